Background: an optimization exercise with open tools, aiming at small area. Do not read the settings as production practice. RTL that was checked went through simulation tests only; none was proved equivalent to the original. Order is by start time. A run may have started before the one above it ended, and the first run may already hold edits. The series may have gaps, and a smaller design here may also do less where the tests do not look. For runs 5, 6, 11 and 12, only the layout was checked, not whether the RTL still works. Power and IR drop assume default switching activity. No driver is modelled on the clock port, so clocking that relies on it looks cheaper here than on a real chip.

<file path="design.v">
module decode_issue_queue #(
  parameter int DEPTH = 8
) (
  input  logic        clk,
  input  logic        resetn,
  input  logic        flush,
  input  logic [1:0]  in_en,
  input  logic [63:0] in_instr,
  input  logic [63:0] in_pcplus4,
  input  logic [1:0]  in_exc,
  input  logic [1:0]  in_pred,
  output logic        in_ready,
  output logic [1:0]  out_valid,
  output logic [63:0] out_instr,
  output logic [63:0] out_pcplus4,
  output logic [1:0]  out_exc,
  output logic [1:0]  out_pred,
  input  logic        out_ready
);
  localparam int PW = $clog2(DEPTH);
  localparam int CW = PW + 1;
  localparam int EW = 66;   
  typedef struct packed {
    logic [31:0] instr;
    logic [31:0] pc4;
    logic        exc;
    logic        pred;
  } entry_t;
  logic [DEPTH*EW-1:0] w_mem;
  logic [PW-1:0] r_head, r_tail;
  logic [PW-1:0] w_head1, w_tail1;
  logic [CW-1:0] r_count;
  entry_t        w_in0, w_in1;
  entry_t        w_e0, w_e1;
  logic [CW-1:0] w_npush, w_npop;
  logic          w_ge1, w_ge2, w_br0;
  function automatic logic f_br(input logic [5:0] op, input logic [5:0] fn);
    f_br = (op >= 6'h01 && op <= 6'h07) || (op == 6'h00 && (fn == 6'h08 || fn == 6'h09));
  endfunction
  assign w_in0 = {in_instr[31:0],  in_pcplus4[31:0],  in_exc[0], in_pred[0]};
  assign w_in1 = {in_instr[63:32], in_pcplus4[63:32], in_exc[1], in_pred[1]};
  assign w_head1  = r_head + PW'(1);
  assign w_e0     = w_mem[r_head * EW +: EW];
  assign w_e1     = w_mem[w_head1 * EW +: EW];
  assign w_ge1    = (r_count != '0);
  assign w_ge2    = (r_count >= CW'(2));
  assign w_br0    = f_br(w_e0.instr[31:26], w_e0.instr[5:0]);
  assign in_ready = (r_count <= CW'(DEPTH - 2));
  function automatic logic f_ser(input logic [5:0] op, input logic [5:0] fn);
    f_ser = (op == 6'h10) || (op == 6'h00 && (fn == 6'h0C || fn == 6'h0D));
  endfunction
  function automatic logic f_md(input logic [5:0] op, input logic [5:0] fn);
    f_md = (op == 6'h00) && (fn[5:3] == 3'b011 || fn[5:2] == 4'b0100);
  endfunction
  function automatic logic [4:0] f_dest(input logic [5:0] op, input logic [4:0] rt,
                                        input logic [4:0] rd);
    logic [4:0] d;
    d = 5'd0;
    if (op == 6'h00)                                d = rd;
    else if (op == 6'h03)                           d = 5'd31;
    else if (op[5:3] == 3'b001 || op[5:3] == 3'b100) d = rt;
    else if (op == 6'h01 && rt[4])                  d = 5'd31;
    f_dest = d;
  endfunction
  function automatic logic f_rt_src(input logic [5:0] op);
    f_rt_src = (op == 6'h00) || (op == 6'h04) || (op == 6'h05) || (op[5:3] == 3'b101);
  endfunction
  logic [5:0] w_op0, w_op1, w_fn0, w_fn1;
  logic [4:0] w_dest0, w_rs1, w_rt1;
  logic       w_raw, w_exc, w_pair_ok;
  assign w_op0   = w_e0.instr[31:26];
  assign w_fn0   = w_e0.instr[5:0];
  assign w_op1   = w_e1.instr[31:26];
  assign w_fn1   = w_e1.instr[5:0];
  assign w_rs1   = w_e1.instr[25:21];
  assign w_rt1   = w_e1.instr[20:16];
  assign w_dest0 = f_dest(w_op0, w_e0.instr[20:16], w_e0.instr[15:11]);
  assign w_raw   = (w_dest0 != 5'd0) &&
                   (w_dest0 == w_rs1 || (f_rt_src(w_op1) && w_dest0 == w_rt1));
  assign w_exc   = w_e0.exc | w_e1.exc;
  always_comb begin
    w_pair_ok = 1'b1;
    if (w_br0)
      w_pair_ok = !(w_raw || w_exc);
    else if (f_br(w_op1, w_fn1) || (w_e0.instr[31] && w_e1.instr[31]) ||
             f_ser(w_op0, w_fn0) || f_ser(w_op1, w_fn1) ||
             (f_md(w_op0, w_fn0) && f_md(w_op1, w_fn1)) || w_raw || w_exc)
      w_pair_ok = 1'b0;
  end
  assign out_valid[1] = w_ge2 && w_pair_ok;
  assign out_valid[0] = w_br0 ? (w_ge2 && w_pair_ok) : w_ge1;
  assign w_npush = in_ready  ? (CW'(in_en[0]) + CW'(in_en[1]))         : '0;
  assign w_npop  = out_ready ? (CW'(out_valid[0]) + CW'(out_valid[1])) : '0;
  always_ff @(posedge clk or negedge resetn) begin
    if (!resetn) begin
      r_head  <= '0;
      r_tail  <= '0;
      r_count <= '0;
    end else if (flush) begin
      r_head  <= '0;
      r_tail  <= '0;
      r_count <= '0;
    end else begin
      r_tail  <= r_tail + PW'(w_npush);
      r_head  <= r_head + PW'(w_npop);
      r_count <= r_count + w_npush - w_npop;
    end
  end
  assign w_tail1 = r_tail + PW'(1);
  for (genvar i = 0; i < DEPTH; i++) begin : g_ent
    entry_t r_ent;
    always_ff @(posedge clk or negedge resetn) begin
      if (!resetn)
        r_ent <= '0;
      else if (!flush) begin
        if (in_ready && in_en[0] && r_tail == PW'(i))          r_ent <= w_in0;
        if (in_ready && in_en[1] && w_tail1 == PW'(i))         r_ent <= w_in1;
      end
    end
    assign w_mem[i * EW +: EW] = r_ent;
  end
  assign out_instr   = {w_e1.instr, w_e0.instr};
  assign out_pcplus4 = {w_e1.pc4, w_e0.pc4};
  assign out_exc     = {w_e1.exc, w_e0.exc};
  assign out_pred    = {w_e1.pred, w_e0.pred};
endmodule
</file>
<file path="run.sh">
#!/bin/bash
# synth_recipe.tcl (not shown) runs the flow's synth.tcl, then flattens the netlist and writes it again
# the make line also repeats each setting of config.mk as NAME=value (left out here)
make -C /OpenROAD-flow-scripts/flow DESIGN_CONFIG=/design/flow/config.mk WORK_HOME=/design/flow/orfs CLKGATE_MAP_FILE= SYNTH_SCRIPT=/design/flow/synth_recipe.tcl finish
</file>
<file path="config.mk">
export PLATFORM = sky130hd
export DESIGN_NAME = decode_issue_queue
export DESIGN_NICKNAME = decode_issue_queue
export VERILOG_FILES = /design/flow/design.v
export SDC_FILE = /design/flow/constraint.sdc
export NUM_CORES = 4
export LEC_CHECK = 0
export CAP_MARGIN = 20
export CORE_MARGIN = 2
export CORE_UTILIZATION = 40
export SLEW_MARGIN = 20
</file>
<file path="constraint.sdc">
create_clock -name core_clock -period 6.0 [get_ports {clk}]
set_input_delay 1.2000 -clock core_clock [delete_from_list [all_inputs] [get_ports {clk}]]
set_output_delay 1.2000 -clock core_clock [all_outputs]
set_load 0.01 [all_outputs]
</file>
==> results of run 1 <==
## per-layer routing
metal | up-vias | global-route usage [%]
met3 | 172 | 5.535
met2 | 796 | 40.80
met1 | 12610 | 34.36
met5 | - | 0
met4 | 12 | 7.591
li1 | 11340 | -
## through the flow
step                instances  setup slack, ns
floorplan                3125            1.106
global placement         4211           0.5224
detailed placement       4211           0.5019
CTS                      4327          0.08584
global route             4334          0.01203
finish                   4334           0.1158
## area by class of cell
| cell class | instances | area share [%] |
|---|---|---|
| Multi-Input combinational cell | 2166 | 47.84 |
| Sequential cell | 538 | 34.19 |
| Timing Repair Buffer | 339 | 8.617 |
| Clock buffer | 93 | 4.829 |
| Tap cell | 1134 | 3.601 |
| Clock inverter | 23 | 0.5493 |
| Inverter | 36 | 0.3429 |
| Antenna cell | 5 | 0.03175 |
## state kept, by name, summed over array words and instances, names as in the netlist
name         flops
g_ent.r_ent    528
r_count          4
r_head           3
r_tail           3
## kinds of logic after synthesis
| logic type | Yosys count | synth area share [%] |
|---|---|---|
| mux | 923 | 37.51 |
| simple gates | 628 | 7.567 |
| compound gates | 580 | 8.901 |
| flops | 538 | 39.77 |
| buf+inv | 421 | 5.064 |
| xor+xnor | 18 | 0.4658 |
| fa+ha+maj | 17 | 0.7171 |
## critical path: cells and delay by family, from the launching register on
family / cells / cell delay (ns)
flops: 1 / 0.56
mux: 2 / 0.68
buf+inv: 3 / 1.37
fa+ha+maj: 1 / 0.51
simple gates: 1 / 0.39
compound gates: 2 / 0.56
## placed cells by master, fill, tap and decap left out, types with 14 or more instances in the layout
cell / netlist / final
mux2i_1: 546 / 544
dfrtp_1: 538 / 535
nand2_1: 282 / 278
nor2_1: 279 / 276
a21oi_1: 274 / 272
o21ai_0: 271 / 271
clkdlybuf4s50_1: 0 / 271
mux4_2: 264 / 264
mux2_2: 111 / 111
clkbuf_16: 0 / 66
buf_4: 3 / 51
inv_1: 35 / 35
clkbuf_8: 0 / 15
xnor2_1: 15 / 14
## final timing paths
check                           cells past startpoint              start            endpoint  slack, ns
worst max-delay path                                9          r_head[0]        out_valid[0]       0.12
min in group asynchronous                           1             resetn  g_ent[3].r_ent[57]       0.53
worst min register to register                      2  g_ent[3].r_ent[9]   g_ent[3].r_ent[9]       0.50
worst min-delay path                                2  g_ent[3].r_ent[9]   g_ent[3].r_ent[9]       0.50
max in group asynchronous                           2             resetn  g_ent[7].r_ent[31]       4.20
worst max register to register                     20          r_head[0]          r_count[3]       0.70
## cell usage after synthesis, drive strengths merged (4+ instances only)
| cell type | count | area share [%] |
|---|---|---|
| mux2i | 548 | 16 |
| dfrtp | 538 | 40 |
| nand2 | 282 | 3.1 |
| nor2 | 280 | 3.2 |
| a21oi | 274 | 4.1 |
| o21ai | 272 | 4.0 |
| mux4 | 264 | 18 |
| clkbuf | 237 | 2.6 |
| buf | 148 | 2.0 |
| mux2 | 111 | 3.7 |
| inv | 36 | 0.40 |
| xnor2 | 15 | 0.39 |
| ha | 13 | 0.48 |
| nand3 | 9 | 0.15 |
| nor2b | 9 | 0.17 |
| nand4 | 7 | 0.13 |
| a31oi | 6 | 0.11 |
| and2 | 6 | 0.11 |
| nor3 | 6 | 0.089 |
| nand2b | 5 | 0.092 |
| nor3b | 5 | 0.11 |
| nor4 | 5 | 0.092 |
| fa | 4 | 0.24 |
| o22ai | 4 | 0.074 |
## report_power, final
part / switching, uW / internal (uW) / total, uW
Clock: 1690 / 2310 / 4000
Combinational: 4830 / 5190 / 10000
Sequential: 1260 / 5190 / 6450
## timing repair
| action | in CTS | in global routing |
|---|---|---|
| setup buffers | 0 | 2 |
| hold buffers | 0 | 0 |
| pin swaps | 0 | 1 |
| endpoints found under the hold margin | 0 | 0 |
| gates resized for setup | 3 | 8 |
| endpoints found under the setup margin | 2 | 2 |
==> reports/qor.csv, run 1 <==
stage,metric,value,unit
routing,wl_met1,46910,um
sta,maxSlewHeadroom,21.85,%
sta,worst_pin_slew,1.172,ns
sta,final.hold.worst_slack,0.4961,ns
yosys,synthesis.area,33850,sq um
clock_network,cts_buffer_depth,3,
yosys,post_synth_inst_count,3125,
place,port_buffers,272,
yosys,ys_seq_elements,538,
setup_path,crit_path_start_kind,flop,
finish,area_taken_by_multi_input_logic_gates,18850,sq um
yosys,syn-num-nets,3280,
routing,wl_met3,7782,um
yosys,synthDistinctLibCells,64,
setup_path,ordered_list_of_cells_on_the_worst_path,ha_4 > buf_4 > buf_4 > mux4_2 > mux2_2 > nor3_2 > o31ai_2 > o2bb2ai_1 > clkdlybuf4s50_1,
routing,route.detailed.wl_per_inst,25.29,um
place,place.gp.congestion,0.8844,
setup_path,timing.critical_path.arrival,4.68,ns
floorplan,core-area,83690,sq um
sta,maxSlewViolCount,0,
yosys,synth_async_sr_flop_share,100.0,%
setup_path,critPathKind,flop to output port,
setup_path,end_kind,output port,
clock_network,clkSlewWorstSetupHoldPaths,0.06,ns
floorplan,fp.dieArea,86970,sq um
finish,register_area,13470,sq um
clock_network,clock_latency,0.63,ns
sta,final.setup.tns,0,ns
yosys,number_of_enable_type_register_cells_in_the_synthesized_netlist,0,
routing,top_layer,met5,
routing,met2_routed_wl,51930,um
finish,finalCoreUtilization,47.09,%
floorplan,fp.dieH,294.9,um
finish,design_area,39410,sq um
sta,hold_viol_final,0,
routing,antenna_violating_nets_post_route,0,
routing,drt-total-wl,109600,um
grt,grt_overflow_total,0,
sta,final_min_period_over_clock_period,98.07,%
floorplan,ios,273,
grt,grt_pass1_vias,25250,
routing,route.vias.total,24930,
place,placement.cell_area,37210,sq um
power_and_ir_drop,worst_ir_drop_vdd,0.2708,mV
grt,grt_start_max_net_pins,150,
sta,finalSetupViolations,0,
clock_network,ctsRootBufferMaster,clkbuf_16,
sta,timing.fmax,0.1699,GHz
finish,drive_gt1_share,18.25,%
power_and_ir_drop,static-leakage-power,0.01705,uW
yosys,portion_of_the_post_synthesis_area_used_by_sequential_elements,39.77,%
grt,number_of_antenna_violations_at_the_first_check_in_global_routing,11,
routing,drc_errors,0,
sta,worst_clock_skew,0.02149,ns
clock_network,tritoncts_buffers,66,
setup_path,critPathRequiredTime,4.80,ns
yosys,yosysWarnings,1,
routing,vias_per_cell,5.751,
setup_path,cpMostUsedCell,buf_4,
finish,fillerInstances,7679,
outcome,outcome,"complete, no violations",
floorplan,rows,106,
clock_network,clock-sinks,538,
power_and_ir_drop,p_per_area,519.5,nW/um^2
setup_path,cpPeakStageDelay,0.63,ns
sta,grt_setup_unrepaired,no,
power_and_ir_drop,power,20470,uW
clock_network,cts_tree,done,
clock_network,htreeDepth,3,
finish,nets_final,3302,
floorplan,die_w,294.9,um
routing,firstDrtPassIters,5,
floorplan,start_util,40.45,%
setup_path,critical-path-slowest-cell,clkdlybuf4s50_1,
min_path,worst_hold_path_type,flop to flop,
grt,grt_first_pass_wirelength,165800,um
grt,groute.usage.overall,25.35,%
routing,drc_marker_count_from_the_first_detailed_route_iteration,1866,
yosys,top_ff_cell_synth,dfrtp_1,
setup_path,crit_path_max_fanout,30,
yosys,synthesis.area_per_instance,10.83,sq um
place,dp_hpwl,64890,um
sta,timing.final.crit_period,5.884,ns
finish,syn_to_final_growth,16.42,%
flow_run,drv.max_cap_violation_count,0,
==> inputs of run 2 (changes only) <==
--- a/design.v
+++ b/design.v
@@ -21,3 +21,5 @@
   localparam int CW = PW + 1;
-  localparam int EW = 66;   
+  localparam int RW = PW - 1;       
+  localparam int NR = DEPTH / 2;    
+  localparam int EW = 66;           
   typedef struct packed {
@@ -28,10 +30,10 @@
   } entry_t;
-  logic [DEPTH*EW-1:0] w_mem;
   logic [PW-1:0] r_head, r_tail;
-  logic [PW-1:0] w_head1, w_tail1;
   logic [CW-1:0] r_count;
-  entry_t        w_in0, w_in1;
+  entry_t        w_in0, w_in1, w_din_ev, w_din_od;
+  entry_t        w_rd_ev, w_rd_od;
   entry_t        w_e0, w_e1;
   logic [CW-1:0] w_npush, w_npop;
-  logic          w_ge1, w_ge2, w_br0;
+  logic          w_ge1, w_ge2, w_br0, w_push;
+  logic [RW-1:0] w_trow, w_trow1, w_hrow, w_hrow_ev;
   function automatic logic f_br(input logic [5:0] op, input logic [5:0] fn);
@@ -41,5 +43,27 @@
   assign w_in1 = {in_instr[63:32], in_pcplus4[63:32], in_exc[1], in_pred[1]};
-  assign w_head1  = r_head + PW'(1);
-  assign w_e0     = w_mem[r_head * EW +: EW];
-  assign w_e1     = w_mem[w_head1 * EW +: EW];
+  assign w_din_ev = r_tail[0] ? w_in1 : w_in0;
+  assign w_din_od = r_tail[0] ? w_in0 : w_in1;
+  assign w_trow   = r_tail[PW-1:1];
+  assign w_trow1  = r_tail[PW-1:1] + RW'(1);
+  assign w_push   = in_ready;
+  logic [NR*EW-1:0] w_ev, w_od;
+  for (genvar r = 0; r < NR; r++) begin : g_row
+    entry_t r_ev, r_od;
+    logic   w_we_ev, w_we_od;
+    assign w_we_ev = w_push && (r_tail[0] ? (in_en[1] && w_trow1 == RW'(r))
+                                          : (in_en[0] && w_trow  == RW'(r)));
+    assign w_we_od = w_push && w_trow == RW'(r) && (r_tail[0] ? in_en[0] : in_en[1]);
+    always_ff @(posedge clk) begin
+      if (w_we_ev) r_ev <= w_din_ev;
+      if (w_we_od) r_od <= w_din_od;
+    end
+    assign w_ev[r * EW +: EW] = r_ev;
+    assign w_od[r * EW +: EW] = r_od;
+  end
+  assign w_hrow    = r_head[PW-1:1];
+  assign w_hrow_ev = r_head[PW-1:1] + RW'(r_head[0]);
+  assign w_rd_ev   = w_ev[w_hrow_ev * EW +: EW];
+  assign w_rd_od   = w_od[w_hrow * EW +: EW];
+  assign w_e0      = r_head[0] ? w_rd_od : w_rd_ev;
+  assign w_e1      = r_head[0] ? w_rd_ev : w_rd_od;
   assign w_ge1    = (r_count != '0);
@@ -108,15 +132,2 @@
   end
-  assign w_tail1 = r_tail + PW'(1);
-  for (genvar i = 0; i < DEPTH; i++) begin : g_ent
-    entry_t r_ent;
-    always_ff @(posedge clk or negedge resetn) begin
-      if (!resetn)
-        r_ent <= '0;
-      else if (!flush) begin
-        if (in_ready && in_en[0] && r_tail == PW'(i))          r_ent <= w_in0;
-        if (in_ready && in_en[1] && w_tail1 == PW'(i))         r_ent <= w_in1;
-      end
-    end
-    assign w_mem[i * EW +: EW] = r_ent;
-  end
   assign out_instr   = {w_e1.instr, w_e0.instr};
==> reports/qor.csv, run 2 <==
stage,metric,value,unit,change
finish,syn_to_final_growth,24.15,%,
yosys,synthesis.area_per_instance,16.66,sq um,+54%
setup_path,timing.critical_path.max_delay_family,buffers and inverters,,
sta,maxSlewViolCount,0,,unchanged
setup_path,ordered_list_of_cells_on_the_worst_path,ha_4 > xor2_4 > buf_4 > buf_12 > mux4_2 > mux2_4 > nor4_4 > buf_6 > a32oi_1 > a41oi_1 > a21oi_2 > nor4_2 > o31ai_1 > buf_4 > dlymetal6s2s_1,,
clock_network,cts_buffer_depth,3,,unchanged
min_path,worst_hold_path_type,flop to flop,,
grt,grt_overflow_total,0,,unchanged
sta,timing.final.crit_period,5.646,ns,-0.2386 ns
sta,maxSlewHeadroom,28.11,%,+6.3 points
clock_network,tritoncts_buffers,56,,-15%
floorplan,ios,273,,unchanged
setup_path,end_kind,output port,,
clock_network,ctsRootBufferMaster,clkbuf_16,,
yosys,synthesis.area,23800,sq um,-30%
flow_run,drv.max_cap_violation_count,0,,unchanged
clock_network,clkSlewWorstSetupHoldPaths,0.06,ns,about the same
sta,timing.fmax,0.1771,GHz,+4.2%
yosys,post_synth_inst_count,1429,,-54%
clock_network,htreeDepth,2,,-1
sta,final_min_period_over_clock_period,94.09,%,-4.0 points
setup_path,critPathRequiredTime,4.80,ns,about the same
place,dp_hpwl,37800,um,-42%
setup_path,timing.critical_path.arrival,4.45,ns,-0.23 ns
setup_path,timing.critical_path.buf_inv,5,,+2
finish,drive_gt1_share,23.72,%,+5.5 points
min_path,hold_path_depth,2,,unchanged
yosys,synth.largest_area_cell,edfxtp_1,,
sta,finalSetupViolations,0,,unchanged
clock_network,clock_latency,0.60,ns,-0.03 ns
grt,groute.usage.overall,19.10,%,-6.3 points
floorplan,fp.dieH,247.9,um,-16%
clock_network,cts-hold-fix-buffers,0,,unchanged
grt,grt_first_pass_wirelength,85990,um,-48%
finish,mostFrequentLayoutCell,edfxtp_1,,
setup_path,cpPeakStageDelay,0.53,ns,-0.10 ns
routing,firstDrtPassIters,5,,unchanged
clock_network,clock-sinks,538,,unchanged
finish,registers_with_the_most_flip_flops,"g_row.r_ev (264), g_row.r_od (264), r_count (4)",,
grt,grt_start_max_net_pins,126,,-16%
routing,drc_marker_count_from_the_first_detailed_route_iteration,981,,-47%
routing,route.detailed.wl_per_inst,23.42,um,-7.4%
sta,final.setup.tns,0,ns,unchanged
yosys,top_ff_cell_synth,edfxtp_1,,
sta,grt_setup_unrepaired,no,,
routing,drt-total-wl,59590,um,-46%
sta,worst_clock_skew,0.01803,ns,-0.003464 ns
finish,fillerInstances,4895,,-36%
place,port_buffers,272,,unchanged
routing,route.vias.total,13790,,-45%
place,place.gp.congestion,0.8808,,-0.41%
yosys,ys_seq_elements,538,,unchanged
setup_path,crit_path_start_kind,flop,,
yosys,post-synth-top-area-fraction,66.61,%,+27 points
yosys,synthTopCellsByArea,"edfxtp_1 (67%), mux4_2 (12%), mux2_2 (6.4%), nand2_1 (5.3%), dfrtp_1 (1.1%)",,
sta,worst_pin_slew,1.075,ns,-0.09736 ns
yosys,number_of_enable_type_register_cells_in_the_synthesized_netlist,528,,+528
routing,drc_errors,0,,unchanged
routing,antenna_violating_nets_post_route,0,,unchanged
power_and_ir_drop,p_per_area,545.8,nW/um^2,+5.1%
finish,nets_final,1887,,-43%
floorplan,fp.dieArea,61470,sq um,-29%
routing,vias_per_cell,5.419,,-5.8%
power_and_ir_drop,static-leakage-power,0.01007,uW,-41%
floorplan,start_util,40.40,%,-0.042 points
finish,finalCoreUtilization,50.16,%,+3.1 points
yosys,synthTopCellsByCount,"edfxtp_1 (528), nand2_1 (335), mux2_2 (135)",,
setup_path,critPathKind,flop to output port,,
yosys,yosysMostFrequentCell,edfxtp_1,,
floorplan,rows,89,,-16%
power_and_ir_drop,worst_ir_drop_vdd,0.3159,mV,+17%
yosys,synth_async_sr_flop_share,1.859,%,-98 points
sta,final.hold.worst_slack,0.6607,ns,+0.1646 ns
setup_path,cpMostUsedCell,buf_4,,
finish,final_cell_mix,"edfxtp_1 (528), nand2_1 (335), clkdlybuf4s50_1 (270), mux2_2 (135), mux4_2 (127)",,
finish,diodes,0,,-5
floorplan,die_w,247.9,um,-16%
grt,grt_pass1_vias,13830,,-45%
clock_network,cts_tree,done,,
yosys,yosysWarnings,1,,unchanged
setup_path,worst-path-stages,15,,+6
floorplan,core-area,58910,sq um,-30%
grt,number_of_antenna_violations_at_the_first_check_in_global_routing,5,,-6
setup_path,crit_path_max_fanout,14,,-53%
yosys,synthDistinctLibCells,60,,-6.3%
yosys,syn-num-nets,1582,,-52%
yosys,portion_of_the_post_synthesis_area_used_by_sequential_elements,67.67,%,+28 points
setup_path,critical-path-slowest-cell,dfrtp_4,,
setup_path,worst_r2r_path_depth,24,,+20%
outcome,outcome,"complete, no violations",,
sta,hold_viol_final,0,,unchanged
[run 2: cell type report]
type	count	area, sq um	area share (%)
Clock inverter	26	240.2	0.8130
Sequential cell	538	16120	54.55
Multi-Input combinational cell	780	7377	24.97
Tap cell	773	967.2	3.273
Timing Repair Buffer	321	3232	10.94
Clock buffer	69	1471	4.979
Inverter	37	141.4	0.4785
[run 2: stage by stage]
stage	setup WS [ns]	power [uW]	std cells	cell area [sq um]
floorplan	0.7085	9590	1429	23820
global placement	0.2307	12710	2436	27580
detailed placement	0.2097	12790	2436	27580
CTS	0.01436	16250	2538	29460
global route	0.1732	16990	2544	29550
finish	0.3544	16130	2544	29550
[run 2: cells by family (layout without fill, tap and decap cells)]
group | count (synthesis) | in the layout | synth area share (%)
buffers and inverters | 111 | 453 | 1.961
AND/OR/NAND/NOR | 405 | 405 | 7.086
AO/OA/AOI/OAI | 51 | 51 | 1.567
multiplexers | 295 | 295 | 20.29
XOR/XNOR | 14 | 14 | 0.5152
adder cells (fa/ha/maj) | 15 | 15 | 0.9147
flip-flops | 538 | 538 | 67.67
[run 2: worst reg2reg max path, delay by kind of cell (launching register included)]
kind / cells / cell delay (ns)
multiplexers: 2 / 0.64
XOR/XNOR: 2 / 0.29
adder cells (fa/ha/maj): 4 / 1.11
AND/OR/NAND/NOR: 4 / 0.95
AO/OA/AOI/OAI: 6 / 1.03
buffers and inverters: 6 / 0.78
flip-flops: 1 / 0.53
[run 2: metal layers]
layer	up-vias	share of wire, %	GRT usage, %
met5	-	0.097	0
met4	10	1.6	4.033
met3	75	7.2	4.055
met2	451	49	31.84
met1	7120	42	25.92
li1	6131	-	-
[run 2: worst paths after layout]
path	start	slack (ns)	endpoint
min reg2reg	r_count[0]	0.66	r_count[0]
min in group asynchronous	resetn	0.94	r_count[3]
max reg2reg	r_head[1]	0.55	r_count[3]
max	r_head[1]	0.35	out_valid[0]
max in group asynchronous	resetn	4.67	r_head[0]
min	r_count[0]	0.66	r_count[0]
[run 2: report_power, final]
part           internal (uW)  switching [uW]
combinational           3580            4070
clock                   1900            1380
sequential              5010             191
[run 2: timing repair]
action	CTS	global route
gates cloned	0	2
pin swaps	2	2
resized for setup	20	5
endpoints found under the setup margin	2	2
setup buffers	7	3
==> inputs of run 3 (changes only) <==
==> flow/run.sh (new file) <==
#!/bin/bash
# The standard layout (standard.sh, standard synthesis unchanged) with two knobs:
# port buffers use the smallest buffer cell, and CTS uses small clock buffers without dummy loads.
set -euo pipefail
export BUFFER_PORTS_ARGS="-buffer_cell sky130_fd_sc_hd__buf_1"
export CTS_ARGS="-sink_clustering_enable -repair_clock_nets -dont_use_dummy_load -buf_list {sky130_fd_sc_hd__clkbuf_4 sky130_fd_sc_hd__clkbuf_8}"
bash standard.sh finish > flow_make.log 2>&1
==> standard.sh (new file) <==
#!/bin/bash
# synth_recipe.tcl (not shown) runs the flow's synth.tcl, then flattens the netlist and writes it again
# the make line also repeats each setting of config.mk as NAME=value (left out here)
make -C /OpenROAD-flow-scripts/flow DESIGN_CONFIG=/design/flow/config.mk WORK_HOME=/design/flow/orfs CLKGATE_MAP_FILE= SYNTH_SCRIPT=/design/flow/synth_recipe.tcl "${@:-finish}"
removed: run.sh
==> reports/qor.csv, run 3 <==
stage,metric,value,unit,change
setup_path,crit_path_start_kind,flop,,
finish,fillerInstances,5127,,+4.7%
sta,grt_setup_unrepaired,no,,
yosys,synthSimpleGateAreaFrac,7.086,%,unchanged
finish,syn_to_final_growth,14.38,%,
yosys,synthXorXnorAreaFrac,0.5152,%,unchanged
routing,antenna_violating_nets_post_route,0,,unchanged
sta,finalSetupViolations,0,,unchanged
yosys,portion_of_the_post_synthesis_area_used_by_sequential_elements,67.67,%,unchanged
setup_path,worst-path-stages,12,,-3
setup_path,cpMostUsedCell,nor4_4,,
routing,route.detailed.wl_per_inst,23.46,um,+0.17%
sta,worst_pin_slew,0.8879,ns,-0.1870 ns
finish,area_taken_by_multi_input_logic_gates,7391,sq um,+0.19%
place,placement.cell_area,25860,sq um,-6.2%
routing,vias_per_cell,5.415,,about the same
routing,firstDrtPassIters,5,,unchanged
clock_network,clock-sinks,538,,unchanged
finish,nets_final,1912,,+1.3%
yosys,synth_async_sr_flop_share,1.859,%,unchanged
sta,maxSlewHeadroom,40.80,%,+13 points
finish,register_area,16120,sq um,unchanged
yosys,yosysMostFrequentCell,edfxtp_1,,
yosys,top_ff_cell_synth,edfxtp_1,,
floorplan,die_w,247.9,um,unchanged
place,place.gp.congestion,0.9167,,+4.1%
flow_run,drv.max_cap_violation_count,0,,unchanged
setup_path,critical-path-slowest-cell,or4_4,,
finish,final_cell_count_no_fill,2530,,-0.55%
grt,grt_overflow_total,0,,unchanged
sta,hold_viol_final,0,,unchanged
finish,finalCoreUtilization,46.22,%,-3.9 points
routing,drc_marker_count_from_the_first_detailed_route_iteration,887,,-9.6%
clock_network,cts_buffer_depth,3,,unchanged
routing,wl_met1,25580,um,+1.4%
finish,registers_with_the_most_flip_flops,"g_row.r_ev (264), g_row.r_od (264), r_count (4)",,
min_path,worst_hold_path_type,input port to asynchronous set/reset pin,,
setup_path,ordered_list_of_cells_on_the_worst_path,ha_4 > mux4_2 > mux2i_1 > inv_1 > or4_4 > nor3_1 > a41oi_1 > a21oi_2 > nor4_4 > buf_4 > nor4_4 > buf_1,,
routing,met2_routed_wl,28520,um,-1.8%
yosys,post_synth_inst_count,1429,,unchanged
finish,drive_gt1_share,24.36,%,+0.64 points
setup_path,end_kind,output port,,
yosys,yosysWarnings,1,,unchanged
setup_path,timing.critical_path.max_delay_family,simple AND/OR/NAND/NOR gates,,
yosys,synthDistinctLibCells,60,,unchanged
place,dp_cells,2437,,+0.041%
floorplan,core-area,58910,sq um,unchanged
setup_path,timing.critical_path.buf_inv,3,,-2
yosys,synth_compound_gate_area_share,1.567,%,unchanged
clock_network,ctsRootBufferMaster,clkbuf_8,,
yosys,synth.largest_area_cell,edfxtp_1,,
sta,final_min_period_over_clock_period,96.07,%,+2.0 points
place,dp_hpwl,38800,um,+2.6%
sta,final.setup.tns,0,ns,unchanged
floorplan,rows,89,,unchanged
floorplan,fp.dieH,247.9,um,unchanged
clock_network,htreeDepth,3,,+1
finish,diodes,0,,unchanged
finish,final_cell_mix,"edfxtp_1 (528), nand2_1 (335), buf_1 (272), mux2_2 (135), mux4_2 (127)",,
finish,mostFrequentLayoutCell,edfxtp_1,,
floorplan,start_util,40.40,%,unchanged
floorplan,ios,273,,unchanged
clock_network,cts_tree,done,,
setup_path,critPathRequiredTime,4.80,ns,about the same
routing,route.vias.total,13700,,-0.64%
clock_network,clkSlewWorstSetupHoldPaths,0.05,ns,about the same
sta,timing.fmax,0.1735,GHz,-2.1%
setup_path,crit_path_max_fanout,8,,-6
yosys,synthTopCellsByCount,"edfxtp_1 (528), nand2_1 (335), mux2_2 (135)",,
yosys,largest_family_of_logic_cells_by_synthesized_area,multiplexers,,
grt,grt_start_max_net_pins,82,,-35%
routing,top_layer,met5,,
sta,worst_clock_skew,0.07554,ns,+0.05751 ns
clock_network,tritoncts_buffers,91,,+63%
power_and_ir_drop,power,14410,uW,-11%
place,port_buffers,272,,unchanged
routing,drt-total-wl,59360,um,-0.38%
power_and_ir_drop,worst_ir_drop_vdd,0.3319,mV,+5.1%
grt,number_of_antenna_violations_at_the_first_check_in_global_routing,4,,-1
yosys,synthesis.area,23800,sq um,unchanged
yosys,synthTopCellsByArea,"edfxtp_1 (67%), mux4_2 (12%), mux2_2 (6.4%), nand2_1 (5.3%), dfrtp_1 (1.1%)",,
yosys,synthesis.area_per_instance,16.66,sq um,unchanged
setup_path,critPathKind,flop to output port,,
grt,groute.usage.overall,19.40,%,+0.30 points
clock_network,cts-hold-fix-buffers,0,,unchanged
power_and_ir_drop,static-leakage-power,0.009055,uW,-10%
sta,maxSlewViolCount,0,,unchanged
floorplan,fp.dieArea,61470,sq um,unchanged
clock_network,clock_latency,0.67,ns,+0.07 ns
power_and_ir_drop,p_per_area,529.4,nW/um^2,-3.0%
yosys,ys_seq_elements,538,,unchanged
yosys,number_of_enable_type_register_cells_in_the_synthesized_netlist,528,,unchanged
grt,grt_pass1_vias,13790,,-0.29%
grt,grt_first_pass_wirelength,86730,um,+0.86%
yosys,post_synth_mux_area_share,20.29,%,unchanged
setup_path,timing.critical_path.arrival,4.56,ns,+0.11 ns
finish,design_area,27220,sq um,-7.9%
routing,drc_errors,0,,unchanged
outcome,outcome,"complete, no violations",,
setup_path,cpPeakStageDelay,0.63,ns,+0.10 ns
yosys,syn-num-nets,1582,,unchanged
yosys,post-synth-top-area-fraction,66.61,%,unchanged
setup_path,worst_r2r_path_depth,21,,-13%
sta,timing.final.crit_period,5.764,ns,+0.1188 ns
yosys,synth-adder-area-share,0.9147,%,unchanged
routing,wl_met3,4160,um,-3.6%
run 3: path summary, 6_finish.rpt:
check | slack [ns] | startpoint | to
worst max-delay path | 0.24 | r_head[1] | out_valid[1]
worst min-delay path | 0.57 | resetn | r_head[0]
worst max register to register | 0.50 | r_head[1] | r_count[3]
worst min register to register | 0.67 | r_count[0] | r_count[0]
max in group asynchronous | 4.93 | resetn | r_tail[0]
min in group core_clock | 0.67 | r_count[0] | r_count[0]
run 3: cell type report:
type	instances	area share, %
clock buffers	91	4.600
inverters	37	0.5193
multi-input cells	780	27.15
flip-flops and latches	538	59.21
well taps	773	3.553
repair buffers	311	4.968
run 3: where the power goes:
part / switching (uW) / internal, uW
clock: 1270 / 1330
sequential: 204 / 5020
combinational: 4070 / 2530
total: 5540 / 8870
run 3: cell families (layout without fill, tap and decap cells):
logic type,Yosys count,after routing
DFF,538,538
and+or+nand+nor,405,405
muxes,295,295
buffers and inverters,111,439
AOI/OAI and AO/OA,51,51
adders and majority gates,15,15
xor gates and xnor gates,14,14
run 3: per-stage QoR:
step | setup WS, ns | hold WS, ns
2_1_floorplan | 0.7085 | 0.5852
3_3_place_gp | 0.06304 | 0.6277
3_5_place_dp | 0.04894 | 0.6274
4_1_cts | 0.02520 | 0.5219
5_1_grt | 0.04587 | 0.5636
6_report | 0.2356 | 0.5683
run 3: worst register-to-register path, delay by kind of cell (launching register included):
kind	cells	cell delay, ns
fa+ha+maj	4	1.17
mux	2	0.97
compound gates	5	0.87
buf+inv	3	0.84
simple gates	5	0.60
flops	1	0.53
xor+xnor	2	0.38
run 3: timing repair:
action	CTS	global route
hold endpoints to repair	0	0
endpoints found under the setup margin	2	3
gates resized for setup	6	11
setup buffers	0	2
pin swaps	0	2
run 3: routing by layer:
metal  vias up  GRT usage, %
li1       6123             -
met1      7004         26.63
met2       483         31.32
met3        81         4.174
met4         8         5.424
met5         -             0
==> inputs of run 4 (changes only) <==
==> flow/run.sh (replaced) <==
#!/bin/bash
# The standard layout (standard.sh, standard synthesis unchanged) with port buffers
# made of the smallest buffer cell.
set -euo pipefail
export BUFFER_PORTS_ARGS="-buffer_cell sky130_fd_sc_hd__buf_1"
bash standard.sh finish > flow_make.log 2>&1
==> reports/qor.csv, run 4 <==
stage,metric,value,unit,change
place,place.gp.congestion,0.9167,,unchanged
routing,route.detailed.wl_per_inst,23.18,um,-1.2%
finish,drive_gt1_share,23.53,%,-0.83 points
grt,number_of_antenna_violations_at_the_first_check_in_global_routing,4,,unchanged
floorplan,start_util,40.40,%,unchanged
yosys,yosysWarnings,1,,unchanged
grt,grt_overflow_total,0,,unchanged
yosys,synth.largest_area_cell,edfxtp_1,,
yosys,synthDistinctLibCells,60,,unchanged
flow_run,drv.max_cap_violation_count,0,,unchanged
setup_path,setup_slack_of_the_worst_register_to_register_path,0.48,ns,-0.02 ns
sta,finalSetupViolations,0,,unchanged
yosys,synthesis.area_per_instance,16.66,sq um,unchanged
min_path,worst_hold_path_type,input port to asynchronous set/reset pin,,
sta,hold_viol_final,0,,unchanged
clock_network,cts_buffer_depth,3,,unchanged
floorplan,fp.dieH,247.9,um,unchanged
power_and_ir_drop,switching_share,37.46,%,-0.98 points
outcome,outcome,"complete, no violations",,
sta,maxSlewViolCount,0,,unchanged
finish,fillerInstances,5078,,-0.96%
power_and_ir_drop,worst_ir_drop_vdd,0.3245,mV,-2.2%
floorplan,core-area,58910,sq um,unchanged
power_and_ir_drop,comb_power_share,43.5,%,-2.3 points
sta,final_min_period_over_clock_period,96.54,%,+0.47 points
setup_path,crit_path_max_fanout,8,,unchanged
routing,antenna_violating_nets_post_route,0,,unchanged
clock_network,ctsRootBufferMaster,clkbuf_16,,
setup_path,end_kind,output port,,
yosys,synthTopCellsByCount,"edfxtp_1 (528), nand2_1 (335), mux2_2 (135)",,
power_and_ir_drop,p_per_area,545.2,nW/um^2,+3.0%
power_and_ir_drop,net-switching-power,5671,uW,+2.3%
routing,route.vias.total,13590,,-0.82%
power_and_ir_drop,power_report.internal_total,9468,uW,+6.7%
finish,mostFrequentLayoutCell,edfxtp_1,,
grt,grt_start_max_net_pins,82,,unchanged
yosys,number_of_enable_type_register_cells_in_the_synthesized_netlist,528,,unchanged
grt,grt_first_pass_wirelength,86450,um,-0.32%
yosys,top_ff_cell_synth,edfxtp_1,,
setup_path,crit_path_start_kind,flop,,
routing,drc_errors,0,,unchanged
finish,area_taken_by_multi_input_logic_gates,7383,sq um,-0.10%
power_and_ir_drop,static-leakage-power,0.009275,uW,+2.4%
setup_path,critPathKind,flop to output port,,
power_and_ir_drop,power,15140,uW,+5.0%
clock_network,tritoncts_buffers,57,,-37%
yosys,synthTopCellsByArea,"edfxtp_1 (67%), mux4_2 (12%), mux2_2 (6.4%), nand2_1 (5.3%), dfrtp_1 (1.1%)",,
finish,syn_to_final_growth,16.65,%,
yosys,syn-num-nets,1582,,unchanged
clock_network,cts-hold-fix-buffers,0,,unchanged
floorplan,die_w,247.9,um,unchanged
finish,finalCoreUtilization,47.13,%,+0.92 points
place,dp_cells,2437,,unchanged
power_and_ir_drop,sequentialPowerShare,34.5,%,-1.7 points
clock_network,clock-sinks,538,,unchanged
yosys,synth_async_sr_flop_share,1.859,%,unchanged
yosys,post_synth_inst_count,1429,,unchanged
sta,worst_pin_slew,0.8871,ns,-0.0008288 ns
place,port_buffers,272,,unchanged
finish,final_cell_mix,"edfxtp_1 (528), nand2_1 (335), buf_1 (272), mux2_2 (135), mux4_2 (127)",,
yosys,post-synth-top-area-fraction,66.61,%,unchanged
floorplan,ios,273,,unchanged
clock_network,clkSlewWorstSetupHoldPaths,0.06,ns,about the same
routing,vias_per_cell,5.337,,-1.4%
clock_network,cts_tree,done,,
power_and_ir_drop,power_frac_clock,22.1,%,+4.1 points
yosys,ys_seq_elements,538,,unchanged
floorplan,fp.dieArea,61470,sq um,unchanged
finish,registers_with_the_most_flip_flops,"g_row.r_ev (264), g_row.r_od (264), r_count (4)",,
setup_path,timing.critical_path.arrival,4.59,ns,+0.03 ns
sta,timing.fmax,0.1726,GHz,-0.48%
sta,maxSlewHeadroom,40.86,%,+0.055 points
clock_network,htreeDepth,2,,-1
routing,firstDrtPassIters,8,,+3
sta,worst_clock_skew,0.01757,ns,-0.05797 ns
place,dp_hpwl,38800,um,unchanged
routing,drc_marker_count_from_the_first_detailed_route_iteration,961,,+8.3%
grt,groute.usage.overall,19.21,%,-0.18 points
finish,register_area,16120,sq um,unchanged
finish,final_cell_count_no_fill,2546,,+0.63%
routing,drt-total-wl,59030,um,-0.57%
floorplan,rows,89,,unchanged
grt,grt_pass1_vias,13570,,-1.6%
sta,timing.final.crit_period,5.792,ns,+0.02799 ns
yosys,synthesis.area,23800,sq um,unchanged
yosys,yosysMostFrequentCell,edfxtp_1,,
clock_network,clock_latency,0.61,ns,-0.06 ns
finish,nets_final,1878,,-1.8%
yosys,portion_of_the_post_synthesis_area_used_by_sequential_elements,67.67,%,unchanged
setup_path,critPathRequiredTime,4.80,ns,about the same
-- run 4: cell counts after synthesis --
No cell type changed its count.
-- run 4: path summary, 6_finish.rpt --
| kind | end | startpoint | cells after the start |
|---|---|---|---|
| hold reg to reg | r_count[0] | r_count[0] | 2 |
| hold / removal | r_head[2] | resetn | 1 |
| setup reg to reg | r_count[3] | r_head[1] | 22 |
| min in group core_clock | r_count[0] | r_count[0] | 2 |
| setup / recovery | out_valid[1] | r_head[1] | 13 |
| max in group asynchronous | r_head[0] | resetn | 1 |
-- run 4: layer usage --
layer	vias to the layer above	wire, um	GRT usage (%)
li1	6126	-	-
met2	451	28120	31.13
met3	83	3993	3.763
met4	6	1085	4.456
met1	6921	25790	26.91
met5	-	38	0
-- run 4: area by class of cell --
type | count | area share [%]
flip-flops and latches | 538 | 58.06
multi-input cells | 780 | 26.59
clock buffers | 72 | 5.525
repair buffers | 311 | 4.871
well taps | 773 | 3.483
clock inverters | 34 | 0.9508
inverters | 37 | 0.5092
diodes | 1 | 0.009013
-- run 4: power groups by stage --
stage	clock network (uW)	registers, uW	logic (uW)
6_report	3340	5220	6580
2_1_floorplan	0	5210	4380
5_1_grt	3560	5270	7160
4_1_cts	3430	5230	6600
3_5_place_dp	0	5300	6510
3_3_place_gp	0	5270	6490
-- run 4: kinds of logic (layout without fill, tap and decap cells) --
family,count (synthesis),count (layout),synth area share (%)
flops,538,538,67.67
simple gates,405,405,7.086
mux,295,295,20.29
buf+inv,111,454,1.961
compound gates,51,51,1.567
fa+ha+maj,15,15,0.9147
xor+xnor,14,14,0.5152
other cells,0,1,0
-- run 4: worst max-delay path, cell delays in order (launching register included) --
cell and delay, ns:
dfrtp_4 0.53, ha_4 0.40, mux4_2 0.53, mux2i_1 0.26, inv_1 0.18, xnor2_1 0.17, buf_4 0.17, a32oi_1 0.40
a41oi_1 0.24, a21oi_2 0.29, nor4_4 0.08, buf_4 0.17, nor4_4 0.30, buf_1 0.26
-- run 4: metrics by stage --
stage	worst slack, ns	TNS, ns	hold slack (ns)	area (sq um)
floorplan	0.7085	0	0.5852	23820
global placement	0.06304	0	0.6277	25860
detailed placement	0.04894	0	0.6274	25860
CTS	0.002509	0	0.5718	27690
global route	-0.001655	-0.001655	0.5974	27760
finish	0.2076	0	0.5877	27770
-- run 4: timing repair --
item                       4_1_cts  5_1_grt
hold endpoints to repair         0        0
setup buffers                    0        2
setup endpoints to repair        2        3
gates resized for setup          5       11
pin swaps                        0        2
==> inputs of run 5 (changes only) <==
--- a/design.v
+++ b/design.v
@@ -56,4 +56,4 @@
     always_ff @(posedge clk) begin
-      if (w_we_ev) r_ev <= w_din_ev;
-      if (w_we_od) r_od <= w_din_od;
+      if (w_we_ev) r_ev <= ~w_din_ev;
+      if (w_we_od) r_od <= ~w_din_od;
     end
@@ -66,4 +66,4 @@
   assign w_rd_od   = w_od[w_hrow * EW +: EW];
-  assign w_e0      = r_head[0] ? w_rd_od : w_rd_ev;
-  assign w_e1      = r_head[0] ? w_rd_ev : w_rd_od;
+  assign w_e0      = ~(r_head[0] ? w_rd_od : w_rd_ev);
+  assign w_e1      = ~(r_head[0] ? w_rd_ev : w_rd_od);
   assign w_ge1    = (r_count != '0);
==> flow/run.sh (replaced) <==
#!/bin/bash
# The standard layout (standard.sh, standard synthesis unchanged) with two knobs:
# port buffers use the smallest buffer cell, and CTS uses larger sink clusters of small
# clock buffers, without dummy loads.
set -euo pipefail
export BUFFER_PORTS_ARGS="-buffer_cell sky130_fd_sc_hd__buf_1"
export CTS_ARGS="-sink_clustering_enable -repair_clock_nets -dont_use_dummy_load -sink_clustering_size 30 -sink_clustering_max_diameter 150 -buf_list {sky130_fd_sc_hd__clkbuf_8 sky130_fd_sc_hd__clkbuf_16}"
bash standard.sh finish > flow_make.log 2>&1
==> reports/qor.csv, run 5 <==
stage,metric,value,unit,change
outcome,outcome,"complete, no violations",,
yosys,synth-adder-area-share,0.9392,%,+0.024 points
sta,timing.fmax,0.1794,GHz,+3.9%
setup_path,crit_path_max_fanout,9,,+1
routing,firstDrtPassIters,5,,-3
yosys,synth.largest_area_cell,edfxtp_1,,
yosys,number_of_enable_type_register_cells_in_the_synthesized_netlist,528,,unchanged
sta,worst_pin_slew,1.127,ns,+0.2396 ns
grt,grt_overflow_total,0,,unchanged
clock_network,clkSlewWorstSetupHoldPaths,0.12,ns,+0.06 ns
floorplan,core-area,57480,sq um,-2.4%
floorplan,rows,88,,-1.1%
floorplan,fp.dieArea,59900,sq um,-2.6%
sta,timing.final.crit_period,5.574,ns,-0.2185 ns
clock_network,tritoncts_buffers,21,,-63%
setup_path,crit_path_start_kind,flop,,
finish,final_cell_mix,"edfxtp_1 (528), buf_1 (272), mux2i_1 (259), mux4_2 (129), buf_4 (29)",,
grt,grt_first_pass_wirelength,77960,um,-9.8%
finish,syn_to_final_growth,11.28,%,
clock_network,cts_buffer_depth,3,,unchanged
yosys,post_synth_mux_area_share,24.61,%,+4.3 points
floorplan,start_util,40.33,%,-0.073 points
yosys,largest_family_of_logic_cells_by_synthesized_area,multiplexers,,
place,place.gp.congestion,0.9052,,-1.3%
clock_network,clock_latency,0.57,ns,-0.04 ns
yosys,synthSimpleGateAreaFrac,2.164,%,-4.9 points
routing,route.detailed.wl_per_inst,24.50,um,+5.7%
yosys,synthesis.area_per_instance,20.04,sq um,+20%
clock_network,post_cts_resize_count,0,,-5
finish,drive_gt1_share,14.71,%,-8.8 points
power_and_ir_drop,static-leakage-power,0.007784,uW,-16%
yosys,top_ff_cell_synth,edfxtp_1,,
grt,grt_start_max_net_pins,136,,+66%
finish,registers_with_the_most_flip_flops,"g_row.r_ev (264), g_row.r_od (264), r_count (4)",,
setup_path,cpPeakStageDelay,0.61,ns,+0.08 ns
clock_network,cts_tree,done,,
clock_network,htreeDepth,1,,-1
yosys,post_synth_inst_count,1157,,-19%
sta,maxSlewViolCount,0,,unchanged
floorplan,fp.dieH,244.7,um,-1.3%
floorplan,ios,273,,unchanged
yosys,synth_compound_gate_area_share,1.036,%,-0.53 points
sta,final_min_period_over_clock_period,92.90,%,-3.6 points
sta,finalSetupViolations,0,,unchanged
setup_path,critical-path-slowest-cell,mux4_1,,
routing,vias_per_cell,5.463,,+2.4%
routing,route.vias.total,11940,,-12%
setup_path,critPathRequiredTime,4.80,ns,about the same
sta,hold_viol_final,0,,unchanged
routing,met2_routed_wl,26340,um,-6.3%
setup_path,end_kind,output port,,
grt,groute.usage.overall,17.56,%,-1.7 points
clock_network,clock-sinks,538,,unchanged
yosys,yosysWarnings,1,,unchanged
yosys,synthesis.area,23180,sq um,-2.6%
grt,grt_pass1_vias,12110,,-11%
yosys,ys_seq_elements,538,,unchanged
yosys,yosysMostFrequentCell,edfxtp_1,,
flow_run,drv.max_cap_violation_count,0,,unchanged
clock_network,cts-hold-fix-buffers,0,,unchanged
yosys,synthTopCellsByArea,"edfxtp_1 (68%), mux4_2 (13%), mux2i_1 (11%), dfrtp_1 (1.1%), ha_1 (0.59%)",,
clock_network,ctsRootBufferMaster,clkbuf_16,,
sta,final.setup.tns,0,ns,unchanged
routing,top_layer,met5,,
routing,antenna_violating_nets_post_route,0,,unchanged
sta,grt_setup_unrepaired,no,,
setup_path,timing.critical_path.arrival,4.37,ns,-0.22 ns
routing,wl_met1,22800,um,-12%
yosys,synthXorXnorAreaFrac,0.3670,%,-0.15 points
routing,drt-total-wl,53570,um,-9.2%
finish,finalCoreUtilization,44.88,%,-2.3 points
yosys,synthDistinctLibCells,55,,-8.3%
yosys,portion_of_the_post_synthesis_area_used_by_sequential_elements,69.48,%,+1.8 points
place,port_buffers,272,,unchanged
finish,nets_final,1576,,-16%
sta,worst_clock_skew,0.02699,ns,+0.009416 ns
grt,number_of_antenna_violations_at_the_first_check_in_global_routing,5,,+1
yosys,synth_async_sr_flop_share,1.859,%,unchanged
min_path,worst_hold_path_type,input port to asynchronous set/reset pin,,
routing,drc_marker_count_from_the_first_detailed_route_iteration,804,,-16%
yosys,synthTopCellsByCount,"edfxtp_1 (528), mux2i_1 (259), mux4_2 (129)",,
setup_path,critPathKind,flop to output port,,
setup_path,ordered_list_of_cells_on_the_worst_path,ha_4 > mux4_1 > mux2i_2 > buf_4 > nor2b_1 > and2_1 > nor3_1 > and4_1 > o41ai_1 > a211oi_1 > buf_1,,
power_and_ir_drop,worst_ir_drop_vdd,0.3605,mV,+11%
power_and_ir_drop,p_per_area,495.4,nW/um^2,-9.1%
routing,wl_met3,3537,um,-11%
sta,maxSlewHeadroom,24.89,%,-16 points
finish,mostFrequentLayoutCell,edfxtp_1,,
yosys,syn-num-nets,1310,,-17%
floorplan,die_w,244.7,um,-1.3%
finish,diodes,0,,-1
place,dp_hpwl,34470,um,-11%
routing,drc_errors,0,,unchanged
yosys,post-synth-top-area-fraction,68.40,%,+1.8 points
clock_network,post_cts.repair.setup_buffers,0,,unchanged
[run 5: cell count changes after synthesis, moves of 4 or more]
cell and delta:
buf_1 +8, nand2_1 -321, mux2i_1 +236, and3_1 +6, and2_1 +4, a32o_1 -4
inv_1 -16, inv_2 -5, o211ai_1 -4, mux2_2 -132, clkbuf_1 -22, xor2_1 -6
[run 5: final cells by class]
type,instances,area [sq um]
fillers,5059,31680
flip-flops and latches,538,16120
multi-input cells,542,6833
repair buffers,304,1299
well taps,765,957.2
clock buffers,21,525.5
inverters,16,60.06
[run 5: final timing paths]
| path | from | endpoint | depth (start not counted) | slack, ns |
|---|---|---|---|---|
| max | r_head[0] | out_valid[1] | 11 | 0.43 |
| min | resetn | r_tail[0] | 1 | 0.60 |
| max reg2reg | r_head[0] | r_count[3] | 19 | 0.51 |
| min reg2reg | r_count[0] | r_count[0] | 2 | 0.73 |
| max in group asynchronous | resetn | r_head[1] | 1 | 4.96 |
| min in group core_clock | r_count[0] | r_count[0] | 2 | 0.73 |
[run 5: critical path: cells and delay by family (launching register included)]
kind | cells | cell delay [ns]
AOI/OAI and AO/OA | 2 | 0.46
adders and majority gates | 1 | 0.38
buffers and inverters | 2 | 0.48
DFF | 1 | 0.52
muxes | 2 | 1.05
and+or+nand+nor | 4 | 0.92
[run 5: cell families (layout without fill, tap and decap cells)]
kind of cell               count (synthesis)  after routing
xor gates and xnor gates                   8              8
AOI/OAI and AO/OA                         36             36
muxes                                    399            399
adders and majority gates                 15             15
buffers and inverters                     77            341
DFF                                      538            538
and+or+nand+nor                           84             84
[run 5: layer usage]
metal	track usage (%)	vias to the layer above
met5	0	-
met4	2.744	10
met3	3.728	56
met2	30.04	333
met1	23.57	6272
li1	-	5272
[run 5: report_power, final]
group / switching, uW / internal (uW)
logic: 3530 / 2350
registers: 201 / 5010
clock network: 1050 / 636
total: 4780 / 7990
[run 5: per-stage QoR]
stage | setup slack, ns | hold WS (ns) | instances | cell area [sq um] | power, uW
after detailed placement | 0.5312 | 0.7098 | 2165 | 25270 | 11280
after global routing | 0.2002 | 0.6477 | 2186 | 25790 | 13500
final | 0.4261 | 0.6011 | 2186 | 25790 | 12780
after global placement | 0.5385 | 0.7082 | 2165 | 25270 | 11190
after CTS | 0.3897 | 0.6029 | 2186 | 25790 | 12950
after floorplan | 0.8723 | 0.5932 | 1157 | 23200 | 9217
==> inputs of run 6 (changes only) <==
--- a/config.mk
+++ b/config.mk
@@ -9,3 +9,3 @@
 export CORE_MARGIN = 2
-export CORE_UTILIZATION = 40
+export CORE_UTILIZATION = 65
 export SLEW_MARGIN = 20
==> reports/qor.csv, run 6 <==
stage,metric,value,unit,change
finish,registers_with_the_most_flip_flops,"g_row.r_ev (264), g_row.r_od (264), r_count (4)",,
finish,fillerInstances,2262,,-55%
clock_network,post_cts.repair.setup_buffers,0,,unchanged
routing,firstDrtPassIters,5,,unchanged
setup_path,critPathKind,flop to output port,,
clock_network,cts-hold-fix-buffers,0,,unchanged
setup_path,timing.critical_path.max_delay_family,multiplexers,,
grt,grt_start_max_net_pins,136,,unchanged
place,pre_cts_ws,0.4344,ns,-0.09682 ns
clock_network,cts_tree,done,,
routing,drc_errors,0,,unchanged
yosys,synthDistinctLibCells,55,,unchanged
routing,drt-total-wl,50530,um,-5.7%
finish,design_area,25440,sq um,-1.4%
grt,grt.met1_usage,40.64,%,+17 points
clock_network,ctsRootBufferMaster,clkbuf_16,,
power_and_ir_drop,worst_ir_drop_vdd,0.4506,mV,+25%
sta,final.hold.worst_slack,0.6360,ns,+0.03494 ns
clock_network,htreeDepth,1,,unchanged
sta,maxSlewViolCount,0,,unchanged
yosys,synthesis.area_per_instance,20.04,sq um,unchanged
setup_path,timing.critical_path.arrival,4.45,ns,+0.08 ns
routing,vias_per_cell,6.475,,+19%
sta,maxSlewHeadroom,26.36,%,+1.5 points
floorplan,fp.dieArea,37190,sq um,-38%
flow_run,drv.max_cap_violation_count,0,,unchanged
yosys,synthTopCellsByCount,"edfxtp_1 (528), mux2i_1 (259), mux4_2 (129)",,
setup_path,timing.critical_path.buf_inv,1,,-1
sta,grt_setup_unrepaired,no,,
floorplan,ios,273,,unchanged
yosys,synth.largest_area_cell,edfxtp_1,,
finish,register_area,16120,sq um,unchanged
floorplan,die_w,192.8,um,-21%
routing,route.detailed.wl_per_inst,26.84,um,+9.5%
place,placement.cell_area,24840,sq um,-1.7%
power_and_ir_drop,static-leakage-power,0.007793,uW,+0.11%
setup_path,ordered_list_of_cells_on_the_worst_path,ha_4 > mux4_1 > mux2i_2 > nor4_4 > a32oi_1 > a21oi_1 > or4_4 > nor4_4 > o21ai_1 > buf_1,,
grt,globalRouteMet2Util,45.23,%,+15 points
yosys,portion_of_the_post_synthesis_area_used_by_sequential_elements,69.48,%,unchanged
routing,route.vias.total,12190,,+2.1%
grt,grt_pass1_vias,12020,,-0.76%
place,port_buffers,272,,unchanged
sta,worst_clock_skew,0.03086,ns,+0.003872 ns
grt,number_of_antenna_violations_at_the_first_check_in_global_routing,3,,-2
setup_path,cpMostUsedCell,nor4_4,,
sta,post-route-worst-setup-slack,0.3484,ns,-0.07772 ns
floorplan,core-area,35310,sq um,-39%
setup_path,crit_path_start_kind,flop,,
finish,nets_final,1576,,unchanged
floorplan,rows,69,,-22%
sta,timing.final.crit_period,5.652,ns,+0.07772 ns
routing,antenna_violating_nets_post_route,0,,unchanged
clock_network,cts_buffer_depth,3,,unchanged
floorplan,fp.dieH,192.8,um,-21%
yosys,yosysMostFrequentCell,edfxtp_1,,
routing,drc_marker_count_from_the_first_detailed_route_iteration,1132,,+41%
grt,grt_overflow_total,0,,unchanged
yosys,syn-num-nets,1310,,unchanged
sta,finalSetupViolations,0,,unchanged
finish,syn_to_final_growth,9.732,%,
finish,drive_gt1_share,14.71,%,unchanged
setup_path,crit_path_max_fanout,15,,+6
power_and_ir_drop,p_per_area,499.3,nW/um^2,+0.79%
grt,groute.usage.overall,27.39,%,+9.8 points
finish,area_taken_by_multi_input_logic_gates,6833,sq um,unchanged
finish,mostFrequentLayoutCell,edfxtp_1,,
yosys,yosysWarnings,1,,unchanged
yosys,synthesis.area,23180,sq um,unchanged
clock_network,clock-sinks,538,,unchanged
yosys,post-synth-top-area-fraction,68.40,%,unchanged
sta,final_min_period_over_clock_period,94.19,%,+1.3 points
outcome,outcome,"complete, no violations",,
grt,grt-busiest-layer,met2,,
setup_path,critical-path-slowest-cell,mux4_1,,
min_path,worst_hold_path_type,input port to asynchronous set/reset pin,,
place,place.gp.congestion,0.9068,,+0.18%
clock_network,clock_latency,0.55,ns,-0.02 ns
setup_path,critPathRequiredTime,4.80,ns,about the same
place,dp_hpwl,31910,um,-7.4%
clock_network,tritoncts_buffers,21,,unchanged
grt,grt_use_met3,3.182,%,-0.55 points
finish,final_cell_mix,"edfxtp_1 (528), buf_1 (272), mux2i_1 (259), mux4_2 (129), buf_4 (28)",,
yosys,top_ff_cell_synth,edfxtp_1,,
floorplan,start_util,65.65,%,+25 points
clock_network,clkSlewWorstSetupHoldPaths,0.11,ns,about the same
setup_path,cpPeakStageDelay,0.66,ns,+0.05 ns
setup_path,end_kind,output port,,
yosys,ys_seq_elements,538,,unchanged
sta,timing.fmax,0.1769,GHz,-1.4%
yosys,synthTopCellsByArea,"edfxtp_1 (68%), mux4_2 (13%), mux2i_1 (11%), dfrtp_1 (1.1%), ha_1 (0.59%)",,
sta,worst_pin_slew,1.105,ns,-0.02214 ns
yosys,synth_async_sr_flop_share,1.859,%,unchanged
yosys,number_of_enable_type_register_cells_in_the_synthesized_netlist,528,,unchanged
grt,grt_first_pass_wirelength,73600,um,-5.6%
sta,final.setup.tns,0,ns,unchanged
clock_network,post_cts_resize_count,0,,unchanged
yosys,post_synth_inst_count,1157,,unchanged
sta,hold_viol_final,0,,unchanged
==> run 6: cell counts after synthesis <==
No cell type changed its count.
==> run 6: worst register-to-register path: stages (launching register included) <==
cell      delay [ns]
dfrtp_4         0.52
ha_4            0.47
mux4_1          0.66
mux2i_2         0.46
nor4_4          0.17
a32oi_1         0.38
a21oi_1         0.12
or4_4           0.56
nor4_4          0.25
a211oi_1        0.11
ha_1            0.23
nand2_1         0.10
inv_1           0.06
fa_1            0.47
inv_1           0.06
ha_1            0.27
a21o_1          0.18
a21oi_1         0.18
xnor2_1         0.13
nor2_1          0.05
==> run 6: report_power, final <==
part	internal, uW	switching (uW)	total, uW
clock network	635	1020	1650
logic	2330	3500	5840
registers	5010	197	5210
total	7980	4720	12700
==> run 6: cell type report <==
class                   instances  share of cell area (%)
flip-flops and latches        538                   63.37
multi-input cells             542                   26.86
repair buffers                304                   5.184
well taps                     461                   2.268
clock buffers                  21                   2.066
inverters                      16                  0.2361
diodes                          1                0.009838
==> run 6: stage by stage <==
step / power, uW / cells / utilization [%]
detailed placement: 11130 / 1855 / 70.36
floorplan: 9217 / 1157 / -
global route: 13340 / 1883 / 72.04
CTS: 12750 / 1876 / 71.85
global placement: 11020 / 1855 / 70.36
finish: 12700 / 1883 / 72.04
==> run 6: cells by family (layout without fill, tap and decap cells) <==
logic type | after synthesis | after routing | share of synthesized area (%)
xor gates and xnor gates | 8 | 8 | 0.3670
AOI/OAI and AO/OA | 36 | 36 | 1.036
DFF | 538 | 538 | 69.48
other | 0 | 1 | 0
adders and majority gates | 15 | 15 | 0.9392
and+or+nand+nor | 84 | 84 | 2.164
muxes | 399 | 399 | 24.61
buffers and inverters | 77 | 341 | 1.403
==> run 6: worst paths after layout <==
path | startpoint | end | slack, ns | cells after the start
max in group asynchronous | resetn | r_head[2] | 4.88 | 1
max | r_head[1] | out_valid[0] | 0.35 | 10
min reg2reg | r_count[0] | r_count[0] | 0.73 | 2
min in group core_clock | r_count[0] | r_count[0] | 0.73 | 2
max reg2reg | r_head[1] | r_count[3] | 0.43 | 19
min | resetn | r_count[0] | 0.64 | 1
==> run 6: layer usage <==
layer	share of wire, %	up-vias
met5	0.047	-
met4	1.7	4
met3	7.3	62
met2	49	488
met1	42	6368
li1	-	5270
==> inputs of run 7 (changes only) <==
--- a/design.v
+++ b/design.v
@@ -30,3 +30,5 @@
   } entry_t;
-  logic [PW-1:0] r_head, r_tail;
+  logic [PW-1:0] r_tail;
+  logic          r_h0;                   
+  logic [NR-1:0] r_hsel_ev, r_hsel_od;    
   logic [CW-1:0] r_count;
@@ -37,3 +39,3 @@
   logic          w_ge1, w_ge2, w_br0, w_push;
-  logic [RW-1:0] w_trow, w_trow1, w_hrow, w_hrow_ev;
+  logic [RW-1:0] w_trow, w_trow1;
   function automatic logic f_br(input logic [5:0] op, input logic [5:0] fn);
@@ -62,8 +64,12 @@
   end
-  assign w_hrow    = r_head[PW-1:1];
-  assign w_hrow_ev = r_head[PW-1:1] + RW'(r_head[0]);
-  assign w_rd_ev   = w_ev[w_hrow_ev * EW +: EW];
-  assign w_rd_od   = w_od[w_hrow * EW +: EW];
-  assign w_e0      = ~(r_head[0] ? w_rd_od : w_rd_ev);
-  assign w_e1      = ~(r_head[0] ? w_rd_ev : w_rd_od);
+  always_comb begin
+    w_rd_ev = '0;
+    w_rd_od = '0;
+    for (int r = 0; r < NR; r++) begin
+      w_rd_ev = w_rd_ev | (w_ev[r * EW +: EW] & {EW{r_hsel_ev[r]}});
+      w_rd_od = w_rd_od | (w_od[r * EW +: EW] & {EW{r_hsel_od[r]}});
+    end
+  end
+  assign w_e0      = ~(r_h0 ? w_rd_od : w_rd_ev);
+  assign w_e1      = ~(r_h0 ? w_rd_ev : w_rd_od);
   assign w_ge1    = (r_count != '0);
@@ -117,14 +123,23 @@
   assign w_npop  = out_ready ? (CW'(out_valid[0]) + CW'(out_valid[1])) : '0;
+  logic w_adv_ev, w_adv_od;
+  assign w_adv_ev = w_npop[1] || (w_npop[0] && !r_h0);
+  assign w_adv_od = w_npop[1] || (w_npop[0] && r_h0);
   always_ff @(posedge clk or negedge resetn) begin
     if (!resetn) begin
-      r_head  <= '0;
-      r_tail  <= '0;
-      r_count <= '0;
+      r_h0      <= 1'b0;
+      r_hsel_ev <= NR'(1);
+      r_hsel_od <= NR'(1);
+      r_tail    <= '0;
+      r_count   <= '0;
     end else if (flush) begin
-      r_head  <= '0;
-      r_tail  <= '0;
-      r_count <= '0;
+      r_h0      <= 1'b0;
+      r_hsel_ev <= NR'(1);
+      r_hsel_od <= NR'(1);
+      r_tail    <= '0;
+      r_count   <= '0;
     end else begin
       r_tail  <= r_tail + PW'(w_npush);
-      r_head  <= r_head + PW'(w_npop);
+      r_h0    <= r_h0 ^ w_npop[0];
+      if (w_adv_ev) r_hsel_ev <= {r_hsel_ev[NR-2:0], r_hsel_ev[NR-1]};
+      if (w_adv_od) r_hsel_od <= {r_hsel_od[NR-2:0], r_hsel_od[NR-1]};
       r_count <= r_count + w_npush - w_npop;
==> flow/run.sh (replaced) <==
#!/bin/bash
# The standard layout (standard.sh, standard synthesis unchanged) with two knobs:
# port buffers use the smallest buffer cell, and CTS uses larger sink clusters of small
# clock buffers, without dummy loads.
set -euo pipefail
export BUFFER_PORTS_ARGS="-buffer_cell sky130_fd_sc_hd__buf_1"
export CTS_ARGS="-sink_clustering_enable -repair_clock_nets -dont_use_dummy_load -sink_clustering_size 16 -sink_clustering_max_diameter 100 -buf_list {sky130_fd_sc_hd__clkbuf_8}"
bash standard.sh finish > flow_make.log 2>&1
--- a/config.mk
+++ b/config.mk
@@ -9,3 +9,3 @@
 export CORE_MARGIN = 2
-export CORE_UTILIZATION = 65
+export CORE_UTILIZATION = 40
 export SLEW_MARGIN = 20
==> reports/qor.csv, run 7 <==
stage,metric,value,unit,change
floorplan,rows,88,,+28%
clock_network,clock_latency,0.66,ns,+0.11 ns
yosys,synth.largest_area_cell,edfxtp_1,,
setup_path,critPathKind,flop to output port,,
sta,post-route-worst-setup-slack,0.5891,ns,+0.2408 ns
sta,final_min_period_over_clock_period,90.18,%,-4.0 points
yosys,synthesis.area,23150,sq um,-0.13%
power_and_ir_drop,p_per_area,475.1,nW/um^2,-4.8%
routing,vias_per_cell,5.818,,-10%
finish,final_cell_mix,"edfxtp_1 (528), buf_1 (272), a22oi_1 (254), mux2i_1 (140), nand3_1 (138)",,
setup_path,crit_path_start_kind,flop,,
setup_path,end_kind,output port,,
yosys,number_of_enable_type_register_cells_in_the_synthesized_netlist,528,,unchanged
power_and_ir_drop,power,12150,uW,-4.3%
routing,drt-total-wl,64900,um,+28%
grt,grt_start_max_net_pins,94,,-31%
sta,hold_viol_final,0,,unchanged
outcome,outcome,"complete, no violations",,
yosys,synthesis.area_per_instance,14.74,sq um,-26%
grt,grt_first_pass_wirelength,93990,um,+28%
min_path,worst_hold_path_type,flop to flop,,
routing,drc_errors,0,,unchanged
sta,maxSlewViolCount,0,,unchanged
floorplan,start_util,40.28,%,-25 points
routing,drc_marker_count_from_the_first_detailed_route_iteration,984,,-13%
sta,finalSetupViolations,0,,unchanged
floorplan,ios,273,,unchanged
sta,final.setup.tns,0,ns,unchanged
grt,grt_pass1_vias,14680,,+22%
place,place.gp.congestion,0.8742,,-3.6%
finish,registers_with_the_most_flip_flops,"g_row.r_ev (264), g_row.r_od (264)",,
clock_network,post_cts_resize_count,0,,unchanged
place,dp_hpwl,41120,um,+29%
sta,worst_clock_skew,0.08103,ns,+0.05017 ns
yosys,synthTopCellsByCount,"edfxtp_1 (528), a22oi_1 (254), mux2i_1 (140)",,
sta,timing.final.crit_period,5.411,ns,-0.2408 ns
yosys,post-synth-top-area-fraction,68.49,%,+0.092 points
clock_network,clock-sinks,544,,+1.1%
grt,grt_overflow_total,0,,unchanged
place,placement.cell_area,25010,sq um,+0.65%
finish,syn_to_final_growth,10.49,%,
yosys,syn-num-nets,1723,,+32%
setup_path,crit_path_max_fanout,25,,+10
finish,nets_final,1967,,+25%
floorplan,fp.dieArea,59810,sq um,+61%
yosys,yosysWarnings,1,,unchanged
yosys,synthDistinctLibCells,74,,+35%
floorplan,die_w,244.6,um,+27%
clock_network,cts_tree,done,,
yosys,ys_seq_elements,544,,+1.1%
yosys,top_ff_cell_synth,edfxtp_1,,
power_and_ir_drop,static-leakage-power,0.008029,uW,+3.0%
finish,design_area,25580,sq um,+0.56%
routing,antenna_violating_nets_post_route,0,,unchanged
clock_network,cts_buffer_depth,3,,unchanged
grt,number_of_antenna_violations_at_the_first_check_in_global_routing,4,,+1
clock_network,ctsRootBufferMaster,clkbuf_8,,
routing,route.vias.total,15010,,+23%
power_and_ir_drop,worst_ir_drop_vdd,0.2804,mV,-38%
clock_network,htreeDepth,2,,+1
finish,mostFrequentLayoutCell,edfxtp_1,,
place,pre_cts_ws,0.7387,ns,+0.3043 ns
finish,drive_gt1_share,7.005,%,-7.7 points
yosys,portion_of_the_post_synthesis_area_used_by_sequential_elements,70.23,%,+0.75 points
clock_network,tritoncts_buffers,40,,+90%
clock_network,clkSlewWorstSetupHoldPaths,0.09,ns,-0.02 ns
floorplan,core-area,57480,sq um,+63%
routing,route.detailed.wl_per_inst,25.17,um,-6.2%
yosys,post_synth_inst_count,1571,,+36%
flow_run,drv.max_cap_violation_count,0,,unchanged
place,port_buffers,272,,unchanged
setup_path,timing.critical_path.arrival,4.21,ns,-0.24 ns
routing,firstDrtPassIters,5,,unchanged
yosys,synth_async_sr_flop_share,2.941,%,+1.1 points
yosys,synthTopCellsByArea,"edfxtp_1 (68%), a22oi_1 (8.2%), mux2i_1 (6.1%), nand3_1 (3.0%), o21ai_0 (2.4%)",,
sta,grt_setup_unrepaired,no,,
sta,timing.fmax,0.1848,GHz,+4.4%
clock_network,cts-hold-fix-buffers,0,,unchanged
grt,groute.usage.overall,21.26,%,-6.1 points
setup_path,critPathRequiredTime,4.80,ns,about the same
floorplan,fp.dieH,244.6,um,+27%
yosys,yosysMostFrequentCell,edfxtp_1,,
sta,worst_pin_slew,1.105,ns,+0.0004252 ns
clock_network,post_cts.repair.setup_buffers,0,,unchanged
sta,maxSlewHeadroom,26.33,%,-0.028 points
## run 7: per-stage QoR
| stage | std cells | utilization (%) | hold WS, ns |
|---|---|---|---|
| floorplan | 1571 | - | 0.5834 |
| global placement | 2537 | 43.51 | 0.6585 |
| detailed placement | 2537 | 43.51 | 0.6674 |
| CTS | 2577 | 44.46 | 0.6962 |
| global route | 2579 | 44.50 | 0.7626 |
| finish | 2579 | 44.50 | 0.6959 |
## run 7: layout make-up
cell class,instances,area [sq um]
flip-flops and latches,544,16270
fillers,5219,31900
repair buffers,308,1341
well taps,765,957.2
multi-input cells,900,6372
clock buffers,40,550.5
inverters,21,81.33
diodes,1,2.502
## run 7: worst max-delay path, cell delays in order (launching register included)
cell	delay (ns)
dfstp_2	1.01
a22oi_1	0.22
and3_1	0.23
or2_1	0.34
nor4_4	0.60
nand2_1	0.15
a221oi_1	0.38
nand3_1	0.15
a221oi_2	0.28
buf_1	0.27
## run 7: logic make-up (layout without fill, tap and decap cells)
group	count (synthesis)	count (layout)	synth area share, %
xor+xnor	13	13	0.4918
other cells	0	1	0
flops	544	544	70.23
compound gates	434	434	13.39
mux	143	143	6.199
fa+ha+maj	14	14	0.8540
simple gates	296	296	6.297
buf+inv	127	369	2.540
## run 7: final timing paths
path | from | end | slack [ns] | cells past startpoint
worst max-delay path | r_hsel_od[0] | out_valid[1] | 0.59 | 9
worst min-delay path | r_count[0] | r_count[0] | 0.70 | 2
worst max register to register | r_hsel_od[0] | r_count[3] | 0.67 | 18
worst min register to register | r_count[0] | r_count[0] | 0.70 | 2
max in group asynchronous | resetn | r_tail[0] | 4.62 | 1
min in group asynchronous | resetn | r_hsel_ev[2] | 0.72 | 1
## run 7: power by group
group / leakage, uW / total (uW) / internal, uW / switching, uW
logic: 0.00273 / 5030 / 1560 / 3470
registers: 0.00502 / 5410 / 5060 / 347
clock network: 0.000288 / 1710 / 601 / 1110
total: 0.00803 / 12200 / 7220 / 4930
## run 7: routing by layer
layer	wire length, um	GRT usage [%]
met1	28120	29.35
met2	30900	34.71
met3	4472	3.753
met4	1372	5.667
met5	36	0
==> inputs of run 8 (changes only) <==
==> flow/run.sh (replaced) <==
#!/bin/bash
# The standard layout (standard.sh, standard synthesis unchanged) with these knobs:
# port buffers use the smallest buffer cell, CTS uses larger sink clusters without dummy
# loads, and after global routing gates with spare slack are downsized.
set -euo pipefail
export BUFFER_PORTS_ARGS="-buffer_cell sky130_fd_sc_hd__buf_1"
export CTS_ARGS="-sink_clustering_enable -repair_clock_nets -dont_use_dummy_load -sink_clustering_size 30 -sink_clustering_max_diameter 150 -buf_list {sky130_fd_sc_hd__clkbuf_8 sky130_fd_sc_hd__clkbuf_16}"
export RECOVER_POWER=100
bash standard.sh finish > flow_make.log 2>&1
--- a/config.mk
+++ b/config.mk
@@ -7,5 +7,5 @@
 export LEC_CHECK = 0
-export CAP_MARGIN = 20
+export CAP_MARGIN = 10
 export CORE_MARGIN = 2
 export CORE_UTILIZATION = 40
-export SLEW_MARGIN = 20
+export SLEW_MARGIN = 10
==> reports/qor.csv, run 8 <==
stage,metric,value,unit,change
outcome,outcome,finished with violations,,
grt,grt_first_pass_wirelength,93260,um,-0.78%
clock_network,htreeDepth,1,,-1
grt,grt_start_max_net_pins,94,,unchanged
floorplan,rows,88,,unchanged
finish,drive_gt1_share,5.128,%,-1.9 points
sta,timing.final.crit_period,5.534,ns,+0.1232 ns
min_path,worst_hold_path_type,flop to flop,,
clock_network,clock-sinks,544,,unchanged
sta,worst_pin_slew,2.882,ns,+1.777 ns
yosys,post_synth_inst_count,1571,,unchanged
clock_network,post_cts_resize_count,0,,unchanged
finish,fillerInstances,5231,,+0.23%
setup_path,critical-path-slowest-cell,dfrtp_1,,
setup_path,critPathRequiredTime,4.80,ns,about the same
clock_network,tritoncts_buffers,22,,-45%
setup_path,timing.critical_path.buf_inv,1,,unchanged
routing,drc_marker_count_from_the_first_detailed_route_iteration,1211,,+23%
setup_path,critPathKind,flop to output port,,
setup_path,crit_path_start_kind,flop,,
place,dp_hpwl,41120,um,unchanged
clock_network,ctsRootBufferMaster,clkbuf_16,,
yosys,synthTopCellsByCount,"edfxtp_1 (528), a22oi_1 (254), mux2i_1 (140)",,
routing,firstDrtPassIters,6,,+1
routing,route.vias.total,14820,,-1.3%
grt,groute.usage.overall,20.93,%,-0.32 points
clock_network,clock_latency,0.56,ns,-0.10 ns
outcome,so.violations,"capacitance limit, slew limit",,
routing,drc_errors,0,,unchanged
floorplan,die_w,244.6,um,unchanged
routing,vias_per_cell,5.788,,-0.53%
min_path,worstHoldStart,r_count[0],,
place,pre_cts_ws,0.7387,ns,unchanged
setup_path,timing.critical_path.arrival,4.33,ns,+0.12 ns
yosys,synth.largest_area_cell,edfxtp_1,,
clock_network,cts-hold-fix-buffers,0,,unchanged
sta,hold_viol_final,0,,unchanged
grt,grt_pass1_vias,14500,,-1.2%
power_and_ir_drop,worst_ir_drop_vdd,0.2364,mV,-16%
clock_network,post_cts.repair.setup_buffers,0,,unchanged
sta,final_min_period_over_clock_period,92.23,%,+2.1 points
sta,maxSlewViolCount,295,,+295
yosys,portion_of_the_post_synthesis_area_used_by_sequential_elements,70.23,%,unchanged
yosys,post-synth-top-area-fraction,68.49,%,unchanged
finish,final_cell_mix,"edfxtp_1 (528), buf_1 (269), a22oi_1 (256), mux2i_1 (140), nand3_1 (138)",,
sta,timing.fmax,0.1807,GHz,-2.2%
setup_path,worstSetupStartpoint,r_hsel_ev[3],,
routing,route.detailed.wl_per_inst,25.18,um,about the same
sta,final.setup.tns,0,ns,unchanged
yosys,synthesis.area_per_instance,14.74,sq um,unchanged
power_and_ir_drop,p_per_area,478.0,nW/um^2,+0.60%
finish,registers_with_the_most_flip_flops,"g_row.r_ev (264), g_row.r_od (264)",,
yosys,yosysWarnings,1,,unchanged
setup_path,worst_r2r_startpoint,r_tail[0],,
clock_network,clkSlewWorstSetupHoldPaths,0.11,ns,+0.02 ns
finish,syn_to_final_growth,9.956,%,
floorplan,start_util,40.28,%,unchanged
routing,drt-total-wl,64460,um,-0.68%
setup_path,end_kind,output port,,
floorplan,ios,273,,unchanged
power_and_ir_drop,static-leakage-power,0.007955,uW,-0.92%
setup_path,crit_path_max_fanout,25,,unchanged
floorplan,fp.dieArea,59810,sq um,unchanged
setup_path,cpPeakStageDelay,1.09,ns,+0.08 ns
yosys,yosysMostFrequentCell,edfxtp_1,,
sta,finalSetupViolations,0,,unchanged
setup_path,timing.critical_path.max_delay_family,simple AND/OR/NAND/NOR gates,,
sta,post-route-worst-setup-slack,0.4660,ns,-0.1232 ns
finish,nets_final,1948,,-0.97%
grt,grt_overflow_total,0,,unchanged
setup_path,ordered_list_of_cells_on_the_worst_path,a22oi_1 > and3_1 > or2_0 > nor4_4 > nand2_1 > a221oi_1 > nand3_1 > a221oi_2 > buf_1,,
sta,grt_setup_unrepaired,no,,
routing,antenna_violating_nets_post_route,0,,unchanged
floorplan,fp.dieH,244.6,um,unchanged
sta,maxSlewHeadroom,-92.14,%,-120 points
yosys,ys_seq_elements,544,,unchanged
place,place.gp.congestion,0.8742,,unchanged
clock_network,cts_buffer_depth,3,,unchanged
sta,worst_clock_skew,0.04871,ns,-0.03232 ns
yosys,top_ff_cell_synth,edfxtp_1,,
yosys,synthTopCellsByArea,"edfxtp_1 (68%), a22oi_1 (8.2%), mux2i_1 (6.1%), nand3_1 (3.0%), o21ai_0 (2.4%)",,
flow_run,drv.max_cap_violation_count,10,,+10
yosys,synthDistinctLibCells,74,,unchanged
clock_network,cts_tree,done,,
place,port_buffers,272,,unchanged
yosys,synthesis.area,23150,sq um,unchanged
grt,number_of_antenna_violations_at_the_first_check_in_global_routing,4,,unchanged
yosys,number_of_enable_type_register_cells_in_the_synthesized_netlist,528,,unchanged
yosys,syn-num-nets,1723,,unchanged
floorplan,core-area,57480,sq um,unchanged
yosys,synth_async_sr_flop_share,2.941,%,unchanged
finish,mostFrequentLayoutCell,edfxtp_1,,
-- run 8: cell counts after synthesis --
No cell type changed its count.
-- run 8: kinds of logic (layout without fill, tap and decap cells) --
group | after synthesis | after routing | synth area share, %
compound gates | 434 | 434 | 13.39
xor+xnor | 13 | 13 | 0.4918
buf+inv | 127 | 350 | 2.540
mux | 143 | 143 | 6.199
flops | 544 | 544 | 70.23
simple gates | 296 | 296 | 6.297
other cells | 0 | 1 | 0
fa+ha+maj | 14 | 14 | 0.8540
-- run 8: tightest hold or removal path, cell delays in order, from the launching register on --
cell     delay (ns)
dfrtp_1        0.40
ha_1           0.15
nor2b_1        0.12
-- run 8: stage by stage --
stage / hold slack (ns) / utilization, % / cell area (sq um) / power, uW / cells
6_report: 0.7011 / 44.29 / 25450 / 12170 / 2560
5_1_grt: 0.7682 / 44.29 / 25450 / 12830 / 2560
4_1_cts: 0.7009 / 44.46 / 25560 / 12240 / 2559
3_5_place_dp: 0.6674 / 43.51 / 25010 / 10530 / 2537
3_3_place_gp: 0.6585 / 43.51 / 25010 / 10440 / 2537
2_1_floorplan: 0.5834 / - / 23160 / 8578 / 1571
-- run 8: power breakdown --
group	internal (uW)	total, uW	switching, uW
Clock	663	1740	1080
Sequential	5070	5420	342
Combinational	1560	5010	3450
-- run 8: layout make-up --
type                            count  area, sq um  area share [%]
Multi-Input combinational cell    900         6299           24.74
Sequential cell                   544        16270           63.91
Clock buffer                       22        550.5           2.163
Inverter                           21        81.33          0.3195
Timing Repair Buffer              307         1296           5.092
Tap cell                          765        957.2           3.760
Antenna cell                        1        2.502        0.009831
-- run 8: path summary, 6_finish.rpt --
check / depth (start not counted) / slack [ns] / endpoint
max: 9 / 0.47 / out_valid[1]
min: 2 / 0.70 / r_count[0]
max reg2reg: 4 / 0.53 / g_row[2].r_ev[7]
min reg2reg: 2 / 0.70 / r_count[0]
max in group asynchronous: 1 / 4.57 / r_h0
min in group asynchronous: 1 / 0.75 / r_hsel_ev[2]
-- run 8: per-layer routing --
metal	vias to the layer above	routed length [um]	global-route usage, %
met1	7558	27930	29.30
met2	510	30780	34.55
li1	6678	-	-
met5	-	31	0
met3	64	4530	3.457
met4	6	1188	4.214
==> inputs of run 9 (changes only) <==
==> flow/run.sh (replaced) <==
#!/bin/bash
# The standard layout (standard.sh, standard synthesis unchanged) with two knobs:
# port buffers use the smallest buffer cell, and CTS uses larger sink clusters of small
# clock buffers, without dummy loads.
set -euo pipefail
export BUFFER_PORTS_ARGS="-buffer_cell sky130_fd_sc_hd__buf_1"
export CTS_ARGS="-sink_clustering_enable -repair_clock_nets -dont_use_dummy_load -sink_clustering_size 30 -sink_clustering_max_diameter 150 -buf_list {sky130_fd_sc_hd__clkbuf_8 sky130_fd_sc_hd__clkbuf_16}"
bash standard.sh finish > flow_make.log 2>&1
--- a/config.mk
+++ b/config.mk
@@ -7,5 +7,5 @@
 export LEC_CHECK = 0
-export CAP_MARGIN = 10
+export CAP_MARGIN = 20
 export CORE_MARGIN = 2
 export CORE_UTILIZATION = 40
-export SLEW_MARGIN = 10
+export SLEW_MARGIN = 20
==> reports/qor.csv, run 9 <==
stage,metric,value,unit,change
clock_network,cts-hold-fix-buffers,0,,unchanged
yosys,post-synth-top-area-fraction,68.49,%,unchanged
setup_path,worst_r2r_path_depth,18,,+14
place,place.gp.congestion,0.8742,,unchanged
yosys,ys_seq_elements,544,,unchanged
grt,grt_start_max_net_pins,94,,unchanged
sta,hold_viol_final,0,,unchanged
clock_network,cts_buffer_depth,3,,unchanged
min_path,worstHoldStart,r_count[0],,
yosys,synthDistinctLibCells,74,,unchanged
grt,grt_first_pass_wirelength,93260,um,unchanged
routing,route.detailed.wl_per_inst,25.16,um,about the same
finish,nets_final,1949,,+0.051%
clock_network,ctsRootBufferMaster,clkbuf_16,,
grt,grt_pass1_vias,14500,,unchanged
clock_network,htreeDepth,1,,unchanged
sta,finalSetupViolations,0,,unchanged
sta,timing.fmax,0.1853,GHz,+2.6%
floorplan,fp.dieArea,59810,sq um,unchanged
floorplan,core-area,57480,sq um,unchanged
floorplan,start_util,40.28,%,unchanged
sta,final.hold.worst_slack,0.7009,ns,-0.0002210 ns
clock_network,post_cts.repair.setup_buffers,0,,unchanged
grt,grt_overflow_total,0,,unchanged
sta,timing.final.crit_period,5.395,ns,-0.1388 ns
floorplan,rows,88,,unchanged
finish,syn_to_final_growth,10.49,%,
yosys,syn-num-nets,1723,,unchanged
routing,route.vias.total,14790,,-0.20%
yosys,synth.largest_area_cell,edfxtp_1,,
setup_path,crit_path_max_fanout,25,,unchanged
setup_path,end_kind,output port,,
yosys,yosysMostFrequentCell,edfxtp_1,,
min_path,worst_hold_path_type,flop to flop,,
finish,final_cell_mix,"edfxtp_1 (528), buf_1 (272), a22oi_1 (254), mux2i_1 (140), nand3_1 (138)",,
yosys,post_synth_inst_count,1571,,unchanged
routing,drc_marker_count_from_the_first_detailed_route_iteration,1111,,-8.3%
setup_path,timing.critical_path.arrival,4.20,ns,-0.13 ns
routing,antenna_violating_nets_post_route,0,,unchanged
floorplan,fp.dieH,244.6,um,unchanged
clock_network,clock_latency,0.56,ns,about the same
sta,grt_setup_unrepaired,no,,
setup_path,worst_r2r_startpoint,r_hsel_od[0],,
sta,maxSlewHeadroom,26.03,%,+120 points
sta,worst_pin_slew,1.110,ns,-1.773 ns
routing,vias_per_cell,5.774,,-0.23%
yosys,synthTopCellsByArea,"edfxtp_1 (68%), a22oi_1 (8.2%), mux2i_1 (6.1%), nand3_1 (3.0%), o21ai_0 (2.4%)",,
setup_path,crit_path_start_kind,flop,,
yosys,synth_async_sr_flop_share,2.941,%,unchanged
flow_run,drv.max_cap_violation_count,0,,-10
clock_network,cts_tree,done,,
clock_network,tritoncts_buffers,22,,unchanged
power_and_ir_drop,p_per_area,475.8,nW/um^2,-0.46%
sta,final.setup.tns,0,ns,unchanged
min_path,hold_path_end,r_count[0],,
setup_path,critPathKind,flop to output port,,
outcome,outcome,"complete, no violations",,
finish,fillerInstances,5210,,-0.40%
place,port_buffers,272,,unchanged
floorplan,ios,273,,unchanged
yosys,yosysWarnings,1,,unchanged
yosys,synthTopCellsByCount,"edfxtp_1 (528), a22oi_1 (254), mux2i_1 (140)",,
setup_path,worst_r2r_endpoint,r_count[3],,
grt,groute.usage.overall,20.93,%,unchanged
yosys,synthesis.area,23150,sq um,unchanged
yosys,top_ff_cell_synth,edfxtp_1,,
floorplan,die_w,244.6,um,unchanged
sta,maxSlewViolCount,0,,-100%
finish,registers_with_the_most_flip_flops,"g_row.r_ev (264), g_row.r_od (264)",,
power_and_ir_drop,static-leakage-power,0.008013,uW,+0.72%
sta,final_min_period_over_clock_period,89.92,%,-2.3 points
yosys,synthesis.area_per_instance,14.74,sq um,unchanged
setup_path,critPathRequiredTime,4.80,ns,about the same
place,dp_hpwl,41120,um,unchanged
routing,firstDrtPassIters,9,,+3
min_path,hold_path_depth,2,,unchanged
setup_path,setup_slack_of_the_worst_register_to_register_path,0.67,ns,+0.14 ns
finish,drive_gt1_share,6.072,%,+0.94 points
finish,mostFrequentLayoutCell,edfxtp_1,,
yosys,number_of_enable_type_register_cells_in_the_synthesized_netlist,528,,unchanged
power_and_ir_drop,worst_ir_drop_vdd,0.2366,mV,about the same
clock_network,post_cts_resize_count,0,,unchanged
routing,drt-total-wl,64440,um,about the same
routing,drc_errors,0,,unchanged
grt,number_of_antenna_violations_at_the_first_check_in_global_routing,4,,unchanged
yosys,portion_of_the_post_synthesis_area_used_by_sequential_elements,70.23,%,unchanged
clock_network,clock-sinks,544,,unchanged
clock_network,clkSlewWorstSetupHoldPaths,0.11,ns,about the same
sta,worst_clock_skew,0.05277,ns,+0.004060 ns
## run 9: cell counts after synthesis
No cell type changed its count.
## run 9: through the flow
stage                     instance area [sq um]  utilization, %  cells  power [uW]  setup slack (ns)
final                                     25580           44.50   2561       12170            0.6047
after global routing                      25580           44.50   2561       12840            0.3280
after CTS                                 25560           44.46   2559       12240            0.6110
after detailed placement                  25010           43.51   2537       10530            0.7387
after global placement                    25010           43.51   2537       10440            0.7531
after floorplan                           23160               -   1571        8578             1.081
## run 9: where the power goes
| group | internal [uW] | switching, uW | leakage, uW |
|---|---|---|---|
| Clock | 663 | 1070 | 0.000271 |
| Combinational | 1560 | 3470 | 0.00273 |
| Sequential | 5060 | 348 | 0.00502 |
| Total | 7280 | 4890 | 0.00801 |
## run 9: cell type report
cell class,count,area (sq um),share of cell area [%]
Sequential cell,544,16270,63.62
Clock buffer,22,550.5,2.152
Tap cell,765,957.2,3.742
Inverter,21,81.33,0.3180
Antenna cell,1,2.502,0.009783
Multi-Input combinational cell,900,6372,24.91
Timing Repair Buffer,308,1341,5.244
## run 9: layer usage
layer | vias up | wire length, um | GRT usage (%)
met2 | 496 | 30670 | 34.55
met1 | 7526 | 28220 | 29.30
met5 | - | 31 | 0
met4 | 6 | 1196 | 4.214
met3 | 69 | 4313 | 3.457
li1 | 6690 | - | -
## run 9: kinds of logic after synthesis
family          synth area share [%]
compound gates                 13.39
flops                          70.23
buf+inv                        2.540
simple gates                   6.297
xor+xnor                      0.4918
fa+ha+maj                     0.8540
mux                            6.199
## run 9: how the worst max path moves through the flow
stage | start | to | slack [ns] | depth (start not counted)
global placement | r_hsel_od[0] | r_count[3] | 0.75 | 18
detailed placement | r_hsel_od[0] | r_count[3] | 0.74 | 18
finish | r_hsel_od[0] | out_valid[1] | 0.60 | 9
floorplan | in_en[0] | g_row[0].r_ev[0] | 1.08 | 3
CTS | r_hsel_od[0] | out_valid[1] | 0.61 | 9
global route | r_hsel_od[0] | out_valid[1] | 0.33 | 9
## run 9: critical path, stage by stage, from the launching register on
cell      delay [ns]
dfstp_2         1.02
a22oi_1         0.22
and3_1          0.23
or2_1           0.35
nor4_4          0.58
nand2_1         0.14
a221oi_1        0.38
nand3_1         0.15
a221oi_2        0.28
buf_1           0.27
==> inputs of run 10 (changes only) <==
--- a/flow/run.sh
+++ b/flow/run.sh
@@ -7,2 +7,3 @@
 export CTS_ARGS="-sink_clustering_enable -repair_clock_nets -dont_use_dummy_load -sink_clustering_size 30 -sink_clustering_max_diameter 150 -buf_list {sky130_fd_sc_hd__clkbuf_8 sky130_fd_sc_hd__clkbuf_16}"
+export RECOVER_POWER=100
 bash standard.sh finish > flow_make.log 2>&1
==> reports/qor.csv, run 10 <==
stage,metric,value,unit,change
setup_path,crit_path_max_fanout,25,,unchanged
grt,grt_first_pass_wirelength,93260,um,unchanged
floorplan,ios,273,,unchanged
clock_network,post_cts.repair.setup_buffers,0,,unchanged
sta,worst_clock_skew,0.04756,ns,-0.005209 ns
finish,drive_gt1_share,5.125,%,-0.95 points
yosys,synthDistinctLibCells,74,,unchanged
sta,maxSlewViolCount,266,,+266
clock_network,clock_latency,0.56,ns,about the same
sta,final_min_period_over_clock_period,92.02,%,+2.1 points
power_and_ir_drop,static-leakage-power,0.007962,uW,-0.63%
finish,design_area,25470,sq um,-0.44%
min_path,worstHoldStart,r_count[0],,
routing,drt-total-wl,64440,um,about the same
sta,finalSetupViolations,0,,unchanged
yosys,ys_seq_elements,544,,unchanged
grt,grt_start_max_net_pins,94,,unchanged
flow_run,drv.max_cap_violation_count,9,,+9
floorplan,start_util,40.28,%,unchanged
setup_path,timing.critical_path.arrival,4.32,ns,+0.12 ns
setup_path,worst_r2r_startpoint,r_hsel_ev[3],,
clock_network,ctsRootBufferMaster,clkbuf_16,,
outcome,outcome,finished with violations,,
power_and_ir_drop,power,12170,uW,about the same
sta,maxSlewHeadroom,-92.32,%,-120 points
sta,timing.final.crit_period,5.521,ns,+0.1258 ns
clock_network,cts_buffer_depth,3,,unchanged
clock_network,clkSlewWorstSetupHoldPaths,0.11,ns,about the same
sta,grt_setup_unrepaired,no,,
yosys,synthesis.area_per_instance,14.74,sq um,unchanged
routing,drc_marker_count_from_the_first_detailed_route_iteration,1181,,+6.3%
yosys,synth.largest_area_cell,edfxtp_1,,
setup_path,critPathRequiredTime,4.80,ns,about the same
place,place.gp.congestion,0.8742,,unchanged
setup_path,worstSetupStartpoint,r_hsel_ev[3],,
yosys,synthTopCellsByArea,"edfxtp_1 (68%), a22oi_1 (8.2%), mux2i_1 (6.1%), nand3_1 (3.0%), o21ai_0 (2.4%)",,
routing,firstDrtPassIters,7,,-2
grt,globalRouteMet2Util,34.55,%,unchanged
finish,registers_with_the_most_flip_flops,"g_row.r_ev (264), g_row.r_od (264)",,
clock_network,htreeDepth,1,,unchanged
place,dp_hpwl,41120,um,unchanged
grt,grt_pass1_vias,14500,,unchanged
routing,drc_errors,0,,unchanged
floorplan,core-area,57480,sq um,unchanged
sta,worst_pin_slew,2.885,ns,+1.775 ns
yosys,yosysWarnings,1,,unchanged
sta,final.setup.tns,0,ns,unchanged
routing,vias_per_cell,5.786,,+0.22%
grt,number_of_antenna_violations_at_the_first_check_in_global_routing,4,,unchanged
sta,hold_viol_final,0,,unchanged
place,placement.cell_area,25010,sq um,unchanged
yosys,post_synth_inst_count,1571,,unchanged
grt,grt-busiest-layer,met2,,
yosys,synthesis.area,23150,sq um,unchanged
clock_network,cts_tree,done,,
setup_path,critPathKind,flop to output port,,
floorplan,rows,88,,unchanged
place,port_buffers,272,,unchanged
grt,grt_overflow_total,0,,unchanged
yosys,synthTopCellsByCount,"edfxtp_1 (528), a22oi_1 (254), mux2i_1 (140)",,
clock_network,clock-sinks,544,,unchanged
power_and_ir_drop,worst_ir_drop_vdd,0.2380,mV,+0.63%
finish,syn_to_final_growth,10.01,%,
clock_network,cts-hold-fix-buffers,0,,unchanged
sta,final.hold.worst_slack,0.7021,ns,+0.001229 ns
finish,mostFrequentLayoutCell,edfxtp_1,,
routing,route.detailed.wl_per_inst,25.16,um,about the same
clock_network,tritoncts_buffers,22,,unchanged
yosys,number_of_enable_type_register_cells_in_the_synthesized_netlist,528,,unchanged
min_path,worst_hold_path_type,flop to flop,,
setup_path,end_kind,output port,,
routing,antenna_violating_nets_post_route,0,,unchanged
finish,finalCoreUtilization,44.31,%,-0.19 points
clock_network,post_cts_resize_count,0,,unchanged
floorplan,fp.dieArea,59810,sq um,unchanged
yosys,synth_async_sr_flop_share,2.941,%,unchanged
yosys,top_ff_cell_synth,edfxtp_1,,
grt,groute.usage.overall,20.93,%,unchanged
routing,route.vias.total,14820,,+0.22%
yosys,syn-num-nets,1723,,unchanged
outcome,so.violations,"capacitance limit, slew limit",,
power_and_ir_drop,p_per_area,477.7,nW/um^2,+0.40%
finish,nets_final,1949,,unchanged
yosys,yosysMostFrequentCell,edfxtp_1,,
setup_path,crit_path_start_kind,flop,,
finish,final_cell_mix,"edfxtp_1 (528), buf_1 (269), a22oi_1 (256), mux2i_1 (140), nand3_1 (138)",,
grt,grt.met1_usage,29.30,%,unchanged
yosys,post-synth-top-area-fraction,68.49,%,unchanged
floorplan,fp.dieH,244.6,um,unchanged
sta,timing.fmax,0.1811,GHz,-2.3%
floorplan,die_w,244.6,um,unchanged
yosys,portion_of_the_post_synthesis_area_used_by_sequential_elements,70.23,%,unchanged
grt,grt_use_met3,3.457,%,unchanged
run 10: cell families after synthesis:
group | share of synthesized area [%]
AO/OA/AOI/OAI | 13.39
XOR/XNOR | 0.4918
adder cells (fa/ha/maj) | 0.8540
buffers and inverters | 2.540
flip-flops | 70.23
multiplexers | 6.199
AND/OR/NAND/NOR | 6.297
run 10: worst paths after layout:
path,to,slack [ns],cells after the start
max,out_valid[1],0.48,9
min,r_count[0],0.70,2
max reg2reg,r_count[3],0.54,18
min reg2reg,r_count[0],0.70,2
max in group asynchronous,r_h0,4.56,1
min in group asynchronous,r_hsel_ev[2],0.75,1
run 10: power by group:
group	switching (uW)	total (uW)	internal (uW)	leakage (uW)
sequential	340	5410	5070	0.00502
combinational	3460	5010	1560	0.00267
clock	1070	1740	663	0.000271
total	4870	12200	7300	0.00796
run 10: area by class of cell:
cell class                      count  area, sq um
Fill cell                        5229        32010
Sequential cell                   544        16270
Multi-Input combinational cell    900         6296
Timing Repair Buffer              308         1311
Tap cell                          765        957.2
Clock buffer                       22        550.5
Inverter                           21        81.33
Antenna cell                        1        2.502
run 10: critical path, stage by stage (launching register included):
cell and delay, ns:
dfrtp_1 1.10, a22oi_1 0.20, and3_1 0.27, or2_0 0.37
nor4_4 0.60, nand2_1 0.14, a221oi_1 0.37, nand3_1 0.15
a221oi_2 0.28, buf_1 0.26
run 10: metal layers:
metal | share of wire, % | up-vias
met5 | 0.048 | -
met4 | 1.9 | 6
met3 | 6.9 | 67
met2 | 48 | 494
met1 | 43 | 7566
li1 | - | 6686
run 10: stage by stage:
| step | setup WS (ns) | cells |
|---|---|---|
| final | 0.4790 | 2561 |
| after global placement | 0.7531 | 2537 |
| after detailed placement | 0.7387 | 2537 |
| after global routing | 0.1642 | 2561 |
| after floorplan | 1.081 | 1571 |
| after CTS | 0.6110 | 2559 |
==> inputs of run 11 (changes only) <==
--- a/design.v
+++ b/design.v
@@ -58,4 +58,4 @@
     always_ff @(posedge clk) begin
-      if (w_we_ev) r_ev <= ~w_din_ev;
-      if (w_we_od) r_od <= ~w_din_od;
+      if (w_we_ev) r_ev <= w_din_ev;
+      if (w_we_od) r_od <= w_din_od;
     end
@@ -72,4 +72,4 @@
   end
-  assign w_e0      = ~(r_h0 ? w_rd_od : w_rd_ev);
-  assign w_e1      = ~(r_h0 ? w_rd_ev : w_rd_od);
+  assign w_e0      = (r_h0 ? w_rd_od : w_rd_ev);
+  assign w_e1      = (r_h0 ? w_rd_ev : w_rd_od);
   assign w_ge1    = (r_count != '0);
--- a/flow/run.sh
+++ b/flow/run.sh
@@ -7,3 +7,2 @@
 export CTS_ARGS="-sink_clustering_enable -repair_clock_nets -dont_use_dummy_load -sink_clustering_size 30 -sink_clustering_max_diameter 150 -buf_list {sky130_fd_sc_hd__clkbuf_8 sky130_fd_sc_hd__clkbuf_16}"
-export RECOVER_POWER=100
 bash standard.sh finish > flow_make.log 2>&1
==> reports/qor.csv, run 11 <==
stage,metric,value,unit,change
yosys,synthXorXnorAreaFrac,0.3413,%,-0.15 points
routing,antenna_violating_nets_post_route,0,,unchanged
yosys,yosysWarnings,1,,unchanged
routing,wl_met1,27360,um,-2.3%
sta,final.setup.tns,0,ns,unchanged
sta,hold_viol_final,0,,unchanged
setup_path,crit_path_max_fanout,33,,+32%
clock_network,post_cts_resize_count,0,,unchanged
power_and_ir_drop,static-leakage-power,0.008090,uW,+1.6%
sta,timing.fmax,0.1782,GHz,-1.6%
grt,groute.usage.overall,20.62,%,-0.31 points
yosys,synthesis.area,23100,sq um,-0.22%
finish,drive_gt1_share,12.22,%,+7.1 points
yosys,synthSimpleGateAreaFrac,5.639,%,-0.66 points
yosys,synth-adder-area-share,0.8559,%,+0.0019 points
setup_path,worst_r2r_startpoint,r_hsel_od[1],,
place,dp_hpwl,40930,um,-0.46%
clock_network,cts-hold-fix-buffers,0,,unchanged
clock_network,htreeDepth,1,,unchanged
sta,maxSlewViolCount,0,,-100%
clock_network,clkSlewWorstSetupHoldPaths,0.11,ns,about the same
yosys,synthTopCellsByArea,"edfxtp_1 (69%), a22oi_1 (8.2%), mux2_2 (6.6%), a31oi_1 (1.7%), nand3_1 (1.6%)",,
floorplan,core-area,57370,sq um,-0.19%
setup_path,critPathKind,flop to output port,,
floorplan,fp.dieArea,59680,sq um,-0.22%
routing,met2_routed_wl,29590,um,-3.8%
grt,grt_pass1_vias,14500,,+0.028%
floorplan,ios,273,,unchanged
yosys,synth_async_sr_flop_share,2.941,%,unchanged
clock_network,cts_tree,done,,
sta,final_min_period_over_clock_period,93.53,%,+1.5 points
place,place.gp.congestion,0.9305,,+6.4%
clock_network,clock_latency,0.55,ns,about the same
floorplan,start_util,40.27,%,about the same
finish,registers_with_the_most_flip_flops,"g_row.r_ev (264), g_row.r_od (264)",,
setup_path,critical-path-slowest-cell,a222oi_1,,
yosys,largest_family_of_logic_cells_by_synthesized_area,compound AO/OA/AOI/OAI gates,,
finish,diodes,0,,-1
clock_network,post_cts.repair.setup_buffers,0,,unchanged
sta,worst_pin_slew,1.066,ns,-1.819 ns
sta,maxSlewHeadroom,28.69,%,+120 points
floorplan,fp.dieH,244.3,um,-0.11%
grt,grt_start_max_net_pins,101,,+7.4%
routing,route.vias.total,14950,,+0.87%
routing,drt-total-wl,63400,um,-1.6%
yosys,top_ff_cell_synth,edfxtp_1,,
clock_network,cts_buffer_depth,3,,unchanged
clock_network,ctsRootBufferMaster,clkbuf_16,,
finish,mostFrequentLayoutCell,edfxtp_1,,
yosys,ys_seq_elements,544,,unchanged
setup_path,ordered_list_of_cells_on_the_worst_path,a22oi_1 > nand3_1 > a222oi_1 > and4_1 > a211oi_1 > or3_1 > o2111ai_1 > a311oi_2 > nor4_1 > buf_1,,
power_and_ir_drop,p_per_area,478.1,nW/um^2,about the same
routing,wl_met3,5236,um,+18%
power_and_ir_drop,worst_ir_drop_vdd,0.2076,mV,-13%
outcome,outcome,"complete, no violations",,
sta,timing.final.crit_period,5.612,ns,+0.09051 ns
sta,final.hold.worst_slack,0.5741,ns,-0.1280 ns
setup_path,worstSetupStartpoint,r_hsel_od[1],,
finish,syn_to_final_growth,10.99,%,
yosys,number_of_enable_type_register_cells_in_the_synthesized_netlist,528,,unchanged
place,port_buffers,272,,unchanged
yosys,post_synth_mux_area_share,7.064,%,+0.86 points
routing,vias_per_cell,5.864,,+1.3%
sta,finalSetupViolations,0,,unchanged
setup_path,cpPeakStageDelay,0.81,ns,-0.29 ns
yosys,synthDistinctLibCells,56,,-24%
grt,grt_first_pass_wirelength,92030,um,-1.3%
yosys,synthTopCellsByCount,"edfxtp_1 (528), a22oi_1 (251), mux2_2 (136)",,
routing,route.detailed.wl_per_inst,24.87,um,-1.1%
yosys,yosysMostFrequentCell,edfxtp_1,,
min_path,worst_hold_path_type,input port to asynchronous set/reset pin,,
yosys,syn-num-nets,1709,,-0.81%
setup_path,crit_path_start_kind,flop,,
routing,firstDrtPassIters,5,,-2
routing,drc_marker_count_from_the_first_detailed_route_iteration,1546,,+31%
grt,grt_overflow_total,0,,unchanged
yosys,synthesis.area_per_instance,14.84,sq um,+0.68%
setup_path,timing.critical_path.arrival,4.41,ns,+0.09 ns
sta,grt_setup_unrepaired,no,,
yosys,post_synth_inst_count,1557,,-0.89%
setup_path,end_kind,output port,,
flow_run,drv.max_cap_violation_count,0,,-9
routing,drc_errors,0,,unchanged
yosys,portion_of_the_post_synthesis_area_used_by_sequential_elements,70.39,%,+0.16 points
floorplan,die_w,244.3,um,-0.11%
setup_path,critPathRequiredTime,4.80,ns,about the same
grt,number_of_antenna_violations_at_the_first_check_in_global_routing,3,,-1
clock_network,tritoncts_buffers,22,,unchanged
routing,top_layer,met5,,
yosys,synth_compound_gate_area_share,13.57,%,+0.19 points
finish,nets_final,1938,,-0.56%
sta,worst_clock_skew,0.05233,ns,+0.004772 ns
clock_network,clock-sinks,544,,unchanged
yosys,synth.largest_area_cell,edfxtp_1,,
yosys,post-synth-top-area-fraction,68.64,%,+0.15 points
floorplan,rows,88,,unchanged
finish,final_cell_mix,"edfxtp_1 (528), buf_1 (271), a22oi_1 (251), mux2_2 (136), nand2_1 (86)",,
[run 11: cell types whose count changed in the layout (fill, tap and decap cells not counted), moves of 9 or more]
| cell | previous run | this run |
|---|---|---|
| a22o_1 | 0 | 9 |
| a31oi_1 | 4 | 62 |
| buf_4 | 22 | 31 |
| mux2_2 | 3 | 136 |
| mux2i_1 | 140 | 10 |
| nand3_1 | 138 | 73 |
| nor2_1 | 21 | 83 |
| o21a_1 | 8 | 44 |
| o21ai_0 | 118 | 13 |
[run 11: cell type report]
type                            instances  area (sq um)
Clock buffer                           22         550.5
Fill cell                            5110         31730
Inverter                               29         111.4
Multi-Input combinational cell        882          6415
Sequential cell                       544         16270
Tap cell                              765         957.2
Timing Repair Buffer                  307          1330
[run 11: worst paths after layout]
| path | endpoint | slack (ns) | cells after the start |
|---|---|---|---|
| max in group asynchronous | r_h0 | 5.06 | 1 |
| worst max-delay path | out_valid[1] | 0.39 | 10 |
| worst min-delay path | r_hsel_od[3] | 0.57 | 1 |
| min in group core_clock | r_count[0] | 0.69 | 2 |
| worst min register to register | r_count[0] | 0.69 | 2 |
| worst max register to register | r_count[3] | 0.53 | 18 |
[run 11: logic make-up after synthesis]
group | Yosys count
buffers and inverters | 131
AO/OA/AOI/OAI | 424
flip-flops | 544
multiplexers | 146
adder cells (fa/ha/maj) | 14
XOR/XNOR | 9
AND/OR/NAND/NOR | 289
[run 11: metrics by stage]
stage	area, sq um	setup slack, ns	total power, uW	utilization (%)	std cells
finish	25640	0.3885	12260	44.69	2549
floorplan	23110	1.082	8616	-	1557
CTS	25620	0.4958	12310	44.66	2548
global placement	25070	0.7539	10510	43.70	2526
global route	25640	0.1940	12910	44.69	2549
detailed placement	25070	0.6994	10600	43.70	2526
[run 11: worst max-delay path: cells and delay by family (launching register included)]
kind / cells / cell delay [ns]
and+or+nand+nor: 4 / 1.40
AOI/OAI and AO/OA: 5 / 1.47
buffers and inverters: 1 / 0.27
DFF: 1 / 0.70
[run 11: metal layers]
metal	GRT usage, %	vias to the layer above
met5	0	-
met4	4.501	6
met3	3.589	77
met2	33.18	609
met1	29.39	7622
li1	-	6634
[run 11: power by group]
group / internal (uW) / switching, uW
Clock: 664 / 1060
Combinational: 1690 / 3460
Sequential: 5050 / 327
==> inputs of run 12 (changes only) <==
--- a/design.v
+++ b/design.v
@@ -32,3 +32,4 @@
   logic          r_h0;                   
-  logic [NR-1:0] r_hsel_ev, r_hsel_od;    
+  logic [NR-1:0] r_hsel_od;               
+  logic [NR-1:0] w_hsel_ev;               
   logic [CW-1:0] r_count;
@@ -58,4 +59,4 @@
     always_ff @(posedge clk) begin
-      if (w_we_ev) r_ev <= w_din_ev;
-      if (w_we_od) r_od <= w_din_od;
+      if (w_we_ev) r_ev <= ~w_din_ev;
+      if (w_we_od) r_od <= ~w_din_od;
     end
@@ -64,2 +65,3 @@
   end
+  assign w_hsel_ev = r_h0 ? {r_hsel_od[NR-2:0], r_hsel_od[NR-1]} : r_hsel_od;
   always_comb begin
@@ -68,3 +70,3 @@
     for (int r = 0; r < NR; r++) begin
-      w_rd_ev = w_rd_ev | (w_ev[r * EW +: EW] & {EW{r_hsel_ev[r]}});
+      w_rd_ev = w_rd_ev | (w_ev[r * EW +: EW] & {EW{w_hsel_ev[r]}});
       w_rd_od = w_rd_od | (w_od[r * EW +: EW] & {EW{r_hsel_od[r]}});
@@ -72,4 +74,4 @@
   end
-  assign w_e0      = (r_h0 ? w_rd_od : w_rd_ev);
-  assign w_e1      = (r_h0 ? w_rd_ev : w_rd_od);
+  assign w_e0      = ~(r_h0 ? w_rd_od : w_rd_ev);
+  assign w_e1      = ~(r_h0 ? w_rd_ev : w_rd_od);
   assign w_ge1    = (r_count != '0);
@@ -123,4 +125,3 @@
   assign w_npop  = out_ready ? (CW'(out_valid[0]) + CW'(out_valid[1])) : '0;
-  logic w_adv_ev, w_adv_od;
-  assign w_adv_ev = w_npop[1] || (w_npop[0] && !r_h0);
+  logic w_adv_od;
   assign w_adv_od = w_npop[1] || (w_npop[0] && r_h0);
@@ -129,3 +130,2 @@
       r_h0      <= 1'b0;
-      r_hsel_ev <= NR'(1);
       r_hsel_od <= NR'(1);
@@ -135,3 +135,2 @@
       r_h0      <= 1'b0;
-      r_hsel_ev <= NR'(1);
       r_hsel_od <= NR'(1);
@@ -142,3 +141,2 @@
       r_h0    <= r_h0 ^ w_npop[0];
-      if (w_adv_ev) r_hsel_ev <= {r_hsel_ev[NR-2:0], r_hsel_ev[NR-1]};
       if (w_adv_od) r_hsel_od <= {r_hsel_od[NR-2:0], r_hsel_od[NR-1]};
==> reports/qor.csv, run 12 <==
stage,metric,value,unit,change
outcome,outcome,"complete, no violations",,
finish,registers_with_the_most_flip_flops,"g_row.r_ev (264), g_row.r_od (264)",,
routing,route.vias.total,14990,,+0.25%
sta,final_min_period_over_clock_period,89.79,%,-3.7 points
yosys,synthesis.area_per_instance,14.79,sq um,-0.34%
setup_path,critical-path-slowest-cell,dfrtp_4,,
place,dp_hpwl,41030,um,+0.24%
finish,drive_gt1_share,8.366,%,-3.9 points
sta,timing.fmax,0.1856,GHz,+4.2%
place,port_buffers,272,,unchanged
power_and_ir_drop,comb_power_share,42.9,%,+0.9 points
setup_path,critPathRequiredTime,4.80,ns,about the same
power_and_ir_drop,power_report.internal_total,7407,uW,about the same
sta,final.hold.worst_slack,0.6399,ns,+0.06575 ns
grt,grt_overflow_total,0,,unchanged
setup_path,crit_path_max_fanout,25,,-24%
clock_network,post_cts.repair.setup_buffers,0,,unchanged
yosys,synthTopCellsByCount,"edfxtp_1 (528), a22oi_1 (225), mux2i_1 (136)",,
grt,grt_first_pass_wirelength,92670,um,+0.70%
clock_network,clock-sinks,540,,-0.74%
finish,mostFrequentLayoutCell,edfxtp_1,,
floorplan,rows,88,,unchanged
sta,grt_setup_unrepaired,no,,
finish,fillerInstances,5202,,+1.8%
setup_path,ordered_list_of_cells_on_the_worst_path,nor2b_1 > a222oi_1 > a32oi_2 > inv_2 > or3_4 > nor3_1 > a21oi_2 > nor4_1 > o21ai_1 > nor2b_1 > a21oi_2 > buf_1,,
grt,grt_pass1_vias,14700,,+1.4%
sta,post-route-worst-setup-slack,0.6128,ns,+0.2243 ns
clock_network,htreeDepth,1,,unchanged
setup_path,cpPeakStageDelay,0.65,ns,-0.16 ns
yosys,synth_async_sr_flop_share,2.222,%,-0.72 points
flow_run,drv.max_cap_violation_count,0,,unchanged
routing,drc_marker_count_from_the_first_detailed_route_iteration,1518,,-1.8%
sta,hold_viol_final,0,,unchanged
finish,syn_to_final_growth,10.60,%,
grt,number_of_antenna_violations_at_the_first_check_in_global_routing,7,,+4
power_and_ir_drop,p_per_area,479.1,nW/um^2,+0.21%
setup_path,timing.critical_path.arrival,4.19,ns,-0.22 ns
yosys,portion_of_the_post_synthesis_area_used_by_sequential_elements,69.56,%,-0.83 points
yosys,number_of_enable_type_register_cells_in_the_synthesized_netlist,528,,unchanged
clock_network,clkSlewWorstSetupHoldPaths,0.11,ns,about the same
sta,finalSetupViolations,0,,unchanged
floorplan,start_util,40.34,%,+0.070 points
routing,met2_routed_wl,31040,um,+4.9%
floorplan,die_w,245.0,um,+0.27%
yosys,ys_seq_elements,540,,-0.74%
clock_network,cts_buffer_depth,3,,unchanged
setup_path,setup_slack_of_the_worst_register_to_register_path,0.74,ns,+0.21 ns
routing,wl_met3,5065,um,-3.3%
routing,drc_errors,0,,unchanged
grt,grt_start_max_net_pins,67,,-34%
power_and_ir_drop,sequentialPowerShare,43.4,%,-0.5 points
routing,wl_met1,26260,um,-4.0%
min_path,worst_hold_path_type,input port to asynchronous set/reset pin,,
clock_network,clock_latency,0.57,ns,+0.02 ns
yosys,synthesis.area,23230,sq um,+0.56%
power_and_ir_drop,static-leakage-power,0.008035,uW,-0.69%
routing,top_layer,met5,,
sta,maxSlewViolCount,0,,unchanged
clock_network,tritoncts_buffers,21,,-4.5%
yosys,synthTopCellsByArea,"edfxtp_1 (68%), a22oi_1 (7.3%), mux2i_1 (5.9%), nand3_1 (1.8%), o21ai_0 (1.7%)",,
floorplan,ios,273,,unchanged
yosys,synthDistinctLibCells,68,,+21%
place,place.gp.congestion,0.8745,,-6.0%
power_and_ir_drop,worst_ir_drop_vdd,0.2467,mV,+19%
clock_network,post_cts_resize_count,0,,unchanged
floorplan,fp.dieH,245.0,um,+0.27%
yosys,yosysMostFrequentCell,edfxtp_1,,
clock_network,ctsRootBufferMaster,clkbuf_16,,
sta,timing.final.crit_period,5.387,ns,-0.2243 ns
yosys,post_synth_inst_count,1571,,+0.90%
yosys,synth.largest_area_cell,edfxtp_1,,
routing,firstDrtPassIters,6,,+1
yosys,post-synth-top-area-fraction,68.26,%,-0.38 points
floorplan,core-area,57590,sq um,+0.38%
clock_network,cts-hold-fix-buffers,0,,unchanged
power_and_ir_drop,net-switching-power,4901,uW,+1.1%
sta,maxSlewHeadroom,32.70,%,+4.0 points
place,pre_cts_ws,0.8208,ns,+0.1214 ns
finish,nets_final,1946,,+0.41%
finish,final_cell_mix,"edfxtp_1 (528), buf_1 (272), a22oi_1 (225), mux2i_1 (136), nand3_1 (85)",,
yosys,yosysWarnings,1,,unchanged
setup_path,critPathKind,flop to output port,,
yosys,syn-num-nets,1722,,+0.76%
setup_path,end_kind,output port,,
clock_network,cts_tree,done,,
power_and_ir_drop,power_frac_clock,13.7,%,-0.3 points
sta,final.setup.tns,0,ns,unchanged
grt,groute.usage.overall,20.68,%,+0.052 points
routing,antenna_violating_nets_post_route,0,,unchanged
sta,worst_pin_slew,1.009,ns,-0.05671 ns
power_and_ir_drop,switching_share,39.82,%,+0.27 points
routing,vias_per_cell,5.849,,-0.26%
routing,route.detailed.wl_per_inst,24.87,um,about the same
floorplan,fp.dieArea,60010,sq um,+0.55%
setup_path,crit_path_start_kind,flop,,
yosys,top_ff_cell_synth,edfxtp_1,,
routing,drt-total-wl,63720,um,+0.50%
sta,worst_clock_skew,0.02750,ns,-0.02483 ns
run 12: cell count changes in the layout (fill, tap and decap cells not counted), sizes merged, moves of 39 or more:
cell,before,now
mux2i,10,136
a31o,0,39
mux2,136,22
o21ai,16,81
o21a,45,1
a31oi,62,3
run 12: worst max-delay path, delay by kind of cell (launching register included):
kind	cells	cell delay, ns
AO/OA/AOI/OAI	5	1.04
buffers and inverters	2	0.41
flip-flops	1	0.65
AND/OR/NAND/NOR	5	1.54
run 12: cell families after synthesis:
logic type      share of synthesized area [%]
buf+inv                                 2.429
fa+ha+maj                              0.7973
compound gates                          14.20
xor+xnor                               0.5279
mux                                     6.960
flops                                   69.56
simple gates                            5.521
run 12: per-stage QoR:
stage	instances	util, %	power [uW]	instance area, sq um
after floorplan	1571	-	8677	23240
after global placement	2537	43.68	10610	25150
after detailed placement	2537	43.68	10710	25150
after CTS	2558	44.59	12370	25680
after global routing	2559	44.60	12960	25680
final	2562	44.61	12310	25690
run 12: cell type report:
class	count	area, sq um	area share [%]
flip-flops and latches	540	16180	62.98
multi-input cells	894	6581	25.62
repair buffers	315	1348	5.245
well taps	765	957.2	3.726
clock buffers	21	525.5	2.046
inverters	23	88.84	0.3458
diodes	4	10.01	0.03896
run 12: path summary, 6_finish.rpt:
kind                                    from            to  cells after the start
worst min register to register    r_count[0]    r_count[0]                      2
worst min-delay path                  resetn    r_count[0]                      1
max in group asynchronous             resetn  r_hsel_od[2]                      1
worst max-delay path            r_hsel_od[1]  out_valid[0]                     12
worst max register to register          r_h0    r_count[3]                     20
min in group core_clock           r_count[0]    r_count[0]                      2
run 12: layer usage:
metal	track usage, %	vias to the layer above
li1	-	6726
met1	27.59	7592
met2	35.04	584
met3	4.002	75
met4	4.591	8
met5	0	-
run 12: power by group through the flow:
| stage | logic (uW) | registers [uW] | clock network (uW) |
|---|---|---|---|
| final | 5280 | 5340 | 1690 |
| after global routing | 5720 | 5390 | 1840 |
| after CTS | 5300 | 5340 | 1730 |
| after detailed placement | 5280 | 5430 | 0 |
| after global placement | 5210 | 5400 | 0 |
| after floorplan | 3410 | 5270 | 0 |
==> inputs of run 13 (changes only) <==
--- a/design.v
+++ b/design.v
@@ -32,4 +32,3 @@
   logic          r_h0;                   
-  logic [NR-1:0] r_hsel_od;               
-  logic [NR-1:0] w_hsel_ev;               
+  logic [NR-1:0] r_hsel_ev, r_hsel_od;    
   logic [CW-1:0] r_count;
@@ -65,3 +64,2 @@
   end
-  assign w_hsel_ev = r_h0 ? {r_hsel_od[NR-2:0], r_hsel_od[NR-1]} : r_hsel_od;
   always_comb begin
@@ -70,3 +68,3 @@
     for (int r = 0; r < NR; r++) begin
-      w_rd_ev = w_rd_ev | (w_ev[r * EW +: EW] & {EW{w_hsel_ev[r]}});
+      w_rd_ev = w_rd_ev | (w_ev[r * EW +: EW] & {EW{r_hsel_ev[r]}});
       w_rd_od = w_rd_od | (w_od[r * EW +: EW] & {EW{r_hsel_od[r]}});
@@ -125,3 +123,4 @@
   assign w_npop  = out_ready ? (CW'(out_valid[0]) + CW'(out_valid[1])) : '0;
-  logic w_adv_od;
+  logic w_adv_ev, w_adv_od;
+  assign w_adv_ev = w_npop[1] || (w_npop[0] && !r_h0);
   assign w_adv_od = w_npop[1] || (w_npop[0] && r_h0);
@@ -130,2 +129,3 @@
       r_h0      <= 1'b0;
+      r_hsel_ev <= NR'(1);
       r_hsel_od <= NR'(1);
@@ -135,2 +135,3 @@
       r_h0      <= 1'b0;
+      r_hsel_ev <= NR'(1);
       r_hsel_od <= NR'(1);
@@ -141,2 +142,3 @@
       r_h0    <= r_h0 ^ w_npop[0];
+      if (w_adv_ev) r_hsel_ev <= {r_hsel_ev[NR-2:0], r_hsel_ev[NR-1]};
       if (w_adv_od) r_hsel_od <= {r_hsel_od[NR-2:0], r_hsel_od[NR-1]};
--- a/config.mk
+++ b/config.mk
@@ -10,2 +10,4 @@
 export CORE_UTILIZATION = 40
+export GPL_ROUTABILITY_DRIVEN = 0
+export GPL_TIMING_DRIVEN = 0
 export SLEW_MARGIN = 20
==> reports/qor.csv, run 13 <==
stage,metric,value,unit,change
outcome,outcome,"complete, no violations",,
clock_network,ctsRootBufferMaster,clkbuf_16,,
sta,worst_pin_slew,1.080,ns,+0.07071 ns
clock_network,tritoncts_buffers,22,,+4.8%
routing,route.detailed.wl_per_inst,26.61,um,+7.0%
yosys,number_of_enable_type_register_cells_in_the_synthesized_netlist,528,,unchanged
power_and_ir_drop,sequentialPowerShare,41.4,%,-2.0 points
sta,timing.fmax,0.1712,GHz,-7.8%
floorplan,fp.dieH,244.6,um,-0.17%
clock_network,clock_latency,0.59,ns,+0.02 ns
finish,drive_gt1_share,6.955,%,-1.4 points
clock_network,htreeDepth,1,,unchanged
routing,route.vias.total,15460,,+3.2%
routing,firstDrtPassIters,5,,-1
finish,syn_to_final_growth,13.70,%,
finish,final_cell_count_no_fill,2666,,+4.1%
yosys,synthDistinctLibCells,74,,+8.8%
sta,final_min_period_over_clock_period,97.35,%,+7.6 points
sta,worst_clock_skew,0.06665,ns,+0.03915 ns
power_and_ir_drop,power_frac_clock,13.8,%,about the same
routing,vias_per_cell,5.800,,-0.84%
sta,finalSetupViolations,0,,unchanged
place,dp_cells,2640,,+4.1%
routing,antenna_violating_nets_post_route,0,,unchanged
clock_network,clkSlewWorstSetupHoldPaths,0.11,ns,about the same
routing,drt-total-wl,70940,um,+11%
sta,maxSlewHeadroom,27.23,%,-5.5 points
setup_path,crit_path_max_fanout,10,,-60%
yosys,yosysWarnings,1,,unchanged
clock_network,post_cts_resize_count,0,,unchanged
setup_path,critPathRequiredTime,4.80,ns,about the same
finish,mostFrequentLayoutCell,edfxtp_1,,
power_and_ir_drop,static-leakage-power,0.008343,uW,+3.8%
yosys,yosysMostFrequentCell,edfxtp_1,,
sta,final.setup.tns,0,ns,unchanged
sta,timing.final.crit_period,5.841,ns,+0.4537 ns
yosys,ys_seq_elements,544,,+0.74%
yosys,syn-num-nets,1723,,+0.058%
clock_network,post_cts.repair.setup_buffers,0,,unchanged
clock_network,cts_tree,done,,
clock_network,clock-sinks,544,,+0.74%
yosys,synth.largest_area_cell,edfxtp_1,,
setup_path,timing.critical_path.arrival,4.64,ns,+0.45 ns
flow_run,drv.max_cap_violation_count,0,,unchanged
clock_network,cts-hold-fix-buffers,0,,unchanged
clock_network,cts_buffer_depth,3,,unchanged
yosys,synthTopCellsByCount,"edfxtp_1 (528), a22oi_1 (254), mux2i_1 (140)",,
floorplan,die_w,244.6,um,-0.17%
power_and_ir_drop,switching_share,40.72,%,+0.90 points
sta,hold_viol_final,0,,unchanged
floorplan,rows,88,,unchanged
yosys,synthesis.area_per_instance,14.74,sq um,-0.33%
power_and_ir_drop,net-switching-power,5134,uW,+4.8%
routing,drc_errors,0,,unchanged
power_and_ir_drop,worst_ir_drop_vdd,0.2345,mV,-4.9%
grt,number_of_antenna_violations_at_the_first_check_in_global_routing,12,,+5
place,port_buffers,272,,unchanged
yosys,post-synth-top-area-fraction,68.49,%,+0.23 points
sta,grt_setup_unrepaired,no,,
finish,nets_final,2052,,+5.4%
place,dp_hpwl,51100,um,+25%
setup_path,critPathKind,flop to output port,,
finish,registers_with_the_most_flip_flops,"g_row.r_ev (264), g_row.r_od (264)",,
setup_path,crit_path_start_kind,flop,,
min_path,worst_hold_path_type,flop to flop,,
yosys,portion_of_the_post_synthesis_area_used_by_sequential_elements,70.23,%,+0.67 points
floorplan,fp.dieArea,59810,sq um,-0.33%
power_and_ir_drop,power_report.internal_total,7473,uW,+0.90%
power_and_ir_drop,p_per_area,479.0,nW/um^2,about the same
floorplan,start_util,40.28,%,-0.058 points
grt,groute.usage.overall,23.16,%,+2.5 points
grt,grt_overflow_total,0,,unchanged
sta,post-route-worst-setup-slack,0.1591,ns,-0.4537 ns
place,pre_cts_ws,0.4266,ns,-0.3942 ns
sta,maxSlewViolCount,0,,unchanged
yosys,top_ff_cell_synth,edfxtp_1,,
yosys,synth_async_sr_flop_share,2.941,%,+0.72 points
yosys,synthesis.area,23150,sq um,-0.33%
floorplan,core-area,57480,sq um,-0.19%
power_and_ir_drop,comb_power_share,44.8,%,+1.9 points
yosys,synthTopCellsByArea,"edfxtp_1 (68%), a22oi_1 (8.2%), mux2i_1 (6.1%), nand3_1 (3.0%), o21ai_0 (2.4%)",,
grt,grt_start_max_net_pins,31,,-54%
setup_path,end_kind,output port,,
floorplan,ios,273,,unchanged
grt,grt_pass1_vias,15450,,+5.2%
routing,drc_marker_count_from_the_first_detailed_route_iteration,1571,,+3.5%
finish,final_cell_mix,"edfxtp_1 (528), buf_1 (305), a22oi_1 (254), mux2i_1 (140), nand3_1 (138)",,
yosys,post_synth_inst_count,1571,,unchanged
grt,grt_first_pass_wirelength,101500,um,+9.6%
## run 13: final cells by class
cell class | count | area [sq um]
flip-flops and latches | 544 | 16260
clock buffers | 22 | 550.5
inverters | 21 | 78.83
diodes | 3 | 7.507
well taps | 765 | 957.2
repair buffers | 305 | 1580
plain buffers | 106 | 515.5
multi-input cells | 900 | 6372
fillers | 5218 | 31150
## run 13: path summary, 6_finish.rpt
check	startpoint	end	slack, ns	cells past startpoint
worst max-delay path	r_h0	out_instr[46]	0.16	9
worst min-delay path	r_tail[0]	r_tail[0]	0.65	2
worst max register to register	r_h0	r_count[3]	0.37	18
worst min register to register	r_tail[0]	r_tail[0]	0.65	2
max in group asynchronous	resetn	r_hsel_od[1]	4.74	1
min in group asynchronous	resetn	r_count[3]	0.69	1
## run 13: metal layers
layer | global-route usage [%] | routed length [um] | vias up
met4 | 5.273 | 1557 | 18
met3 | 5.246 | 5514 | 86
li1 | - | - | 6896
met2 | 38.59 | 34390 | 610
met5 | 0 | 125 | -
met1 | 30.91 | 29350 | 7853
## run 13: critical path, stage by stage, from the launching register on
cell and delay, ns:
dfrtp_1 0.50, inv_1 0.19, buf_2 0.27, clkbuf_1 0.51, buf_2 0.40, buf_2 0.37, clkbuf_1 0.56, clkbuf_1 0.67
o21ai_0 0.40, buf_1 0.21
## run 13: cells by family after synthesis
logic type	share of synthesized area (%)
adders and majority gates	0.8540
and+or+nand+nor	6.297
AOI/OAI and AO/OA	13.39
xor gates and xnor gates	0.4918
DFF	70.23
muxes	6.199
buffers and inverters	2.540
## run 13: power groups by stage
| stage | registers (uW) | logic (uW) | clock network [uW] |
|---|---|---|---|
| 2_1_floorplan | 5300 | 3270 | 0 |
| 4_1_cts | 5220 | 5640 | 1770 |
| 3_5_place_dp | 5310 | 5620 | 0 |
| 6_report | 5220 | 5640 | 1750 |
| 5_1_grt | 5270 | 6080 | 1890 |
| 3_3_place_gp | 5400 | 5340 | 0 |
## run 13: stage by stage
step           instance area [sq um]  power (uW)  hold WS, ns  utilization (%)
2_1_floorplan                  23160        8578       0.5834                -
3_3_place_gp                   25140       10750       0.6005            43.75
3_5_place_dp                   25740       10930       0.6231            44.79
4_1_cts                        26300       12620       0.6479            45.75
5_1_grt                        26320       13240       0.6866            45.79
6_report                       26320       12610       0.6501            45.79
==> inputs of run 14 (changes only) <==
--- a/config.mk
+++ b/config.mk
@@ -7,7 +7,5 @@
 export LEC_CHECK = 0
-export CAP_MARGIN = 20
+export CAP_MARGIN = 5
 export CORE_MARGIN = 2
 export CORE_UTILIZATION = 40
-export GPL_ROUTABILITY_DRIVEN = 0
-export GPL_TIMING_DRIVEN = 0
-export SLEW_MARGIN = 20
+export SLEW_MARGIN = 5
==> reports/qor.csv, run 14 <==
stage,metric,value,unit,change
outcome,outcome,"complete, no violations",,
yosys,synthTopCellsByCount,"edfxtp_1 (528), a22oi_1 (254), mux2i_1 (140)",,
finish,final_cell_count_no_fill,2560,,-4.0%
floorplan,fp.dieH,244.6,um,unchanged
yosys,ys_seq_elements,544,,unchanged
setup_path,crit_path_max_fanout,25,,+15
place,place.gp.congestion,0.8742,,
grt,groute.usage.overall,20.93,%,-2.2 points
place,dp_cells,2537,,-3.9%
routing,route.vias.total,14790,,-4.4%
clock_network,clock_latency,0.56,ns,-0.03 ns
grt,number_of_antenna_violations_at_the_first_check_in_global_routing,4,,-8
floorplan,rows,88,,unchanged
yosys,number_of_enable_type_register_cells_in_the_synthesized_netlist,528,,unchanged
floorplan,start_util,40.28,%,unchanged
setup_path,worst_r2r_path_depth,18,,unchanged
grt,grt_start_max_net_pins,94,,+200%
clock_network,post_cts_resize_count,0,,unchanged
yosys,synthDistinctLibCells,74,,unchanged
routing,drc_marker_count_from_the_first_detailed_route_iteration,1148,,-27%
clock_network,htreeDepth,1,,unchanged
grt,grt_first_pass_wirelength,93260,um,-8.2%
clock_network,cts-hold-fix-buffers,0,,unchanged
yosys,synth_async_sr_flop_share,2.941,%,unchanged
routing,vias_per_cell,5.776,,-0.42%
sta,final_min_period_over_clock_period,90.18,%,-7.2 points
sta,grt_setup_unrepaired,no,,
routing,antenna_violating_nets_post_route,0,,unchanged
routing,drc_errors,0,,unchanged
place,dp_hpwl,41120,um,-20%
min_path,hold_path_depth,2,,unchanged
power_and_ir_drop,static-leakage-power,0.008005,uW,-4.1%
place,port_buffers,272,,unchanged
sta,finalSetupViolations,0,,unchanged
yosys,synth.largest_area_cell,edfxtp_1,,
setup_path,timing.critical_path.to,out_valid[1],,
min_path,worst_hold_path_type,flop to flop,,
setup_path,worstSetupStartpoint,r_hsel_od[0],,
setup_path,worst_r2r_endpoint,r_count[3],,
setup_path,timing.critical_path.arrival,4.21,ns,-0.43 ns
power_and_ir_drop,worst_ir_drop_vdd,0.2370,mV,+1.0%
setup_path,end_kind,output port,,
floorplan,die_w,244.6,um,unchanged
setup_path,critPathRequiredTime,4.80,ns,about the same
floorplan,ios,273,,unchanged
setup_path,critPathKind,flop to output port,,
yosys,syn-num-nets,1723,,unchanged
routing,drt-total-wl,64460,um,-9.1%
yosys,yosysMostFrequentCell,edfxtp_1,,
finish,nets_final,1948,,-5.1%
yosys,synthesis.area,23150,sq um,unchanged
sta,timing.fmax,0.1848,GHz,+7.9%
yosys,synthesis.area_per_instance,14.74,sq um,unchanged
finish,finalCoreUtilization,44.47,%,-1.3 points
clock_network,ctsRootBufferMaster,clkbuf_16,,
yosys,portion_of_the_post_synthesis_area_used_by_sequential_elements,70.23,%,unchanged
yosys,post-synth-top-area-fraction,68.49,%,unchanged
power_and_ir_drop,p_per_area,476.1,nW/um^2,-0.60%
yosys,synthTopCellsByArea,"edfxtp_1 (68%), a22oi_1 (8.2%), mux2i_1 (6.1%), nand3_1 (3.0%), o21ai_0 (2.4%)",,
finish,drive_gt1_share,6.020,%,-0.93 points
clock_network,cts_buffer_depth,3,,unchanged
flow_run,drv.max_cap_violation_count,0,,unchanged
sta,timing.final.crit_period,5.411,ns,-0.4299 ns
finish,mostFrequentLayoutCell,edfxtp_1,,
clock_network,cts_tree,done,,
yosys,post_synth_inst_count,1571,,unchanged
clock_network,tritoncts_buffers,22,,unchanged
finish,registers_with_the_most_flip_flops,"g_row.r_ev (264), g_row.r_od (264)",,
clock_network,clkSlewWorstSetupHoldPaths,0.11,ns,about the same
sta,worst_pin_slew,1.131,ns,+0.05116 ns
routing,route.detailed.wl_per_inst,25.18,um,-5.4%
clock_network,clock-sinks,544,,unchanged
grt,grt_pass1_vias,14500,,-6.2%
finish,final_cell_mix,"edfxtp_1 (528), buf_1 (272), a22oi_1 (254), mux2i_1 (140), nand3_1 (138)",,
sta,hold_viol_final,0,,unchanged
floorplan,core-area,57480,sq um,unchanged
routing,firstDrtPassIters,8,,+3
yosys,yosysWarnings,1,,unchanged
setup_path,setup_slack_of_the_worst_register_to_register_path,0.66,ns,+0.29 ns
sta,final.setup.tns,0,ns,unchanged
sta,worst_clock_skew,0.04945,ns,-0.01720 ns
yosys,top_ff_cell_synth,edfxtp_1,,
grt,grt_overflow_total,0,,unchanged
floorplan,fp.dieArea,59810,sq um,unchanged
setup_path,crit_path_start_kind,flop,,
finish,syn_to_final_growth,10.40,%,
clock_network,post_cts.repair.setup_buffers,0,,unchanged
setup_path,worst_r2r_startpoint,r_hsel_od[0],,
sta,maxSlewHeadroom,24.40,%,-2.8 points
sta,maxSlewViolCount,0,,unchanged
-- run 14: cell type report --
cell class | count | area (sq um)
fill | 5212 | 31920
timing repair buffer | 307 | 1321
inverter | 21 | 81.33
sequential | 544 | 16270
multi-input combinational | 900 | 6372
antenna | 1 | 2.502
clock buffer | 22 | 550.5
tap | 765 | 957.2
-- run 14: cells by family (layout without fill, tap and decap cells) --
kind of cell	count (synthesis)	in the layout	synth area share [%]
simple gates	296	296	6.297
other cells	0	1	0
compound gates	434	434	13.39
fa+ha+maj	14	14	0.8540
xor+xnor	13	13	0.4918
flops	544	544	70.23
buf+inv	127	350	2.540
mux	143	143	6.199
-- run 14: how the worst min path moves through the flow --
| stage | startpoint | end |
|---|---|---|
| 2_1_floorplan | r_tail[0] | r_tail[0] |
| 3_3_place_gp | r_count[0] | r_count[0] |
| 3_5_place_dp | r_count[0] | r_count[0] |
| 4_1_cts | r_count[0] | r_count[0] |
| 5_1_grt | r_count[0] | r_count[0] |
| 6_report | r_count[0] | r_count[0] |
-- run 14: critical path, stage by stage, from the launching register on --
cell and delay (ns):
dfstp_2 1.03, a22oi_1 0.22, and3_1 0.24, or2_1 0.34, nor4_4 0.59, nand2_1 0.14, a221oi_1 0.38, nand3_1 0.15
a221oi_2 0.28, buf_1 0.27
-- run 14: power by group --
group	leakage, uW	internal (uW)	switching, uW
sequential	0.00502	5060	349
combinational	0.00272	1560	3460
clock	0.000271	663	1080
-- run 14: metrics by stage --
stage / hold slack (ns) / instance area (sq um) / setup WS, ns / power (uW)
floorplan: 0.5834 / 23160 / 1.081 / 8578
global placement: 0.6585 / 25010 / 0.7531 / 10440
detailed placement: 0.6674 / 25010 / 0.7387 / 10530
CTS: 0.7009 / 25560 / 0.6110 / 12240
global route: 0.7682 / 25560 / 0.3280 / 12830
finish: 0.7088 / 25560 / 0.5890 / 12170
-- run 14: routing by layer --
layer,vias up,global-route usage (%),share of wire (%)
met1,7501,29.30,43
met3,67,3.457,7.1
met5,-,0,0.048
met4,6,4.214,1.8
met2,529,34.55,48
li1,6683,-,-
==> inputs of run 15 (changes only) <==
--- a/config.mk
+++ b/config.mk
@@ -7,5 +7,5 @@
 export LEC_CHECK = 0
-export CAP_MARGIN = 5
+export CAP_MARGIN = 0
 export CORE_MARGIN = 2
 export CORE_UTILIZATION = 40
-export SLEW_MARGIN = 5
+export SLEW_MARGIN = 0
==> reports/qor.csv, run 15 <==
stage,metric,value,unit,change
clock_network,ctsRootBufferMaster,clkbuf_16,,
grt,number_of_antenna_violations_at_the_first_check_in_global_routing,4,,unchanged
routing,route.vias.total,14790,,unchanged
sta,final.setup.tns,0,ns,unchanged
routing,route.detailed.wl_per_inst,25.18,um,unchanged
grt,grt_start_max_net_pins,94,,unchanged
flow_run,drv.max_cap_violation_count,0,,unchanged
place,place.gp.congestion,0.8742,,unchanged
floorplan,core-area,57480,sq um,unchanged
grt,groute.usage.overall,20.93,%,unchanged
clock_network,post_cts.repair.setup_buffers,0,,unchanged
clock_network,tritoncts_buffers,22,,unchanged
finish,final_cell_mix,"edfxtp_1 (528), buf_1 (272), a22oi_1 (254), mux2i_1 (140), nand3_1 (138)",,
routing,vias_per_cell,5.776,,unchanged
place,pre_cts_ws,0.7387,ns,unchanged
routing,firstDrtPassIters,8,,unchanged
clock_network,cts-hold-fix-buffers,0,,unchanged
sta,worst_clock_skew,0.04945,ns,unchanged
yosys,post-synth-top-area-fraction,68.49,%,unchanged
sta,finalSetupViolations,0,,unchanged
setup_path,cpPeakStageDelay,1.03,ns,about the same
finish,drive_gt1_share,6.020,%,unchanged
clock_network,clock-sinks,544,,unchanged
yosys,synthTopCellsByArea,"edfxtp_1 (68%), a22oi_1 (8.2%), mux2i_1 (6.1%), nand3_1 (3.0%), o21ai_0 (2.4%)",,
sta,maxSlewHeadroom,24.40,%,unchanged
clock_network,post_cts_resize_count,0,,unchanged
setup_path,ordered_list_of_cells_on_the_worst_path,a22oi_1 > and3_1 > or2_1 > nor4_4 > nand2_1 > a221oi_1 > nand3_1 > a221oi_2 > buf_1,,
yosys,synthesis.area,23150,sq um,unchanged
routing,drt-total-wl,64460,um,unchanged
power_and_ir_drop,worst_ir_drop_vdd,0.2370,mV,unchanged
grt,grt_pass1_vias,14500,,unchanged
clock_network,clock_latency,0.56,ns,about the same
floorplan,start_util,40.28,%,unchanged
setup_path,timing.critical_path.max_delay_family,simple AND/OR/NAND/NOR gates,,
floorplan,die_w,244.6,um,unchanged
routing,drc_errors,0,,unchanged
power_and_ir_drop,p_per_area,476.1,nW/um^2,unchanged
sta,final_min_period_over_clock_period,90.18,%,unchanged
finish,nets_final,1948,,unchanged
yosys,portion_of_the_post_synthesis_area_used_by_sequential_elements,70.23,%,unchanged
place,dp_cells,2537,,unchanged
floorplan,ios,273,,unchanged
finish,final_cell_count_no_fill,2560,,unchanged
yosys,synthDistinctLibCells,74,,unchanged
clock_network,cts_buffer_depth,3,,unchanged
yosys,top_ff_cell_synth,edfxtp_1,,
yosys,synthesis.area_per_instance,14.74,sq um,unchanged
setup_path,end_kind,output port,,
setup_path,crit_path_start_kind,flop,,
setup_path,timing.critical_path.arrival,4.21,ns,about the same
yosys,synth_async_sr_flop_share,2.941,%,unchanged
clock_network,htreeDepth,1,,unchanged
floorplan,fp.dieArea,59810,sq um,unchanged
yosys,synth.largest_area_cell,edfxtp_1,,
sta,grt_setup_unrepaired,no,,
yosys,yosysMostFrequentCell,edfxtp_1,,
yosys,post_synth_inst_count,1571,,unchanged
sta,hold_viol_final,0,,unchanged
setup_path,critical-path-slowest-cell,dfstp_2,,
place,port_buffers,272,,unchanged
clock_network,clkSlewWorstSetupHoldPaths,0.11,ns,about the same
finish,mostFrequentLayoutCell,edfxtp_1,,
sta,maxSlewViolCount,0,,unchanged
yosys,syn-num-nets,1723,,unchanged
yosys,synthTopCellsByCount,"edfxtp_1 (528), a22oi_1 (254), mux2i_1 (140)",,
setup_path,crit_path_max_fanout,25,,unchanged
power_and_ir_drop,static-leakage-power,0.008005,uW,unchanged
clock_network,cts_tree,done,,
outcome,outcome,"complete, no violations",,
sta,timing.final.crit_period,5.411,ns,unchanged
setup_path,critPathRequiredTime,4.80,ns,about the same
routing,antenna_violating_nets_post_route,0,,unchanged
min_path,worst_hold_path_type,flop to flop,,
routing,drc_marker_count_from_the_first_detailed_route_iteration,1148,,unchanged
finish,syn_to_final_growth,10.40,%,unchanged
sta,post-route-worst-setup-slack,0.5890,ns,unchanged
setup_path,timing.critical_path.buf_inv,1,,unchanged
sta,worst_pin_slew,1.131,ns,unchanged
floorplan,rows,88,,unchanged
grt,grt_first_pass_wirelength,93260,um,unchanged
finish,registers_with_the_most_flip_flops,"g_row.r_ev (264), g_row.r_od (264)",,
place,dp_hpwl,41120,um,unchanged
sta,timing.fmax,0.1848,GHz,unchanged
power_and_ir_drop,power,12170,uW,unchanged
grt,grt_overflow_total,0,,unchanged
floorplan,fp.dieH,244.6,um,unchanged
yosys,yosysWarnings,1,,unchanged
yosys,ys_seq_elements,544,,unchanged
setup_path,critPathKind,flop to output port,,
yosys,number_of_enable_type_register_cells_in_the_synthesized_netlist,528,,unchanged
-- run 15: cell counts after synthesis --
Identical to the previous run, type by type.
-- run 15: tightest hold or removal path: stages, from the launching register on --
cell and delay (ns):
dfrtp_1 0.40, ha_1 0.15, nor2b_1 0.12
-- run 15: metal layers --
metal | part of all wire, % | wire (um) | global-route usage (%) | vias up
met5 | 0.048 | 31 | 0 | -
met4 | 1.8 | 1177 | 4.214 | 6
met3 | 7.1 | 4591 | 3.457 | 67
met2 | 48 | 30720 | 34.55 | 529
met1 | 43 | 27930 | 29.30 | 7501
li1 | - | - | - | 6683
-- run 15: final cells by class --
type | count | area [sq um]
Antenna cell | 1 | 2.502
Clock buffer | 22 | 550.5
Fill cell | 5212 | 31920
Inverter | 21 | 81.33
Multi-Input combinational cell | 900 | 6372
Sequential cell | 544 | 16270
Tap cell | 765 | 957.2
Timing Repair Buffer | 307 | 1321
-- run 15: final timing paths --
kind / startpoint / end / slack [ns] / cells after the start
setup / recovery: r_hsel_od[0] / out_valid[1] / 0.59 / 9
hold reg to reg: r_count[0] / r_count[0] / 0.71 / 2
min in group asynchronous: resetn / r_hsel_ev[2] / 0.75 / 1
setup reg to reg: r_hsel_od[0] / r_count[3] / 0.66 / 18
hold / removal: r_count[0] / r_count[0] / 0.71 / 2
max in group asynchronous: resetn / r_h0 / 4.56 / 1
-- run 15: cells by family after synthesis --
kind of cell	after synthesis	share of synthesized area, %
DFF	544	70.23
AOI/OAI and AO/OA	434	13.39
and+or+nand+nor	296	6.297
muxes	143	6.199
buffers and inverters	127	2.540
adders and majority gates	14	0.8540
xor gates and xnor gates	13	0.4918
-- run 15: through the flow --
step | cell area, sq um | utilization [%] | hold WS (ns)
2_1_floorplan | 23160 | - | 0.5834
3_3_place_gp | 25010 | 43.51 | 0.6585
3_5_place_dp | 25010 | 43.51 | 0.6674
4_1_cts | 25560 | 44.46 | 0.7009
5_1_grt | 25560 | 44.47 | 0.7682
6_report | 25560 | 44.47 | 0.7088
-- run 15: report_power, final --
part,leakage (uW),internal [uW],switching [uW]
Clock,0.000271,663,1080
Sequential,0.00502,5060,349
Combinational,0.00272,1560,3460
Total,0.00800,7280,4890
==> inputs of run 16 (changes only) <==
==> flow/run.sh (replaced) <==
#!/bin/bash
# Standard synthesis (standard.sh synth, unchanged), then the combinational logic is
# re-mapped by ABC for area with every register kept as synthesis made it, then the standard flow's
# standard layout from floorplan on, with these knobs: port buffers use the smallest buffer
# cell, and CTS uses larger sink clusters without dummy loads.
set -euo pipefail
here=$(pwd)
R=$here/orfs/results/$FLOW_PLATFORM/decode_issue_queue/base
LIB=$FLOW_HOME/platforms/$FLOW_PLATFORM/lib/sky130_fd_sc_hd__tt_025C_1v80.lib
export BUFFER_PORTS_ARGS="-buffer_cell sky130_fd_sc_hd__buf_1"
export CTS_ARGS="-sink_clustering_enable -repair_clock_nets -dont_use_dummy_load -sink_clustering_size 30 -sink_clustering_max_diameter 150 -buf_list {sky130_fd_sc_hd__clkbuf_8 sky130_fd_sc_hd__clkbuf_16}"

bash standard.sh synth > flow_synth.log 2>&1

cp $R/1_2_yosys.v $here/standard_1_2_yosys.v
# registers and tie cells of the standard netlist stay as they are
keep=$(grep -oE 'sky130_fd_sc_hd__(df|edf|sdf|dl|conb)[a-z0-9_]*' $here/standard_1_2_yosys.v | sort -u | tr '\n' ' ')
dont_use=$(sed -n '/DONT_USE_CELLS/,/^#/p' $FLOW_HOME/platforms/$FLOW_PLATFORM/config.mk | grep -oE 'sky130_fd_sc_hd__[a-z0-9_]+' | sed 's/^/-dont_use /' | tr '\n' ' ')
REMAP_LIB=$LIB REMAP_KEEP="$keep" REMAP_IN=$here/standard_1_2_yosys.v REMAP_OUT=$here/remap_1_2_yosys.v \
  REMAP_SCRIPT=$here/flow/remap.abc REMAP_DONT_USE="$dont_use" \
  yosys -c $here/flow/remap.tcl > flow_remap.log 2>&1
cp $here/remap_1_2_yosys.v $R/1_2_yosys.v
rm -f $R/1_synth.odb $R/1_synth.sdc

bash standard.sh finish > flow_make.log 2>&1
==> flow/remap.abc (new file) <==
strash
dc2
dch -f
amap
topo
==> flow/remap.tcl (new file) <==
# Re-map the combinational logic of the standard synthesis netlist for area.
# The standard netlist's registers (and tie cells) are kept as they are: their library cells
# are held as hierarchy while every other cell is flattened into gates and mapped again by ABC.
set lib $::env(REMAP_LIB)
set top $::env(FLOW_TOP)
yosys read_liberty -ignore_miss_func $lib
set keep {}
foreach c [split $::env(REMAP_KEEP) " "] { if {$c ne ""} { lappend keep $c } }
if {[llength $keep] > 0} { yosys setattr -mod -set keep_hierarchy 1 {*}$keep }
yosys read_verilog $::env(REMAP_IN)
yosys hierarchy -top $top
yosys flatten
yosys opt -purge
yosys abc -liberty $lib -script $::env(REMAP_SCRIPT) {*}$::env(REMAP_DONT_USE)
yosys opt_clean -purge
yosys select $top
yosys write_verilog -noattr -noexpr -nohex -nodec -selected $::env(REMAP_OUT)
--- a/config.mk
+++ b/config.mk
@@ -7,5 +7,5 @@
 export LEC_CHECK = 0
-export CAP_MARGIN = 0
+export CAP_MARGIN = 5
 export CORE_MARGIN = 2
 export CORE_UTILIZATION = 40
-export SLEW_MARGIN = 0
+export SLEW_MARGIN = 5
==> reports/qor.csv, run 16 <==
stage,metric,value,unit,change
clock_network,cts_buffer_depth,3,,unchanged
power_and_ir_drop,worst_ir_drop_vdd,0.2695,mV,+14%
sta,final_min_period_over_clock_period,94.89,%,+4.7 points
clock_network,cts-hold-fix-buffers,0,,unchanged
setup_path,worst_r2r_endpoint,r_hsel_ev[2],,
floorplan,ios,273,,unchanged
yosys,synthesis.area_per_instance,16.05,sq um,+8.9%
yosys,syn-num-nets,1468,,-15%
sta,final.setup.tns,0,ns,unchanged
routing,vias_per_cell,6.189,,+7.2%
min_path,worst_hold_path_type,flop to flop,,
setup_path,ordered_list_of_cells_on_the_worst_path,buf_4 > a221o_1 > o22ai_1 > buf_4 > or4b_1 > o21ai_0 > o221ai_1 > a221oi_1 > o2111ai_1 > a21oi_1 > o22ai_1 > buf_1,,
sta,finalSetupViolations,0,,unchanged
routing,route.vias.total,14510,,-1.8%
setup_path,worst_r2r_path_depth,16,,-2
floorplan,die_w,235.0,um,-3.9%
grt,grt_first_pass_wirelength,89290,um,-4.3%
setup_path,cpPeakStageDelay,0.68,ns,-0.35 ns
floorplan,start_util,40.55,%,+0.27 points
sta,timing.final.crit_period,5.694,ns,+0.2826 ns
routing,drc_errors,0,,unchanged
sta,maxSlewViolCount,0,,unchanged
grt,grt_overflow_total,0,,unchanged
yosys,synthesis.area,21350,sq um,-7.8%
setup_path,critPathKind,flop to output port,,
sta,post-route-worst-setup-slack,0.3064,ns,-0.2826 ns
finish,registers_with_the_most_flip_flops,"g_row.r_ev (264), g_row.r_od (264)",,
setup_path,timing.critical_path.arrival,4.49,ns,+0.28 ns
routing,drc_marker_count_from_the_first_detailed_route_iteration,1712,,+49%
clock_network,clock-sinks,544,,unchanged
min_path,worstHoldStart,r_hsel_ev[1],,
grt,grt_start_max_net_pins,84,,-11%
setup_path,critical-path-slowest-cell,dfrtp_4,,
sta,worst_clock_skew,0.04818,ns,-0.001269 ns
finish,final_cell_mix,"edfxtp_1 (528), buf_1 (272), o22ai_1 (255), nand2_1 (115), a22o_1 (87)",,
place,dp_hpwl,38490,um,-6.4%
finish,design_area,24240,sq um,-5.2%
clock_network,clock_latency,0.57,ns,about the same
floorplan,core-area,52660,sq um,-8.4%
setup_path,timing.critical_path.max_delay_family,compound AO/OA/AOI/OAI gates,,
sta,maxSlewHeadroom,25.27,%,+0.87 points
clock_network,tritoncts_buffers,22,,unchanged
finish,syn_to_final_growth,13.51,%,
finish,drive_gt1_share,4.707,%,-1.3 points
yosys,yosysWarnings,1,,unchanged
grt,grt_pass1_vias,13730,,-5.3%
min_path,hold_path_depth,2,,unchanged
sta,timing.fmax,0.1756,GHz,-5.0%
sta,hold_viol_final,0,,unchanged
sta,grt_setup_unrepaired,no,,
power_and_ir_drop,static-leakage-power,0.007494,uW,-6.4%
floorplan,fp.dieArea,55240,sq um,-7.6%
routing,antenna_violating_nets_post_route,0,,unchanged
finish,mostFrequentLayoutCell,edfxtp_1,,
floorplan,rows,84,,-4.5%
power_and_ir_drop,p_per_area,512.2,nW/um^2,+7.6%
setup_path,crit_path_start_kind,flop,,
clock_network,clkSlewWorstSetupHoldPaths,0.11,ns,about the same
yosys,post_synth_inst_count,1330,,-15%
place,placement.cell_area,23610,sq um,-5.6%
clock_network,ctsRootBufferMaster,clkbuf_16,,
setup_path,timing.critical_path.buf_inv,3,,+2
setup_path,worstSetupStartpoint,r_hsel_od[3],,
place,pre_cts_ws,0.7662,ns,+0.02752 ns
finish,nets_final,1797,,-7.8%
grt,groute.usage.overall,21.17,%,+0.24 points
finish,diodes,0,,-1
grt,number_of_antenna_violations_at_the_first_check_in_global_routing,1,,-3
flow_run,drv.max_cap_violation_count,0,,unchanged
place,place.gp.congestion,0.9262,,+5.9%
routing,firstDrtPassIters,7,,-1
floorplan,fp.dieH,235.0,um,-3.9%
clock_network,htreeDepth,1,,unchanged
setup_path,crit_path_max_fanout,33,,+32%
power_and_ir_drop,power,12410,uW,+2.0%
routing,drt-total-wl,61290,um,-4.9%
min_path,hold_path_end,r_hsel_ev[1],,
routing,route.detailed.wl_per_inst,26.14,um,+3.8%
sta,worst_pin_slew,1.121,ns,-0.01040 ns
setup_path,worst_r2r_startpoint,r_hsel_od[3],,
clock_network,cts_tree,done,,
place,port_buffers,272,,unchanged
outcome,outcome,"complete, no violations",,
setup_path,end_kind,output port,,
setup_path,setup_slack_of_the_worst_register_to_register_path,0.93,ns,+0.27 ns
setup_path,critPathRequiredTime,4.80,ns,about the same
==> run 16: layout make-up <==
type                    instances  area [sq um]
fillers                      4646         28420
flip-flops and latches        544         16290
multi-input cells             731          4972
repair buffers                305          1345
well taps                     688         860.8
clock buffers                  22         550.5
inverters                      55         214.0
==> run 16: tightest hold or removal path: cells and delay by family, from the launching register on <==
kind                   cells  cell delay (ns)
buffers and inverters      1             0.08
AOI/OAI and AO/OA          1             0.08
DFF                        1             0.44
==> run 16: per-stage QoR <==
| stage | std cells | hold slack, ns | util [%] |
|---|---|---|---|
| 6_report | 2345 | 0.6291 | 46.03 |
| 5_1_grt | 2345 | 0.6654 | 46.03 |
| 4_1_cts | 2343 | 0.6336 | 45.87 |
| 3_5_place_dp | 2321 | 0.6141 | 44.83 |
| 3_3_place_gp | 2321 | 0.6002 | 44.83 |
| 2_1_floorplan | 1330 | 0.5443 | - |
==> run 16: worst max-delay path by stage <==
stage,slack (ns),end,depth (start not counted)
after global placement,0.82,out_valid[1],13
after global routing,0.004,out_valid[0],16
after floorplan,0.30,out_valid[1],13
after detailed placement,0.77,out_valid[1],13
after CTS,0.14,out_valid[1],13
final,0.31,out_valid[0],12
==> run 16: per-layer routing <==
metal  track usage (%)  vias to the layer above  wire (um)
met1             30.61                     7303      26220
met2             34.11                      655      29060
li1                  -                     6487          -
met3             3.102                       67       4773
met5                 0                        -         13
met4             4.565                        2       1215
==> run 16: what timing repair did <==
action / CTS / global route
setup buffers: 0 / 2
endpoints found under the setup margin: 0 / 2
gates resized for setup: 0 / 6
==> run 16: power by group <==
part           leakage [uW]  internal [uW]  switching, uW  total (uW)
logic               0.00217           1660           3600        5250
clock network      0.000271            665           1070        1740
registers           0.00505           5090            333        5420
==> inputs of run 17 (changes only) <==
==> flow/remap.abc (replaced) <==
strash
dc2
dch -f
amap -A 10 -F 4 -m
topo
==> reports/qor.csv, run 17 <==
stage,metric,value,unit,change
sta,worst_clock_skew,0.06148,ns,+0.01329 ns
setup_path,critPathRequiredTime,4.80,ns,about the same
floorplan,core-area,52550,sq um,-0.20%
floorplan,die_w,234.4,um,-0.28%
yosys,synthesis.area_per_instance,15.45,sq um,-3.8%
clock_network,tritoncts_buffers,22,,unchanged
routing,drc_errors,0,,unchanged
sta,grt_setup_unrepaired,no,,
sta,timing.final.crit_period,5.561,ns,-0.1321 ns
finish,registers_with_the_most_flip_flops,"g_row.r_ev (264), g_row.r_od (264)",,
setup_path,crit_path_start_kind,flop,,
setup_path,critPathKind,flop to output port,,
grt,number_of_antenna_violations_at_the_first_check_in_global_routing,5,,+4
clock_network,clock-sinks,544,,unchanged
sta,timing.fmax,0.1798,GHz,+2.4%
power_and_ir_drop,p_per_area,511.7,nW/um^2,about the same
yosys,syn-num-nets,1512,,+3.0%
place,port_buffers,272,,unchanged
grt,grt_start_max_net_pins,87,,+3.6%
finish,mostFrequentLayoutCell,edfxtp_1,,
finish,final_cell_mix,"edfxtp_1 (528), buf_1 (272), o22ai_1 (265), nand2_1 (238), a222oi_1 (127)",,
finish,final_cell_count_no_fill,2400,,+2.3%
routing,firstDrtPassIters,6,,-1
yosys,post_synth_inst_count,1374,,+3.3%
grt,grt_overflow_total,0,,unchanged
sta,maxSlewViolCount,0,,unchanged
finish,fillerInstances,4704,,+1.2%
sta,worst_pin_slew,1.122,ns,+0.001092 ns
clock_network,clkSlewWorstSetupHoldPaths,0.11,ns,about the same
yosys,yosysWarnings,1,,unchanged
clock_network,cts_tree,done,,
grt,grt_pass1_vias,13850,,+0.85%
clock_network,ctsRootBufferMaster,clkbuf_16,,
routing,antenna_violating_nets_post_route,0,,unchanged
routing,vias_per_cell,6.144,,-0.74%
sta,hold_viol_final,0,,unchanged
routing,drc_marker_count_from_the_first_detailed_route_iteration,2020,,+18%
finish,area_taken_by_multi_input_logic_gates,4898,sq um,-1.5%
place,place.gp.congestion,0.9096,,-1.8%
setup_path,crit_path_max_fanout,18,,-45%
sta,final.hold.worst_slack,0.6507,ns,+0.02160 ns
power_and_ir_drop,worst_ir_drop_vdd,0.2088,mV,-23%
grt,grt_first_pass_wirelength,89720,um,+0.48%
floorplan,ios,273,,unchanged
setup_path,timing.critical_path.arrival,4.36,ns,-0.13 ns
place,dp_cells,2370,,+2.1%
routing,route.vias.total,14750,,+1.6%
grt,groute.usage.overall,22.16,%,+0.99 points
floorplan,fp.dieArea,54930,sq um,-0.56%
finish,register_area,16300,sq um,about the same
routing,route.detailed.wl_per_inst,26.09,um,-0.19%
floorplan,fp.dieH,234.4,um,-0.28%
floorplan,rows,84,,unchanged
place,dp_hpwl,38880,um,+1.0%
sta,maxSlewHeadroom,25.03,%,-0.24 points
clock_network,htreeDepth,1,,unchanged
floorplan,start_util,40.40,%,-0.15 points
yosys,synthesis.area,21230,sq um,-0.57%
clock_network,cts_buffer_depth,3,,unchanged
flow_run,drv.max_cap_violation_count,0,,unchanged
sta,finalSetupViolations,0,,unchanged
finish,syn_to_final_growth,14.11,%,
setup_path,end_kind,output port,,
finish,nets_final,1850,,+2.9%
clock_network,clock_latency,0.57,ns,about the same
sta,final_min_period_over_clock_period,92.69,%,-2.2 points
routing,drt-total-wl,62610,um,+2.2%
outcome,outcome,"complete, no violations",,
setup_path,setup_slack_of_the_worst_register_to_register_path,1.02,ns,+0.09 ns
min_path,worst_hold_path_type,flop to flop,,
power_and_ir_drop,static-leakage-power,0.007524,uW,+0.40%
finish,drive_gt1_share,5.088,%,+0.38 points
sta,final.setup.tns,0,ns,unchanged
## run 17: worst max-delay path, cell delays in order, from the launching register on
cell,delay (ns)
dfrtp_4,0.65
a222oi_1,0.36
o21ai_0,0.28
o22ai_1,0.39
nor2_1,0.14
clkinv_1,0.13
nand3_1,0.19
o21ai_1,0.28
clkinv_1,0.15
a222oi_1,0.36
o21ai_0,0.14
nor3_1,0.16
o22ai_1,0.12
o2111ai_1,0.11
o21ai_0,0.16
buf_1,0.19
## run 17: final timing paths
| kind | start | end | cells past startpoint |
|---|---|---|---|
| setup / recovery | r_hsel_od[2] | out_valid[0] | 15 |
| hold / removal | r_count[0] | r_count[0] | 2 |
| setup reg to reg | r_hsel_od[2] | r_hsel_od[0] | 21 |
| hold reg to reg | r_count[0] | r_count[0] | 2 |
| max in group asynchronous | resetn | r_hsel_ev[3] | 1 |
| min in group asynchronous | resetn | r_count[3] | 1 |
## run 17: layout make-up
class,count,area share (%)
clock buffers,22,2.273
flip-flops and latches,544,67.27
diodes,2,0.02066
repair buffers,314,5.981
inverters,41,0.6767
multi-input cells,789,20.22
well taps,688,3.554
## run 17: per-stage QoR
| stage | total power [uW] | util [%] | area [sq um] | worst slack, ns |
|---|---|---|---|---|
| 2_1_floorplan | 8434 | - | 21280 | 0.4414 |
| 3_3_place_gp | 10580 | 44.81 | 23550 | 0.8759 |
| 3_5_place_dp | 10650 | 44.81 | 23550 | 0.7947 |
| 4_1_cts | 12350 | 45.85 | 24100 | 0.1650 |
| 5_1_grt | 13070 | 46.10 | 24220 | 0.04931 |
| 6_report | 12390 | 46.10 | 24220 | 0.4385 |
## run 17: what timing repair did
item,4_1_cts,5_1_grt
setup endpoints to repair,0,2
resized for setup,0,7
setup buffers,0,6
hold buffers,0,0
## run 17: where the power goes
group / internal [uW] / total (uW) / switching [uW]
clock network: 663 / 1730 / 1070
registers: 5090 / 5430 / 335
logic: 1580 / 5230 / 3660
total: 7330 / 12400 / 5060
## run 17: metal layers
| metal | global-route usage (%) | routed length, um | vias up |
|---|---|---|---|
| li1 | - | - | 6593 |
| met1 | 31.71 | 26140 | 7334 |
| met2 | 34.37 | 28760 | 720 |
| met3 | 4.499 | 6010 | 92 |
| met4 | 6.525 | 1659 | 6 |
| met5 | 0 | 40 | - |
==> inputs of run 18 (changes only) <==
--- a/flow/run.sh
+++ b/flow/run.sh
@@ -9,2 +9,3 @@
 LIB=$FLOW_HOME/platforms/$FLOW_PLATFORM/lib/sky130_fd_sc_hd__tt_025C_1v80.lib
+export REMOVE_ABC_BUFFERS=1
 export BUFFER_PORTS_ARGS="-buffer_cell sky130_fd_sc_hd__buf_1"
==> reports/qor.csv, run 18 <==
stage,metric,value,unit,change
setup_path,setup_slack_of_the_worst_register_to_register_path,1.00,ns,-0.02 ns
clock_network,clock_latency,0.57,ns,about the same
flow_run,drv.max_cap_violation_count,0,,unchanged
setup_path,crit_path_start_kind,flop,,
sta,worst_pin_slew,1.164,ns,+0.04169 ns
setup_path,worst_r2r_path_depth,20,,-4.8%
sta,final_min_period_over_clock_period,93.76,%,+1.1 points
clock_network,cts_tree,done,,
clock_network,htreeDepth,1,,unchanged
setup_path,worst_r2r_startpoint,r_hsel_ev[2],,
power_and_ir_drop,static-leakage-power,0.007473,uW,-0.67%
outcome,outcome,"complete, no violations",,
setup_path,timing.critical_path.max_delay_family,compound AO/OA/AOI/OAI gates,,
min_path,worstHoldStart,r_count[3],,
floorplan,start_util,40.40,%,unchanged
yosys,yosysWarnings,1,,unchanged
clock_network,cts_buffer_depth,3,,unchanged
sta,final.hold.worst_slack,0.6492,ns,-0.001545 ns
sta,worst_clock_skew,0.05088,ns,-0.01060 ns
place,dp_cells,2365,,-0.21%
min_path,worst_hold_path_type,flop to flop,,
setup_path,timing.critical_path.arrival,4.43,ns,+0.07 ns
min_path,hold_path_end,r_count[3],,
sta,finalSetupViolations,0,,unchanged
finish,syn_to_final_growth,13.68,%,
sta,maxSlewHeadroom,22.42,%,-2.6 points
setup_path,crit_path_max_fanout,40,,+22
setup_path,cpPeakStageDelay,0.73,ns,+0.08 ns
routing,antenna_violating_nets_post_route,0,,unchanged
routing,route.vias.total,14660,,-0.56%
place,dp_hpwl,38310,um,-1.5%
power_and_ir_drop,worst_ir_drop_vdd,0.2663,mV,+28%
setup_path,end_kind,output port,,
clock_network,clock-sinks,544,,unchanged
routing,route.detailed.wl_per_inst,25.26,um,-3.2%
min_path,hold_path_depth,2,,unchanged
finish,final_cell_count_no_fill,2395,,-0.21%
sta,timing.fmax,0.1778,GHz,-1.1%
yosys,synthesis.area,21230,sq um,unchanged
power_and_ir_drop,p_per_area,508.4,nW/um^2,-0.65%
finish,area_taken_by_multi_input_logic_gates,4886,sq um,-0.26%
floorplan,fp.dieArea,54930,sq um,unchanged
finish,mostFrequentLayoutCell,edfxtp_1,,
clock_network,clkSlewWorstSetupHoldPaths,0.11,ns,about the same
floorplan,die_w,234.4,um,unchanged
floorplan,fp.dieH,234.4,um,unchanged
clock_network,tritoncts_buffers,22,,unchanged
sta,maxSlewViolCount,0,,unchanged
sta,timing.final.crit_period,5.626,ns,+0.06423 ns
grt,number_of_antenna_violations_at_the_first_check_in_global_routing,3,,-2
clock_network,ctsRootBufferMaster,clkbuf_16,,
grt,grt_pass1_vias,13450,,-2.9%
yosys,post_synth_inst_count,1374,,unchanged
setup_path,critPathKind,flop to output port,,
grt,groute.usage.overall,21.21,%,-0.95 points
finish,registers_with_the_most_flip_flops,"g_row.r_ev (264), g_row.r_od (264)",,
grt,grt_overflow_total,0,,unchanged
routing,drt-total-wl,60490,um,-3.4%
routing,drc_marker_count_from_the_first_detailed_route_iteration,1829,,-9.5%
power_and_ir_drop,power,12270,uW,-1.0%
setup_path,ordered_list_of_cells_on_the_worst_path,buf_4 > a222oi_1 > nand2_1 > o22ai_1 > clkinv_1 > a221oi_1 > nor2_1 > nor4_1 > o211ai_1 > nor2_1 > o22ai_1 > o2111ai_1 > o21ai_0 > buf_1,,
place,place.gp.congestion,0.8419,,-7.4%
finish,drive_gt1_share,4.865,%,-0.22 points
yosys,synthesis.area_per_instance,15.45,sq um,unchanged
grt,grt_first_pass_wirelength,86420,um,-3.7%
finish,register_area,16290,sq um,about the same
setup_path,critPathRequiredTime,4.80,ns,about the same
floorplan,core-area,52550,sq um,unchanged
routing,vias_per_cell,6.122,,-0.35%
floorplan,rows,84,,unchanged
finish,nets_final,1846,,-0.22%
place,port_buffers,272,,unchanged
floorplan,ios,273,,unchanged
grt,grt_start_max_net_pins,79,,-9.2%
finish,fillerInstances,4641,,-1.3%
finish,final_cell_mix,"edfxtp_1 (528), buf_1 (272), o22ai_1 (265), nand2_1 (238), a222oi_1 (127)",,
routing,firstDrtPassIters,6,,unchanged
setup_path,worst_r2r_endpoint,r_hsel_od[0],,
sta,hold_viol_final,0,,unchanged
setup_path,critical-path-slowest-cell,dfrtp_4,,
routing,drc_errors,0,,unchanged
setup_path,timing.critical_path.buf_inv,3,,unchanged
run 18: layout make-up:
| class | count | share of cell area [%] |
|---|---|---|
| Clock buffer | 22 | 2.281 |
| Timing Repair Buffer | 310 | 5.719 |
| Antenna cell | 1 | 0.01037 |
| Inverter | 41 | 0.6585 |
| Sequential cell | 544 | 67.52 |
| Tap cell | 688 | 3.567 |
| Multi-Input combinational cell | 789 | 20.25 |
run 18: per-layer routing:
metal,routed length [um],GRT usage (%),vias up
met5,22,0,-
met4,1367,5.130,4
met3,4940,3.514,80
met2,27900,32.77,644
met1,26260,31.42,7358
li1,-,-,6577
run 18: where the power goes:
group | switching [uW] | leakage [uW] | internal (uW)
clock | 1060 | 0.000271 | 664
combinational | 3540 | 0.00215 | 1550
sequential | 353 | 0.00505 | 5100
run 18: how the worst max path moves through the flow:
| stage | startpoint | to | slack (ns) | depth (start not counted) |
|---|---|---|---|---|
| final | r_hsel_ev[2] | out_valid[0] | 0.37 | 14 |
| after global routing | r_hsel_ev[2] | out_valid[1] | -0.03 | 18 |
| after CTS | r_hsel_od[2] | out_valid[1] | 0.14 | 18 |
| after detailed placement | r_hsel_od[2] | out_valid[1] | 0.77 | 18 |
| after global placement | r_hsel_od[2] | out_valid[1] | 0.83 | 18 |
| after floorplan | r_tail[0] | g_row[3].r_od[0] | -5.05 | 4 |
run 18: worst min-delay path: cells and delay by family (launching register included):
kind	cells	cell delay (ns)
DFF	1	0.40
and+or+nand+nor	2	0.21
run 18: stage by stage:
step | util [%] | TNS, ns | setup slack [ns] | area, sq um
2_1_floorplan | - | -1848.17 | -5.049 | 21230
4_1_cts | 45.73 | 0 | 0.1374 | 24030
5_1_grt | 45.92 | -0.02919 | -0.02919 | 24130
3_3_place_gp | 44.68 | 0 | 0.8282 | 23480
3_5_place_dp | 44.68 | 0 | 0.7692 | 23480
6_report | 45.92 | 0 | 0.3743 | 24130
run 18: timing repair:
item                                    CTS  global route
hold buffers                              0             0
resized for setup                         0             4
endpoints found under the setup margin    0             2
setup buffers                             0             7
==> inputs of run 19 (changes only) <==
--- a/design.v
+++ b/design.v
@@ -51,11 +51,19 @@
   logic [NR*EW-1:0] w_ev, w_od;
+  logic w_le7;
+  assign w_le7 = (r_count <= CW'(DEPTH - 1));
   for (genvar r = 0; r < NR; r++) begin : g_row
     entry_t r_ev, r_od;
-    logic   w_we_ev, w_we_od;
-    assign w_we_ev = w_push && (r_tail[0] ? (in_en[1] && w_trow1 == RW'(r))
-                                          : (in_en[0] && w_trow  == RW'(r)));
-    assign w_we_od = w_push && w_trow == RW'(r) && (r_tail[0] ? in_en[0] : in_en[1]);
+    logic   w_t_ev, w_t1_ev, w_t_od, w_t1_od;    
+    logic   w_we_ev, w_we_od, w_hold_ev, w_hold_od;
+    assign w_t_ev    = !r_tail[0] && w_trow  == RW'(r);
+    assign w_t1_ev   =  r_tail[0] && w_trow1 == RW'(r);
+    assign w_t_od    =  r_tail[0] && w_trow  == RW'(r);
+    assign w_t1_od   = !r_tail[0] && w_trow  == RW'(r);
+    assign w_we_ev   = w_push && ((w_t_ev && in_en[0]) || (w_t1_ev && in_en[1]));
+    assign w_we_od   = w_push && ((w_t_od && in_en[0]) || (w_t1_od && in_en[1]));
+    assign w_hold_ev = !((w_t_ev && w_le7) || (w_t1_ev && w_push));
+    assign w_hold_od = !((w_t_od && w_le7) || (w_t1_od && w_push));
     always_ff @(posedge clk) begin
-      if (w_we_ev) r_ev <= ~w_din_ev;
-      if (w_we_od) r_od <= ~w_din_od;
+      r_ev <= (w_din_ev & {EW{w_we_ev}}) | (r_ev & {EW{w_hold_ev}});
+      r_od <= (w_din_od & {EW{w_we_od}}) | (r_od & {EW{w_hold_od}});
     end
@@ -72,4 +80,4 @@
   end
-  assign w_e0      = ~(r_h0 ? w_rd_od : w_rd_ev);
-  assign w_e1      = ~(r_h0 ? w_rd_ev : w_rd_od);
+  assign w_e0      = (r_h0 ? w_rd_od : w_rd_ev);
+  assign w_e1      = (r_h0 ? w_rd_ev : w_rd_od);
   assign w_ge1    = (r_count != '0);
--- a/flow/run.sh
+++ b/flow/run.sh
@@ -9,3 +9,2 @@
 LIB=$FLOW_HOME/platforms/$FLOW_PLATFORM/lib/sky130_fd_sc_hd__tt_025C_1v80.lib
-export REMOVE_ABC_BUFFERS=1
 export BUFFER_PORTS_ARGS="-buffer_cell sky130_fd_sc_hd__buf_1"
==> flow/remap.abc (replaced) <==
strash
dc2
dch -f
amap
strash
dc2
dch -f
amap
topo
==> reports/qor.csv, run 19 <==
stage,metric,value,unit,change
clock_network,clock_latency,0.59,ns,+0.02 ns
min_path,worst_hold_path_type,flop to flop,,
clock_network,cts_tree,done,,
clock_network,htreeDepth,1,,unchanged
grt,grt_first_pass_wirelength,121900,um,+41%
floorplan,core-area,51510,sq um,-2.0%
setup_path,critPathKind,flop to output port,,
flow_run,drv.max_cap_violation_count,0,,unchanged
sta,worst_clock_skew,0.07087,ns,+0.01999 ns
power_and_ir_drop,p_per_area,715.0,nW/um^2,+41%
routing,route.vias.total,21070,,+44%
sta,maxSlewHeadroom,15.92,%,-6.5 points
place,port_buffers,272,,unchanged
finish,registers_with_the_most_flip_flops,"g_row.r_ev (264), g_row.r_od (264)",,
floorplan,fp.dieArea,54100,sq um,-1.5%
outcome,outcome,"complete, no violations",,
setup_path,ordered_list_of_cells_on_the_worst_path,clkinv_2 > buf_6 > o22ai_1 > a221oi_1 > o22ai_1 > a22o_1 > o21a_2 > o22ai_2 > o221a_1 > o21ai_0 > nor4_1 > a31oi_1 > a31oi_2 > buf_4 > o22ai_1 > clkbuf_2,,
sta,timing.fmax,0.1738,GHz,-2.2%
yosys,synthesis.area_per_instance,8.998,sq um,-42%
routing,drc_errors,0,,unchanged
sta,worst_pin_slew,1.256,ns,+0.09275 ns
setup_path,critical-path-slowest-cell,dfrtp_2,,
floorplan,ios,273,,unchanged
setup_path,critPathRequiredTime,4.80,ns,about the same
routing,route.detailed.wl_per_inst,24.65,um,-2.4%
clock_network,cts-hold-fix-buffers,0,,unchanged
grt,groute.usage.overall,29.30,%,+8.1 points
routing,firstDrtPassIters,6,,unchanged
floorplan,fp.dieH,232.6,um,-0.76%
setup_path,end_kind,output port,,
setup_path,worstSetupStartpoint,r_hsel_od[1],,
grt,grt_start_max_net_pins,79,,unchanged
floorplan,die_w,232.6,um,-0.76%
sta,timing.final.crit_period,5.753,ns,+0.1271 ns
finish,mostFrequentLayoutCell,o22ai_1,,
grt,grt_overflow_total,0,,unchanged
place,place.gp.congestion,0.9054,,+7.5%
setup_path,worst_r2r_startpoint,r_hsel_od[0],,
setup_path,cpMostUsedCell,o22ai_1,,
setup_path,crit_path_start_kind,flop,,
setup_path,timing.critical_path.arrival,4.55,ns,+0.12 ns
grt,number_of_antenna_violations_at_the_first_check_in_global_routing,4,,+1
yosys,yosysWarnings,1,,unchanged
power_and_ir_drop,power,17080,uW,+39%
finish,diodes,0,,-1
clock_network,clock-sinks,544,,unchanged
finish,drive_gt1_share,4.322,%,-0.54 points
yosys,synthesis.area,20900,sq um,-1.5%
finish,final_cell_count_no_fill,3341,,+39%
min_path,worstHoldStart,g_row[1].r_od[13],,
place,dp_hpwl,50870,um,+33%
sta,final_min_period_over_clock_period,95.88,%,+2.1 points
setup_path,cpPeakStageDelay,0.45,ns,-0.28 ns
sta,grt_setup_unrepaired,no,,
clock_network,ctsRootBufferMaster,clkbuf_16,,
grt,grt_pass1_vias,19970,,+48%
routing,vias_per_cell,6.307,,+3.0%
routing,drt-total-wl,82370,um,+36%
finish,syn_to_final_growth,14.26,%,
sta,finalSetupViolations,0,,unchanged
sta,hold_viol_final,0,,unchanged
floorplan,rows,83,,-1.2%
floorplan,start_util,40.58,%,+0.18 points
yosys,post_synth_inst_count,2323,,+69%
power_and_ir_drop,static-leakage-power,0.007987,uW,+6.9%
routing,antenna_violating_nets_post_route,0,,unchanged
sta,final.setup.tns,0,ns,unchanged
setup_path,crit_path_max_fanout,17,,-57%
clock_network,clkSlewWorstSetupHoldPaths,0.11,ns,about the same
sta,maxSlewViolCount,0,,unchanged
power_and_ir_drop,worst_ir_drop_vdd,0.3420,mV,+28%
finish,nets_final,2801,,+52%
place,dp_cells,3315,,+40%
clock_network,cts_buffer_depth,3,,unchanged
routing,drc_marker_count_from_the_first_detailed_route_iteration,2348,,+28%
finish,final_cell_mix,"o22ai_1 (915), clkinv_1 (558), dfxtp_1 (528), buf_1 (271), a221oi_1 (125)",,
clock_network,tritoncts_buffers,22,,unchanged
yosys,syn-num-nets,2461,,
[run 19: area by class of cell]
| class | instances | area, sq um |
|---|---|---|
| clock buffers | 22 | 550.5 |
| fillers | 5115 | 27630 |
| inverters | 568 | 2146 |
| multi-input cells | 1211 | 7980 |
| flip-flops and latches | 544 | 10990 |
| well taps | 680 | 850.8 |
| repair buffers | 316 | 1364 |
[run 19: path summary, 6_finish.rpt]
path | cells after the start | slack, ns | endpoint
worst max-delay path | 16 | 0.25 | out_valid[0]
worst min-delay path | 2 | 0.46 | g_row[1].r_od[13]
worst max register to register | 21 | 0.89 | r_count[3]
worst min register to register | 2 | 0.46 | g_row[1].r_od[13]
max in group asynchronous | 1 | 4.58 | r_hsel_ev[2]
min in group asynchronous | 1 | 0.72 | r_tail[1]
[run 19: stage by stage]
stage	instance area (sq um)	hold WS, ns	setup slack [ns]	utilization (%)
final	23880	0.4614	0.2472	46.37
after global routing	23880	0.4716	0.03342	46.37
after CTS	23790	0.4604	0.001820	46.18
after detailed placement	23210	0.4486	0.3757	45.07
after global placement	23210	0.4429	0.3778	45.07
after floorplan	20930	0.4344	0.3215	-
[run 19: per-layer routing]
metal  routed length [um]  track usage, %  share of wire [%]
met2                37020           46.90                 45
met3                 7405           4.583                9.0
met5                   53               0              0.064
met4                 3118           10.51                3.8
met1                34770           39.98                 42
[run 19: what timing repair did]
action,CTS,global route
setup endpoints to repair,2,2
setup buffers,0,4
pin swaps,0,0
resized for setup,6,20
[run 19: worst max-delay path: cells and delay by family (launching register included)]
family | cells | cell delay (ns)
AO/OA/AOI/OAI | 11 | 2.32
buffers and inverters | 4 | 0.96
flip-flops | 1 | 0.45
AND/OR/NAND/NOR | 1 | 0.21
[run 19: power breakdown]
part	total, uW	switching, uW	internal, uW
clock network	1780	1120	664
logic	9080	6100	2990
registers	6210	865	5350
==> inputs of run 20 (changes only) <==
--- a/flow/run.sh
+++ b/flow/run.sh
@@ -2,5 +2,7 @@
 # Standard synthesis (standard.sh synth, unchanged), then the combinational logic is
-# re-mapped by ABC for area with every register kept as synthesis made it, then the standard flow's
-# standard layout from floorplan on, with these knobs: port buffers use the smallest buffer
-# cell, and CTS uses larger sink clusters without dummy loads.
+# re-mapped by ABC for area with every register kept as synthesis made it (flow/remap.tcl,
+# flow/remap.abc), then the standard layout from floorplan on, with these knobs: the
+# floorplan step only strips buffers instead of resizing before placement, port buffers use
+# the smallest buffer cell, and CTS uses larger sink clusters without dummy loads.
+# Each tool's output goes to a log of its own: flow_synth.log, flow_remap.log, flow_make.log.
 set -euo pipefail
@@ -9,2 +11,3 @@
 LIB=$FLOW_HOME/platforms/$FLOW_PLATFORM/lib/sky130_fd_sc_hd__tt_025C_1v80.lib
+export REMOVE_ABC_BUFFERS=1
 export BUFFER_PORTS_ARGS="-buffer_cell sky130_fd_sc_hd__buf_1"
==> reports/qor.csv, run 20 <==
stage,metric,value,unit,change
setup_path,setup_slack_of_the_worst_register_to_register_path,0.83,ns,-0.06 ns
floorplan,start_util,40.58,%,unchanged
yosys,synthesis.area,20900,sq um,unchanged
sta,grt_setup_unrepaired,no,,
power_and_ir_drop,switching_share,47.52,%,+0.21 points
routing,route.vias.total,21330,,+1.2%
clock_network,ctsRootBufferMaster,clkbuf_16,,
setup_path,worst_r2r_endpoint,r_count[3],,
floorplan,fp.dieH,232.6,um,unchanged
sta,final_min_period_over_clock_period,96.64,%,+0.76 points
routing,route.detailed.wl_per_inst,25.12,um,+1.9%
setup_path,timing.critical_path.to,out_valid[1],,
floorplan,rows,83,,unchanged
finish,syn_to_final_growth,14.28,%,about the same
sta,final.hold.worst_slack,0.4574,ns,-0.003978 ns
clock_network,tritoncts_buffers,22,,unchanged
place,pre_cts_ws,0.5157,ns,+0.1400 ns
setup_path,worstSetupStartpoint,r_hsel_od[2],,
flow_run,drv.max_cap_violation_count,0,,unchanged
place,place.gp.congestion,0.8857,,-2.2%
clock_network,clock-sinks,544,,unchanged
grt,number_of_antenna_violations_at_the_first_check_in_global_routing,0,,-4
grt,grt_start_max_net_pins,87,,+10%
sta,worst_clock_skew,0.06703,ns,-0.003834 ns
finish,diodes,0,,unchanged
floorplan,core-area,51510,sq um,unchanged
sta,maxSlewHeadroom,19.71,%,+3.8 points
floorplan,die_w,232.6,um,unchanged
sta,hold_viol_final,0,,unchanged
place,placement.cell_area,23280,sq um,+0.28%
place,dp_hpwl,51650,um,+1.5%
min_path,worst_hold_path_type,flop to flop,,
power_and_ir_drop,power_frac_clock,10.5,%,about the same
power_and_ir_drop,power_report.internal_total,8999,uW,about the same
power_and_ir_drop,power,17150,uW,+0.43%
finish,design_area,23890,sq um,about the same
setup_path,timing.critical_path.arrival,4.60,ns,+0.05 ns
grt,grt_pass1_vias,19650,,-1.6%
setup_path,end_kind,output port,,
sta,post-route-worst-setup-slack,0.2015,ns,-0.04568 ns
routing,drc_marker_count_from_the_first_detailed_route_iteration,2304,,-1.9%
sta,maxSlewViolCount,0,,unchanged
sta,timing.final.crit_period,5.799,ns,+0.04568 ns
power_and_ir_drop,p_per_area,717.9,nW/um^2,+0.41%
power_and_ir_drop,sequentialPowerShare,36.3,%,about the same
routing,vias_per_cell,6.374,,+1.1%
finish,mostFrequentLayoutCell,o22ai_1,,
routing,firstDrtPassIters,7,,+1
finish,nets_final,2806,,+0.18%
sta,finalSetupViolations,0,,unchanged
power_and_ir_drop,comb_power_share,53.2,%,about the same
yosys,post_synth_inst_count,2323,,unchanged
setup_path,worst_r2r_startpoint,r_hsel_od[2],,
grt,groute.usage.overall,29.71,%,+0.42 points
place,port_buffers,272,,unchanged
setup_path,critPathRequiredTime,4.80,ns,about the same
sta,timing.fmax,0.1725,GHz,-0.79%
clock_network,cts_tree,done,,
outcome,outcome,"complete, no violations",,
setup_path,crit_path_max_fanout,26,,+9
clock_network,cts_buffer_depth,3,,unchanged
routing,antenna_violating_nets_post_route,0,,unchanged
clock_network,clkSlewWorstSetupHoldPaths,0.11,ns,about the same
setup_path,worst_r2r_path_depth,21,,unchanged
grt,grt_overflow_total,0,,unchanged
power_and_ir_drop,worst_ir_drop_vdd,0.3049,mV,-11%
setup_path,critPathKind,flop to output port,,
power_and_ir_drop,static-leakage-power,0.007999,uW,+0.16%
floorplan,fp.dieArea,54100,sq um,unchanged
finish,registers_with_the_most_flip_flops,"g_row.r_ev (264), g_row.r_od (264)",,
clock_network,cts-hold-fix-buffers,0,,unchanged
power_and_ir_drop,net-switching-power,8150,uW,+0.87%
finish,drive_gt1_share,4.314,%,-0.0081 points
sta,worst_pin_slew,1.202,ns,-0.05492 ns
clock_network,clock_latency,0.58,ns,about the same
yosys,yosysWarnings,1,,unchanged
routing,drc_errors,0,,unchanged
clock_network,htreeDepth,1,,unchanged
setup_path,crit_path_start_kind,flop,,
routing,drt-total-wl,84050,um,+2.0%
yosys,synthesis.area_per_instance,8.998,sq um,unchanged
grt,grt_first_pass_wirelength,122600,um,+0.65%
finish,final_cell_mix,"o22ai_1 (915), clkinv_1 (558), dfxtp_1 (528), buf_1 (272), a221oi_1 (129)",,
floorplan,ios,273,,unchanged
[run 20: changes by cell type in the layout (fill, tap and decap cells not counted), moves of 2 or more]
cell / delta
buf_4: +7
a221oi_2: -4
dfrtp_2: +2
a221oi_1: +4
inv_2: +2
buf_6: -2
dfrtp_4: -2
[run 20: worst max-delay path, cell delays in order, from the launching register on]
cell,delay (ns)
dfrtp_2,0.54
buf_4,0.32
inv_2,0.32
buf_4,0.30
o22ai_1,0.10
a221oi_1,0.41
o22ai_1,0.16
nor4b_1,0.72
a21oi_1,0.14
nor2_1,0.30
nor2_1,0.13
nor3_4,0.33
buf_1,0.20
[run 20: timing repair]
| action | in CTS | in global routing |
|---|---|---|
| hold endpoints to repair | 0 | 0 |
| setup buffers | 0 | 0 |
| endpoints found under the setup margin | 2 | 2 |
| gates resized for setup | 1 | 14 |
| pin swaps | 0 | 1 |
[run 20: power by group through the flow]
stage	registers [uW]	logic [uW]	clock network, uW
floorplan	6240	5400	0
global placement	6240	8660	0
detailed placement	6270	8790	0
CTS	6200	8840	1810
global route	6380	9760	1920
finish	6220	9130	1800
[run 20: per-layer routing]
layer  wire (um)  GRT usage, %
met1       35890         41.27
met2       36840         46.45
met3        8265         5.123
met4        3055         10.41
met5           0             0
[run 20: worst min path at each step]
stage,depth (start not counted),startpoint,slack (ns),to
finish,2,g_row[0].r_od[22],0.46,g_row[0].r_od[22]
global route,2,g_row[0].r_od[22],0.47,g_row[0].r_od[22]
CTS,2,g_row[0].r_od[22],0.46,g_row[0].r_od[22]
detailed placement,2,g_row[2].r_od[36],0.45,g_row[2].r_od[36]
global placement,2,g_row[2].r_od[36],0.44,g_row[2].r_od[36]
floorplan,2,g_row[0].r_ev[65],0.43,g_row[0].r_ev[65]
[run 20: final cells by class]
class | instances | area (sq um)
fill | 5037 | 27620
inverter | 568 | 2140
tap | 680 | 850.8
multi-input combinational | 1211 | 7966
clock buffer | 22 | 550.5
timing repair buffer | 321 | 1393
sequential | 544 | 10990
[run 20: per-stage QoR]
step	instances	TNS [ns]	util (%)
2_1_floorplan	2323	-1232.35	-
3_3_place_gp	3324	0	45.19
3_5_place_dp	3324	0	45.19
4_1_cts	3346	0	46.27
5_1_grt	3346	0	46.38
6_report	3346	0	46.38
==> inputs of run 21 (changes only) <==
--- a/flow/run.sh
+++ b/flow/run.sh
@@ -13,3 +13,3 @@
 export BUFFER_PORTS_ARGS="-buffer_cell sky130_fd_sc_hd__buf_1"
-export CTS_ARGS="-sink_clustering_enable -repair_clock_nets -dont_use_dummy_load -sink_clustering_size 30 -sink_clustering_max_diameter 150 -buf_list {sky130_fd_sc_hd__clkbuf_8 sky130_fd_sc_hd__clkbuf_16}"
+export CTS_ARGS="-sink_clustering_enable -repair_clock_nets -dont_use_dummy_load -sink_clustering_size 16 -sink_clustering_max_diameter 150 -sink_clustering_buffer sky130_fd_sc_hd__clkbuf_8 -tree_buf sky130_fd_sc_hd__clkbuf_16 -buf_list {sky130_fd_sc_hd__clkbuf_8 sky130_fd_sc_hd__clkbuf_16}"
 
==> reports/qor.csv, run 21 <==
stage,metric,value,unit,change
outcome,outcome,"complete, no violations",,
clock_network,ctsRootBufferMaster,clkbuf_16,,
sta,timing.fmax,0.1720,GHz,-0.25%
finish,finalCoreUtilization,46.46,%,+0.083 points
sta,maxSlewViolCount,0,,unchanged
yosys,post_synth_inst_count,2323,,unchanged
place,pre_cts_ws,0.5157,ns,unchanged
floorplan,core-area,51510,sq um,unchanged
finish,nets_final,2823,,+0.61%
place,place.gp.congestion,0.8857,,unchanged
grt,grt_overflow_total,0,,unchanged
setup_path,critPathKind,flop to output port,,
place,dp_cells,3324,,unchanged
floorplan,ios,273,,unchanged
setup_path,critical-path-slowest-cell,nor4b_1,,
sta,final_min_period_over_clock_period,96.88,%,+0.24 points
finish,syn_to_final_growth,14.49,%,
clock_network,tritoncts_buffers,39,,+77%
floorplan,die_w,232.6,um,unchanged
routing,drt-total-wl,84590,um,+0.65%
setup_path,ordered_list_of_cells_on_the_worst_path,buf_4 > inv_2 > buf_4 > o22ai_1 > a221oi_1 > o22ai_1 > nor4b_1 > a21oi_1 > nor2_1 > nor2_1 > nor3_4 > buf_1,,
sta,worst_clock_skew,0.02325,ns,-0.04378 ns
finish,final_cell_mix,"o22ai_1 (915), clkinv_1 (558), dfxtp_1 (528), buf_1 (272), a221oi_1 (129)",,
grt,number_of_antenna_violations_at_the_first_check_in_global_routing,0,,unchanged
sta,timing.final.crit_period,5.813,ns,+0.01452 ns
sta,hold_viol_final,0,,unchanged
setup_path,end_kind,output port,,
setup_path,timing.critical_path.max_delay_family,simple AND/OR/NAND/NOR gates,,
routing,route.vias.total,21490,,+0.77%
yosys,synthesis.area_per_instance,8.998,sq um,unchanged
grt,groute.usage.overall,30.10,%,+0.39 points
setup_path,cpPeakStageDelay,0.69,ns,-0.03 ns
clock_network,clkSlewWorstSetupHoldPaths,0.11,ns,about the same
routing,route.detailed.wl_per_inst,25.15,um,+0.14%
routing,drc_marker_count_from_the_first_detailed_route_iteration,2426,,+5.3%
floorplan,rows,83,,unchanged
routing,firstDrtPassIters,5,,-2
power_and_ir_drop,static-leakage-power,0.008034,uW,+0.44%
grt,grt_pass1_vias,19870,,+1.1%
floorplan,start_util,40.58,%,unchanged
sta,finalSetupViolations,0,,unchanged
setup_path,timing.critical_path.arrival,4.61,ns,about the same
flow_run,drv.max_cap_violation_count,0,,unchanged
sta,worst_pin_slew,1.186,ns,-0.01548 ns
finish,mostFrequentLayoutCell,o22ai_1,,
finish,drive_gt1_share,4.920,%,+0.61 points
yosys,synthesis.area,20900,sq um,unchanged
grt,grt_first_pass_wirelength,123600,um,+0.77%
setup_path,crit_path_max_fanout,26,,unchanged
grt,grt_start_max_net_pins,87,,unchanged
power_and_ir_drop,power,17220,uW,+0.40%
routing,antenna_violating_nets_post_route,0,,unchanged
setup_path,setup_slack_of_the_worst_register_to_register_path,0.78,ns,-0.05 ns
min_path,worst_hold_path_type,flop to flop,,
sta,maxSlewHeadroom,20.74,%,+1.0 points
sta,post-route-worst-setup-slack,0.1870,ns,-0.01452 ns
power_and_ir_drop,p_per_area,719.5,nW/um^2,+0.22%
setup_path,crit_path_start_kind,flop,,
floorplan,fp.dieArea,54100,sq um,unchanged
routing,vias_per_cell,6.391,,+0.26%
setup_path,critPathRequiredTime,4.80,ns,about the same
clock_network,clock_latency,0.57,ns,about the same
routing,drc_errors,0,,unchanged
clock_network,cts_buffer_depth,3,,unchanged
yosys,yosysWarnings,1,,unchanged
clock_network,cts-hold-fix-buffers,0,,unchanged
place,port_buffers,272,,unchanged
setup_path,timing.critical_path.buf_inv,4,,unchanged
floorplan,fp.dieH,232.6,um,unchanged
clock_network,clock-sinks,544,,unchanged
finish,diodes,0,,unchanged
finish,registers_with_the_most_flip_flops,"g_row.r_ev (264), g_row.r_od (264)",,
finish,final_cell_count_no_fill,3363,,+0.51%
sta,grt_setup_unrepaired,no,,
power_and_ir_drop,worst_ir_drop_vdd,0.3017,mV,-1.0%
clock_network,cts_tree,done,,
place,dp_hpwl,51650,um,unchanged
sta,final.hold.worst_slack,0.4647,ns,+0.007318 ns
clock_network,htreeDepth,2,,+1
-- run 21: cell types whose count changed in the layout (fill, tap and decap cells not counted) --
cell,previous run,this run
clkbuf_8,0,34
clkbuf_16,22,5
-- run 21: what timing repair did --
action,in CTS,in global routing
setup endpoints to repair,2,2
setup buffers,0,0
hold endpoints to repair,0,0
pin swaps,0,1
resized for setup,1,14
-- run 21: final cells by class --
cell class              instances  area [sq um]
clock buffers                  39         593.1
fillers                      5044         27580
inverters                     568          2140
multi-input cells            1211          7966
flip-flops and latches        544         10990
well taps                     680         850.8
repair buffers                321          1393
-- run 21: metrics by stage --
stage / area, sq um / setup TNS [ns]
floorplan: 20900 / -1232.35
global placement: 23280 / 0
detailed placement: 23280 / 0
CTS: 23880 / 0
global route: 23930 / 0
finish: 23930 / 0
-- run 21: worst paths after layout --
kind                                     end  cells after the start         startpoint
max in group asynchronous               r_h0                      1             resetn
hold reg to reg            g_row[1].r_od[65]                      2  g_row[1].r_od[65]
min in group asynchronous          r_tail[1]                      1             resetn
setup / recovery                out_valid[1]                     12       r_hsel_od[2]
hold / removal             g_row[1].r_od[65]                      2  g_row[1].r_od[65]
setup reg to reg                r_hsel_ev[2]                     17       r_hsel_od[2]
-- run 21: where the power goes --
| group | internal [uW] | total, uW | switching [uW] |
|---|---|---|---|
| clock | 667 | 1850 | 1180 |
| combinational | 2990 | 9140 | 6150 |
| sequential | 5350 | 6230 | 881 |
-- run 21: metal layers --
layer  vias up  GRT usage (%)  routed length [um]
met5         -              0                   0
met4         0          11.68                3179
met3       180          5.699                8470
met2      1245          46.84               37080
met1     10400          41.23               35870
li1       9674              -                   -
-- run 21: worst min-delay path, cell delays in order, from the launching register on --
cell and delay (ns):
dfxtp_1 0.31, clkinv_1 0.05, o22ai_1 0.06
==> inputs of run 22 (changes only) <==
--- a/flow/run.sh
+++ b/flow/run.sh
@@ -13,3 +13,3 @@
 export BUFFER_PORTS_ARGS="-buffer_cell sky130_fd_sc_hd__buf_1"
-export CTS_ARGS="-sink_clustering_enable -repair_clock_nets -dont_use_dummy_load -sink_clustering_size 16 -sink_clustering_max_diameter 150 -sink_clustering_buffer sky130_fd_sc_hd__clkbuf_8 -tree_buf sky130_fd_sc_hd__clkbuf_16 -buf_list {sky130_fd_sc_hd__clkbuf_8 sky130_fd_sc_hd__clkbuf_16}"
+export CTS_ARGS="-sink_clustering_enable -repair_clock_nets -dont_use_dummy_load -sink_clustering_size 30 -sink_clustering_max_diameter 150 -buf_list {sky130_fd_sc_hd__clkbuf_8 sky130_fd_sc_hd__clkbuf_16}"
 
--- a/config.mk
+++ b/config.mk
@@ -9,3 +9,3 @@
 export CORE_MARGIN = 2
-export CORE_UTILIZATION = 40
+export CORE_UTILIZATION = 30
 export SLEW_MARGIN = 5
==> reports/qor.csv, run 22 <==
stage,metric,value,unit,change
sta,hold_viol_final,0,,unchanged
setup_path,cpPeakStageDelay,0.61,ns,-0.08 ns
power_and_ir_drop,power_report.internal_total,9001,uW,about the same
finish,final_cell_count_no_fill,3603,,+7.1%
power_and_ir_drop,worst_ir_drop_vdd,0.3517,mV,+17%
place,port_buffers,272,,unchanged
grt,grt_start_max_net_pins,91,,+4.6%
routing,route.detailed.wl_per_inst,23.63,um,-6.1%
routing,vias_per_cell,5.721,,-10%
sta,timing.fmax,0.1734,GHz,+0.80%
setup_path,cpMostUsedCell,o21ai_1,,
power_and_ir_drop,switching_share,47.44,%,-0.27 points
clock_network,clock_latency,0.60,ns,+0.03 ns
clock_network,clkSlewWorstSetupHoldPaths,0.12,ns,about the same
routing,firstDrtPassIters,6,,+1
grt,number_of_antenna_violations_at_the_first_check_in_global_routing,10,,+10
floorplan,die_w,268.0,um,+15%
sta,maxSlewViolCount,0,,unchanged
setup_path,critPathKind,flop to output port,,
sta,timing.final.crit_period,5.767,ns,-0.04617 ns
finish,registers_with_the_most_flip_flops,"g_row.r_ev (264), g_row.r_od (264)",,
place,dp_cells,3578,,+7.6%
grt,grt_first_pass_wirelength,124200,um,+0.50%
place,dp_hpwl,54760,um,+6.0%
sta,final.setup.tns,0,ns,unchanged
clock_network,htreeDepth,1,,-1
finish,syn_to_final_growth,16.00,%,
min_path,worst_hold_path_type,flop to flop,,
routing,antenna_violating_nets_post_route,0,,unchanged
sta,final_min_period_over_clock_period,96.11,%,-0.77 points
place,pre_cts_ws,0.6324,ns,+0.1167 ns
floorplan,ios,273,,unchanged
clock_network,cts_tree,done,,
power_and_ir_drop,sequentialPowerShare,36.3,%,about the same
yosys,post_synth_inst_count,2323,,unchanged
flow_run,drv.max_cap_violation_count,0,,unchanged
routing,route.vias.total,20610,,-4.1%
routing,drt-total-wl,85150,um,+0.65%
power_and_ir_drop,power_frac_clock,10.5,%,-0.3 points
finish,nets_final,2809,,-0.50%
power_and_ir_drop,static-leakage-power,0.008018,uW,-0.21%
clock_network,ctsRootBufferMaster,clkbuf_16,,
outcome,outcome,"complete, no violations",,
clock_network,post_cts.repair.setup_buffers,0,,unchanged
setup_path,timing.critical_path.buf_inv,1,,-3
yosys,synthesis.area,20900,sq um,unchanged
setup_path,ordered_list_of_cells_on_the_worst_path,a222oi_1 > o21ai_1 > o22a_1 > or3_1 > nor2_1 > nand2_1 > o21ai_1 > o221a_1 > o21ai_0 > nor4_1 > a31oi_1 > a31oi_4 > o22ai_1 > clkbuf_2,,
finish,finalCoreUtilization,35.23,%,-11 points
setup_path,timing.critical_path.max_delay_family,compound AO/OA/AOI/OAI gates,,
sta,finalSetupViolations,0,,unchanged
floorplan,start_util,30.37,%,-10 points
power_and_ir_drop,comb_power_share,53.1,%,about the same
place,place.gp.congestion,0.8978,,+1.4%
yosys,yosysWarnings,1,,unchanged
sta,grt_setup_unrepaired,yes,,
yosys,synthesis.area_per_instance,8.998,sq um,unchanged
sta,worst_pin_slew,1.206,ns,+0.01977 ns
finish,mostFrequentLayoutCell,o22ai_1,,
floorplan,fp.dieArea,71800,sq um,+33%
setup_path,end_kind,output port,,
routing,drc_errors,0,,unchanged
routing,drc_marker_count_from_the_first_detailed_route_iteration,2002,,-17%
sta,final.hold.worst_slack,0.4601,ns,-0.004555 ns
setup_path,timing.critical_path.arrival,4.57,ns,-0.04 ns
sta,worst_clock_skew,0.07428,ns,+0.05103 ns
floorplan,core-area,68830,sq um,+34%
setup_path,critical-path-slowest-cell,dfrtp_4,,
setup_path,critPathRequiredTime,4.80,ns,about the same
clock_network,cts_buffer_depth,3,,unchanged
setup_path,crit_path_max_fanout,13,,-50%
grt,grt_overflow_total,0,,unchanged
clock_network,tritoncts_buffers,22,,-44%
grt,groute.usage.overall,22.72,%,-7.4 points
clock_network,clock-sinks,544,,unchanged
floorplan,rows,96,,+16%
finish,drive_gt1_share,4.309,%,-0.61 points
power_and_ir_drop,net-switching-power,8124,uW,-1.1%
power_and_ir_drop,p_per_area,706.3,nW/um^2,-1.8%
finish,final_cell_mix,"o22ai_1 (916), clkinv_1 (559), dfxtp_1 (528), buf_1 (270), a221oi_1 (129)",,
setup_path,crit_path_start_kind,flop,,
grt,grt_pass1_vias,18930,,-4.7%
sta,post-route-worst-setup-slack,0.2331,ns,+0.04617 ns
sta,maxSlewHeadroom,19.42,%,-1.3 points
floorplan,fp.dieH,268.0,um,+15%
[run 22: metrics by stage]
step / total power (uW) / area (sq um)
floorplan: 11640 / 20900
global placement: 15030 / 23620
detailed placement: 15100 / 23620
CTS: 16900 / 24180
global route: 18190 / 24250
finish: 17120 / 24250
[run 22: area by class of cell]
type                       instances  area (sq um)
antenna                            3         7.507
tap                              931          1165
inverter                         568          2138
timing repair buffer             324          1465
sequential                       544         10990
multi-input combinational       1211          7930
fill                            7101         44580
clock buffer                      22         550.5
[run 22: timing repair]
item | 4_1_cts | 5_1_grt
hold buffers | 0 | 0
endpoints found under the setup margin | 2 | 2
gates resized for setup | 1 | 20
pin swaps | 0 | 0
[run 22: worst min-delay path, cell delays in order (launching register included)]
cell      delay [ns]
dfxtp_1         0.29
clkinv_1        0.05
o22ai_1         0.06
[run 22: routing by layer]
metal	up-vias	global-route usage [%]	share of wire [%]	wire [um]
met5	-	0	0.087	74
met1	9904	31.71	44	37780
li1	9626	-	-	-
met2	911	34.81	43	36900
met3	159	5.177	9.2	7805
met4	14	6.900	3.0	2591
[run 22: worst paths after layout]
kind	cells past startpoint	slack (ns)	endpoint	startpoint
worst max-delay path	14	0.23	out_valid[0]	r_hsel_ev[2]
worst min-delay path	2	0.46	g_row[0].r_od[9]	g_row[0].r_od[9]
worst max register to register	21	0.90	r_count[3]	r_hsel_ev[3]
worst min register to register	2	0.46	g_row[0].r_od[9]	g_row[0].r_od[9]
max in group asynchronous	1	4.47	r_h0	resetn
min in group asynchronous	1	0.75	r_tail[1]	resetn
[run 22: power by group through the flow]
stage               sequential, uW  combinational, uW  clock, uW
detailed placement            6270               8830          0
floorplan                     6240               5400          0
global route                  6400               9840       1940
finish                        6220               9100       1800
CTS                           6200               8870       1830
global placement              6270               8750          0
==> inputs of run 23 (changes only) <==
--- a/config.mk
+++ b/config.mk
@@ -9,3 +9,3 @@
 export CORE_MARGIN = 2
-export CORE_UTILIZATION = 30
+export CORE_UTILIZATION = 55
 export SLEW_MARGIN = 5
==> reports/qor.csv, run 23 <==
stage,metric,value,unit,change
outcome,outcome,"complete, no violations",,
sta,timing.fmax,0.1715,GHz,-1.1%
finish,final_cell_count_no_fill,3171,,-12%
yosys,post_synth_inst_count,2323,,unchanged
place,dp_hpwl,47060,um,-14%
setup_path,worst_r2r_path_depth,22,,+4.8%
yosys,yosysWarnings,1,,unchanged
setup_path,crit_path_max_fanout,36,,+23
clock_network,cts_buffer_depth,3,,unchanged
sta,final.setup.tns,0,ns,unchanged
setup_path,worst-path-stages,16,,+2
finish,diodes,0,,-3
floorplan,fp.dieH,198.9,um,-26%
floorplan,core-area,37580,sq um,-45%
routing,drt-total-wl,78940,um,-7.3%
yosys,synthesis.area_per_instance,8.998,sq um,unchanged
clock_network,clock-sinks,544,,unchanged
finish,nets_final,2800,,-0.32%
place,dp_cells,3148,,-12%
finish,drive_gt1_share,3.947,%,-0.36 points
finish,syn_to_final_growth,13.03,%,
setup_path,timing.critical_path.buf_inv,4,,+3
finish,registers_with_the_most_flip_flops,"g_row.r_ev (264), g_row.r_od (264)",,
grt,grt_overflow_total,0,,unchanged
sta,maxSlewViolCount,0,,unchanged
sta,worst_pin_slew,1.253,ns,+0.04668 ns
routing,firstDrtPassIters,7,,+1
sta,finalSetupViolations,0,,unchanged
clock_network,htreeDepth,1,,unchanged
clock_network,tritoncts_buffers,22,,unchanged
place,port_buffers,272,,unchanged
setup_path,end_kind,output port,,
routing,drc_marker_count_from_the_first_detailed_route_iteration,2095,,+4.6%
clock_network,ctsRootBufferMaster,clkbuf_16,,
sta,final.hold.worst_slack,0.4595,ns,-0.0006090 ns
sta,timing.final.crit_period,5.831,ns,+0.06425 ns
floorplan,start_util,55.63,%,+25 points
routing,drc_errors,0,,unchanged
grt,grt_first_pass_wirelength,117600,um,-5.4%
floorplan,die_w,198.9,um,-26%
setup_path,cpPeakStageDelay,0.53,ns,-0.08 ns
setup_path,critical-path-slowest-cell,buf_4,,
power_and_ir_drop,worst_ir_drop_vdd,0.3396,mV,-3.4%
floorplan,fp.dieArea,39580,sq um,-45%
yosys,synthesis.area,20900,sq um,unchanged
sta,maxSlewHeadroom,16.50,%,-2.9 points
setup_path,ordered_list_of_cells_on_the_worst_path,inv_2 > buf_4 > o22ai_1 > a221oi_1 > o22ai_1 > a22o_1 > o21a_1 > o22ai_1 > o221a_1 > o21ai_0 > nor4_1 > a31oi_1 > a31oi_2 > buf_4 > o22ai_1 > buf_1,,
clock_network,clkSlewWorstSetupHoldPaths,0.11,ns,about the same
sta,worst_clock_skew,0.07053,ns,-0.003746 ns
grt,grt_start_max_net_pins,79,,-13%
routing,route.detailed.wl_per_inst,24.89,um,+5.3%
min_path,worst_hold_path_type,flop to flop,,
routing,route.vias.total,21410,,+3.9%
min_path,hold_path_depth,2,,unchanged
finish,final_cell_mix,"o22ai_1 (917), clkinv_1 (558), dfxtp_1 (528), buf_1 (271), a221oi_1 (129)",,
power_and_ir_drop,power,16890,uW,-1.4%
setup_path,timing.critical_path.max_delay_family,compound AO/OA/AOI/OAI gates,,
setup_path,critPathKind,flop to output port,,
power_and_ir_drop,p_per_area,714.8,nW/um^2,+1.2%
place,place.gp.congestion,0.8955,,-0.26%
clock_network,clock_latency,0.57,ns,-0.03 ns
setup_path,crit_path_start_kind,flop,,
clock_network,cts-hold-fix-buffers,0,,unchanged
routing,vias_per_cell,6.753,,+18%
setup_path,timing.critical_path.arrival,4.63,ns,+0.06 ns
grt,groute.usage.overall,38.66,%,+16 points
sta,final_min_period_over_clock_period,97.19,%,+1.1 points
power_and_ir_drop,static-leakage-power,0.007971,uW,-0.58%
finish,finalCoreUtilization,62.87,%,+28 points
setup_path,cpMostUsedCell,o22ai_1,,
flow_run,drv.max_cap_violation_count,0,,unchanged
grt,number_of_antenna_violations_at_the_first_check_in_global_routing,2,,-8
setup_path,critPathRequiredTime,4.80,ns,about the same
finish,mostFrequentLayoutCell,o22ai_1,,
floorplan,rows,71,,-26%
clock_network,cts_tree,done,,
floorplan,ios,273,,unchanged
routing,antenna_violating_nets_post_route,0,,unchanged
sta,hold_viol_final,0,,unchanged
grt,grt_pass1_vias,19910,,+5.2%
run 23: worst paths after layout:
kind                            slack (ns)                 to         startpoint
worst max-delay path                  0.17       out_valid[0]       r_hsel_od[3]
worst min-delay path                  0.46  g_row[1].r_ev[13]  g_row[1].r_ev[13]
worst max register to register        0.86       r_hsel_od[3]       r_hsel_od[3]
worst min register to register        0.46  g_row[1].r_ev[13]  g_row[1].r_ev[13]
max in group asynchronous             4.53       r_hsel_ev[3]             resetn
min in group asynchronous             0.75          r_tail[2]             resetn
run 23: layout make-up:
cell class,instances,area (sq um)
Fill cell,3387,13950
Sequential cell,544,10990
Multi-Input combinational cell,1211,7929
Inverter,568,2141
Timing Repair Buffer,315,1375
Tap cell,511,639.4
Clock buffer,22,550.5
run 23: worst register-to-register path: stages (launching register included):
cell and delay (ns):
dfrtp_2 0.45, inv_2 0.06, buf_4 0.53, o22ai_1 0.16, a221oi_1 0.34, o22ai_1 0.20, a22o_1 0.32, o21a_1 0.23
o22ai_1 0.44, o221a_1 0.27, o21ai_0 0.08, nor4_1 0.23, a31oi_1 0.10, a31oi_2 0.18, buf_4 0.17, o22ai_1 0.11
nand2_1 0.11, nor2_1 0.07, clkinv_1 0.09, nor2_1 0.05, nor2_1 0.35, clkinv_1 0.20, a221oi_1 0.29
run 23: power breakdown:
group | internal, uW | switching [uW] | leakage, uW
Sequential | 5340 | 877 | 0.00461
Clock | 665 | 1110 | 0.000271
Combinational | 2970 | 5930 | 0.00309
run 23: per-stage QoR:
step,setup slack [ns],instance area (sq um)
after floorplan,-3.976,20900
after detailed placement,0.6198,23030
after CTS,0.02024,23580
after global placement,0.6873,23030
final,0.1689,23630
after global routing,-0.05398,23630
run 23: what timing repair did:
item                       CTS  global route
setup endpoints to repair    1             2
setup buffers                0             1
gates cloned                 0             0
resized for setup            1            12
run 23: metal layers:
| metal | GRT usage, % | vias to the layer above | wire, um |
|---|---|---|---|
| li1 | - | 9615 | - |
| met1 | 52.14 | 10350 | 32280 |
| met2 | 62.26 | 1246 | 35740 |
| met3 | 7.019 | 195 | 8002 |
| met4 | 13.82 | 4 | 2893 |
| met5 | 0 | - | 24 |

==> port drivers added, routing unchanged <==
No port has a modelled driver above. Below, the same layouts with a new extraction and two added sets of constraints. Step 1 sets driving cells, clkbuf_16 on the clock port and buf_2 on the other inputs (assumed; they add their load-dependent delay and slew). Step 2, shift: input delay + t, output delay - t, t = (earliest + latest rising clock arrival at the registers) / 2. This alone moves slack from input paths to output paths. Three values: ideal ports, drivers, drivers and shift; two values: the first two.
run	t, ns	setup slack, ns	worst data-port slew with drivers (ns)	cell pins on the clock port's net
run 1	0.685	0.116 / 0.048 / 0.697	0.14	1
run 2	0.646	0.354 / 0.301 / 0.549	0.10	1
run 3	0.679	0.236 / 0.187 / 0.502	0.10	1
run 4	0.651	0.208 / 0.153 / 0.483	0.11	1
run 5	0.615	0.426 / 0.367 / 0.509	0.09	1
run 6	0.589	0.348 / 0.294 / 0.432	0.09	1
run 7	0.658	0.589 / 0.534 / 0.670	0.10	1
run 8	0.607	0.466 / 0.407 / 0.535	0.10	1
run 9	0.605	0.605 / 0.546 / 0.668	0.11	1
run 10	0.606	0.479 / 0.420 / 0.540	0.10	1
run 11	0.596	0.388 / 0.329 / 0.529	0.09	1
run 12	0.617	0.613 / 0.556 / 0.739	0.11	1
run 13	0.615	0.159 / 0.104 / 0.374	0.13	1
run 14	0.607	0.589 / 0.529 / 0.655	0.10	1
run 15	0.607	0.589 / 0.529 / 0.655	0.10	1
run 16	0.597	0.306 / 0.251 / 0.848	0.08	1
run 17	0.597	0.439 / 0.383 / 0.980	0.12	1
run 18	0.605	0.374 / 0.319 / 0.924	0.09	1
run 19	0.609	0.247 / 0.191 / 0.799	0.11	1
run 20	0.609	0.201 / 0.142 / 0.751	0.07	1
run 21	0.613	0.187 / 0.127 / 0.739	0.06	1
run 22	0.625	0.233 / 0.170 / 0.794	0.13	1
run 23	0.599	0.169 / 0.110 / 0.710	0.08	1
